This is an optimization exercise on Yosys and OpenROAD, whose aim is small area, a short achievable clock period and few clock cycles, not a production implementation. RTL that was checked went through simulation tests only; none was proved equivalent to the original. The runs stand in the order in which they began. Some may have run side by side, so a run need not build on the results above it, and the first need not be the original design. The series may have gaps, and a smaller design here may also do less where the tests do not look. For runs 2 to 7, 10, 16 and 21 to 23, only the layout was checked, not whether the RTL still works. No activity file was given, so power comes from the tool's default toggle rates.

## flow/run.sh

```bash
#!/bin/bash
# synth_recipe.tcl (not shown) runs the flow's synth.tcl, then flattens the netlist and writes it again
# the make line also repeats each setting of config.mk as NAME=value (left out here)
make -C /OpenROAD-flow-scripts/flow DESIGN_CONFIG=/design/flow/config.mk WORK_HOME=/design/flow/orfs CLKGATE_MAP_FILE= SYNTH_SCRIPT=/design/flow/synth_recipe.tcl finish
```

## flow/config.mk

```make
export PLATFORM = sky130hd
export DESIGN_NAME = multicycle_datapath
export DESIGN_NICKNAME = multicycle_datapath
export VERILOG_FILES = /design/flow/design.v
export SDC_FILE = /design/flow/constraint.sdc
export NUM_CORES = 4
export LEC_CHECK = 0
export CAP_MARGIN = 20
export CORE_MARGIN = 2
export CORE_UTILIZATION = 25
export PLACE_DENSITY = 0.35
export SLEW_MARGIN = 20
```

## flow/constraint.sdc

```tcl
create_clock -name core_clock -period 8.0 [get_ports {clk}]
set_input_delay 1.6000 -clock core_clock [delete_from_list [all_inputs] [get_ports {clk}]]
set_output_delay 1.6000 -clock core_clock [all_outputs]
set_load 0.01 [all_outputs]
```

## flow/design.v

```verilog
package riscv_pkg;
    localparam logic [6:0] OP_R      = 7'b0110011;
    localparam logic [6:0] OP_I      = 7'b0010011;
    localparam logic [6:0] OP_LOAD   = 7'b0000011;
    localparam logic [6:0] OP_STORE  = 7'b0100011;
    localparam logic [6:0] OP_BRANCH = 7'b1100011;
    localparam logic [6:0] OP_SYSTEM = 7'b1110011;
    localparam logic [2:0] F3_ADD  = 3'b000;
    localparam logic [2:0] F3_SLT  = 3'b010;
    localparam logic [2:0] F3_OR   = 3'b110;
    localparam logic [2:0] F3_AND  = 3'b111;
    localparam logic [2:0] F3_BEQ  = 3'b000;
    localparam logic [2:0] F3_WORD = 3'b010;
    localparam logic [6:0] F7_BASE = 7'b0000000;
    localparam logic [6:0] F7_SUB  = 7'b0100000;
    localparam logic [2:0] FETCH  = 3'd0;
    localparam logic [2:0] DECODE = 3'd1;
    localparam logic [2:0] EXEC   = 3'd2;
    localparam logic [2:0] MEM    = 3'd3;
    localparam logic [2:0] WB     = 3'd4;
    localparam logic [2:0] HALT   = 3'd5;
    localparam logic [2:0] ALU_ADD = 3'd0;
    localparam logic [2:0] ALU_SUB = 3'd1;
    localparam logic [2:0] ALU_AND = 3'd2;
    localparam logic [2:0] ALU_OR  = 3'd3;
    localparam logic [2:0] ALU_SLT = 3'd4;
endpackage
import riscv_pkg::*;
module datapath_alu #(
    parameter int XLEN = 32
) (
    input  logic [2:0]      op_i,
    input  logic [XLEN-1:0] a_i,
    input  logic [XLEN-1:0] b_i,
    output logic [XLEN-1:0] y_o,
    output logic            zero_o
);
    logic lt;
    assign lt     = $signed(a_i) < $signed(b_i);
    assign y_o    = op_i == ALU_SUB ? a_i - b_i :
                    op_i == ALU_AND ? a_i & b_i :
                    op_i == ALU_OR  ? a_i | b_i :
                    op_i == ALU_SLT ? {{(XLEN-1){1'b0}}, lt} :
                                      a_i + b_i;
    assign zero_o = y_o == '0;
endmodule
import riscv_pkg::*;
module multicycle_datapath #(
    parameter int              XLEN     = 32,
    parameter int              NREG     = 32,
    parameter logic [XLEN-1:0] RESET_PC = '0
) (
    input  logic            clk,
    input  logic            reset,
    output logic            mem_req,
    output logic            mem_we,
    output logic [XLEN-1:0] mem_addr,
    output logic [XLEN-1:0] mem_wdata,
    input  logic            mem_ready,
    input  logic [XLEN-1:0] mem_rdata,
    output logic [XLEN-1:0] pc_out,
    output logic            retire,
    output logic            halted,
    output logic            illegal
);
    function automatic logic [2:0] alu_op_of(input logic [6:0] opc, input logic [2:0] f3,
                                             input logic [6:0] f7);
        if (opc == OP_BRANCH || (opc == OP_R && f7 == F7_SUB)) alu_op_of = ALU_SUB;
        else if (opc != OP_R && opc != OP_I)                   alu_op_of = ALU_ADD;
        else if (f3 == F3_AND)                                 alu_op_of = ALU_AND;
        else if (f3 == F3_OR)                                  alu_op_of = ALU_OR;
        else if (f3 == F3_SLT)                                 alu_op_of = ALU_SLT;
        else                                                   alu_op_of = ALU_ADD;
    endfunction
    function automatic logic is_legal(input logic [6:0] opc, input logic [2:0] f3,
                                      input logic [6:0] f7);
        case (opc)
            OP_R:              is_legal = (f3 == F3_ADD && (f7 == F7_BASE || f7 == F7_SUB)) ||
                                          (f7 == F7_BASE && (f3 == F3_SLT || f3 == F3_OR || f3 == F3_AND));
            OP_I:              is_legal = f3 == F3_ADD || f3 == F3_OR || f3 == F3_AND;
            OP_LOAD, OP_STORE: is_legal = f3 == F3_WORD;
            OP_BRANCH:         is_legal = f3 == F3_BEQ;
            OP_SYSTEM:         is_legal = 1'b1;
            default:           is_legal = 1'b0;
        endcase
    endfunction
    localparam int RW = $clog2(NREG);
    logic [2:0]      state_q, state_d;
    logic [XLEN-1:0] pc_q, pc_d, a_q, a_d, b_q, b_d, imm_q, imm_d;
    logic [XLEN-1:0] alu_q, alu_d, mdr_q, mdr_d;
    logic [31:0]     ir_q, ir_d;
    logic            illegal_q, illegal_d, started_q;
    logic [XLEN-1:0] regs_q [NREG];
    logic [6:0]      opc, f7;
    logic [4:0]      rd, rs1, rs2;
    logic [2:0]      f3;
    logic [XLEN-1:0] imm_i, imm_s, imm_b, rd_a, rd_b, alu_b, alu_y, pc_plus4;
    logic            alu_zero, legal, misaligned;
    logic [2:0]      alu_op;
    assign opc = ir_q[6:0];
    assign rd  = ir_q[11:7];
    assign f3  = ir_q[14:12];
    assign rs1 = ir_q[19:15];
    assign rs2 = ir_q[24:20];
    assign f7  = ir_q[31:25];
    assign imm_i = {{(XLEN-12){ir_q[31]}}, ir_q[31:20]};
    assign imm_s = {{(XLEN-12){ir_q[31]}}, ir_q[31:25], ir_q[11:7]};
    assign imm_b = {{(XLEN-13){ir_q[31]}}, ir_q[31], ir_q[7], ir_q[30:25], ir_q[11:8], 1'b0};
    assign rd_a       = rs1 == '0 ? '0 : regs_q[rs1[RW-1:0]];
    assign rd_b       = rs2 == '0 ? '0 : regs_q[rs2[RW-1:0]];
    assign legal      = is_legal(opc, f3, f7);
    assign alu_op     = alu_op_of(opc, f3, f7);
    assign alu_b      = (opc == OP_R || opc == OP_BRANCH) ? b_q : imm_q;
    assign misaligned = alu_y[1:0] != 2'b00;
    assign pc_plus4   = pc_q + XLEN'(4);
    datapath_alu #(.XLEN(XLEN)) u_alu (
        .op_i   (alu_op),
        .a_i    (a_q),
        .b_i    (alu_b),
        .y_o    (alu_y),
        .zero_o (alu_zero)
    );
    assign pc_out  = pc_q;
    assign halted  = state_q == HALT;
    assign illegal = illegal_q;
    always_comb begin
        state_d   = state_q;
        pc_d      = pc_q;
        ir_d      = ir_q;
        a_d       = a_q;
        b_d       = b_q;
        imm_d     = imm_q;
        alu_d     = alu_q;
        mdr_d     = mdr_q;
        illegal_d = illegal_q;
        mem_req   = 1'b0;
        mem_we    = 1'b0;
        mem_addr  = pc_q;
        mem_wdata = b_q;
        retire    = 1'b0;
        case (state_q)
            FETCH: begin
                mem_req = started_q;
                if (started_q && mem_ready) begin
                    ir_d    = mem_rdata[31:0];
                    state_d = DECODE;
                end
            end
            DECODE: begin
                a_d       = rd_a;
                b_d       = rd_b;
                imm_d     = opc == OP_STORE ? imm_s : opc == OP_BRANCH ? imm_b : imm_i;
                illegal_d = !legal;
                state_d   = legal ? EXEC : HALT;
            end
            EXEC: begin
                alu_d = alu_y;
                if (opc == OP_BRANCH) begin
                    pc_d    = alu_zero ? pc_q + imm_q : pc_plus4;
                    retire  = 1'b1;
                    state_d = FETCH;
                end else if (opc == OP_SYSTEM) begin
                    state_d = HALT;
                end else if (opc == OP_LOAD || opc == OP_STORE) begin
                    illegal_d = misaligned;
                    state_d   = misaligned ? HALT : MEM;
                end else begin
                    state_d = WB;
                end
            end
            MEM: begin
                mem_req  = 1'b1;
                mem_we   = opc == OP_STORE;
                mem_addr = alu_q;
                if (mem_ready) begin
                    mdr_d   = mem_rdata;
                    retire  = opc == OP_STORE;
                    pc_d    = opc == OP_STORE ? pc_plus4 : pc_q;
                    state_d = opc == OP_STORE ? FETCH : WB;
                end
            end
            WB: begin
                pc_d    = pc_plus4;
                retire  = 1'b1;
                state_d = FETCH;
            end
            HALT: state_d = HALT;
            default: state_d = HALT;
        endcase
    end
    always_ff @(posedge clk or negedge reset) begin
        if (!reset) begin
            state_q   <= FETCH;
            pc_q      <= RESET_PC;
            ir_q      <= '0;
            a_q       <= '0;
            b_q       <= '0;
            imm_q     <= '0;
            alu_q     <= '0;
            mdr_q     <= '0;
            illegal_q <= 1'b0;
            started_q <= 1'b0;
        end else begin
            state_q   <= state_d;
            pc_q      <= pc_d;
            ir_q      <= ir_d;
            a_q       <= a_d;
            b_q       <= b_d;
            imm_q     <= imm_d;
            alu_q     <= alu_d;
            mdr_q     <= mdr_d;
            illegal_q <= illegal_d;
            started_q <= 1'b1;
        end
    end
    always_ff @(posedge clk or negedge reset) begin
        if (!reset) begin
            for (int i = 0; i < NREG; i++) regs_q[i] <= '0;
        end else if (state_q == WB && rd != '0) begin
            regs_q[rd[RW-1:0]] <= opc == OP_LOAD ? mdr_q : alu_q;
        end
    end
endmodule
```

==> flow_metrics.env, run 1 <==
export IMPL_status="finished clean"
export IMPL_r2r_start="ir_q[2]"
export IMPL_r2r_slack_ns=0.64
export IMPL_fin_skew_ns=0.0514
export IMPL_grt_usage_pct=29.4
export IMPL_die_area_mm2=0.256
export IMPL_io_pins=136
export IMPL_finalSetupViolCount=0
export IMPL_postCtsSetupBuffers=0
export IMPL_postLayoutCoreUtil_pct=29.6
export IMPL_postRouteAntennaNets=0
export IMPL_rsz0062_at_grt="false"
export IMPL_grt_first_pass_wirelength_um=524000
export IMPL_synthTopCellsByArea="dfrtp_1, o21ai_0, nand2_1, a22oi_1, a21oi_1"
export IMPL_grt_remaining_overflow=0
export IMPL_rows=184
export IMPL_critPathMaxFanout=33
export IMPL_hpwlAfterDp_um=239000
export IMPL_fin_crit_sh_pct=92.0
export IMPL_cts_sinks=1202
export IMPL_crit_arrival_ns=8.09
export IMPL_syn_avg_cell_area_um2=8.99
export IMPL_cts_resized=0
export IMPL_cts_made_buffers=153
export IMPL_setup_tns_ns=0
export IMPL_worst_setup_path_type="flip-flop to flip-flop"
export IMPL_synth_cell_types=90
export IMPL_worstMarginPinSlew_ns=1.33
export IMPL_fin_nets=7060
export IMPL_clockRootBuffer="clkbuf_16"
export IMPL_cts_hold_buffers_added=0
export IMPL_synth_top_cell_by_area="dfrtp_1"
export IMPL_htreeDepth=4
export IMPL_wire_per_inst_um=37.3
export IMPL_cp_required_ns=8.73
export IMPL_synth_top_area_share_pct=47.8
export IMPL_cts_buffer_depth=3
export IMPL_cts_tree="built"
export IMPL_viasPerCell=5.90
export IMPL_min_from="regs_q[1][1]"
export IMPL_ys_ff_latch=1202
export IMPL_grt_pass1_vias=57800
export IMPL_num_vias=61200
export IMPL_synth_commonest_cells="dfrtp_1, nand2_1, o21ai_0"
export IMPL_peakVddDrop_mv=0.170
export IMPL_start_util_pct=25.1
export IMPL_syn2layout_area_growth_pct=18.1
export IMPL_hp_class="flip-flop to flip-flop"
export IMPL_total_power_mw=22.4
export IMPL_synth_edf_count=0
export IMPL_yosysSeqAreaShare_pct=47.8
export IMPL_drv_cap=0
export IMPL_ff2ff_path_depth=21
export IMPL_wirelength_um=387000
export IMPL_hold_viol=0
export IMPL_fp_dieH_um=506
export IMPL_startpoint_type="flip-flop"
export IMPL_synth_cells=7002
export IMPL_io_buffers=135
export IMPL_drv_slew=0
export IMPL_end_kind="flip-flop"
export IMPL_die_w_um=506
export IMPL_netlist_area_mm2=0.0629
export IMPL_slew_headroom_pct=10.7
export IMPL_first_pass_iters=9
export IMPL_yosysMostFrequentCell="dfrtp_1"
export IMPL_route_detailed_drc=0
export IMPL_grt_start_max_net_pins=150
export IMPL_period_minus_slack_ns=7.36
export IMPL_hold_end="regs_q[1][1]"
export IMPL_drive_gt1_share_pct=10.6
export IMPL_powerDensity_mw_per_mm2=301
export IMPL_r2r_end="pc_q[4]"
export IMPL_core_area_mm2=0.251
export IMPL_drtIter0Drc=8526
export IMPL_routabilityCongestion=0.931
export IMPL_p_leak_nw=30.9
export IMPL_clock_latency_ns=0.85
export IMPL_synth_main_ff_cell="dfrtp_1"
export IMPL_clk_pin_slew_ns=0.06
export IMPL_synth_async_reset_ratio_pct=100
export IMPL_yosysWarnings=2
export IMPL_timing_fmax_mhz=136
export IMPL_antenna_found_initial=36
export IMPL_hold_depth=2
area by class of cell:
cell class                 count  area (um2)
antenna                       11        27.5
clock buffer                 230        4560
clock inverter                44         614
fill                       26400      177000
inverter                     116         435
multi-input combinational   5071       31300
sequential                  1202       30100
tap                         3348        4190
timing repair buffer         346        3160
worst max path at each step:
stage / from / endpoint / cells past startpoint
2_1_floorplan: ir_q[4] / pc_q[10] / 24
3_3_place_gp: ir_q[2] / pc_q[4] / 21
3_5_place_dp: ir_q[2] / pc_q[4] / 21
4_1_cts: ir_q[2] / pc_q[4] / 21
5_1_grt: ir_q[2] / pc_q[4] / 21
6_report: ir_q[2] / pc_q[4] / 21
report_power, final:
| part | switching, mW | total (mW) | internal, mW |
|---|---|---|---|
| clock network | 3.02 | 7.29 | 4.27 |
| logic | 5.35 | 7.90 | 2.55 |
| registers | 0.751 | 7.19 | 6.44 |
| total | 9.12 | 22.4 | 13.3 |
layer usage:
layer,up-vias,GRT usage [%],wire length (um)
met5,-,0,248
met1,31400,39.5,164000
met2,3350,45.6,172000
li1,25600,-,-
met4,16,12.6,19100
met3,845,6.31,31600
placed cells by master, fill, tap and decap left out, types with 89 or more instances in the layout:
cell type        synthesis  final
a21oi_1                603    603
a221oi_1               209    209
a22o_1                 208    208
a22oi_1                441    441
buf_4                    9    196
clkbuf_16                0    157
clkdlybuf4s50_1          0    134
dfrtp_1               1202   1200
ha_1                   132    132
inv_1                  116    116
mux2_2                  89     89
nand2_1                920    902
nand3_1                109    107
nand4_1                165    165
nor2_1                 591    523
o21ai_0                816    816
flip-flops by register name, summed over array words and instances, names as in the netlist:
| signal | flops |
|---|---|
| state_q | 3 |
| illegal_q | 1 |
| b_q | 32 |
| alu_q | 32 |
| a_q | 32 |
| mdr_q | 32 |
| started_q | 1 |
| pc_q | 32 |
| regs_q | 992 |
| imm_q | 13 |
| ir_q | 32 |
stage by stage:
step	hold slack, ns	worst slack, ns	instance area (um2)	std cells
2_1_floorplan	0.466	2.17	62900	7002
3_3_place_gp	0.484	0.710	69000	10100
3_5_place_dp	0.492	0.614	69000	10100
4_1_cts	0.507	0.658	74200	10400
5_1_grt	0.526	0.119	74300	10400
6_report	0.501	0.643	74300	10400
cells by family after synthesis:
kind of cell / synth area share [%]
adder cells (fa/ha/maj): 2.72
AND/OR/NAND/NOR: 14.5
flip-flops: 47.8
buffers and inverters: 4.47
other: 0.00596
AO/OA/AOI/OAI: 27.2
XOR/XNOR: 0.668
multiplexers: 2.68
worst max-delay path, stage by stage (launching register included):
cell      delay [ns]
dfrtp_1         0.38
and4bb_1        0.63
and3_2          0.77
buf_4           0.34
a21o_1          0.17
inv_1           0.06
ha_1            0.62
nand3_1         0.25
nor4_1          0.50
o211ai_1        0.24
nand3_1         0.31
a311oi_1        0.16
mux2_2          0.29
a211oi_1        0.51
nand4_1         0.15
nor4_1          0.27
nand4_1         0.29
buf_4           0.28
nor4_4          0.18
buf_12          0.28
mux2_2          0.36
o22a_1          0.19
Testbench counts, summed over its fixed seeds: cycles 134,303.
==> inputs of run 2 (changes only) <==
==> flow/design.v (replaced) <==
package riscv_pkg;
    localparam logic [6:0] OP_R      = 7'b0110011;
    localparam logic [6:0] OP_I      = 7'b0010011;
    localparam logic [6:0] OP_LOAD   = 7'b0000011;
    localparam logic [6:0] OP_STORE  = 7'b0100011;
    localparam logic [6:0] OP_BRANCH = 7'b1100011;
    localparam logic [6:0] OP_SYSTEM = 7'b1110011;
    localparam logic [2:0] F3_ADD  = 3'b000;
    localparam logic [2:0] F3_SLT  = 3'b010;
    localparam logic [2:0] F3_OR   = 3'b110;
    localparam logic [2:0] F3_AND  = 3'b111;
    localparam logic [2:0] F3_BEQ  = 3'b000;
    localparam logic [2:0] F3_WORD = 3'b010;
    localparam logic [6:0] F7_BASE = 7'b0000000;
    localparam logic [6:0] F7_SUB  = 7'b0100000;
endpackage
import riscv_pkg::*;
module datapath_alu #(
    parameter int XLEN = 32
) (
    input  logic            sub_i,
    input  logic            and_i,
    input  logic            or_i,
    input  logic            slt_i,
    input  logic [XLEN-1:0] a_i,
    input  logic [XLEN-1:0] b_i,
    output logic [XLEN-1:0] y_o
);
    logic [XLEN-1:0] sum;
    logic            lt;
    assign sum = a_i + (sub_i ? ~b_i : b_i) + {{(XLEN-1){1'b0}}, sub_i};
    assign lt  = (a_i[XLEN-1] != b_i[XLEN-1]) ? a_i[XLEN-1] : sum[XLEN-1];
    assign y_o = and_i ? (a_i & b_i) :
                 or_i  ? (a_i | b_i) :
                 slt_i ? {{(XLEN-1){1'b0}}, lt} :
                         sum;
endmodule
import riscv_pkg::*;
module multicycle_datapath #(
    parameter int              XLEN     = 32,
    parameter int              NREG     = 32,
    parameter logic [XLEN-1:0] RESET_PC = '0
) (
    input  logic            clk,
    input  logic            reset,
    output logic            mem_req,
    output logic            mem_we,
    output logic [XLEN-1:0] mem_addr,
    output logic [XLEN-1:0] mem_wdata,
    input  logic            mem_ready,
    input  logic [XLEN-1:0] mem_rdata,
    output logic [XLEN-1:0] pc_out,
    output logic            retire,
    output logic            halted,
    output logic            illegal
);
    function automatic logic is_legal(input logic [6:0] opc, input logic [2:0] f3,
                                      input logic [6:0] f7);
        case (opc)
            OP_R:              is_legal = (f3 == F3_ADD && (f7 == F7_BASE || f7 == F7_SUB)) ||
                                          (f7 == F7_BASE && (f3 == F3_SLT || f3 == F3_OR || f3 == F3_AND));
            OP_I:              is_legal = f3 == F3_ADD || f3 == F3_OR || f3 == F3_AND;
            OP_LOAD, OP_STORE: is_legal = f3 == F3_WORD;
            OP_BRANCH:         is_legal = f3 == F3_BEQ;
            OP_SYSTEM:         is_legal = 1'b1;
            default:           is_legal = 1'b0;
        endcase
    endfunction
    localparam int RW = $clog2(NREG);
    logic            started_q;               
    logic            fpend_q;                 
    logic            rpend_q;                 
    logic [XLEN-1:1] pc_f_q;                  
    logic            d_valid_q, d_pred_q;
    logic [31:0]     d_ir_q;
    logic [XLEN-1:1] d_pc_q;
    logic            e_valid_q;
    logic [XLEN-1:1] e_pc_q, e_alt_q;
    logic [XLEN-1:0] e_a_q, e_b_q;
    logic [11:0]     e_imm_q;
    logic [4:0]      e_rd_q, e_rs1_q, e_rs2_q;
    logic            e_use_imm_q, e_sub_q, e_and_q, e_or_q, e_slt_q;
    logic            e_wb_q, e_ld_q, e_st_q, e_br_q, e_pred_q, e_halt_q, e_ill_q;
    logic            m_valid_q, m_we_q;
    logic [XLEN-1:2] m_addr_q;
    logic [XLEN-1:0] m_wdata_q;
    logic [4:0]      m_rd_q;
    logic [XLEN-1:0] regs_q [1:NREG-1];
    logic [NREG-1:1] rv_q;                    
    logic [XLEN-1:0] alu_b, alu_y;
    logic            e_mem, e_eq, e_mis, e_done, e_misp, halt_now, e_takes_d;
    assign alu_b = e_use_imm_q ? {{(XLEN-12){e_imm_q[11]}}, e_imm_q} : e_b_q;
    datapath_alu #(.XLEN(XLEN)) u_alu (
        .sub_i (e_sub_q),
        .and_i (e_and_q),
        .or_i  (e_or_q),
        .slt_i (e_slt_q),
        .a_i   (e_a_q),
        .b_i   (alu_b),
        .y_o   (alu_y)
    );
    assign e_mem     = e_ld_q | e_st_q;
    assign e_eq      = e_a_q == e_b_q;
    assign e_mis     = e_mem && (e_a_q[1:0] + e_imm_q[1:0]) != 2'b00;
    assign halt_now  = e_valid_q && !m_valid_q && !fpend_q && (e_halt_q || e_mis);
    assign e_done    = e_valid_q && !m_valid_q && !e_halt_q && !e_mis;
    assign e_misp    = e_done && e_br_q && (e_eq != e_pred_q);
    assign e_takes_d = !m_valid_q && (!e_valid_q || e_done);
    logic            f_req, f_acc, redirect, m_act;
    logic [31:0]     w;
    logic            w_take, w_pred;
    logic [12:0]     w_lo;                    
    logic [XLEN-1:1] pc_f4;
    assign f_req    = started_q && !halt_now &&
                      (fpend_q || (!m_valid_q && (!d_valid_q || e_takes_d)));
    assign m_act    = m_valid_q && !fpend_q;
    assign f_acc    = f_req && mem_ready;
    assign redirect = rpend_q || e_misp;
    assign pc_f4    = pc_f_q + 1'b1 + 1'b1;    
    assign w      = mem_rdata[31:0];
    assign w_take = w[6:0] == OP_BRANCH && w[14:12] == F3_BEQ && (w[31] || w[19:15] == w[24:20]);
    assign w_lo   = {1'b0, pc_f_q[12:1]} + {1'b0, w[31], w[7], w[30:25], w[11:8]};
    assign w_pred = w_take && (w_lo[12] == w[31]);
    logic [6:0]      d_opc, d_f7;
    logic [2:0]      d_f3;
    logic [4:0]      d_rd, d_rs1, d_rs2;
    logic [XLEN-1:0] d_a, d_b, d_immb;
    logic            d_legal, d_is_r, d_is_i, d_is_ld, d_is_st, d_is_br, d_is_sys;
    assign d_opc = d_ir_q[6:0];
    assign d_rd  = d_ir_q[11:7];
    assign d_f3  = d_ir_q[14:12];
    assign d_rs1 = d_ir_q[19:15];
    assign d_rs2 = d_ir_q[24:20];
    assign d_f7  = d_ir_q[31:25];
    assign d_immb = {{(XLEN-13){d_ir_q[31]}}, d_ir_q[31], d_ir_q[7], d_ir_q[30:25],
                     d_ir_q[11:8], 1'b0};
    assign d_legal  = is_legal(d_opc, d_f3, d_f7);
    assign d_is_r   = d_opc == OP_R;
    assign d_is_i   = d_opc == OP_I;
    assign d_is_ld  = d_opc == OP_LOAD;
    assign d_is_st  = d_opc == OP_STORE;
    assign d_is_br  = d_opc == OP_BRANCH;
    assign d_is_sys = d_opc == OP_SYSTEM;
    assign d_a = d_rs1 == '0 ? '0 :
                 (e_valid_q && e_wb_q && e_rd_q == d_rs1) ? alu_y :
                 rv_q[d_rs1] ? regs_q[d_rs1] : '0;
    assign d_b = d_rs2 == '0 ? '0 :
                 (e_valid_q && e_wb_q && e_rd_q == d_rs2) ? alu_y :
                 rv_q[d_rs2] ? regs_q[d_rs2] : '0;
    assign mem_req   = m_valid_q || f_req;
    assign mem_we    = m_act && m_we_q;
    assign mem_addr  = m_act ? {m_addr_q, 2'b00} : {pc_f_q, 1'b0};
    assign mem_wdata = m_wdata_q;
    assign pc_out    = {e_pc_q, 1'b0};
    assign retire    = e_done;
    assign halted    = halt_now;
    assign illegal   = halt_now && (e_ill_q || e_mis);
    always_ff @(posedge clk or negedge reset) begin
        if (!reset) begin
            started_q <= 1'b0;
            fpend_q   <= 1'b0;
            rpend_q   <= 1'b0;
            pc_f_q    <= RESET_PC[XLEN-1:1];
            d_valid_q <= 1'b0;
            e_valid_q <= 1'b0;
            m_valid_q <= 1'b0;
        end else begin
            started_q <= 1'b1;
            fpend_q   <= f_req && !mem_ready;
            rpend_q   <= redirect && !f_acc;
            if (f_acc)
                pc_f_q <= redirect ? e_alt_q : w_pred ? {pc_f_q[XLEN-1:13], w_lo[11:0]} : pc_f4;
            if (f_acc && !redirect)    d_valid_q <= 1'b1;
            else if (e_misp || e_takes_d) d_valid_q <= 1'b0;
            if (e_misp)                e_valid_q <= 1'b0;
            else if (e_takes_d)        e_valid_q <= d_valid_q;
            if (m_valid_q)             m_valid_q <= !(m_act && mem_ready);
            else if (e_done && e_mem)  m_valid_q <= 1'b1;
        end
    end
    always_ff @(posedge clk) begin
        if (f_acc && !redirect) begin
            d_ir_q   <= w;
            d_pc_q   <= pc_f_q;
            d_pred_q <= w_pred;
        end
        if (!e_misp && e_takes_d && d_valid_q) begin
            e_pc_q      <= d_pc_q;
            e_alt_q     <= d_pred_q ? d_pc_q + 1'b1 + 1'b1 : d_pc_q + d_immb[XLEN-1:1];
            e_a_q       <= d_a;
            e_b_q       <= d_b;
            e_imm_q     <= d_is_st ? {d_f7, d_rd} : d_ir_q[31:20];
            e_rd_q      <= d_rd;
            e_rs1_q     <= d_rs1;
            e_rs2_q     <= d_rs2;
            e_use_imm_q <= !(d_is_r || d_is_br);
            e_sub_q     <= d_is_r && (d_f7 == F7_SUB || d_f3 == F3_SLT);
            e_and_q     <= (d_is_r || d_is_i) && d_f3 == F3_AND;
            e_or_q      <= (d_is_r || d_is_i) && d_f3 == F3_OR;
            e_slt_q     <= d_is_r && d_f3 == F3_SLT;
            e_wb_q      <= d_legal && (d_is_r || d_is_i) && d_rd != '0;
            e_ld_q      <= d_legal && d_is_ld;
            e_st_q      <= d_legal && d_is_st;
            e_br_q      <= d_legal && d_is_br;
            e_pred_q    <= d_pred_q;
            e_halt_q    <= !d_legal || d_is_sys;
            e_ill_q     <= !d_legal;
        end else if (m_act && mem_ready && m_rd_q != '0) begin
            if (m_rd_q == e_rs1_q) e_a_q <= mem_rdata;
            if (m_rd_q == e_rs2_q) e_b_q <= mem_rdata;
        end
        if (!m_valid_q) begin
            m_we_q    <= e_st_q;
            m_addr_q  <= alu_y[XLEN-1:2];
            m_wdata_q <= e_b_q;
            m_rd_q    <= e_ld_q ? e_rd_q : '0;
        end
    end
    logic            rf_we;
    logic [4:0]      rf_wa;
    logic [XLEN-1:0] rf_wd;
    assign rf_we = m_valid_q ? (m_act && mem_ready && m_rd_q != '0) : (e_valid_q && e_wb_q);
    assign rf_wa = m_valid_q ? m_rd_q : e_rd_q;
    assign rf_wd = m_valid_q ? mem_rdata : alu_y;
    always_ff @(posedge clk or negedge reset) begin
        if (!reset) rv_q <= '0;
        else if (rf_we) rv_q[rf_wa[RW-1:0]] <= 1'b1;
    end
    always_ff @(posedge clk) begin
        if (rf_we) regs_q[rf_wa[RW-1:0]] <= rf_wd;
    end
endmodule
==> flow_metrics.env, run 2 <==
export IMPL_htreeDepth=4
export IMPL_yosysWarnings=1
export IMPL_slew_headroom_pct=16.7
export IMPL_num_vias=41700
export IMPL_fin_skew_ns=0.0673
export IMPL_cp_required_ns=8.44
export IMPL_clockRootBuffer="clkbuf_16"
export IMPL_route_detailed_drc=0
export IMPL_synthTopCellsByArea="edfxtp_1, mux4_2, dfrtp_1, mux2i_1, ha_1"
export IMPL_setup_tns_ns=0
export IMPL_hpwlAfterDp_um=172000
export IMPL_synth_commonest_cells="edfxtp_1, mux4_2, nor2_1"
export IMPL_end_kind="flip-flop"
export IMPL_netlist_area_mm2=0.0682
export IMPL_cts_tree="built"
export IMPL_fin_nets=4560
export IMPL_largest_register_ffs=992
export IMPL_wirelength_um=264000
export IMPL_synth_main_ff_cell="edfxtp_1"
export IMPL_peakVddDrop_mv=0.156
export IMPL_cts_sinks=1367
export IMPL_yosysMostFrequentCell="edfxtp_1"
export IMPL_die_w_um=526
export IMPL_startpoint_type="flip-flop"
export IMPL_timing_fmax_mhz=182
export IMPL_synth_top_cell_by_area="edfxtp_1"
export IMPL_io_buffers=133
export IMPL_p_leak_nw=26.0
export IMPL_fillerInstances=26900
export IMPL_slowest_delay_ns=0.81
export IMPL_cts_buffer_depth=4
export IMPL_grt_start_max_net_pins=100
export IMPL_crit_arrival_ns=5.95
export IMPL_status="finished clean"
export IMPL_die_area_mm2=0.277
export IMPL_clk_pin_slew_ns=0.06
export IMPL_start_util_pct=25.2
export IMPL_rsz0062_at_grt="false"
export IMPL_cp_num_buf_inv=2
export IMPL_synth_edf_count=1289
export IMPL_cts_made_buffers=175
export IMPL_postRouteAntennaNets=0
export IMPL_final_common_cell="edfxtp_1"
export IMPL_rows=191
export IMPL_total_power_mw=26.9
export IMPL_powerDensity_mw_per_mm2=336
export IMPL_finalSetupViolCount=0
export IMPL_grt_usage_pct=18.8
export IMPL_cts_hold_buffers_added=0
export IMPL_worst_setup_path_type="flip-flop to flip-flop"
export IMPL_timing_hold_ws_ns=0.489
export IMPL_postCtsSetupBuffers=0
export IMPL_ys_ff_latch=1367
export IMPL_hold_viol=0
export IMPL_synth_cell_types=90
export IMPL_period_minus_slack_ns=5.51
export IMPL_drv_slew=0
export IMPL_drv_cap=0
export IMPL_clock_latency_ns=0.86
export IMPL_core_area_mm2=0.271
export IMPL_synth_async_reset_ratio_pct=4.97
export IMPL_synth_top_area_share_pct=56.7
export IMPL_worstMarginPinSlew_ns=1.21
export IMPL_drive_gt1_share_pct=24.9
export IMPL_drtIter0Drc=3706
export IMPL_syn2layout_area_growth_pct=17.4
export IMPL_yosysSeqAreaShare_pct=59.5
export IMPL_syn_avg_cell_area_um2=16.1
export IMPL_hp_class="flip-flop to flip-flop"
export IMPL_crit_chain="buf_4, inv_1, a21oi_1, xnor2_1, ha_1, a21oi_1, o21ai_0, or2_2, o211ai_1, a21boi_0, o311ai_0, a21oi_1, o21ai_0, o21ai_4"
export IMPL_crit_slowest_cell="inv_1"
export IMPL_layout_common_cells="edfxtp_1, mux4_2, a21oi_1"
export IMPL_first_pass_iters=5
export IMPL_cpMostUsedCell="a21oi_1"
export IMPL_critPathMaxFanout=31
export IMPL_grt_pass1_vias=42700
export IMPL_grt_remaining_overflow=0
export IMPL_wire_per_inst_um=32.5
export IMPL_synth_cells=4226
export IMPL_antenna_found_initial=21
export IMPL_cts_resized=0
export IMPL_viasPerCell=5.13
export IMPL_routabilityCongestion=0.851
export IMPL_io_pins=136
export IMPL_grt_first_pass_wirelength_um=364000
export IMPL_fp_dieH_um=526
export IMPL_crit_family="compound AO/OA/AOI/OAI gates"
export IMPL_fin_crit_sh_pct=68.9
## run 2: cells by family after synthesis
group	synth area share (%)
buf+inv	1.81
flops	59.5
fa+ha+maj	1.79
simple gates	5.42
compound gates	6.38
mux	22.7
xor+xnor	2.32
other cells	0.0110
## run 2: report_power, final
part / leakage [nW] / total, mW / internal, mW / switching [mW]
clock: 2.59 / 7.54 / 4.36 / 3.18
sequential: 12.7 / 10.3 / 9.40 / 0.858
combinational: 10.7 / 9.13 / 3.55 / 5.58
total: 26.0 / 26.9 / 17.3 / 9.62
## run 2: path summary, 6_finish.rpt
path,start,end,slack [ns],depth (start not counted)
min in group asynchronous,reset,pc_f_q[26],0.66,1
worst max-delay path,e_use_imm_q,regs_q[27][22],2.49,14
max in group asynchronous,reset,m_valid_q,6.19,2
worst max register to register,e_use_imm_q,regs_q[27][22],2.49,14
worst min register to register,d_pc_q[31],e_pc_q[31],0.49,0
worst min-delay path,d_pc_q[31],e_pc_q[31],0.49,0
## run 2: stage by stage
stage	worst slack, ns	utilization (%)	cell area [um2]	std cells
after floorplan	2.33	-	68200	4227
after global placement	1.53	27.6	74700	7819
after detailed placement	2.30	27.6	74800	7822
after CTS	2.22	29.6	80100	8122
after global routing	2.09	29.6	80100	8123
final	2.49	29.6	80100	8127
## run 2: area by class of cell
cell class	instances	area (um2)	share of cell area, %
Antenna cell	5	12.5	0.0156
Clock inverter	90	649	0.810
Timing Repair Buffer	282	2650	3.31
Sequential cell	1367	40600	50.7
Inverter	64	246	0.308
Tap cell	3570	4470	5.57
Clock buffer	210	4650	5.80
Multi-Input combinational cell	2539	26800	33.4
## run 2: worst register-to-register path: stages, from the launching register on
cell      delay, ns
edfxtp_1       0.35
buf_4          0.23
inv_1          0.81
a21oi_1        0.26
xnor2_1        0.21
ha_1           0.40
a21oi_1        0.19
o21ai_0        0.18
or2_2          0.36
o211ai_1       0.27
a21boi_0       0.13
o311ai_0       0.61
a21oi_1        0.14
o21ai_0        0.64
o21ai_4        0.35
## run 2: per-layer routing
metal	global-route usage, %	share of wire [%]	vias to the layer above
met5	0	0.0026	-
met4	4.06	2.0	2
met3	2.28	4.2	273
li1	-	-	17700
met2	31.1	48	1129
met1	26.2	46	22600
==> inputs of run 3 (changes only) <==
--- a/flow/config.mk
+++ b/flow/config.mk
@@ -10,3 +10,4 @@
 export CORE_UTILIZATION = 25
 export PLACE_DENSITY = 0.35
+export SETUP_SLACK_MARGIN = 5
 export SLEW_MARGIN = 20
==> flow_metrics.env, run 3 <==
export IMPL_r2r_slack_ns=3.93
export IMPL_place_inst=7799
export IMPL_viasPerCell=5.26
export IMPL_clockRootBuffer="clkbuf_16"
export IMPL_timing_hold_ws_ns=0.490
export IMPL_num_vias=45700
export IMPL_cp_required_ns=6.40
export IMPL_synthTopCellsByArea="edfxtp_1, mux4_2, dfrtp_1, mux2i_1, ha_1"
export IMPL_timing_fmax_mhz=235
export IMPL_postLayoutCoreUtil_pct=33.7
export IMPL_seqPwrFrac_pct=32.6
export IMPL_r2r_end="regs_q[25][29]"
export IMPL_synth_cells=4226
export IMPL_fp_dieH_um=526
export IMPL_critPathMaxFanout=22
export IMPL_fin_nets=5104
export IMPL_slew_headroom_pct=37.9
export IMPL_start_util_pct=25.2
export IMPL_status="finished clean"
export IMPL_ff2ff_path_depth=16
export IMPL_synth_top_cell_by_area="edfxtp_1"
export IMPL_clock_latency_ns=0.85
export IMPL_share_comb_of_total_power_pct=43.5
export IMPL_largest_register_ffs=992
export IMPL_drtIter0Drc=4032
export IMPL_synth_edf_count=1289
export IMPL_grt_usage_pct=21.4
export IMPL_grt_first_pass_wirelength_um=410000
export IMPL_clkPwrFrac_pct=23.9
export IMPL_die_w_um=526
export IMPL_route_detailed_drc=0
export IMPL_period_minus_slack_ns=4.25
export IMPL_clk_pin_slew_ns=0.06
export IMPL_cts_tree="built"
export IMPL_peakVddDrop_mv=0.180
export IMPL_die_area_mm2=0.277
export IMPL_worst_setup_path_type="flip-flop to output pin"
export IMPL_routabilityCongestion=0.823
export IMPL_r2r_start="e_use_imm_q"
export IMPL_wirelength_um=306000
export IMPL_yosysSeqAreaShare_pct=59.5
export IMPL_drv_cap=0
export IMPL_yosysWarnings=1
export IMPL_cts_sinks=1367
export IMPL_startpoint_type="flip-flop"
export IMPL_postRouteAntennaNets=0
export IMPL_synth_commonest_cells="edfxtp_1, mux4_2, nor2_1"
export IMPL_finalSetupViolCount=0
export IMPL_grt_pass1_vias=46000
export IMPL_drv_slew=0
export IMPL_hpwlAfterDp_um=173000
export IMPL_first_pass_iters=7
export IMPL_synth_top_area_share_pct=56.7
export IMPL_grt_remaining_overflow=0
export IMPL_fin_crit_sh_pct=53.2
export IMPL_setup_tns_ns=0
export IMPL_p_leak_nw=30.9
export IMPL_crit_arrival_ns=2.65
export IMPL_antenna_found_initial=23
export IMPL_syn_avg_cell_area_um2=16.1
export IMPL_p_sw_mw=11.5
export IMPL_end_kind="output pin"
export IMPL_sw_frac_of_total_pct=36.8
export IMPL_post_dp_cell_area_mm2=0.0755
export IMPL_syn2layout_area_growth_pct=34.0
export IMPL_htreeDepth=4
export IMPL_cp_startpoint="m_valid_q"
export IMPL_grt_start_max_net_pins=84
export IMPL_synth_async_reset_ratio_pct=4.97
export IMPL_cts_hold_buffers_added=0
export IMPL_worstMarginPinSlew_ns=0.928
export IMPL_hold_viol=0
export IMPL_rsz0062_at_grt="true"
export IMPL_fin_skew_ns=0.0262
export IMPL_worstSetupEndpoint="mem_req"
export IMPL_cts_buffer_depth=3
export IMPL_stdcell_area_mm2=0.0914
export IMPL_final_common_cell="edfxtp_1"
export IMPL_ys_ff_latch=1367
export IMPL_powerDensity_mw_per_mm2=342
export IMPL_p_int_mw=19.7
export IMPL_rows=191
export IMPL_cts_made_buffers=166
export IMPL_drive_gt1_share_pct=43.0
export IMPL_synth_main_ff_cell="edfxtp_1"
export IMPL_wire_per_inst_um=35.2
export IMPL_io_buffers=133
export IMPL_final_cells=8680
export IMPL_netlist_area_mm2=0.0682
export IMPL_hp_class="flip-flop to flip-flop"
export IMPL_layout_common_cells="edfxtp_1, mux4_2, buf_4"
export IMPL_synth_cell_types=90
export IMPL_core_area_mm2=0.271
export IMPL_yosysMostFrequentCell="edfxtp_1"
export IMPL_io_pins=136
[run 3: worst min-delay path by stage]
stage | to | depth (start not counted) | slack, ns | from
2_1_floorplan | d_pc_q[20] | 0 | 0.42 | pc_f_q[20]
3_3_place_gp | rv_q[14] | 1 | 0.47 | rv_q[14]
3_5_place_dp | rv_q[6] | 1 | 0.48 | rv_q[6]
4_1_cts | rv_q[13] | 1 | 0.50 | rv_q[13]
5_1_grt | rv_q[6] | 1 | 0.51 | rv_q[6]
6_report | rv_q[19] | 1 | 0.49 | rv_q[19]
[run 3: cells by family after synthesis]
group           after synthesis  share of synthesized area (%)
flops                      1367                           59.5
mux                         804                           22.7
simple gates                778                           5.42
compound gates              679                           6.38
buf+inv                     321                           1.81
xor+xnor                    179                           2.32
fa+ha+maj                    96                           1.79
other cells                   2                         0.0110
[run 3: per-stage QoR]
step                setup slack [ns]  total power [mW]
finish                          3.75              31.3
global route                    3.75              32.4
CTS                             3.71              30.6
floorplan                       4.05              15.8
global placement                2.65              19.8
detailed placement              2.72              19.8
[run 3: cell type report]
cell class	count	area [um2]
Timing Repair Buffer	785	9790
Timing Repair inverter	3	41.3
Clock inverter	95	875
Clock buffer	205	4330
Antenna cell	5	12.5
Sequential cell	1367	40700
Fill cell	26100	180000
Inverter	64	308
Tap cell	3570	4470
Multi-Input combinational cell	2586	31000
[run 3: timing repair]
action	4_1_cts	5_1_grt
setup buffers	379	93
gates resized for setup	1304	217
pin swaps	181	136
setup endpoints to repair	2495	1814
cloned	86	18
[run 3: metal layers]
layer / track usage, % / vias to the layer above / share of wire [%]
met3: 2.48 / 387 / 4.4
met1: 29.2 / 24900 / 44
li1: - / 18900 / -
met4: 6.62 / 8 / 3.6
met2: 35.7 / 1439 / 48
met5: 0 / - / 0.018
[run 3: worst max-delay path: stages, from the launching register on]
cell	delay [ns]
dfrtp_4	0.48
buf_12	0.16
inv_16	0.10
buf_4	0.66
nand2_4	0.14
buf_6	0.18
[run 3: power by group through the flow]
stage                     sequential [mW]  combinational, mW  clock [mW]
final                                10.2               13.6        7.46
after detailed placement             10.4               9.34           0
after floorplan                      9.83               5.97           0
after CTS                            10.2               12.8        7.65
after global placement               10.5               9.39           0
after global routing                 10.2               14.2        7.90
==> inputs of run 4 (changes only) <==
--- a/flow/config.mk
+++ b/flow/config.mk
@@ -8,6 +8,7 @@
 export CAP_MARGIN = 20
 export CORE_MARGIN = 2
-export CORE_UTILIZATION = 25
-export PLACE_DENSITY = 0.35
-export SETUP_SLACK_MARGIN = 5
+export CORE_UTILIZATION = 50
+export PLACE_DENSITY = 0.6
+export SETUP_SLACK_MARGIN = 3
 export SLEW_MARGIN = 20
+export TNS_END_PERCENT = 100
==> flow_metrics.env, run 4 <==
export IMPL_viasPerCell=6.77
export IMPL_yosysMostFrequentCell="edfxtp_1"
export IMPL_drv_cap=0
export IMPL_cts_sinks=1367
export IMPL_syn_avg_cell_area_um2=16.1
export IMPL_period_minus_slack_ns=4.94
export IMPL_crit_chain="xor2_1, nor4_1, nand4_1, o31a_1, o2111ai_1, nor2b_2, buf_4, nand2_2, clkinv_4, buf_4, mux2_2"
export IMPL_cts_hold_buffers_added=0
export IMPL_hp_class="flip-flop to flip-flop"
export IMPL_clock_latency_ns=0.80
export IMPL_critPathMaxFanout=39
export IMPL_wire_per_inst_um=34.3
export IMPL_largest_register_ffs=992
export IMPL_synth_top_cell_by_area="edfxtp_1"
export IMPL_hold_end="e_pc_q[31]"
export IMPL_clk_pin_slew_ns=0.06
export IMPL_cts_tree="built"
export IMPL_grt_pass1_vias=41600
export IMPL_synthTopCellsByArea="edfxtp_1, mux4_2, dfrtp_1, mux2i_1, ha_1"
export IMPL_post_dp_cell_area_mm2=0.0720
export IMPL_route_detailed_drc=0
export IMPL_min_from="d_pc_q[31]"
export IMPL_stdcell_area_mm2=0.0770
export IMPL_start_util_pct=50.4
export IMPL_slew_headroom_pct=19.7
export IMPL_powerDensity_mw_per_mm2=331
export IMPL_crit_slowest_cell="o2111ai_1"
export IMPL_status="finished clean"
export IMPL_r2r_start="e_b_q[26]"
export IMPL_startpoint_type="flip-flop"
export IMPL_fin_nets=4504
export IMPL_cpMostUsedCell="buf_4"
export IMPL_fin_crit_sh_pct=61.8
export IMPL_drv_slew=0
export IMPL_grt_remaining_overflow=0
export IMPL_cts_buffer_depth=3
export IMPL_io_buffers=133
export IMPL_ff2ff_path_depth=11
export IMPL_worstMarginPinSlew_ns=1.17
export IMPL_synth_top_area_share_pct=56.7
export IMPL_p_leak_nw=25.6
export IMPL_peakVddDrop_mv=0.251
export IMPL_routabilityCongestion=0.934
export IMPL_drive_gt1_share_pct=24.1
export IMPL_yosysSeqAreaShare_pct=59.5
export IMPL_final_common_cell="edfxtp_1"
export IMPL_end_kind="flip-flop"
export IMPL_fp_dieH_um=373
export IMPL_timing_fmax_mhz=202
export IMPL_core_area_mm2=0.135
export IMPL_synth_async_reset_ratio_pct=4.97
export IMPL_netlist_area_mm2=0.0682
export IMPL_synth_edf_count=1289
export IMPL_finalSetupViolCount=0
export IMPL_first_pass_iters=10
export IMPL_worst_setup_path_type="flip-flop to flip-flop"
export IMPL_synth_cells=4226
export IMPL_hold_depth=0
export IMPL_wirelength_um=215000
export IMPL_crit_arrival_ns=5.63
export IMPL_syn2layout_area_growth_pct=12.8
export IMPL_fillerInstances=10500
export IMPL_htreeDepth=4
export IMPL_synth_commonest_cells="edfxtp_1, mux4_2, nor2_1"
export IMPL_die_area_mm2=0.139
export IMPL_rows=135
export IMPL_setup_tns_ns=0
export IMPL_synth_main_ff_cell="edfxtp_1"
export IMPL_hpwlAfterDp_um=135000
export IMPL_postRouteAntennaNets=0
export IMPL_io_pins=136
export IMPL_num_vias=42500
export IMPL_rsz0062_at_grt="true"
export IMPL_layout_common_cells="edfxtp_1, mux4_2, a21oi_1"
export IMPL_hold_viol=0
export IMPL_cp_required_ns=8.68
export IMPL_antenna_found_initial=10
export IMPL_grt_start_max_net_pins=122
export IMPL_drtIter0Drc=5521
export IMPL_slowest_delay_ns=0.69
export IMPL_grt_first_pass_wirelength_um=306000
export IMPL_r2r_slack_ns=3.06
export IMPL_cts_made_buffers=152
export IMPL_synth_cell_types=90
export IMPL_clockRootBuffer="clkbuf_16"
export IMPL_yosysWarnings=1
export IMPL_ys_ff_latch=1367
export IMPL_die_w_um=373
export IMPL_grt_usage_pct=30.9
export IMPL_fin_skew_ns=0.0320
[run 4: cell counts after synthesis]
No cell type changed its count.
[run 4: critical path, delay by kind of cell, from the launching register on]
family / cells / cell delay, ns
xor+xnor: 1 / 0.19
flops: 1 / 0.46
buf+inv: 3 / 1.23
simple gates: 4 / 1.46
compound gates: 2 / 1.05
mux: 1 / 0.39
[run 4: worst max-delay path by stage]
| stage | start | end | slack, ns | cells after the start |
|---|---|---|---|---|
| 6_report | e_b_q[26] | flip-flop | 3.06 | 11 |
| 5_1_grt | e_b_q[26] | flip-flop | 2.95 | 11 |
| 4_1_cts | e_sub_q | regs_q[21][24] | 3.02 | 13 |
| 3_5_place_dp | e_use_imm_q | regs_q[13][25] | 2.43 | 13 |
| 3_3_place_gp | e_use_imm_q | regs_q[14][25] | 2.48 | 13 |
| 2_1_floorplan | mem_ready | e_b_q[0] | 2.33 | 2 |
[run 4: cell families (layout without fill, tap and decap cells)]
kind of cell / Yosys count / count (layout) / share of synthesized area (%)
flip-flops: 1367 / 1367 / 59.5
multiplexers: 804 / 804 / 22.7
AND/OR/NAND/NOR: 778 / 779 / 5.42
AO/OA/AOI/OAI: 679 / 679 / 6.38
buffers and inverters: 321 / 583 / 1.81
XOR/XNOR: 179 / 179 / 2.32
adder cells (fa/ha/maj): 96 / 96 / 1.79
other: 2 / 9 / 0.0110
[run 4: through the flow]
stage | instances | util [%] | hold slack [ns] | setup WS, ns | power [mW]
2_1_floorplan | 4227 | - | 0.423 | 2.33 | 15.5
3_3_place_gp | 5984 | 53.1 | 0.469 | 2.48 | 18.7
3_5_place_dp | 5985 | 53.2 | 0.473 | 2.43 | 18.8
4_1_cts | 6261 | 56.7 | 0.489 | 3.02 | 25.5
5_1_grt | 6274 | 56.8 | 0.491 | 2.95 | 26.5
6_report | 6277 | 56.8 | 0.490 | 3.06 | 25.5
[run 4: repair_timing]
item / in CTS / in global routing
pin swaps: 1 / 0
endpoints found under the setup margin: 592 / 479
cloned: 2 / 0
gates resized for setup: 14 / 7
setup buffers: 3 / 7
hold endpoints to repair: 0 / 0
[run 4: area by class of cell]
cell class / instances / area (um2) / share of cell area, %
well taps: 1781 / 2230 / 2.89
inverters: 64 / 256 / 0.333
clock buffers: 190 / 4080 / 5.30
multi-input cells: 2540 / 26800 / 34.8
clock inverters: 81 / 618 / 0.803
repair inverters: 1 / 5.00 / 0.00650
diodes: 6 / 15.0 / 0.0195
repair buffers: 247 / 2300 / 2.99
flip-flops and latches: 1367 / 40600 / 52.8
[run 4: where the power goes]
group	total (mW)	switching (mW)	internal (mW)	leakage, nW
registers	10.2	0.820	9.39	12.7
logic	8.56	5.09	3.47	10.6
clock network	6.72	2.90	3.81	2.29
total	25.5	8.81	16.7	25.6
[run 4: per-layer routing]
layer  wire [um]  vias to the layer above  GRT usage [%]
li1            -                    17600              -
met1       84800                    22200           42.9
met2      102000                     2250           48.6
met3       19600                      377           5.90
met4        8620                        2           12.0
met5          13                        -              0
==> inputs of run 5 (changes only) <==
--- a/flow/design.v
+++ b/flow/design.v
@@ -74,7 +74,7 @@
     logic            d_valid_q, d_pred_q;
     logic [31:0]     d_ir_q;
-    logic [XLEN-1:1] d_pc_q;
     logic            e_valid_q;
-    logic [XLEN-1:1] e_pc_q, e_alt_q;
+    logic [XLEN-1:1] e_pc_q;                  
+    logic [XLEN-1:1] e_pc4, e_pcb, e_npc, e_alt;
     logic [XLEN-1:0] e_a_q, e_b_q;
     logic [11:0]     e_imm_q;
@@ -100,4 +100,8 @@
         .y_o   (alu_y)
     );
+    assign e_pc4     = e_pc_q + 1'b1 + 1'b1;
+    assign e_pcb     = e_pc_q + {{(XLEN-13){e_imm_q[11]}}, e_imm_q};
+    assign e_npc     = (e_br_q && e_eq) ? e_pcb : e_pc4;
+    assign e_alt     = rpend_q ? e_pc_q : e_pred_q ? e_pc4 : e_pcb;
     assign e_mem     = e_ld_q | e_st_q;
     assign e_eq      = e_a_q == e_b_q;
@@ -142,10 +146,15 @@
     assign d_is_br  = d_opc == OP_BRANCH;
     assign d_is_sys = d_opc == OP_SYSTEM;
-    assign d_a = d_rs1 == '0 ? '0 :
-                 (e_valid_q && e_wb_q && e_rd_q == d_rs1) ? alu_y :
-                 rv_q[d_rs1] ? regs_q[d_rs1] : '0;
-    assign d_b = d_rs2 == '0 ? '0 :
-                 (e_valid_q && e_wb_q && e_rd_q == d_rs2) ? alu_y :
-                 rv_q[d_rs2] ? regs_q[d_rs2] : '0;
+    logic [XLEN-1:0] rf_a, rf_b;
+    always_comb begin
+        rf_a = '0;
+        rf_b = '0;
+        for (int i = 1; i < NREG; i++) begin
+            rf_a = rf_a | ({XLEN{d_rs1 == i[4:0] && rv_q[i]}} & regs_q[i]);
+            rf_b = rf_b | ({XLEN{d_rs2 == i[4:0] && rv_q[i]}} & regs_q[i]);
+        end
+    end
+    assign d_a = (e_valid_q && e_wb_q && e_rd_q == d_rs1) ? alu_y : rf_a;
+    assign d_b = (e_valid_q && e_wb_q && e_rd_q == d_rs2) ? alu_y : rf_b;
     assign mem_req   = m_valid_q || f_req;
     assign mem_we    = m_act && m_we_q;
@@ -162,4 +171,5 @@
             rpend_q   <= 1'b0;
             pc_f_q    <= RESET_PC[XLEN-1:1];
+            e_pc_q    <= RESET_PC[XLEN-1:1];
             d_valid_q <= 1'b0;
             e_valid_q <= 1'b0;
@@ -170,9 +180,10 @@
             rpend_q   <= redirect && !f_acc;
             if (f_acc)
-                pc_f_q <= redirect ? e_alt_q : w_pred ? {pc_f_q[XLEN-1:13], w_lo[11:0]} : pc_f4;
+                pc_f_q <= redirect ? e_alt : w_pred ? {pc_f_q[XLEN-1:13], w_lo[11:0]} : pc_f4;
             if (f_acc && !redirect)    d_valid_q <= 1'b1;
             else if (e_misp || e_takes_d) d_valid_q <= 1'b0;
             if (e_misp)                e_valid_q <= 1'b0;
             else if (e_takes_d)        e_valid_q <= d_valid_q;
+            if (e_done)                e_pc_q <= e_npc;
             if (m_valid_q)             m_valid_q <= !(m_act && mem_ready);
             else if (e_done && e_mem)  m_valid_q <= 1'b1;
@@ -182,13 +193,10 @@
         if (f_acc && !redirect) begin
             d_ir_q   <= w;
-            d_pc_q   <= pc_f_q;
             d_pred_q <= w_pred;
         end
-        if (!e_misp && e_takes_d && d_valid_q) begin
-            e_pc_q      <= d_pc_q;
-            e_alt_q     <= d_pred_q ? d_pc_q + 1'b1 + 1'b1 : d_pc_q + d_immb[XLEN-1:1];
+        if (e_takes_d && d_valid_q) begin
             e_a_q       <= d_a;
             e_b_q       <= d_b;
-            e_imm_q     <= d_is_st ? {d_f7, d_rd} : d_ir_q[31:20];
+            e_imm_q     <= d_is_st ? {d_f7, d_rd} : d_is_br ? d_immb[12:1] : d_ir_q[31:20];
             e_rd_q      <= d_rd;
             e_rs1_q     <= d_rs1;
==> flow_metrics.env, run 5 <==
export IMPL_status="finished clean"
export IMPL_synth_edf_count=1196
export IMPL_route_detailed_drc=0
export IMPL_worst_setup_path_type="flip-flop to output pin"
export IMPL_p_leak_nw=24.3
export IMPL_cts_hold_buffers_added=0
export IMPL_crit_arrival_ns=3.38
export IMPL_share_comb_of_total_power_pct=23.9
export IMPL_stdcell_area_mm2=0.0718
export IMPL_synth_top_cell_by_area="edfxtp_1"
export IMPL_largest_register_ffs=992
export IMPL_cts_made_buffers=139
export IMPL_end_kind="output pin"
export IMPL_hp_class="flip-flop to flip-flop"
export IMPL_die_w_um=358
export IMPL_start_util_pct=50.5
export IMPL_p_int_mw=14.1
export IMPL_synth_top_area_share_pct=57.3
export IMPL_io_buffers=133
export IMPL_yosysSeqAreaShare_pct=61.3
export IMPL_final_common_cell="edfxtp_1"
export IMPL_finalSetupViolCount=0
export IMPL_grt_first_pass_wirelength_um=418000
export IMPL_timing_hold_ws_ns=0.440
export IMPL_fp_dieH_um=358
export IMPL_grt_usage_pct=47.7
export IMPL_layout_common_cells="edfxtp_1, a22oi_1, nand2_1"
export IMPL_crit_chain="ha_1, xnor3_1, a21oi_4, nor2_4, nand2_2, buf_12, clkinvlp_4, buf_12, clkdlybuf4s50_1"
export IMPL_core_area_mm2=0.124
export IMPL_seqPwrFrac_pct=44.0
export IMPL_cp_required_ns=6.40
export IMPL_sw_frac_of_total_pct=33.1
export IMPL_setup_tns_ns=0
export IMPL_slew_headroom_pct=14.8
export IMPL_drive_gt1_share_pct=13.0
export IMPL_postLayoutCoreUtil_pct=57.9
export IMPL_startpoint_type="flip-flop"
export IMPL_fin_crit_sh_pct=62.3
export IMPL_num_vias=55100
export IMPL_netlist_area_mm2=0.0626
export IMPL_htreeDepth=4
export IMPL_die_area_mm2=0.128
export IMPL_powerDensity_mw_per_mm2=294
export IMPL_antenna_found_initial=27
export IMPL_cts_sinks=1295
export IMPL_synth_cells=4975
export IMPL_slowest_delay_ns=0.54
export IMPL_cpMostUsedCell="buf_12"
export IMPL_postRouteAntennaNets=0
export IMPL_wire_per_inst_um=45.5
export IMPL_first_pass_iters=15
export IMPL_drv_slew=0
export IMPL_routabilityCongestion=1.00
export IMPL_post_dp_cell_area_mm2=0.0664
export IMPL_syn2layout_area_growth_pct=14.6
export IMPL_timing_fmax_mhz=201
export IMPL_clock_latency_ns=0.82
export IMPL_rows=129
export IMPL_grt_start_max_net_pins=96
export IMPL_synth_main_ff_cell="edfxtp_1"
export IMPL_ys_ff_latch=1295
export IMPL_critPathMaxFanout=20
export IMPL_peakVddDrop_mv=0.246
export IMPL_clkPwrFrac_pct=32.1
export IMPL_fin_nets=5208
export IMPL_syn_avg_cell_area_um2=12.6
export IMPL_cts_buffer_depth=3
export IMPL_r2r_slack_ns=3.09
export IMPL_wirelength_um=312000
export IMPL_grt_pass1_vias=50600
export IMPL_yosysWarnings=1
export IMPL_drtIter0Drc=13600
export IMPL_synth_cell_types=103
export IMPL_p_sw_mw=6.99
export IMPL_yosysMostFrequentCell="edfxtp_1"
export IMPL_clk_pin_slew_ns=0.06
export IMPL_synth_commonest_cells="edfxtp_1, a22oi_1, clkbuf_1"
export IMPL_worstMarginPinSlew_ns=1.27
export IMPL_rsz0062_at_grt="true"
export IMPL_synthTopCellsByArea="edfxtp_1, a22oi_1, dfrtp_1, a221oi_1, a22o_1"
export IMPL_fin_skew_ns=0.0363
export IMPL_grt_remaining_overflow=0
export IMPL_drv_cap=0
export IMPL_clockRootBuffer="clkbuf_16"
export IMPL_period_minus_slack_ns=4.98
export IMPL_crit_slowest_cell="clkdlybuf4s50_1"
export IMPL_hold_viol=0
export IMPL_viasPerCell=8.02
export IMPL_io_pins=136
export IMPL_cts_tree="built"
export IMPL_synth_async_reset_ratio_pct=7.64
export IMPL_hpwlAfterDp_um=190000
run 5: cell count changes after synthesis, sizes merged, moves of 63 or more:
| cell | previous run | this run |
|---|---|---|
| a22o | 12 | 241 |
| edfxtp | 1289 | 1196 |
| nand4 | 27 | 158 |
| clkbuf | 163 | 272 |
| a22oi | 6 | 464 |
| mux2i | 155 | 34 |
| a221oi | 2 | 244 |
| a222oi | 0 | 63 |
| nand3 | 65 | 139 |
| mux4 | 591 | 0 |
run 5: worst paths after layout:
| kind | startpoint | endpoint | depth (start not counted) |
|---|---|---|---|
| max | e_imm_q[0] | retire | 9 |
| min | d_pred_q | e_pred_q | 0 |
| max reg2reg | e_imm_q[0] | regs_q[16][20] | 13 |
| min reg2reg | d_pred_q | e_pred_q | 0 |
| max in group asynchronous | reset | m_valid_q | 2 |
| min in group asynchronous | reset | e_pc_q[25] | 1 |
run 5: power by group through the flow:
stage	registers, mW	clock network (mW)	logic [mW]
floorplan	9.10	0	2.68
global placement	9.40	0	4.55
detailed placement	9.40	0	4.58
CTS	9.24	6.72	4.69
global route	9.28	7.01	5.22
finish	9.27	6.78	5.04
run 5: cell type report:
type                    count  area (um2)
clock inverters            89        1040
fillers                  9982       52200
flip-flops and latches   1295       38400
multi-input cells        3218       23200
clock buffers             166        3650
repair inverters            1        5.00
inverters                  88         345
repair buffers            338        3070
well taps                1637        2050
diodes                     30        75.1
run 5: cell families after synthesis:
group / Yosys count / share of synthesized area (%)
fa+ha+maj: 92 / 1.87
buf+inv: 466 / 3.01
compound gates: 1771 / 21.1
xor+xnor: 161 / 2.27
simple gates: 1115 / 9.17
other cells: 2 / 0.0120
mux: 73 / 1.25
flops: 1295 / 61.3
run 5: critical path, delay by kind of cell (launching register included):
| kind | cells | cell delay (ns) |
|---|---|---|
| buffers and inverters | 4 | 1.06 |
| DFF | 1 | 0.50 |
| and+or+nand+nor | 2 | 0.42 |
| xor gates and xnor gates | 1 | 0.25 |
| adders and majority gates | 1 | 0.24 |
| AOI/OAI and AO/OA | 1 | 0.10 |
run 5: per-stage QoR:
stage	cells	power, mW	worst slack (ns)
floorplan	4976	11.8	2.35
global placement	6545	14.0	2.31
detailed placement	6547	14.0	2.19
CTS	6821	20.7	2.98
global route	6835	21.5	2.98
finish	6862	21.1	3.02
run 5: layer usage:
| layer | global-route usage (%) | wire length, um | up-vias |
|---|---|---|---|
| met4 | 35.4 | 31000 | 24 |
| met2 | 67.9 | 127000 | 6014 |
| li1 | - | - | 20700 |
| met1 | 55.7 | 101000 | 26500 |
| met3 | 23.1 | 52200 | 1881 |
| met5 | 1.63 | 425 | - |
run 5: repair_timing:
item                       in CTS  in global routing
setup buffers                  16                  3
cloned                          3                  3
gates resized for setup        19                 14
pin swaps                       4                  4
setup endpoints to repair     440                133
==> inputs of run 6 (changes only) <==
--- a/flow/design.v
+++ b/flow/design.v
@@ -16,4 +16,32 @@
 endpackage
 import riscv_pkg::*;
+module prefix_add #(
+    parameter int W = 32
+) (
+    input  logic [W-1:0] a,
+    input  logic [W-1:0] b,
+    input  logic         ci,
+    output logic [W-1:0] s
+);
+    logic [W-1:0] p, g, gg, pp, gn, pn;
+    always_comb begin
+        p  = a ^ b;
+        g  = a & b;
+        gg = g;
+        gg[0] = g[0] | (p[0] & ci);
+        pp = p;
+        for (int d = 1; d < W; d = d * 2) begin
+            gn = gg;
+            pn = pp;
+            for (int i = d; i < W; i++) begin
+                gn[i] = gg[i] | (pp[i] & gg[i-d]);
+                pn[i] = pp[i] & pp[i-d];
+            end
+            gg = gn;
+            pp = pn;
+        end
+        s = p ^ {gg[W-2:0], ci};
+    end
+endmodule
 module datapath_alu #(
     parameter int XLEN = 32
@@ -29,5 +57,10 @@
     logic [XLEN-1:0] sum;
     logic            lt;
-    assign sum = a_i + (sub_i ? ~b_i : b_i) + {{(XLEN-1){1'b0}}, sub_i};
+    prefix_add #(.W(XLEN)) u_add (
+        .a  (a_i),
+        .b  (sub_i ? ~b_i : b_i),
+        .ci (sub_i),
+        .s  (sum)
+    );
     assign lt  = (a_i[XLEN-1] != b_i[XLEN-1]) ? a_i[XLEN-1] : sum[XLEN-1];
     assign y_o = and_i ? (a_i & b_i) :
@@ -68,6 +101,5 @@
     endfunction
     localparam int RW = $clog2(NREG);
-    logic            started_q;               
-    logic            fpend_q;                 
+    logic            req_q, reqm_q, we_q;     
     logic            rpend_q;                 
     logic [XLEN-1:1] pc_f_q;                  
@@ -76,18 +108,24 @@
     logic            e_valid_q;
     logic [XLEN-1:1] e_pc_q;                  
-    logic [XLEN-1:1] e_pc4, e_pcb, e_npc, e_alt;
     logic [XLEN-1:0] e_a_q, e_b_q;
-    logic [11:0]     e_imm_q;
+    logic [11:0]     e_imm_q;                 
     logic [4:0]      e_rd_q, e_rs1_q, e_rs2_q;
     logic            e_use_imm_q, e_sub_q, e_and_q, e_or_q, e_slt_q;
     logic            e_wb_q, e_ld_q, e_st_q, e_br_q, e_pred_q, e_halt_q, e_ill_q;
-    logic            m_valid_q, m_we_q;
+    logic            m_valid_q, m_st_q;
     logic [XLEN-1:2] m_addr_q;
     logic [XLEN-1:0] m_wdata_q;
     logic [4:0]      m_rd_q;
+    logic            retire_q, halted_q, illegal_q;
+    logic [XLEN-1:1] pc_out_q;
     logic [XLEN-1:0] regs_q [1:NREG-1];
     logic [NREG-1:1] rv_q;                    
+    logic hold, f_acc, m_acc;
+    assign hold  = req_q && !mem_ready;       
+    assign f_acc = req_q && !reqm_q && mem_ready;
+    assign m_acc = req_q && reqm_q && mem_ready;
     logic [XLEN-1:0] alu_b, alu_y;
-    logic            e_mem, e_eq, e_mis, e_done, e_misp, halt_now, e_takes_d;
+    logic [XLEN-1:1] e_pc4, e_pcb, e_npc, e_alt;
+    logic            e_mem, e_eq, e_mis, e_stop, e_done, e_misp, e_takes_d, m_start;
     assign alu_b = e_use_imm_q ? {{(XLEN-12){e_imm_q[11]}}, e_imm_q} : e_b_q;
     datapath_alu #(.XLEN(XLEN)) u_alu (
@@ -100,30 +138,44 @@
         .y_o   (alu_y)
     );
+    prefix_add #(.W(XLEN-1)) u_pcb (
+        .a  (e_pc_q),
+        .b  ({{(XLEN-13){e_imm_q[11]}}, e_imm_q}),
+        .ci (1'b0),
+        .s  (e_pcb)
+    );
     assign e_pc4     = e_pc_q + 1'b1 + 1'b1;
-    assign e_pcb     = e_pc_q + {{(XLEN-13){e_imm_q[11]}}, e_imm_q};
+    assign e_eq      = e_a_q == e_b_q;
     assign e_npc     = (e_br_q && e_eq) ? e_pcb : e_pc4;
     assign e_alt     = rpend_q ? e_pc_q : e_pred_q ? e_pc4 : e_pcb;
     assign e_mem     = e_ld_q | e_st_q;
-    assign e_eq      = e_a_q == e_b_q;
     assign e_mis     = e_mem && (e_a_q[1:0] + e_imm_q[1:0]) != 2'b00;
-    assign halt_now  = e_valid_q && !m_valid_q && !fpend_q && (e_halt_q || e_mis);
+    assign e_stop    = e_valid_q && !m_valid_q && (e_halt_q || e_mis);
     assign e_done    = e_valid_q && !m_valid_q && !e_halt_q && !e_mis;
     assign e_misp    = e_done && e_br_q && (e_eq != e_pred_q);
     assign e_takes_d = !m_valid_q && (!e_valid_q || e_done);
-    logic            f_req, f_acc, redirect, m_act;
+    assign m_start   = e_done && e_mem;
+    logic            redirect, d_accept, d_load, halt_set, m_valid_n;
     logic [31:0]     w;
     logic            w_take, w_pred;
-    logic [12:0]     w_lo;                    
+    logic [11:0]     w_lo;                    
     logic [XLEN-1:1] pc_f4;
-    assign f_req    = started_q && !halt_now &&
-                      (fpend_q || (!m_valid_q && (!d_valid_q || e_takes_d)));
-    assign m_act    = m_valid_q && !fpend_q;
-    assign f_acc    = f_req && mem_ready;
     assign redirect = rpend_q || e_misp;
-    assign pc_f4    = pc_f_q + 1'b1 + 1'b1;    
+    assign d_accept = !d_valid_q || e_takes_d;
+    assign d_load   = f_acc && !redirect && d_accept;
+    assign pc_f4    = pc_f_q + 1'b1 + 1'b1;
     assign w      = mem_rdata[31:0];
     assign w_take = w[6:0] == OP_BRANCH && w[14:12] == F3_BEQ && (w[31] || w[19:15] == w[24:20]);
-    assign w_lo   = {1'b0, pc_f_q[12:1]} + {1'b0, w[31], w[7], w[30:25], w[11:8]};
-    assign w_pred = w_take && (w_lo[12] == w[31]);
+    prefix_add #(.W(12)) u_wlo (
+        .a  (pc_f_q[12:1]),
+        .b  ({w[31], w[7], w[30:25], w[11:8]}),
+        .ci (1'b0),
+        .s  (w_lo)
+    );
+    logic w_c11, w_cout;
+    assign w_c11  = w_lo[11] ^ pc_f_q[12] ^ w[31];
+    assign w_cout = (pc_f_q[12] && w[31]) || ((pc_f_q[12] ^ w[31]) && w_c11);
+    assign w_pred = w_take && (w_cout == w[31]);
+    assign halt_set  = e_stop && !hold;
+    assign m_valid_n = (m_valid_q && !m_acc) || m_start;
     logic [6:0]      d_opc, d_f7;
     logic [2:0]      d_f3;
@@ -157,16 +209,17 @@
     assign d_a = (e_valid_q && e_wb_q && e_rd_q == d_rs1) ? alu_y : rf_a;
     assign d_b = (e_valid_q && e_wb_q && e_rd_q == d_rs2) ? alu_y : rf_b;
-    assign mem_req   = m_valid_q || f_req;
-    assign mem_we    = m_act && m_we_q;
-    assign mem_addr  = m_act ? {m_addr_q, 2'b00} : {pc_f_q, 1'b0};
+    assign mem_req   = req_q;
+    assign mem_we    = we_q;
+    assign mem_addr  = reqm_q ? {m_addr_q, 2'b00} : {pc_f_q, 1'b0};
     assign mem_wdata = m_wdata_q;
-    assign pc_out    = {e_pc_q, 1'b0};
-    assign retire    = e_done;
-    assign halted    = halt_now;
-    assign illegal   = halt_now && (e_ill_q || e_mis);
+    assign pc_out    = {pc_out_q, 1'b0};
+    assign retire    = retire_q;
+    assign halted    = halted_q;
+    assign illegal   = illegal_q;
     always_ff @(posedge clk or negedge reset) begin
         if (!reset) begin
-            started_q <= 1'b0;
-            fpend_q   <= 1'b0;
+            req_q     <= 1'b0;
+            reqm_q    <= 1'b0;
+            we_q      <= 1'b0;
             rpend_q   <= 1'b0;
             pc_f_q    <= RESET_PC[XLEN-1:1];
@@ -175,21 +228,34 @@
             e_valid_q <= 1'b0;
             m_valid_q <= 1'b0;
+            retire_q  <= 1'b0;
+            halted_q  <= 1'b0;
+            illegal_q <= 1'b0;
         end else begin
-            started_q <= 1'b1;
-            fpend_q   <= f_req && !mem_ready;
-            rpend_q   <= redirect && !f_acc;
-            if (f_acc)
-                pc_f_q <= redirect ? e_alt : w_pred ? {pc_f_q[XLEN-1:13], w_lo[11:0]} : pc_f4;
-            if (f_acc && !redirect)    d_valid_q <= 1'b1;
+            if (!hold) begin
+                req_q  <= m_valid_n || !(halted_q || halt_set);
+                reqm_q <= m_valid_n;
+                we_q   <= m_valid_n && (m_valid_q ? m_st_q : e_st_q);
+            end
+            rpend_q   <= redirect && hold;
+            if (redirect && !hold)
+                pc_f_q <= e_alt;
+            else if (d_load)
+                pc_f_q <= w_pred ? {pc_f_q[XLEN-1:13], w_lo} : pc_f4;
+            if (d_load)                d_valid_q <= 1'b1;
             else if (e_misp || e_takes_d) d_valid_q <= 1'b0;
             if (e_misp)                e_valid_q <= 1'b0;
             else if (e_takes_d)        e_valid_q <= d_valid_q;
-            if (e_done)                e_pc_q <= e_npc;
-            if (m_valid_q)             m_valid_q <= !(m_act && mem_ready);
-            else if (e_done && e_mem)  m_valid_q <= 1'b1;
+            if (e_done)                e_pc_q    <= e_npc;
+            m_valid_q <= m_valid_n;
+            retire_q  <= e_done;
+            if (halt_set) begin
+                halted_q  <= 1'b1;
+                illegal_q <= e_ill_q || e_mis;
+            end
         end
     end
     always_ff @(posedge clk) begin
-        if (f_acc && !redirect) begin
+        pc_out_q <= e_pc_q;
+        if (d_load) begin
             d_ir_q   <= w;
             d_pred_q <= w_pred;
@@ -214,10 +280,10 @@
             e_halt_q    <= !d_legal || d_is_sys;
             e_ill_q     <= !d_legal;
-        end else if (m_act && mem_ready && m_rd_q != '0) begin
+        end else if (m_acc && m_rd_q != '0) begin
             if (m_rd_q == e_rs1_q) e_a_q <= mem_rdata;
             if (m_rd_q == e_rs2_q) e_b_q <= mem_rdata;
         end
         if (!m_valid_q) begin
-            m_we_q    <= e_st_q;
+            m_st_q    <= e_st_q;
             m_addr_q  <= alu_y[XLEN-1:2];
             m_wdata_q <= e_b_q;
@@ -228,5 +294,5 @@
     logic [4:0]      rf_wa;
     logic [XLEN-1:0] rf_wd;
-    assign rf_we = m_valid_q ? (m_act && mem_ready && m_rd_q != '0) : (e_valid_q && e_wb_q);
+    assign rf_we = m_valid_q ? (m_acc && m_rd_q != '0) : (e_valid_q && e_wb_q);
     assign rf_wa = m_valid_q ? m_rd_q : e_rd_q;
     assign rf_wd = m_valid_q ? mem_rdata : alu_y;
==> flow_metrics.env, run 6 <==
export IMPL_status="finished clean"
export IMPL_timing_fmax_mhz=197
export IMPL_synth_cell_types=94
export IMPL_min_from="e_pc_q[1]"
export IMPL_p_leak_nw=24.6
export IMPL_setup_tns_ns=0
export IMPL_clk_pin_slew_ns=0.07
export IMPL_yosysSeqAreaShare_pct=62.5
export IMPL_synth_async_reset_ratio_pct=7.74
export IMPL_die_area_mm2=0.128
export IMPL_yosys_area_share_simple_pct=9.15
export IMPL_synth_xor_area_share_pct=2.35
export IMPL_cts_made_buffers=140
export IMPL_synth_comb_area_leader="compound AO/OA/AOI/OAI gates"
export IMPL_clock_latency_ns=0.82
export IMPL_synthMuxAreaShare_pct=1.47
export IMPL_grt_remaining_overflow=0
export IMPL_synth_compound_area_share_pct=19.9
export IMPL_layout_common_cells="edfxtp_1, a22oi_1, nand2_1"
export IMPL_wire_per_inst_um=45.9
export IMPL_slew_headroom_pct=9.07
export IMPL_drtIter0Drc=12800
export IMPL_io_buffers=133
export IMPL_viasPerCell=8.01
export IMPL_cp_startpoint="mem_ready"
export IMPL_grt_pass1_vias=49700
export IMPL_cts_sinks=1330
export IMPL_core_area_mm2=0.124
export IMPL_total_power_mw=22.1
export IMPL_grt_first_pass_wirelength_um=417000
export IMPL_route_detailed_drc=0
export IMPL_fin_skew_ns=0.0387
export IMPL_critPathMaxFanout=18
export IMPL_netlist_area_mm2=0.0626
export IMPL_worst_setup_path_type="primary input to flip-flop"
export IMPL_stdcell_area_mm2=0.0719
export IMPL_post_dp_cell_area_mm2=0.0666
export IMPL_rows=129
export IMPL_drive_gt1_share_pct=12.9
export IMPL_synth_top_cell_by_area="edfxtp_1"
export IMPL_postLayoutCoreUtil_pct=58.0
export IMPL_syn_avg_cell_area_um2=12.7
export IMPL_synth_commonest_cells="edfxtp_1, a22oi_1, clkbuf_1"
export IMPL_io_pins=136
export IMPL_period_minus_slack_ns=5.08
export IMPL_powerDensity_mw_per_mm2=308
export IMPL_drv_cap=0
export IMPL_hold_viol=0
export IMPL_hpwlAfterDp_um=195000
export IMPL_synth_main_ff_cell="edfxtp_1"
export IMPL_startpoint_type="primary input"
export IMPL_fp_dieH_um=358
export IMPL_yosysWarnings=4
export IMPL_synth_edf_count=1195
export IMPL_grt_usage_pct=48.0
export IMPL_yosysMostFrequentCell="edfxtp_1"
export IMPL_timing_hold_ws_ns=0.477
export IMPL_clockRootBuffer="clkbuf_16"
export IMPL_postRouteAntennaNets=0
export IMPL_synthTopCellsByArea="edfxtp_1, a22oi_1, dfrtp_1, a221oi_1, a22o_1"
export IMPL_first_pass_iters=15
export IMPL_cp_required_ns=8.44
export IMPL_rsz0062_at_grt="false"
export IMPL_grt_start_max_net_pins=56
export IMPL_wirelength_um=314000
export IMPL_worstMarginPinSlew_ns=1.36
export IMPL_end_kind="flip-flop"
export IMPL_r2r_start="e_use_imm_q"
export IMPL_syn2layout_area_growth_pct=14.9
export IMPL_ys_ff_latch=1330
export IMPL_synth_top_area_share_pct=57.4
export IMPL_finalSetupViolCount=0
export IMPL_synthAdderAreaFrac_pct=1.86
export IMPL_largest_register_ffs=992
export IMPL_num_vias=54800
export IMPL_fin_nets=5193
export IMPL_peakVddDrop_mv=0.226
export IMPL_htreeDepth=4
export IMPL_synth_cells=4931
export IMPL_fin_crit_sh_pct=63.5
export IMPL_cts_buffer_depth=3
export IMPL_crit_arrival_ns=5.53
export IMPL_final_common_cell="edfxtp_1"
export IMPL_cts_tree="built"
export IMPL_routabilityCongestion=1.01
export IMPL_start_util_pct=50.5
export IMPL_die_w_um=358
export IMPL_hp_class="flip-flop to flip-flop"
export IMPL_antenna_found_initial=30
export IMPL_drv_slew=0
-- run 6: cell types whose count changed in the layout (fill, tap and decap cells not counted), moves of 18 or more --
cell      change
nand3_1      +24
and3_1       +18
xor2_1       -36
a221o_1      +20
a221oi_1     -31
a31o_2       -29
xnor2_1      +41
o21ai_0      -22
a22o_1       -39
a22oi_1      +45
nand4_1      -19
dfxtp_1      +32
-- run 6: layer usage --
layer	global-route usage (%)	part of all wire, %	vias up
met5	2.26	0.25	-
met1	57.1	32	26200
met4	33.9	9.8	38
li1	-	-	20400
met3	24.7	18	2004
met2	66.7	40	6138
-- run 6: through the flow --
stage / setup WS (ns) / std cells
finish: 2.92 / 6833
global route: 3.01 / 6822
CTS: 3.01 / 6772
detailed placement: 2.20 / 6518
global placement: 2.15 / 6511
floorplan: 2.19 / 4932
-- run 6: cell families after synthesis --
family	after synthesis
AOI/OAI and AO/OA	1677
xor gates and xnor gates	166
adders and majority gates	91
buffers and inverters	450
DFF	1330
muxes	86
other	1
and+or+nand+nor	1130
-- run 6: critical path: stages --
cell and delay [ns]:
clkdlybuf4s50_1 0.56, and3_1 0.26, o21ai_0 0.28, mux2i_1 0.71
nand2_1 0.64, nor2_4 0.91, buf_4 0.54
-- run 6: path summary, 6_finish.rpt --
check	endpoint	slack, ns	cells past startpoint
max in group asynchronous	m_valid_q	5.90	2
worst min register to register	pc_out_q[1]	0.48	0
worst max register to register	regs_q[19][18]	3.13	14
worst min-delay path	pc_out_q[1]	0.48	0
min in group asynchronous	e_pc_q[20]	0.81	1
worst max-delay path	regs_q[9][11]	2.92	7
-- run 6: layout make-up --
class	instances	area (um2)
antenna	22	55.1
clock buffer	174	3810
clock inverter	75	732
fill	10000	52100
inverter	78	309
multi-input combinational	3160	22600
sequential	1330	39100
tap	1637	2050
timing repair buffer	356	3260
timing repair inverter	1	5.00
-- run 6: power breakdown --
group / internal, mW / leakage (nW) / switching, mW / total, mW
combinational: 1.70 / 9.83 / 3.91 / 5.61
sequential: 9.16 / 12.5 / 0.709 / 9.87
clock: 3.78 / 2.24 / 2.88 / 6.66
-- run 6: timing repair --
action	4_1_cts	5_1_grt
gates cloned	4	5
setup buffers	1	31
endpoints found under the setup margin	501	622
hold buffers	0	0
pin swaps	3	15
gates resized for setup	11	17
==> inputs of run 7 (changes only) <==
--- a/flow/config.mk
+++ b/flow/config.mk
@@ -8,7 +8,7 @@
 export CAP_MARGIN = 20
 export CORE_MARGIN = 2
-export CORE_UTILIZATION = 50
-export PLACE_DENSITY = 0.6
-export SETUP_SLACK_MARGIN = 3
+export CORE_UTILIZATION = 35
+export PLACE_DENSITY = 0.45
+export SETUP_SLACK_MARGIN = 5
 export SLEW_MARGIN = 20
 export TNS_END_PERCENT = 100
==> flow_metrics.env, run 7 <==
export IMPL_setup_tns_ns=0
export IMPL_grt_pass1_vias=53100
export IMPL_cts_made_buffers=150
export IMPL_p_int_mw=16.7
export IMPL_hpwlAfterDp_um=210000
export IMPL_num_vias=58000
export IMPL_grt_start_max_net_pins=58
export IMPL_status="finished clean"
export IMPL_io_pins=136
export IMPL_ys_ff_latch=1330
export IMPL_fp_dieH_um=427
export IMPL_crit_arrival_ns=4.87
export IMPL_r2r_end="regs_q[21][30]"
export IMPL_grt_first_pass_wirelength_um=492000
export IMPL_cts_sinks=1330
export IMPL_synthTopCellsByArea="edfxtp_1, a22oi_1, dfrtp_1, a221oi_1, a22o_1"
export IMPL_worstMarginPinSlew_ns=1.31
export IMPL_hp_class="flip-flop to flip-flop"
export IMPL_postRouteAntennaNets=0
export IMPL_grt_usage_pct=40.3
export IMPL_period_minus_slack_ns=4.35
export IMPL_core_area_mm2=0.178
export IMPL_share_comb_of_total_power_pct=34.6
export IMPL_drv_slew=0
export IMPL_slew_headroom_pct=12.1
export IMPL_layout_common_cells="edfxtp_1, a22oi_1, buf_4"
export IMPL_r2r_slack_ns=3.65
export IMPL_rsz0062_at_grt="true"
export IMPL_wirelength_um=381000
export IMPL_synth_main_ff_cell="edfxtp_1"
export IMPL_synth_cell_types=94
export IMPL_fin_skew_ns=0.0367
export IMPL_fin_nets=5700
export IMPL_worst_setup_path_type="flip-flop to flip-flop"
export IMPL_die_area_mm2=0.182
export IMPL_cts_tree="built"
export IMPL_yosysMostFrequentCell="edfxtp_1"
export IMPL_largest_register_ffs=992
export IMPL_antenna_found_initial=33
export IMPL_netlist_area_mm2=0.0626
export IMPL_p_sw_mw=9.14
export IMPL_yosysSeqAreaShare_pct=62.5
export IMPL_startpoint_type="flip-flop"
export IMPL_synth_commonest_cells="edfxtp_1, a22oi_1, clkbuf_1"
export IMPL_syn_avg_cell_area_um2=12.7
export IMPL_clockRootBuffer="clkbuf_16"
export IMPL_powerDensity_mw_per_mm2=312
export IMPL_timing_fmax_mhz=230
export IMPL_synth_top_cell_by_area="edfxtp_1"
export IMPL_die_w_um=427
export IMPL_finalSetupViolCount=0
export IMPL_drtIter0Drc=11900
export IMPL_synth_edf_count=1195
export IMPL_min_from="d_pred_q"
export IMPL_clkPwrFrac_pct=27.1
export IMPL_end_kind="flip-flop"
export IMPL_yosysWarnings=4
export IMPL_hold_depth=0
export IMPL_final_cells=8076
export IMPL_fillerInstances=15800
export IMPL_crit_chain="buf_6, buf_6, buf_16, mux2i_4, xnor2_2, ha_1, o21a_1, o31a_1, o31a_1, o31a_4, a31oi_4, buf_6, o21ai_4, o311ai_4, mux2_4, nor2_4, buf_12, o21ai_4"
export IMPL_place_inst=7225
export IMPL_seqPwrFrac_pct=38.3
export IMPL_io_buffers=133
export IMPL_syn2layout_area_growth_pct=32.6
export IMPL_drive_gt1_share_pct=27.8
export IMPL_ff2ff_path_depth=18
export IMPL_start_util_pct=35.1
export IMPL_synth_cells=4931
export IMPL_clk_pin_slew_ns=0.06
export IMPL_hold_viol=0
export IMPL_critPathMaxFanout=8
export IMPL_route_detailed_drc=0
export IMPL_r2r_start="e_use_imm_q"
export IMPL_p_leak_nw=29.0
export IMPL_final_common_cell="edfxtp_1"
export IMPL_cts_buffer_depth=3
export IMPL_routabilityCongestion=0.966
export IMPL_synth_top_area_share_pct=57.4
export IMPL_slowest_delay_ns=0.47
export IMPL_cpMostUsedCell="buf_6"
export IMPL_crit_slowest_cell="edfxtp_1"
export IMPL_drv_cap=0
export IMPL_wire_per_inst_um=47.2
export IMPL_sw_frac_of_total_pct=35.3
export IMPL_grt_remaining_overflow=0
export IMPL_clock_latency_ns=0.83
export IMPL_viasPerCell=7.19
export IMPL_hold_end="e_pred_q"
export IMPL_fin_crit_sh_pct=54.4
export IMPL_synth_async_reset_ratio_pct=7.74
export IMPL_cts_hold_buffers_added=0
export IMPL_cp_required_ns=8.52
export IMPL_rows=155
export IMPL_first_pass_iters=12
export IMPL_htreeDepth=4
export IMPL_peakVddDrop_mv=0.242
-- run 7: through the flow --
step / instance area (um2) / setup slack, ns / util, % / total power, mW / hold WS (ns)
6_report: 82900 / 3.65 / 46.6 / 25.9 / 0.421
5_1_grt: 82900 / 3.59 / 46.6 / 26.4 / 0.439
4_1_cts: 80600 / 3.73 / 45.3 / 24.8 / 0.420
3_5_place_dp: 68000 / 2.34 / 38.2 / 15.3 / 0.407
3_3_place_gp: 67900 / 2.26 / 38.2 / 15.4 / 0.402
2_1_floorplan: 63700 / 3.97 / - / 12.8 / 0.372
-- run 7: power groups by stage --
stage | logic (mW) | registers [mW] | clock network, mW
6_report | 8.96 | 9.89 | 7.01
5_1_grt | 9.17 | 9.91 | 7.27
4_1_cts | 7.95 | 9.86 | 7.01
3_5_place_dp | 5.29 | 10.1 | 0
3_3_place_gp | 5.28 | 10.1 | 0
2_1_floorplan | 3.18 | 9.58 | 0
-- run 7: repair_timing --
action                     4_1_cts  5_1_grt
gates cloned                    60       18
setup buffers                  373      100
gates resized for setup       1171      245
pin swaps                      218      149
setup endpoints to repair     2395     1459
-- run 7: cell type report --
class,count,area (um2),share of cell area (%)
sequential,1330,39100,47.1
multi-input combinational,3196,26000,31.3
timing repair buffer,818,9660,11.7
clock buffer,199,4060,4.89
tap,2355,2950,3.55
clock inverter,73,766,0.923
inverter,78,373,0.450
antenna,27,67.6,0.0815
-- run 7: how the worst max path moves through the flow --
stage | slack (ns) | endpoint | from | cells past startpoint
after global routing | 3.59 | regs_q[2][30] | e_use_imm_q | 18
after CTS | 3.73 | regs_q[3][30] | e_use_imm_q | 18
after global placement | 2.26 | regs_q[21][22] | e_use_imm_q | 15
after floorplan | 3.97 | regs_q[10][30] | e_imm_q[11] | 17
final | 3.65 | regs_q[21][30] | e_use_imm_q | 18
after detailed placement | 2.34 | regs_q[7][28] | e_use_imm_q | 16
-- run 7: worst max-delay path: cells and delay by family, from the launching register on --
family / cells / cell delay [ns]
xor gates and xnor gates: 1 / 0.17
adders and majority gates: 1 / 0.35
AOI/OAI and AO/OA: 8 / 1.61
and+or+nand+nor: 1 / 0.17
DFF: 1 / 0.47
muxes: 2 / 0.55
buffers and inverters: 5 / 0.69
-- run 7: per-layer routing --
metal | wire (um) | vias to the layer above | global-route usage (%)
met3 | 57900 | 1756 | 17.5
met4 | 36200 | 26 | 29.2
met2 | 156000 | 5755 | 57.4
met5 | 258 | - | 0.767
met1 | 131000 | 29000 | 48.2
li1 | - | 21500 | -
-- run 7: cells by family (layout without fill, tap and decap cells) --
kind of cell | Yosys count | in the layout | share of synthesized area (%)
adder cells (fa/ha/maj) | 91 | 91 | 1.86
AO/OA/AOI/OAI | 1677 | 1697 | 19.9
flip-flops | 1330 | 1330 | 62.5
other | 1 | 29 | 0.00599
XOR/XNOR | 166 | 166 | 2.35
AND/OR/NAND/NOR | 1130 | 1136 | 9.15
multiplexers | 86 | 104 | 1.47
buffers and inverters | 450 | 1168 | 2.75
==> inputs of run 8 (changes only) <==
--- a/flow/design.v
+++ b/flow/design.v
@@ -111,5 +111,6 @@
     logic [11:0]     e_imm_q;                 
     logic [4:0]      e_rd_q, e_rs1_q, e_rs2_q;
-    logic            e_use_imm_q, e_sub_q, e_and_q, e_or_q, e_slt_q;
+    logic            e_sel_imm_q, e_fwd_a_q, e_fwd_b_q;
+    logic            e_sub_q, e_and_q, e_or_q, e_slt_q;
     logic            e_wb_q, e_ld_q, e_st_q, e_br_q, e_pred_q, e_halt_q, e_ill_q;
     logic            m_valid_q, m_st_q;
@@ -117,4 +118,7 @@
     logic [XLEN-1:0] m_wdata_q;
     logic [4:0]      m_rd_q;
+    logic            w_we_q;
+    logic [4:0]      w_rd_q;
+    logic [XLEN-1:0] w_q;
     logic            retire_q, halted_q, illegal_q;
     logic [XLEN-1:1] pc_out_q;
@@ -125,8 +129,10 @@
     assign f_acc = req_q && !reqm_q && mem_ready;
     assign m_acc = req_q && reqm_q && mem_ready;
-    logic [XLEN-1:0] alu_b, alu_y;
+    logic [XLEN-1:0] op_a, op_r2, alu_b, alu_y;
     logic [XLEN-1:1] e_pc4, e_pcb, e_npc, e_alt;
     logic            e_mem, e_eq, e_mis, e_stop, e_done, e_misp, e_takes_d, m_start;
-    assign alu_b = e_use_imm_q ? {{(XLEN-12){e_imm_q[11]}}, e_imm_q} : e_b_q;
+    assign op_a  = e_fwd_a_q ? w_q : e_a_q;
+    assign op_r2 = e_fwd_b_q ? w_q : e_b_q;
+    assign alu_b = e_sel_imm_q ? {{(XLEN-12){e_imm_q[11]}}, e_imm_q} : op_r2;
     datapath_alu #(.XLEN(XLEN)) u_alu (
         .sub_i (e_sub_q),
@@ -134,5 +140,5 @@
         .or_i  (e_or_q),
         .slt_i (e_slt_q),
-        .a_i   (e_a_q),
+        .a_i   (op_a),
         .b_i   (alu_b),
         .y_o   (alu_y)
@@ -145,9 +151,9 @@
     );
     assign e_pc4     = e_pc_q + 1'b1 + 1'b1;
-    assign e_eq      = e_a_q == e_b_q;
+    assign e_eq      = op_a == op_r2;
     assign e_npc     = (e_br_q && e_eq) ? e_pcb : e_pc4;
     assign e_alt     = rpend_q ? e_pc_q : e_pred_q ? e_pc4 : e_pcb;
     assign e_mem     = e_ld_q | e_st_q;
-    assign e_mis     = e_mem && (e_a_q[1:0] + e_imm_q[1:0]) != 2'b00;
+    assign e_mis     = e_mem && (op_a[1:0] + e_imm_q[1:0]) != 2'b00;
     assign e_stop    = e_valid_q && !m_valid_q && (e_halt_q || e_mis);
     assign e_done    = e_valid_q && !m_valid_q && !e_halt_q && !e_mis;
@@ -207,6 +213,6 @@
         end
     end
-    assign d_a = (e_valid_q && e_wb_q && e_rd_q == d_rs1) ? alu_y : rf_a;
-    assign d_b = (e_valid_q && e_wb_q && e_rd_q == d_rs2) ? alu_y : rf_b;
+    assign d_a = (w_we_q && w_rd_q == d_rs1) ? w_q : rf_a;
+    assign d_b = (w_we_q && w_rd_q == d_rs2) ? w_q : rf_b;
     assign mem_req   = req_q;
     assign mem_we    = we_q;
@@ -228,4 +234,5 @@
             e_valid_q <= 1'b0;
             m_valid_q <= 1'b0;
+            w_we_q    <= 1'b0;
             retire_q  <= 1'b0;
             halted_q  <= 1'b0;
@@ -248,4 +255,5 @@
             if (e_done)                e_pc_q    <= e_npc;
             m_valid_q <= m_valid_n;
+            w_we_q    <= e_done && e_wb_q;
             retire_q  <= e_done;
             if (halt_set) begin
@@ -257,4 +265,6 @@
     always_ff @(posedge clk) begin
         pc_out_q <= e_pc_q;
+        w_q      <= alu_y;
+        w_rd_q   <= e_rd_q;
         if (d_load) begin
             d_ir_q   <= w;
@@ -268,5 +278,7 @@
             e_rs1_q     <= d_rs1;
             e_rs2_q     <= d_rs2;
-            e_use_imm_q <= !(d_is_r || d_is_br);
+            e_sel_imm_q <= !(d_is_r || d_is_br);
+            e_fwd_a_q   <= e_valid_q && e_wb_q && e_rd_q == d_rs1;
+            e_fwd_b_q   <= e_valid_q && e_wb_q && e_rd_q == d_rs2;
             e_sub_q     <= d_is_r && (d_f7 == F7_SUB || d_f3 == F3_SLT);
             e_and_q     <= (d_is_r || d_is_i) && d_f3 == F3_AND;
@@ -287,5 +299,5 @@
             m_st_q    <= e_st_q;
             m_addr_q  <= alu_y[XLEN-1:2];
-            m_wdata_q <= e_b_q;
+            m_wdata_q <= op_r2;
             m_rd_q    <= e_ld_q ? e_rd_q : '0;
         end
@@ -294,7 +306,7 @@
     logic [4:0]      rf_wa;
     logic [XLEN-1:0] rf_wd;
-    assign rf_we = m_valid_q ? (m_acc && m_rd_q != '0) : (e_valid_q && e_wb_q);
-    assign rf_wa = m_valid_q ? m_rd_q : e_rd_q;
-    assign rf_wd = m_valid_q ? mem_rdata : alu_y;
+    assign rf_we = m_valid_q ? (m_acc && m_rd_q != '0) : w_we_q;
+    assign rf_wa = m_valid_q ? m_rd_q : w_rd_q;
+    assign rf_wd = m_valid_q ? mem_rdata : w_q;
     always_ff @(posedge clk or negedge reset) begin
         if (!reset) rv_q <= '0;
--- a/flow/config.mk
+++ b/flow/config.mk
@@ -9,4 +9,6 @@
 export CORE_MARGIN = 2
 export CORE_UTILIZATION = 35
+export CTS_CLUSTER_DIAMETER = 80
+export CTS_CLUSTER_SIZE = 40
 export PLACE_DENSITY = 0.45
 export SETUP_SLACK_MARGIN = 5
==> flow_metrics.env, run 8 <==
export IMPL_status="finished clean"
export IMPL_powerDensity_mw_per_mm2=296
export IMPL_hold_viol=0
export IMPL_synth_edf_count=1197
export IMPL_cts_buffer_depth=3
export IMPL_cts_sinks=1370
export IMPL_synth_compound_area_share_pct=19.3
export IMPL_startpoint_type="flip-flop"
export IMPL_setup_tns_ns=0
export IMPL_p_int_mw=15.6
export IMPL_synth_top_area_share_pct=55.4
export IMPL_r2r_end="m_addr_q[20]"
export IMPL_cts_made_buffers=93
export IMPL_rows=157
export IMPL_rsz0062_at_grt="true"
export IMPL_netlist_area_mm2=0.0648
export IMPL_synth_comb_area_leader="compound AO/OA/AOI/OAI gates"
export IMPL_fp_dieH_um=434
export IMPL_p_leak_nw=29.9
export IMPL_synthTopCellsByArea="edfxtp_1, a221oi_1, a22o_1, dfrtp_1, a22oi_1"
export IMPL_num_vias=57500
export IMPL_yosysWarnings=4
export IMPL_synth_xor_area_share_pct=2.80
export IMPL_cp_num_buf_inv=2
export IMPL_die_w_um=434
export IMPL_io_pins=136
export IMPL_drv_cap=0
export IMPL_critPathMaxFanout=6
export IMPL_ys_ff_latch=1370
export IMPL_clk_pin_slew_ns=0.10
export IMPL_synth_async_reset_ratio_pct=7.59
export IMPL_hold_depth=0
export IMPL_synthAdderAreaFrac_pct=1.81
export IMPL_synthMuxAreaShare_pct=2.83
export IMPL_fillerInstances=16300
export IMPL_grt_remaining_overflow=0
export IMPL_grt_start_max_net_pins=63
export IMPL_postRouteAntennaNets=0
export IMPL_worst_setup_path_type="flip-flop to flip-flop"
export IMPL_drtIter0Drc=11100
export IMPL_drive_gt1_share_pct=31.9
export IMPL_drv_slew=0
export IMPL_slew_headroom_pct=28.9
export IMPL_fin_crit_sh_pct=51.4
export IMPL_routabilityCongestion=0.898
export IMPL_slowest_delay_ns=0.38
export IMPL_synth_commonest_cells="edfxtp_1, clkbuf_1, a221oi_1"
export IMPL_crit_slowest_cell="a221o_1"
export IMPL_period_minus_slack_ns=4.12
export IMPL_core_area_mm2=0.183
export IMPL_fin_skew_ns=0.0662
export IMPL_crit_family="compound AO/OA/AOI/OAI gates"
export IMPL_yosys_area_share_simple_pct=8.73
export IMPL_hp_class="flip-flop to flip-flop"
export IMPL_crit_arrival_ns=4.61
export IMPL_io_buffers=133
export IMPL_r2r_start="e_fwd_b_q"
export IMPL_hold_end="e_imm_q[11]"
export IMPL_htreeDepth=3
export IMPL_grt_first_pass_wirelength_um=476000
export IMPL_antenna_found_initial=14
export IMPL_peakVddDrop_mv=0.200
export IMPL_first_pass_iters=17
export IMPL_timing_hold_ws_ns=0.468
export IMPL_clockRootBuffer="clkbuf_16"
export IMPL_final_cells=8227
export IMPL_clock_latency_ns=0.82
export IMPL_fin_nets=5800
export IMPL_finalSetupViolCount=0
export IMPL_layout_common_cells="edfxtp_1, buf_4, a22o_1"
export IMPL_p_sw_mw=9.67
export IMPL_r2r_slack_ns=3.88
export IMPL_synth_cell_types=83
export IMPL_seqPwrFrac_pct=41.3
export IMPL_hpwlAfterDp_um=195000
export IMPL_viasPerCell=6.99
export IMPL_cpMostUsedCell="a21oi_2"
export IMPL_cts_tree="built"
export IMPL_synth_cells=5079
export IMPL_worstMarginPinSlew_ns=1.06
export IMPL_cp_required_ns=8.49
export IMPL_route_detailed_drc=0
export IMPL_yosysSeqAreaShare_pct=61.6
export IMPL_yosysMostFrequentCell="edfxtp_1"
export IMPL_share_comb_of_total_power_pct=36.4
export IMPL_crit_chain="buf_6, buf_12, mux2i_4, a21o_1, nor2_2, a21oi_2, fa_2, nor2b_4, o31a_1, o2111ai_4, a21oi_4, or2_4, a221o_1, a21o_1, a21oi_2, xor2_2, a21oi_2"
export IMPL_clkPwrFrac_pct=22.3
export IMPL_grt_usage_pct=37.3
export IMPL_postLayoutCoreUtil_pct=46.5
export IMPL_cts_hold_buffers_added=0
export IMPL_start_util_pct=35.3
export IMPL_sw_frac_of_total_pct=38.2
export IMPL_wirelength_um=368000
export IMPL_syn_avg_cell_area_um2=12.8
export IMPL_place_inst=7431
export IMPL_synth_main_ff_cell="edfxtp_1"
export IMPL_stdcell_area_mm2=0.0854
export IMPL_largest_register_ffs=992
export IMPL_wire_per_inst_um=44.7
export IMPL_min_from="d_ir_q[31]"
export IMPL_syn2layout_area_growth_pct=31.7
export IMPL_grt_pass1_vias=53100
export IMPL_ff2ff_path_depth=17
export IMPL_synth_top_cell_by_area="edfxtp_1"
export IMPL_end_kind="flip-flop"
export IMPL_timing_fmax_mhz=243
export IMPL_final_common_cell="edfxtp_1"
export IMPL_post_dp_cell_area_mm2=0.0697
export IMPL_die_area_mm2=0.189
[run 8: changes by cell type after synthesis, moves of 28 or more]
| cell | change |
|---|---|
| o21ai_0 | +132 |
| nor3_1 | +54 |
| nor2_1 | -80 |
| inv_1 | +28 |
| mux2i_1 | +31 |
| a22oi_1 | -251 |
| nand2_1 | -91 |
| a221oi_1 | +117 |
| a22o_1 | +124 |
| dfxtp_1 | +37 |
| xnor2_1 | +32 |
| mux2_2 | +50 |
| a21oi_1 | -53 |
[run 8: timing repair]
| item | 4_1_cts | 5_1_grt |
|---|---|---|
| endpoints found under the setup margin | 1451 | 729 |
| gates cloned | 61 | 24 |
| setup buffers | 403 | 124 |
| resized for setup | 1256 | 571 |
| pin swaps | 246 | 267 |
[run 8: cell type report]
type / instances / area (um2) / share of cell area (%)
Antenna cell: 8 / 20.0 / 0.0234
Clock buffer: 99 / 2400 / 2.81
Clock inverter: 77 / 1050 / 1.23
Inverter: 105 / 459 / 0.538
Multi-Input combinational cell: 3244 / 28000 / 32.8
Sequential cell: 1370 / 39900 / 46.8
Tap cell: 2464 / 3080 / 3.61
Timing Repair Buffer: 851 / 10300 / 12.1
Timing Repair inverter: 9 / 129 / 0.151
[run 8: logic make-up (layout without fill, tap and decap cells)]
family,after synthesis,after routing
xor gates and xnor gates,207,207
adders and majority gates,92,92
and+or+nand+nor,1061,1094
DFF,1370,1370
buffers and inverters,499,1141
AOI/OAI and AO/OA,1680,1680
other,1,10
muxes,169,169
[run 8: per-layer routing]
| layer | vias up | GRT usage, % | wire (um) |
|---|---|---|---|
| li1 | 21900 | - | - |
| met1 | 28800 | 44.9 | 128000 |
| met2 | 5185 | 55.7 | 157000 |
| met3 | 1522 | 13.3 | 50300 |
| met4 | 16 | 25.4 | 32200 |
| met5 | - | 1.02 | 420 |
[run 8: how the worst max path moves through the flow]
stage | depth (start not counted) | endpoint | slack (ns) | start
finish | 17 | m_addr_q[20] | 3.88 | e_fwd_b_q
global route | 17 | m_addr_q[30] | 3.80 | e_fwd_b_q
CTS | 16 | m_addr_q[20] | 3.90 | e_fwd_b_q
detailed placement | 14 | pc_f_q[6] | 2.24 | e_fwd_a_q
global placement | 14 | pc_f_q[6] | 2.27 | e_fwd_a_q
floorplan | 11 | pc_f_q[31] | 3.90 | mem_rdata[9]
[run 8: per-stage QoR]
step           total power, mW  setup slack, ns
2_1_floorplan             14.0             3.90
3_3_place_gp              16.9             2.27
3_5_place_dp              16.9             2.24
4_1_cts                   24.1             3.90
5_1_grt                   25.9             3.80
6_report                  25.3             3.88
[run 8: power groups by stage]
stage	registers [mW]	logic [mW]	clock network [mW]
finish	10.4	9.21	5.63
floorplan	10.0	4.03	0
detailed placement	10.5	6.34	0
global placement	10.5	6.36	0
CTS	10.4	8.09	5.62
global route	10.5	9.61	5.86
Testbench counts for the RTL of run 8, summed over its fixed seeds: cycles 45,162.
==> inputs of run 9 (changes only) <==
--- a/flow/config.mk
+++ b/flow/config.mk
@@ -9,6 +9,4 @@
 export CORE_MARGIN = 2
 export CORE_UTILIZATION = 35
-export CTS_CLUSTER_DIAMETER = 80
-export CTS_CLUSTER_SIZE = 40
 export PLACE_DENSITY = 0.45
 export SETUP_SLACK_MARGIN = 5
==> flow_metrics.env, run 9 <==
export IMPL_status="finished clean"
export IMPL_num_vias=57300
export IMPL_seqPwrFrac_pct=39.2
export IMPL_drv_slew=0
export IMPL_timing_fmax_mhz=242
export IMPL_hold_viol=0
export IMPL_syn2layout_area_growth_pct=30.1
export IMPL_cp_num_buf_inv=2
export IMPL_critPathMaxFanout=6
export IMPL_die_area_mm2=0.189
export IMPL_antenna_found_initial=13
export IMPL_yosysSeqAreaShare_pct=61.6
export IMPL_crit_slowest_cell="o31a_1"
export IMPL_clk_pin_slew_ns=0.06
export IMPL_fin_crit_sh_pct=51.7
export IMPL_slowest_delay_ns=0.37
export IMPL_clkPwrFrac_pct=26.1
export IMPL_grt_usage_pct=37.1
export IMPL_cts_made_buffers=155
export IMPL_startpoint_type="flip-flop"
export IMPL_end_kind="flip-flop"
export IMPL_multi_input_area_mm2=0.0271
export IMPL_clockRootBuffer="clkbuf_16"
export IMPL_synth_top_cell_by_area="edfxtp_1"
export IMPL_hpwlAfterDp_um=195000
export IMPL_route_detailed_drc=0
export IMPL_p_leak_nw=29.4
export IMPL_period_minus_slack_ns=4.14
export IMPL_fin_skew_ns=0.0616
export IMPL_routabilityCongestion=0.898
export IMPL_wire_per_inst_um=44.0
export IMPL_crit_arrival_ns=4.71
export IMPL_wirelength_um=362000
export IMPL_p_sw_mw=9.67
export IMPL_grt_start_max_net_pins=63
export IMPL_fillerInstances=16300
export IMPL_io_buffers=133
export IMPL_synth_top_area_share_pct=55.4
export IMPL_crit_chain="buf_6, buf_12, mux2i_4, a21o_1, nor2_2, a21oi_2, fa_2, nor2b_4, o31a_1, o2111ai_4, a21oi_4, or2_4, a221o_1, a21o_1, a21oi_2, xor2_2, a21oi_2"
export IMPL_p_int_mw=17.0
export IMPL_rsz0062_at_grt="true"
export IMPL_synth_cell_types=83
export IMPL_worst_setup_path_type="flip-flop to flip-flop"
export IMPL_worstMarginPinSlew_ns=1.05
export IMPL_synth_commonest_cells="edfxtp_1, clkbuf_1, a221oi_1"
export IMPL_rows=157
export IMPL_powerDensity_mw_per_mm2=316
export IMPL_drive_gt1_share_pct=28.9
export IMPL_setup_tns_ns=0
export IMPL_synth_async_reset_ratio_pct=7.59
export IMPL_cts_sinks=1370
export IMPL_synth_edf_count=1197
export IMPL_timing_hold_ws_ns=0.474
export IMPL_sw_frac_of_total_pct=36.3
export IMPL_layout_common_cells="edfxtp_1, a22o_1, a221oi_1"
export IMPL_first_pass_iters=9
export IMPL_cts_tree="built"
export IMPL_final_common_cell="edfxtp_1"
export IMPL_synth_main_ff_cell="edfxtp_1"
export IMPL_core_area_mm2=0.183
export IMPL_cpMostUsedCell="a21oi_2"
export IMPL_cts_buffer_depth=3
export IMPL_peakVddDrop_mv=0.203
export IMPL_synth_cells=5079
export IMPL_yosysWarnings=4
export IMPL_die_w_um=434
export IMPL_drtIter0Drc=10900
export IMPL_finalSetupViolCount=0
export IMPL_start_util_pct=35.3
export IMPL_viasPerCell=6.97
export IMPL_netlist_area_mm2=0.0648
export IMPL_slew_headroom_pct=30.1
export IMPL_grt_remaining_overflow=0
export IMPL_ys_ff_latch=1370
export IMPL_crit_family="compound AO/OA/AOI/OAI gates"
export IMPL_hp_class="flip-flop to flip-flop"
export IMPL_io_pins=136
export IMPL_synthTopCellsByArea="edfxtp_1, a221oi_1, a22o_1, dfrtp_1, a22oi_1"
export IMPL_regArea_mm2=0.0399
export IMPL_largest_register_ffs=992
export IMPL_syn_avg_cell_area_um2=12.8
export IMPL_grt_first_pass_wirelength_um=473000
export IMPL_htreeDepth=4
export IMPL_grt_pass1_vias=53500
export IMPL_clock_latency_ns=0.85
export IMPL_cp_required_ns=8.57
export IMPL_drv_cap=0
export IMPL_postRouteAntennaNets=0
export IMPL_share_comb_of_total_power_pct=34.7
export IMPL_yosysMostFrequentCell="edfxtp_1"
export IMPL_fp_dieH_um=434
export IMPL_fin_nets=5762
run 9: cell count changes in the layout (fill, tap and decap cells not counted), sizes merged, moves of 3 or more:
cell / previous run / this run
buf: 759 / 682
inv: 146 / 107
clkbuf: 121 / 227
dlygate4sd2: 39 / 11
bufinv: 1 / 4
clkinv: 33 / 65
clkdlybuf4s15: 16 / 19
diode: 8 / 12
bufbuf: 7 / 4
run 9: area by class of cell:
class                           instances  area share [%]
Clock inverter                         72           0.775
Clock buffer                          200            4.89
Timing Repair Buffer                  752            10.4
Timing Repair inverter                  9           0.157
Inverter                              105           0.550
Tap cell                             2464            3.66
Sequential cell                      1370            47.4
Antenna cell                           12          0.0356
Multi-Input combinational cell       3243            32.2
run 9: power groups by stage:
stage | Clock, mW | Combinational [mW] | Sequential (mW)
3_3_place_gp | 0 | 6.36 | 10.5
4_1_cts | 6.97 | 8.26 | 10.4
3_5_place_dp | 0 | 6.34 | 10.5
5_1_grt | 7.24 | 9.67 | 10.5
2_1_floorplan | 0 | 4.03 | 10.0
6_report | 6.96 | 9.26 | 10.5
run 9: kinds of logic (layout without fill, tap and decap cells):
logic type,after synthesis,after routing,synth area share (%)
multiplexers,169,169,2.83
flip-flops,1370,1370,61.6
AND/OR/NAND/NOR,1061,1093,8.73
XOR/XNOR,207,207,2.80
buffers and inverters,499,1138,2.96
AO/OA/AOI/OAI,1680,1680,19.3
adder cells (fa/ha/maj),92,92,1.81
other,1,14,0.00578
run 9: worst paths after layout:
path,startpoint,endpoint,cells after the start,slack (ns)
hold / removal,m_st_q,m_st_q,1,0.47
setup / recovery,e_fwd_b_q,m_addr_q[20],17,3.86
max in group asynchronous,reset,req_q,2,5.84
min in group asynchronous,reset,e_pc_q[17],1,0.79
hold reg to reg,m_st_q,m_st_q,1,0.47
setup reg to reg,e_fwd_b_q,m_addr_q[20],17,3.86
run 9: through the flow:
stage	cell area, um2	setup slack [ns]	instances	util (%)	power (mW)
after floorplan	65700	3.90	5080	-	14.0
after global placement	69600	2.27	7431	38.0	16.9
after detailed placement	69700	2.24	7431	38.0	16.9
after CTS	82000	3.86	8109	44.7	25.6
after global routing	84300	3.74	8217	45.9	27.4
final	84300	3.86	8227	46.0	26.7
run 9: repair_timing:
action / 4_1_cts / 5_1_grt
pin swaps: 190 / 141
setup buffers: 338 / 90
hold buffers: 0 / 0
resized for setup: 1239 / 371
cloned: 68 / 16
setup endpoints to repair: 1445 / 830
run 9: routing by layer:
| metal | share of wire, % | GRT usage, % |
|---|---|---|
| met3 | 13 | 13.3 |
| met4 | 8.7 | 26.0 |
| met1 | 35 | 44.6 |
| met5 | 0.17 | 0.564 |
| met2 | 43 | 55.2 |
==> inputs of run 10 (changes only) <==
--- a/flow/design.v
+++ b/flow/design.v
@@ -53,5 +53,6 @@
     input  logic [XLEN-1:0] a_i,
     input  logic [XLEN-1:0] b_i,
-    output logic [XLEN-1:0] y_o
+    output logic [XLEN-1:0] y_o,
+    output logic [XLEN-1:0] sum_o
 );
     logic [XLEN-1:0] sum;
@@ -63,4 +64,5 @@
         .s  (sum)
     );
+    assign sum_o = sum;
     assign lt  = (a_i[XLEN-1] != b_i[XLEN-1]) ? a_i[XLEN-1] : sum[XLEN-1];
     assign y_o = and_i ? (a_i & b_i) :
@@ -104,4 +106,5 @@
     logic            rpend_q;                 
     logic [XLEN-1:1] pc_f_q;                  
+    logic [15:0]     bht_q;                   
     logic            d_valid_q, d_pred_q;
     logic [31:0]     d_ir_q;
@@ -124,10 +127,10 @@
     logic [XLEN-1:1] pc_out_q;
     logic [XLEN-1:0] regs_q [1:NREG-1];
-    logic [NREG-1:1] rv_q;                    
+    logic            run_q;                   
     logic hold, f_acc, m_acc;
     assign hold  = req_q && !mem_ready;       
     assign f_acc = req_q && !reqm_q && mem_ready;
     assign m_acc = req_q && reqm_q && mem_ready;
-    logic [XLEN-1:0] op_a, op_r2, alu_b, alu_y;
+    logic [XLEN-1:0] op_a, op_r2, alu_b, alu_y, alu_sum;
     logic [XLEN-1:1] e_pc4, e_pcb, e_npc, e_alt;
     logic            e_mem, e_eq, e_mis, e_stop, e_done, e_misp, e_takes_d, m_start;
@@ -142,5 +145,6 @@
         .a_i   (op_a),
         .b_i   (alu_b),
-        .y_o   (alu_y)
+        .y_o   (alu_y),
+        .sum_o (alu_sum)
     );
     prefix_add #(.W(XLEN-1)) u_pcb (
@@ -151,5 +155,6 @@
     );
     assign e_pc4     = e_pc_q + 1'b1 + 1'b1;
-    assign e_eq      = op_a == op_r2;
+    assign e_eq      = e_fwd_a_q ? (e_fwd_b_q || w_q == e_b_q) :
+                       e_fwd_b_q ? e_a_q == w_q : e_a_q == e_b_q;
     assign e_npc     = (e_br_q && e_eq) ? e_pcb : e_pc4;
     assign e_alt     = rpend_q ? e_pc_q : e_pred_q ? e_pc4 : e_pcb;
@@ -171,5 +176,6 @@
     assign pc_f4    = pc_f_q + 1'b1 + 1'b1;
     assign w      = mem_rdata[31:0];
-    assign w_take = w[6:0] == OP_BRANCH && w[14:12] == F3_BEQ && (w[31] || w[19:15] == w[24:20]);
+    assign w_take = w[6:0] == OP_BRANCH && w[14:12] == F3_BEQ &&
+                    (w[31] || w[19:15] == w[24:20] || bht_q[pc_f_q[5:2]]);
     prefix_add #(.W(12)) u_wlo (
         .a  (pc_f_q[12:1]),
@@ -209,6 +215,6 @@
         rf_b = '0;
         for (int i = 1; i < NREG; i++) begin
-            rf_a = rf_a | ({XLEN{d_rs1 == i[4:0] && rv_q[i]}} & regs_q[i]);
-            rf_b = rf_b | ({XLEN{d_rs2 == i[4:0] && rv_q[i]}} & regs_q[i]);
+            rf_a = rf_a | ({XLEN{d_rs1 == i[4:0]}} & regs_q[i]);
+            rf_b = rf_b | ({XLEN{d_rs2 == i[4:0]}} & regs_q[i]);
         end
     end
@@ -230,4 +236,5 @@
             rpend_q   <= 1'b0;
             pc_f_q    <= RESET_PC[XLEN-1:1];
+            bht_q     <= '0;
             e_pc_q    <= RESET_PC[XLEN-1:1];
             d_valid_q <= 1'b0;
@@ -254,4 +261,5 @@
             else if (e_takes_d)        e_valid_q <= d_valid_q;
             if (e_done)                e_pc_q    <= e_npc;
+            if (e_done && e_br_q)      bht_q[e_pc_q[5:2]] <= e_eq;
             m_valid_q <= m_valid_n;
             w_we_q    <= e_done && e_wb_q;
@@ -298,5 +306,5 @@
         if (!m_valid_q) begin
             m_st_q    <= e_st_q;
-            m_addr_q  <= alu_y[XLEN-1:2];
+            m_addr_q  <= alu_sum[XLEN-1:2];
             m_wdata_q <= op_r2;
             m_rd_q    <= e_ld_q ? e_rd_q : '0;
@@ -310,9 +318,10 @@
     assign rf_wd = m_valid_q ? mem_rdata : w_q;
     always_ff @(posedge clk or negedge reset) begin
-        if (!reset) rv_q <= '0;
-        else if (rf_we) rv_q[rf_wa[RW-1:0]] <= 1'b1;
+        if (!reset) run_q <= 1'b0;
+        else        run_q <= 1'b1;
     end
     always_ff @(posedge clk) begin
-        if (rf_we) regs_q[rf_wa[RW-1:0]] <= rf_wd;
+        for (int i = 1; i < NREG; i++)
+            if (!run_q || (rf_we && rf_wa == i[4:0])) regs_q[i] <= run_q ? rf_wd : '0;
     end
 endmodule
--- a/flow/config.mk
+++ b/flow/config.mk
@@ -12,3 +12,3 @@
 export SETUP_SLACK_MARGIN = 5
 export SLEW_MARGIN = 20
-export TNS_END_PERCENT = 100
+export TNS_END_PERCENT = 5
==> flow_metrics.env, run 10 <==
export IMPL_status="finished clean"
export IMPL_die_area_mm2=0.186
export IMPL_fin_skew_ns=0.0674
export IMPL_cpMostUsedCell="a21oi_4"
export IMPL_cts_tree="built"
export IMPL_synth_cell_types=87
export IMPL_largest_register_ffs=992
export IMPL_finalSetupViolCount=0
export IMPL_worstSetupEndpoint="w_q[0]"
export IMPL_critPathMaxFanout=6
export IMPL_worstMarginPinSlew_ns=1.23
export IMPL_ff2ff_path_depth=14
export IMPL_htreeDepth=4
export IMPL_synth_edf_count=1197
export IMPL_synth_top_cell_by_area="edfxtp_1"
export IMPL_viasPerCell=6.87
export IMPL_r2r_slack_ns=4.03
export IMPL_postRouteAntennaNets=0
export IMPL_hold_viol=0
export IMPL_cts_sinks=1356
export IMPL_synth_main_ff_cell="edfxtp_1"
export IMPL_route_detailed_drc=0
export IMPL_yosysWarnings=5
export IMPL_synth_async_reset_ratio_pct=6.64
export IMPL_crit_slowest_cell="dfxtp_1"
export IMPL_wirelength_um=348000
export IMPL_fp_dieH_um=432
export IMPL_grt_pass1_vias=51500
export IMPL_drtIter0Drc=10200
export IMPL_core_area_mm2=0.181
export IMPL_place_inst=7414
export IMPL_crit_chain="mux2_2, mux2i_4, xnor2_1, ha_2, nand4_1, or3_1, a21o_1, a21oi_4, a221o_1, a21oi_2, buf_4, a21oi_4, xnor2_4, o311ai_2"
export IMPL_hp_class="flip-flop to flip-flop"
export IMPL_cp_startpoint="w_q[10]"
export IMPL_drv_cap=0
export IMPL_yosysSeqAreaShare_pct=61.8
export IMPL_total_power_mw=29.5
export IMPL_synth_top_area_share_pct=56.2
export IMPL_routabilityCongestion=0.939
export IMPL_setup_tns_ns=0
export IMPL_cts_buffer_depth=3
export IMPL_peakVddDrop_mv=0.190
export IMPL_startpoint_type="flip-flop"
export IMPL_syn_avg_cell_area_um2=12.7
export IMPL_synthTopCellsByArea="edfxtp_1, a22oi_1, dfrtp_1, a22o_1, a221oi_1"
export IMPL_slowest_delay_ns=0.79
export IMPL_clock_latency_ns=0.83
export IMPL_r2r_end="w_q[0]"
export IMPL_fin_crit_sh_pct=49.7
export IMPL_grt_start_max_net_pins=63
export IMPL_clk_pin_slew_ns=0.06
export IMPL_syn2layout_area_growth_pct=26.5
export IMPL_cts_hold_buffers_added=0
export IMPL_start_util_pct=35.3
export IMPL_timing_fmax_mhz=252
export IMPL_worst_setup_path_type="flip-flop to flip-flop"
export IMPL_die_w_um=432
export IMPL_synth_commonest_cells="edfxtp_1, a22oi_1, clkbuf_1"
export IMPL_postLayoutCoreUtil_pct=44.7
export IMPL_crit_arrival_ns=4.67
export IMPL_slew_headroom_pct=17.6
export IMPL_antenna_found_initial=22
export IMPL_ys_ff_latch=1356
export IMPL_rows=156
export IMPL_io_buffers=133
export IMPL_rsz0062_at_grt="true"
export IMPL_synth_cells=5044
export IMPL_r2r_start="w_q[10]"
export IMPL_cts_made_buffers=155
export IMPL_drv_slew=0
export IMPL_cp_required_ns=8.69
export IMPL_final_common_cell="edfxtp_1"
export IMPL_yosysMostFrequentCell="edfxtp_1"
export IMPL_hpwlAfterDp_um=206000
export IMPL_p_leak_nw=28.8
export IMPL_drive_gt1_share_pct=22.3
export IMPL_period_minus_slack_ns=3.97
export IMPL_wire_per_inst_um=43.2
export IMPL_fin_nets=5672
export IMPL_grt_remaining_overflow=0
export IMPL_first_pass_iters=9
export IMPL_clockRootBuffer="clkbuf_16"
export IMPL_grt_usage_pct=35.5
export IMPL_end_kind="flip-flop"
export IMPL_grt_first_pass_wirelength_um=453000
export IMPL_netlist_area_mm2=0.0640
export IMPL_io_pins=136
export IMPL_final_cells=8059
export IMPL_num_vias=55400
export IMPL_layout_common_cells="edfxtp_1, a22oi_1, buf_4"
export IMPL_powerDensity_mw_per_mm2=364
## run 10: worst min-delay path by stage
stage	startpoint	endpoint	slack (ns)	cells past startpoint
after CTS	d_pred_q	e_pred_q	0.42	0
after detailed placement	d_pred_q	e_pred_q	0.41	0
after global routing	d_pred_q	e_pred_q	0.43	0
after global placement	d_pred_q	e_pred_q	0.41	0
final	d_pred_q	e_pred_q	0.42	0
after floorplan	e_pc_q[15]	pc_out_q[15]	0.37	0
## run 10: through the flow
stage               worst slack, ns  hold WS (ns)  cell area, um2
floorplan                      4.12         0.368           64500
global placement               2.14         0.408           69600
detailed placement             2.13         0.407           69700
CTS                            4.04         0.422           77600
global route                   3.92         0.425           81000
finish                         4.03         0.422           81000
## run 10: cell type report
class	instances	area (um2)
diodes	6	15.0
clock buffers	194	4170
clock inverters	92	941
fillers	16300	100000
inverters	91	383
multi-input cells	3265	25800
flip-flops and latches	1356	39600
well taps	2370	2970
repair buffers	677	7020
repair inverters	8	108
## run 10: worst max-delay path: cells and delay by family, from the launching register on
kind | cells | cell delay, ns
AND/OR/NAND/NOR | 2 | 0.53
flip-flops | 1 | 0.79
multiplexers | 2 | 0.57
AO/OA/AOI/OAI | 6 | 1.13
buffers and inverters | 1 | 0.14
XOR/XNOR | 2 | 0.30
adder cells (fa/ha/maj) | 1 | 0.40
## run 10: routing by layer
metal	wire length (um)	track usage [%]	vias to the layer above
met5	142	0	-
met1	125000	44.0	27700
li1	-	-	21500
met2	150000	53.7	4764
met4	26000	20.9	22
met3	46000	12.2	1311
## run 10: power by group
| part | switching (mW) | internal (mW) |
|---|---|---|
| combinational | 6.41 | 3.72 |
| sequential | 1.90 | 10.2 |
| clock | 3.12 | 4.17 |
| total | 11.4 | 18.1 |
## run 10: cells by family after synthesis
logic type	Yosys count	synth area share, %
AO/OA/AOI/OAI	1631	18.8
flip-flops	1356	61.8
AND/OR/NAND/NOR	1132	8.86
buffers and inverters	433	2.63
XOR/XNOR	222	3.04
multiplexers	185	3.17
adder cells (fa/ha/maj)	83	1.66
other	2	0.0117
## run 10: repair_timing
action	CTS	global route
gates resized for setup	349	344
pin swaps	132	106
endpoints found under the setup margin	1617	1433
setup buffers	128	184
gates cloned	25	16
==> inputs of run 11 (changes only) <==
--- a/flow/design.v
+++ b/flow/design.v
@@ -106,5 +106,4 @@
     logic            rpend_q;                 
     logic [XLEN-1:1] pc_f_q;                  
-    logic [15:0]     bht_q;                   
     logic            d_valid_q, d_pred_q;
     logic [31:0]     d_ir_q;
@@ -176,6 +175,5 @@
     assign pc_f4    = pc_f_q + 1'b1 + 1'b1;
     assign w      = mem_rdata[31:0];
-    assign w_take = w[6:0] == OP_BRANCH && w[14:12] == F3_BEQ &&
-                    (w[31] || w[19:15] == w[24:20] || bht_q[pc_f_q[5:2]]);
+    assign w_take = w[6:0] == OP_BRANCH && w[14:12] == F3_BEQ && (w[31] || w[19:15] == w[24:20]);
     prefix_add #(.W(12)) u_wlo (
         .a  (pc_f_q[12:1]),
@@ -236,5 +234,4 @@
             rpend_q   <= 1'b0;
             pc_f_q    <= RESET_PC[XLEN-1:1];
-            bht_q     <= '0;
             e_pc_q    <= RESET_PC[XLEN-1:1];
             d_valid_q <= 1'b0;
@@ -261,5 +258,4 @@
             else if (e_takes_d)        e_valid_q <= d_valid_q;
             if (e_done)                e_pc_q    <= e_npc;
-            if (e_done && e_br_q)      bht_q[e_pc_q[5:2]] <= e_eq;
             m_valid_q <= m_valid_n;
             w_we_q    <= e_done && e_wb_q;
--- a/flow/config.mk
+++ b/flow/config.mk
@@ -12,3 +12,3 @@
 export SETUP_SLACK_MARGIN = 5
 export SLEW_MARGIN = 20
-export TNS_END_PERCENT = 5
+export TNS_END_PERCENT = 0
==> flow_metrics.env, run 11 <==
export IMPL_drtIter0Drc=11300
export IMPL_drv_cap=0
export IMPL_status="finished clean"
export IMPL_cts_tree="built"
export IMPL_finalSetupViolCount=0
export IMPL_io_buffers=133
export IMPL_cts_made_buffers=153
export IMPL_antenna_found_initial=18
export IMPL_viasPerCell=7.00
export IMPL_final_cells=7774
export IMPL_grt_usage_pct=36.2
export IMPL_wire_per_inst_um=44.2
export IMPL_synth_top_area_share_pct=57.1
export IMPL_grt_pass1_vias=51000
export IMPL_io_pins=136
export IMPL_worst_setup_path_type="flip-flop to flip-flop"
export IMPL_clk_pin_slew_ns=0.06
export IMPL_synth_async_reset_ratio_pct=5.52
export IMPL_route_detailed_drc=0
export IMPL_hold_viol=0
export IMPL_synthTopCellsByArea="edfxtp_1, a22oi_1, a221oi_1, a22o_1, dfrtp_1"
export IMPL_synth_cells=4940
export IMPL_slew_headroom_pct=24.7
export IMPL_synth_commonest_cells="edfxtp_1, a22oi_1, clkbuf_1"
export IMPL_syn_avg_cell_area_um2=12.7
export IMPL_min_from="d_pred_q"
export IMPL_synth_main_ff_cell="edfxtp_1"
export IMPL_multi_input_area_mm2=0.0242
export IMPL_core_area_mm2=0.179
export IMPL_period_minus_slack_ns=4.04
export IMPL_clockRootBuffer="clkbuf_16"
export IMPL_clock_latency_ns=0.84
export IMPL_grt_start_max_net_pins=68
export IMPL_largest_register_ffs=992
export IMPL_num_vias=54400
export IMPL_drive_gt1_share_pct=18.2
export IMPL_netlist_area_mm2=0.0630
export IMPL_start_util_pct=35.3
export IMPL_grt_first_pass_wirelength_um=455000
export IMPL_ys_ff_latch=1340
export IMPL_place_inst=7311
export IMPL_stdcell_area_mm2=0.0765
export IMPL_setup_tns_ns=0
export IMPL_r2r_start="d_ir_q[24]"
export IMPL_yosysWarnings=5
export IMPL_post_dp_cell_area_mm2=0.0687
export IMPL_fin_skew_ns=0.0544
export IMPL_layout_common_cells="edfxtp_1, a22oi_1, buf_4"
export IMPL_wirelength_um=343000
export IMPL_cts_buffer_depth=3
export IMPL_timing_fmax_mhz=247
export IMPL_cts_hold_buffers_added=0
export IMPL_fillerInstances=16300
export IMPL_yosysMostFrequentCell="edfxtp_1"
export IMPL_hp_class="flip-flop to flip-flop"
export IMPL_synth_cell_types=88
export IMPL_fin_crit_sh_pct=50.5
export IMPL_fp_dieH_um=428
export IMPL_hpwlAfterDp_um=212000
export IMPL_grt_remaining_overflow=0
export IMPL_startpoint_type="flip-flop"
export IMPL_die_w_um=428
export IMPL_fin_nets=5387
export IMPL_cp_required_ns=8.66
export IMPL_regArea_mm2=0.0392
export IMPL_cts_sinks=1340
export IMPL_timing_hold_ws_ns=0.450
export IMPL_yosysSeqAreaShare_pct=62.2
export IMPL_final_common_cell="edfxtp_1"
export IMPL_end_kind="flip-flop"
export IMPL_postRouteAntennaNets=0
export IMPL_syn2layout_area_growth_pct=21.5
export IMPL_synth_edf_count=1197
export IMPL_die_area_mm2=0.183
export IMPL_worstMarginPinSlew_ns=1.13
export IMPL_rsz0062_at_grt="true"
export IMPL_first_pass_iters=16
export IMPL_p_leak_nw=26.9
export IMPL_synth_top_cell_by_area="edfxtp_1"
export IMPL_drv_slew=0
export IMPL_peakVddDrop_mv=0.151
export IMPL_crit_arrival_ns=4.70
export IMPL_total_power_mw=28.2
export IMPL_routabilityCongestion=0.970
export IMPL_powerDensity_mw_per_mm2=369
export IMPL_rows=155
export IMPL_critPathMaxFanout=20
export IMPL_htreeDepth=4
export IMPL_cp_startpoint="d_ir_q[24]"
==> run 11: changes by cell type after synthesis, moves of 14 or more <==
cell / delta
xnor2_1: -15
a22o_1: -20
a22oi_1: +21
nand2_1: -24
a21oi_1: +38
mux2_2: -14
nor2_1: +28
dfrtp_1: -16
o21ai_0: -21
mux2_4: +14
nor4_1: -17
==> run 11: path summary, 6_finish.rpt <==
kind | cells after the start | slack, ns | to
worst max-delay path | 7 | 3.96 | e_b_q[21]
worst min-delay path | 0 | 0.45 | e_pred_q
worst max register to register | 7 | 3.96 | e_b_q[21]
worst min register to register | 0 | 0.45 | e_pred_q
max in group asynchronous | 2 | 6.13 | m_valid_q
min in group asynchronous | 1 | 0.69 | e_pc_q[21]
==> run 11: area by class of cell <==
class | count | share of cell area (%)
repair inverters | 2 | 0.0229
multi-input cells | 3192 | 31.7
repair buffers | 498 | 5.98
flip-flops and latches | 1340 | 51.2
clock buffers | 180 | 5.15
inverters | 86 | 0.460
well taps | 2355 | 3.85
clock inverters | 105 | 1.55
diodes | 16 | 0.0523
==> run 11: metrics by stage <==
| step | setup WS, ns | utilization (%) |
|---|---|---|
| finish | 3.96 | 42.8 |
| global route | 4.06 | 42.8 |
| CTS | 4.27 | 42.7 |
| floorplan | 4.05 | - |
| detailed placement | 2.58 | 38.5 |
| global placement | 2.62 | 38.4 |
==> run 11: report_power, final <==
group          leakage, nW  switching, mW  internal (mW)
Sequential            13.6           1.85           10.0
Combinational         10.9           5.85           3.19
Clock                 2.47           3.19           4.13
==> run 11: timing repair <==
item,in CTS,in global routing
gates resized for setup,328,17
pin swaps,119,9
setup endpoints to repair,1519,1421
setup buffers,143,5
gates cloned,14,0
==> run 11: critical path: stages, from the launching register on <==
cell and delay [ns]:
edfxtp_1 0.64, or3b_2 0.68, nor2_4 0.82, buf_4 0.64, a222oi_1 0.23, nand4_1 0.34, o22ai_2 0.23, o21ai_0 0.23
==> run 11: routing by layer <==
| layer | vias to the layer above | GRT usage [%] | wire (um) |
|---|---|---|---|
| li1 | 20800 | - | - |
| met1 | 27100 | 44.9 | 125000 |
| met5 | - | 0.572 | 690 |
| met3 | 1439 | 14.3 | 47300 |
| met2 | 5102 | 53.4 | 146000 |
| met4 | 22 | 21.0 | 24900 |
==> run 11: cells by family (layout without fill, tap and decap cells) <==
kind of cell	count (synthesis)	in the layout	share of synthesized area, %
AO/OA/AOI/OAI	1658	1658	19.4
flip-flops	1340	1340	62.2
AND/OR/NAND/NOR	1069	1074	8.36
buffers and inverters	414	871	2.57
XOR/XNOR	205	205	2.85
multiplexers	173	173	3.03
adder cells (fa/ha/maj)	79	79	1.61
other	2	19	0.0119
Testbench counts for the RTL of run 11, summed over its fixed seeds: cycles 45,162.
==> inputs of run 12 (changes only) <==
--- a/flow/config.mk
+++ b/flow/config.mk
@@ -12,3 +12,3 @@
 export SETUP_SLACK_MARGIN = 5
 export SLEW_MARGIN = 20
-export TNS_END_PERCENT = 0
+export TNS_END_PERCENT = 5
==> flow_metrics.env, run 12 <==
export IMPL_fillerInstances=16300
export IMPL_hpwlAfterDp_um=205000
export IMPL_period_minus_slack_ns=3.97
export IMPL_clk_pin_slew_ns=0.07
export IMPL_synth_cells=4940
export IMPL_io_pins=136
export IMPL_cp_required_ns=8.51
export IMPL_p_sw_mw=10.8
export IMPL_timing_fmax_mhz=252
export IMPL_start_util_pct=35.3
export IMPL_setup_tns_ns=0
export IMPL_rows=155
export IMPL_syn2layout_area_growth_pct=23.4
export IMPL_share_comb_of_total_power_pct=32.4
export IMPL_p_int_mw=17.6
export IMPL_critPathMaxFanout=17
export IMPL_grt_first_pass_wirelength_um=457000
export IMPL_clkPwrFrac_pct=25.7
export IMPL_routabilityCongestion=0.923
export IMPL_crit_arrival_ns=4.48
export IMPL_yosysSeqAreaShare_pct=62.2
export IMPL_io_buffers=133
export IMPL_synth_async_reset_ratio_pct=5.52
export IMPL_antenna_found_initial=19
export IMPL_worst_setup_path_type="flip-flop to flip-flop"
export IMPL_end_kind="flip-flop"
export IMPL_seqPwrFrac_pct=41.9
export IMPL_grt_pass1_vias=50800
export IMPL_fin_nets=5463
export IMPL_cts_made_buffers=152
export IMPL_synth_main_ff_cell="edfxtp_1"
export IMPL_synth_commonest_cells="edfxtp_1, a22oi_1, clkbuf_1"
export IMPL_layout_common_cells="edfxtp_1, a22oi_1, buf_4"
export IMPL_cpMostUsedCell="buf_4"
export IMPL_finalSetupViolCount=0
export IMPL_rsz0062_at_grt="true"
export IMPL_die_area_mm2=0.183
export IMPL_p_leak_nw=27.5
export IMPL_synth_top_cell_by_area="edfxtp_1"
export IMPL_synthTopCellsByArea="edfxtp_1, a22oi_1, a221oi_1, a22o_1, dfrtp_1"
export IMPL_grt_usage_pct=36.4
export IMPL_largest_register_ffs=992
export IMPL_fin_skew_ns=0.0451
export IMPL_slew_headroom_pct=19.4
export IMPL_clockRootBuffer="clkbuf_16"
export IMPL_timing_hold_ws_ns=0.447
export IMPL_synth_edf_count=1197
export IMPL_drv_slew=0
export IMPL_fin_crit_sh_pct=49.6
export IMPL_worstMarginPinSlew_ns=1.21
export IMPL_final_cells=7844
export IMPL_status="finished clean"
export IMPL_drv_cap=0
export IMPL_final_common_cell="edfxtp_1"
export IMPL_grt_remaining_overflow=0
export IMPL_cts_tree="built"
export IMPL_grt_start_max_net_pins=88
export IMPL_ys_ff_latch=1340
export IMPL_postRouteAntennaNets=0
export IMPL_htreeDepth=4
export IMPL_hold_viol=0
export IMPL_core_area_mm2=0.179
export IMPL_num_vias=54500
export IMPL_drtIter0Drc=9643
export IMPL_crit_slowest_cell="o22ai_1"
export IMPL_postLayoutCoreUtil_pct=43.5
export IMPL_cts_buffer_depth=3
export IMPL_synth_top_area_share_pct=57.1
export IMPL_startpoint_type="flip-flop"
export IMPL_hp_class="flip-flop to flip-flop"
export IMPL_first_pass_iters=13
export IMPL_wirelength_um=346000
export IMPL_wire_per_inst_um=44.1
export IMPL_sw_frac_of_total_pct=38.1
export IMPL_post_dp_cell_area_mm2=0.0687
export IMPL_clock_latency_ns=0.84
export IMPL_yosysWarnings=5
export IMPL_netlist_area_mm2=0.0630
export IMPL_peakVddDrop_mv=0.193
export IMPL_die_w_um=428
export IMPL_synth_cell_types=88
export IMPL_fp_dieH_um=428
export IMPL_cts_sinks=1340
export IMPL_slowest_delay_ns=0.59
export IMPL_crit_chain="nand2b_4, nor2_4, buf_4, buf_4, a22o_1, a221oi_1, nand3_1, nor2_1, nand4_1, o22ai_1, o21ai_0"
export IMPL_yosysMostFrequentCell="edfxtp_1"
export IMPL_cts_hold_buffers_added=0
export IMPL_viasPerCell=6.95
export IMPL_drive_gt1_share_pct=19.9
export IMPL_stdcell_area_mm2=0.0777
export IMPL_route_detailed_drc=0
export IMPL_powerDensity_mw_per_mm2=365
export IMPL_syn_avg_cell_area_um2=12.7
export IMPL_place_inst=7304
run 12: cell counts after synthesis:
Identical to the previous run, type by type.
run 12: area by class of cell:
class                   instances  area [um2]  share of cell area, %
flip-flops and latches       1340       39200                   50.4
multi-input cells            3191       24500                   31.6
repair buffers                577        5540                   7.13
clock buffers                 191        4080                   5.25
well taps                    2355        2950                   3.79
clock inverters                89        1010                   1.30
inverters                      86         352                  0.452
diodes                         14        35.0                 0.0451
repair inverters                1        8.76                 0.0113
run 12: layer usage:
metal / routed length, um / GRT usage (%) / vias to the layer above
met2: 146000 / 53.9 / 4956
li1: - / - / 20900
met5: 506 / 1.17 / -
met1: 125000 / 45.0 / 27200
met3: 47600 / 13.9 / 1378
met4: 26100 / 21.6 / 26
run 12: repair_timing:
item / CTS / global route
pin swaps: 102 / 56
endpoints found under the setup margin: 1589 / 1452
resized for setup: 385 / 143
setup buffers: 165 / 65
cloned: 14 / 2
run 12: logic make-up (layout without fill, tap and decap cells):
kind of cell / count (synthesis) / after routing / synth area share (%)
other: 2 / 17 / 0.0119
adder cells (fa/ha/maj): 79 / 79 / 1.61
flip-flops: 1340 / 1340 / 62.2
XOR/XNOR: 205 / 205 / 2.85
multiplexers: 173 / 173 / 3.03
buffers and inverters: 414 / 944 / 2.57
AO/OA/AOI/OAI: 1658 / 1658 / 19.4
AND/OR/NAND/NOR: 1069 / 1073 / 8.36
run 12: worst paths after layout:
path,from,end,slack (ns),cells after the start
max,d_ir_q[16],e_a_q[2],4.03,11
min,d_ir_q[31],e_imm_q[11],0.45,0
max reg2reg,d_ir_q[16],e_a_q[2],4.03,11
min reg2reg,d_ir_q[31],e_imm_q[11],0.45,0
max in group asynchronous,reset,run_q,6.08,2
min in group asynchronous,reset,e_pc_q[21],0.65,1
run 12: metrics by stage:
stage / total power, mW / setup WS (ns)
2_1_floorplan: 15.4 / 4.05
3_3_place_gp: 19.7 / 2.63
3_5_place_dp: 19.6 / 2.70
4_1_cts: 27.7 / 4.23
5_1_grt: 29.2 / 4.05
6_report: 28.4 / 4.03
run 12: power by group through the flow:
stage                     logic (mW)  clock network, mW  registers (mW)
after floorplan                 4.38                  0            11.0
after global placement          7.74                  0            12.0
after detailed placement        7.72                  0            11.9
after CTS                       8.56               7.32            11.8
after global routing            9.61               7.60            12.0
final                           9.18               7.30            11.9
run 12: worst max-delay path, delay by kind of cell (launching register included):
family          cells  cell delay, ns
buf+inv             2            0.63
compound gates      4            1.59
simple gates        5            0.82
flops               1            0.58
==> inputs of run 13 (changes only) <==
--- a/flow/config.mk
+++ b/flow/config.mk
@@ -9,4 +9,6 @@
 export CORE_MARGIN = 2
 export CORE_UTILIZATION = 35
+export CTS_CLUSTER_DIAMETER = 60
+export CTS_CLUSTER_SIZE = 25
 export PLACE_DENSITY = 0.45
 export SETUP_SLACK_MARGIN = 5
==> flow_metrics.env, run 13 <==
export IMPL_end_kind="flip-flop"
export IMPL_hold_depth=0
export IMPL_regArea_mm2=0.0392
export IMPL_syn_avg_cell_area_um2=12.7
export IMPL_hp_class="flip-flop to flip-flop"
export IMPL_setup_tns_ns=0
export IMPL_critPathMaxFanout=16
export IMPL_r2r_slack_ns=4.15
export IMPL_die_w_um=428
export IMPL_synth_cell_types=88
export IMPL_fin_crit_sh_pct=48.1
export IMPL_grt_first_pass_wirelength_um=457000
export IMPL_drv_cap=0
export IMPL_synth_main_ff_cell="edfxtp_1"
export IMPL_clk_pin_slew_ns=0.08
export IMPL_synthTopCellsByArea="edfxtp_1, a22oi_1, a221oi_1, a22o_1, dfrtp_1"
export IMPL_rsz0062_at_grt="true"
export IMPL_cts_buffer_depth=3
export IMPL_cts_sinks=1340
export IMPL_cp_required_ns=8.69
export IMPL_p_leak_nw=27.5
export IMPL_status="finished clean"
export IMPL_htreeDepth=3
export IMPL_synth_top_cell_by_area="edfxtp_1"
export IMPL_core_area_mm2=0.179
export IMPL_place_inst=7304
export IMPL_wirelength_um=349000
export IMPL_multi_input_area_mm2=0.0247
export IMPL_hpwlAfterDp_um=205000
export IMPL_start_util_pct=35.3
export IMPL_peakVddDrop_mv=0.202
export IMPL_drv_slew=0
export IMPL_antenna_found_initial=16
export IMPL_worstMarginPinSlew_ns=1.19
export IMPL_drive_gt1_share_pct=21.3
export IMPL_fillerInstances=16300
export IMPL_synth_top_area_share_pct=57.1
export IMPL_startpoint_type="flip-flop"
export IMPL_finalSetupViolCount=0
export IMPL_r2r_end="w_q[0]"
export IMPL_viasPerCell=6.97
export IMPL_slew_headroom_pct=20.7
export IMPL_hold_end="pc_out_q[1]"
export IMPL_cts_made_buffers=119
export IMPL_final_cells=7848
export IMPL_rows=155
export IMPL_timing_fmax_mhz=260
export IMPL_grt_usage_pct=36.4
export IMPL_clockRootBuffer="clkbuf_16"
export IMPL_io_pins=136
export IMPL_drtIter0Drc=10300
export IMPL_num_vias=54700
export IMPL_wire_per_inst_um=44.5
export IMPL_synth_cells=4940
export IMPL_synth_async_reset_ratio_pct=5.52
export IMPL_crit_arrival_ns=4.54
export IMPL_die_area_mm2=0.183
export IMPL_grt_pass1_vias=50500
export IMPL_largest_register_ffs=992
export IMPL_powerDensity_mw_per_mm2=354
export IMPL_io_buffers=133
export IMPL_ff2ff_path_depth=14
export IMPL_fin_nets=5495
export IMPL_routabilityCongestion=0.923
export IMPL_grt_start_max_net_pins=88
export IMPL_first_pass_iters=10
export IMPL_min_from="e_pc_q[1]"
export IMPL_synth_edf_count=1197
export IMPL_syn2layout_area_growth_pct=23.4
export IMPL_hold_viol=0
export IMPL_fp_dieH_um=428
export IMPL_r2r_start="e_fwd_b_q"
export IMPL_cts_tree="built"
export IMPL_layout_common_cells="edfxtp_1, a22oi_1, buf_4"
export IMPL_period_minus_slack_ns=3.85
export IMPL_yosysSeqAreaShare_pct=62.2
export IMPL_grt_remaining_overflow=0
export IMPL_synth_commonest_cells="edfxtp_1, a22oi_1, clkbuf_1"
export IMPL_yosysMostFrequentCell="edfxtp_1"
export IMPL_postRouteAntennaNets=0
export IMPL_final_common_cell="edfxtp_1"
export IMPL_netlist_area_mm2=0.0630
export IMPL_yosysWarnings=5
export IMPL_ys_ff_latch=1340
export IMPL_clock_latency_ns=0.81
export IMPL_fin_skew_ns=0.0438
export IMPL_route_detailed_drc=0
export IMPL_worst_setup_path_type="flip-flop to flip-flop"
run 13: final cells by class:
cell class / instances / area share [%]
sequential: 1340 / 50.4
multi-input combinational: 3193 / 31.8
timing repair buffer: 640 / 8.10
clock buffer: 125 / 3.86
tap: 2355 / 3.79
clock inverter: 97 / 1.50
inverter: 86 / 0.470
antenna: 11 / 0.0354
timing repair inverter: 1 / 0.0145
run 13: worst max path at each step:
stage | end | depth (start not counted) | start
floorplan | pc_f_q[31] | 12 | mem_rdata[25]
global placement | w_q[0] | 14 | e_sel_imm_q
detailed placement | pc_f_q[3] | 11 | e_fwd_b_q
CTS | regs_q[6][22] | 7 | mem_ready
global route | w_q[0] | 14 | e_fwd_b_q
finish | w_q[0] | 14 | e_fwd_b_q
run 13: layer usage:
metal	vias up	GRT usage (%)	wire, um
met1	27400	44.9	126000
met2	4952	53.9	148000
li1	21000	-	-
met3	1310	13.6	48600
met5	-	0.833	406
met4	22	22.0	26400
run 13: cell families (layout without fill, tap and decap cells):
family / after synthesis / in the layout / synth area share, %
xor gates and xnor gates: 205 / 205 / 2.85
other: 2 / 14 / 0.0119
DFF: 1340 / 1340 / 62.2
muxes: 173 / 173 / 3.03
AOI/OAI and AO/OA: 1658 / 1658 / 19.4
and+or+nand+nor: 1069 / 1075 / 8.36
adders and majority gates: 79 / 79 / 1.61
buffers and inverters: 414 / 949 / 2.57
run 13: report_power, final:
group / switching, mW / internal, mW / total [mW]
Sequential: 1.87 / 10.0 / 11.9
Combinational: 5.93 / 3.46 / 9.39
Clock: 3.17 / 3.09 / 6.26
run 13: stage by stage:
step                cell area, um2  setup slack (ns)  power (mW)  hold WS, ns  utilization [%]
floorplan                    63300              4.05        15.4        0.372                -
global placement             68600              2.63        19.7        0.412             38.4
detailed placement           68700              2.70        19.6        0.426             38.5
CTS                          76100              4.23        26.8        0.443             42.6
global route                 77700              4.06        28.3        0.452             43.5
finish                       77700              4.15        27.5        0.446             43.5
run 13: critical path, stage by stage, from the launching register on:
cell,delay (ns)
edfxtp_1,0.35
buf_6,0.17
bufbuf_16,0.34
mux2_4,0.34
o21ai_4,0.24
xnor2_1,0.10
ha_1,0.39
a21o_1,0.20
a21o_1,0.21
a21o_1,0.20
a21o_1,0.19
a2111oi_4,0.34
a211oi_4,0.13
xor2_1,0.25
a41o_1,0.28
run 13: what timing repair did:
item / 4_1_cts / 5_1_grt
endpoints found under the setup margin: 1580 / 1481
hold buffers: 0 / 0
cloned: 14 / 7
pin swaps: 127 / 56
gates resized for setup: 449 / 174
setup buffers: 198 / 91
==> inputs of run 14 (changes only) <==
--- a/flow/design.v
+++ b/flow/design.v
@@ -108,4 +108,6 @@
     logic            d_valid_q, d_pred_q;
     logic [31:0]     d_ir_q;
+    logic [3:0]      d_s1h_q, d_s2h_q;        
+    logic [7:0]      d_s1l_q, d_s2l_q;        
     logic            e_valid_q;
     logic [XLEN-1:1] e_pc_q;                  
@@ -213,6 +215,6 @@
         rf_b = '0;
         for (int i = 1; i < NREG; i++) begin
-            rf_a = rf_a | ({XLEN{d_rs1 == i[4:0]}} & regs_q[i]);
-            rf_b = rf_b | ({XLEN{d_rs2 == i[4:0]}} & regs_q[i]);
+            rf_a = rf_a | ({XLEN{d_s1h_q[i/8] && d_s1l_q[i%8]}} & regs_q[i]);
+            rf_b = rf_b | ({XLEN{d_s2h_q[i/8] && d_s2l_q[i%8]}} & regs_q[i]);
         end
     end
@@ -273,4 +275,12 @@
         if (d_load) begin
             d_ir_q   <= w;
+            for (int j = 0; j < 4; j++) begin
+                d_s1h_q[j] <= w[19:18] == j[1:0];
+                d_s2h_q[j] <= w[24:23] == j[1:0];
+            end
+            for (int j = 0; j < 8; j++) begin
+                d_s1l_q[j] <= w[17:15] == j[2:0];
+                d_s2l_q[j] <= w[22:20] == j[2:0];
+            end
             d_pred_q <= w_pred;
         end
--- a/flow/config.mk
+++ b/flow/config.mk
@@ -8,8 +8,6 @@
 export CAP_MARGIN = 20
 export CORE_MARGIN = 2
-export CORE_UTILIZATION = 35
-export CTS_CLUSTER_DIAMETER = 60
-export CTS_CLUSTER_SIZE = 25
-export PLACE_DENSITY = 0.45
+export CORE_UTILIZATION = 45
+export PLACE_DENSITY = 0.55
 export SETUP_SLACK_MARGIN = 5
 export SLEW_MARGIN = 20
==> flow_metrics.env, run 14 <==
export IMPL_grt_first_pass_wirelength_um=420000
export IMPL_top_layer="met5"
export IMPL_htreeDepth=4
export IMPL_peakVddDrop_mv=0.219
export IMPL_rows=138
export IMPL_drv_slew=0
export IMPL_synth_commonest_cells="edfxtp_1, a22oi_1, clkbuf_1"
export IMPL_powerDensity_mw_per_mm2=381
export IMPL_status="finished clean"
export IMPL_fin_ws_ns=3.87
export IMPL_hold_viol=0
export IMPL_synth_main_ff_cell="edfxtp_1"
export IMPL_crit_chain="and2_2, buf_4, a22oi_1, nand4_1, nor3_1, nand4_1, o21ai_0, o21ai_0"
export IMPL_cp_num_buf_inv=1
export IMPL_finalSetupViolCount=0
export IMPL_pre_cts_ws_ns=2.47
export IMPL_clkPwrFrac_pct=23.7
export IMPL_p_sw_mw=11.4
export IMPL_grt_start_max_net_pins=93
export IMPL_cts_tree="built"
export IMPL_critPathMaxFanout=19
export IMPL_io_buffers=133
export IMPL_period_minus_slack_ns=4.13
export IMPL_share_comb_of_total_power_pct=35.4
export IMPL_netlist_area_mm2=0.0642
export IMPL_hpwlAfterDp_um=178000
export IMPL_core_area_mm2=0.142
export IMPL_routabilityCongestion=0.947
export IMPL_route_detailed_drc=0
export IMPL_num_vias=55100
export IMPL_start_util_pct=45.3
export IMPL_startpoint_type="flip-flop"
export IMPL_place_inst=6892
export IMPL_viasPerCell=7.49
export IMPL_yosysWarnings=5
export IMPL_cts_buffer_depth=3
export IMPL_wirelength_um=315000
export IMPL_timing_fmax_mhz=242
export IMPL_worstMarginPinSlew_ns=1.31
export IMPL_sw_frac_of_total_pct=38.9
export IMPL_crit_arrival_ns=4.61
export IMPL_fp_dieH_um=382
export IMPL_wire_per_inst_um=42.8
export IMPL_dr_wl_met3_um=51500
export IMPL_slowest_delay_ns=1.07
export IMPL_drv_cap=0
export IMPL_route_met2_wl_um=130000
export IMPL_synth_cell_types=90
export IMPL_syn2layout_area_growth_pct=19.5
export IMPL_drive_gt1_share_pct=17.4
export IMPL_synth_top_cell_by_area="edfxtp_1"
export IMPL_post_dp_cell_area_mm2=0.0682
export IMPL_synthTopCellsByArea="edfxtp_1, a22oi_1, dfrtp_1, o21ai_0, a221oi_1"
export IMPL_final_cells=7355
export IMPL_layout_common_cells="edfxtp_1, a22oi_1, o21ai_0"
export IMPL_yosysMostFrequentCell="edfxtp_1"
export IMPL_die_area_mm2=0.146
export IMPL_synth_cells=5109
export IMPL_setup_tns_ns=0
export IMPL_fin_skew_ns=0.0337
export IMPL_die_w_um=382
export IMPL_drt_met1_wl_um=107000
export IMPL_io_pins=136
export IMPL_clock_latency_ns=0.81
export IMPL_postRouteAntennaNets=0
export IMPL_cts_made_buffers=148
export IMPL_cp_required_ns=8.48
export IMPL_rsz0062_at_grt="true"
export IMPL_clk_pin_slew_ns=0.06
export IMPL_crit_family="simple AND/OR/NAND/NOR gates"
export IMPL_synth_async_reset_ratio_pct=5.43
export IMPL_synth_top_area_share_pct=57.1
export IMPL_largest_register_ffs=992
export IMPL_p_int_mw=17.8
export IMPL_p_leak_nw=27.1
export IMPL_yosysSeqAreaShare_pct=62.2
export IMPL_end_kind="flip-flop"
export IMPL_first_pass_iters=13
export IMPL_slew_headroom_pct=12.3
export IMPL_crit_slowest_cell="and2_2"
export IMPL_clockRootBuffer="clkbuf_16"
export IMPL_grt_remaining_overflow=0
export IMPL_final_common_cell="edfxtp_1"
export IMPL_worst_setup_path_type="flip-flop to flip-flop"
export IMPL_grt_pass1_vias=51100
export IMPL_fin_nets=5451
export IMPL_antenna_found_initial=21
export IMPL_stdcell_area_mm2=0.0767
export IMPL_grt_usage_pct=41.6
export IMPL_hp_class="flip-flop to flip-flop"
export IMPL_cts_hold_buffers_added=0
export IMPL_cts_sinks=1364
export IMPL_seqPwrFrac_pct=40.9
export IMPL_syn_avg_cell_area_um2=12.6
export IMPL_fin_crit_sh_pct=51.6
export IMPL_ys_ff_latch=1364
export IMPL_drtIter0Drc=12100
export IMPL_synth_edf_count=1221
==> run 14: cell count changes after synthesis, sizes merged, moves of 60 or more <==
cell    previous run  this run
a22oi            482       598
and2              17        87
a221oi           222       159
o21ai            228       320
o22ai             71         5
nor2             272       184
a22o             212       152
==> run 14: per-stage QoR <==
stage | util, % | hold slack, ns | power [mW]
final | 54.1 | 0.453 | 29.2
after global routing | 54.1 | 0.465 | 29.8
after CTS | 53.1 | 0.439 | 28.0
after detailed placement | 48.2 | 0.418 | 20.5
after global placement | 48.1 | 0.418 | 20.6
after floorplan | - | 0.372 | 16.3
==> run 14: path summary, 6_finish.rpt <==
check                                 from            to  slack (ns)  cells after the start
worst max-delay path            d_s2h_q[2]     e_b_q[18]        3.87                      8
worst min-delay path            e_pc_q[31]  pc_out_q[31]        0.45                      0
worst max register to register  d_s2h_q[2]     e_b_q[18]        3.87                      8
worst min register to register  e_pc_q[31]  pc_out_q[31]        0.45                      0
max in group asynchronous            reset    pc_f_q[12]        6.18                      2
min in group asynchronous            reset    e_pc_q[22]        0.77                      1
==> run 14: final cells by class <==
type,count,area [um2]
fill,11800,64900
clock inverter,90,845
inverter,86,332
sequential,1364,39900
multi-input combinational,3269,24400
timing repair buffer,468,4850
tap,1890,2360
clock buffer,180,3970
antenna,8,20.0
==> run 14: layer usage <==
layer	up-vias	track usage (%)
met1	26900	51.8
met4	29	25.1
met5	-	0
met3	1529	17.9
li1	21100	-
met2	5594	59.7
==> run 14: power groups by stage <==
stage	sequential [mW]	combinational (mW)	clock [mW]
global placement	12.0	8.60	0
floorplan	11.2	5.10	0
CTS	11.8	9.24	6.90
detailed placement	11.9	8.60	0
global route	12.0	10.7	7.16
finish	11.9	10.3	6.91
==> run 14: repair_timing <==
item,in CTS,in global routing
gates cloned,25,8
gates resized for setup,219,204
endpoints found under the setup margin,1538,1521
pin swaps,54,70
setup buffers,85,65
==> run 14: cells by family (layout without fill, tap and decap cells) <==
group                    count (synthesis)  in the layout  share of synthesized area [%]
AND/OR/NAND/NOR                       1119           1128                           8.97
other                                    2             11                         0.0117
multiplexers                           165            166                           2.77
buffers and inverters                  488            824                           2.92
AO/OA/AOI/OAI                         1685           1686                           18.8
XOR/XNOR                               207            207                           2.82
adder cells (fa/ha/maj)                 79             79                           1.58
flip-flops                            1364           1364                           62.2
Testbench counts for the RTL of run 14, summed over its fixed seeds: cycles 45,162.
==> inputs of run 15 (changes only) <==
--- a/flow/config.mk
+++ b/flow/config.mk
@@ -8,6 +8,8 @@
 export CAP_MARGIN = 20
 export CORE_MARGIN = 2
-export CORE_UTILIZATION = 45
-export PLACE_DENSITY = 0.55
+export CORE_UTILIZATION = 35
+export CTS_CLUSTER_DIAMETER = 60
+export CTS_CLUSTER_SIZE = 25
+export PLACE_DENSITY = 0.45
 export SETUP_SLACK_MARGIN = 5
 export SLEW_MARGIN = 20
==> flow_metrics.env, run 15 <==
export IMPL_synth_cell_types=90
export IMPL_timing_hold_ws_ns=0.426
export IMPL_cp_startpoint="d_ir_q[24]"
export IMPL_routabilityCongestion=0.908
export IMPL_io_buffers=133
export IMPL_crit_slowest_cell="nand3_4"
export IMPL_drv_slew=0
export IMPL_r2r_slack_ns=3.93
export IMPL_cts_made_buffers=138
export IMPL_slowest_delay_ns=0.86
export IMPL_powerDensity_mw_per_mm2=383
export IMPL_wire_per_inst_um=43.5
export IMPL_wirelength_um=339000
export IMPL_worstSetupEndpoint="e_b_q[23]"
export IMPL_end_kind="flip-flop"
export IMPL_hp_class="flip-flop to flip-flop"
export IMPL_postRouteAntennaNets=0
export IMPL_total_power_mw=29.4
export IMPL_slew_headroom_pct=17.2
export IMPL_synth_commonest_cells="edfxtp_1, a22oi_1, clkbuf_1"
export IMPL_yosysMostFrequentCell="edfxtp_1"
export IMPL_drive_gt1_share_pct=17.5
export IMPL_clk_pin_slew_ns=0.08
export IMPL_cts_tree="built"
export IMPL_status="finished clean"
export IMPL_crit_chain="xor2_1, nor4_1, nand3_4, nand4_1, nor3_1, nand4_1, o21ai_0, o21ai_0"
export IMPL_peakVddDrop_mv=0.171
export IMPL_syn_avg_cell_area_um2=12.6
export IMPL_finalSetupViolCount=0
export IMPL_layout_common_cells="edfxtp_1, a22oi_1, o21ai_0"
export IMPL_ff2ff_path_depth=8
export IMPL_syn2layout_area_growth_pct=19.6
export IMPL_final_common_cell="edfxtp_1"
export IMPL_grt_start_max_net_pins=82
export IMPL_rsz0062_at_grt="true"
export IMPL_num_vias=54300
export IMPL_setup_tns_ns=0
export IMPL_cp_required_ns=8.54
export IMPL_grt_pass1_vias=50900
export IMPL_clockRootBuffer="clkbuf_16"
export IMPL_htreeDepth=4
export IMPL_fin_crit_sh_pct=50.9
export IMPL_fp_dieH_um=432
export IMPL_yosysWarnings=5
export IMPL_p_leak_nw=26.8
export IMPL_synth_main_ff_cell="edfxtp_1"
export IMPL_final_cells=7808
export IMPL_route_detailed_drc=0
export IMPL_largest_register_ffs=992
export IMPL_worst_setup_path_type="flip-flop to flip-flop"
export IMPL_hold_viol=0
export IMPL_synth_top_area_share_pct=57.1
export IMPL_postLayoutCoreUtil_pct=42.0
export IMPL_netlist_area_mm2=0.0642
export IMPL_grt_usage_pct=35.3
export IMPL_drv_cap=0
export IMPL_r2r_end="e_b_q[23]"
export IMPL_io_pins=136
export IMPL_fin_nets=5413
export IMPL_clock_latency_ns=0.84
export IMPL_cts_buffer_depth=3
export IMPL_rows=157
export IMPL_timing_fmax_mhz=246
export IMPL_crit_arrival_ns=4.61
export IMPL_startpoint_type="flip-flop"
export IMPL_viasPerCell=6.96
export IMPL_first_pass_iters=8
export IMPL_synth_edf_count=1221
export IMPL_cts_sinks=1364
export IMPL_die_area_mm2=0.187
export IMPL_core_area_mm2=0.183
export IMPL_period_minus_slack_ns=4.07
export IMPL_die_w_um=432
export IMPL_grt_remaining_overflow=0
export IMPL_synth_cells=5109
export IMPL_fin_skew_ns=0.0418
export IMPL_yosysSeqAreaShare_pct=62.2
export IMPL_critPathMaxFanout=25
export IMPL_start_util_pct=35.1
export IMPL_antenna_found_initial=14
export IMPL_r2r_start="d_ir_q[24]"
export IMPL_hpwlAfterDp_um=196000
export IMPL_ys_ff_latch=1364
export IMPL_synth_async_reset_ratio_pct=5.43
export IMPL_grt_first_pass_wirelength_um=450000
export IMPL_drtIter0Drc=10100
export IMPL_synth_top_cell_by_area="edfxtp_1"
export IMPL_synthTopCellsByArea="edfxtp_1, a22oi_1, dfrtp_1, o21ai_0, a221oi_1"
export IMPL_place_inst=7398
export IMPL_worstMarginPinSlew_ns=1.24
[run 15: cell counts after synthesis]
No cell type changed its count.
[run 15: cells by family after synthesis]
group           Yosys count  synth area share, %
compound gates         1685                 18.8
flops                  1364                 62.2
simple gates           1119                 8.97
buf+inv                 488                 2.92
xor+xnor                207                 2.82
mux                     165                 2.77
fa+ha+maj                79                 1.58
other cells               2               0.0117
[run 15: how the worst min path moves through the flow]
stage	endpoint	start	cells after the start	slack [ns]
6_report	e_pred_q	d_pred_q	0	0.43
5_1_grt	e_pred_q	d_pred_q	0	0.43
4_1_cts	e_pred_q	d_pred_q	0	0.42
3_3_place_gp	e_pred_q	d_pred_q	0	0.41
2_1_floorplan	pc_out_q[10]	e_pc_q[10]	0	0.37
3_5_place_dp	e_pred_q	d_pred_q	0	0.41
[run 15: area by class of cell]
type / instances / area (um2)
flip-flops and latches: 1364 / 39900
clock inverters: 114 / 1360
inverters: 86 / 332
repair buffers: 441 / 4270
diodes: 7 / 17.5
fillers: 16900 / 106000
multi-input cells: 3268 / 24400
clock buffers: 143 / 3490
well taps: 2385 / 2980
[run 15: routing by layer]
| metal | part of all wire (%) | vias to the layer above | global-route usage, % |
|---|---|---|---|
| met2 | 44 | 4550 | 54.2 |
| met5 | 0.045 | - | 0.130 |
| met1 | 37 | 27500 | 44.2 |
| met3 | 13 | 1213 | 11.5 |
| met4 | 6.6 | 18 | 18.5 |
| li1 | - | 21000 | - |
[run 15: stage by stage]
stage / setup WS, ns / instance area, um2
final: 3.93 / 76800
after global routing: 3.95 / 76800
after CTS: 4.08 / 75800
after detailed placement: 2.55 / 68900
after global placement: 2.56 / 68900
after floorplan: 4.24 / 64500
[run 15: worst max-delay path: cells and delay by family, from the launching register on]
kind            cells  cell delay, ns
simple gates        5            2.19
compound gates      2            0.77
flops               1            0.55
xor+xnor            1            0.20
[run 15: timing repair]
item / in CTS / in global routing
gates cloned: 18 / 4
endpoints found under the hold margin: 0 / 0
hold buffers: 0 / 0
endpoints found under the setup margin: 1549 / 1502
resized for setup: 227 / 133
setup buffers: 89 / 35
pin swaps: 67 / 61
[run 15: report_power, final]
part           switching [mW]  leakage (nW)  internal [mW]  total (mW)
Sequential               1.74          13.8           10.3        12.0
Clock                    3.35          2.34           3.75        7.10
Combinational            6.72          10.6           3.58        10.3
Total                    11.8          26.8           17.6        29.4
==> inputs of run 16 (changes only) <==
--- a/flow/design.v
+++ b/flow/design.v
@@ -106,4 +106,5 @@
     logic            rpend_q;                 
     logic [XLEN-1:1] pc_f_q;                  
+    logic [15:0]     bht_q;                   
     logic            d_valid_q, d_pred_q;
     logic [31:0]     d_ir_q;
@@ -177,5 +178,6 @@
     assign pc_f4    = pc_f_q + 1'b1 + 1'b1;
     assign w      = mem_rdata[31:0];
-    assign w_take = w[6:0] == OP_BRANCH && w[14:12] == F3_BEQ && (w[31] || w[19:15] == w[24:20]);
+    assign w_take = w[6:0] == OP_BRANCH && w[14:12] == F3_BEQ &&
+                    (w[31] || w[19:15] == w[24:20] || bht_q[pc_f_q[5:2]]);
     prefix_add #(.W(12)) u_wlo (
         .a  (pc_f_q[12:1]),
@@ -236,4 +238,5 @@
             rpend_q   <= 1'b0;
             pc_f_q    <= RESET_PC[XLEN-1:1];
+            bht_q     <= '0;
             e_pc_q    <= RESET_PC[XLEN-1:1];
             d_valid_q <= 1'b0;
@@ -260,4 +263,5 @@
             else if (e_takes_d)        e_valid_q <= d_valid_q;
             if (e_done)                e_pc_q    <= e_npc;
+            if (e_done && e_br_q)      bht_q[e_pc_q[5:2]] <= e_eq;
             m_valid_q <= m_valid_n;
             w_we_q    <= e_done && e_wb_q;
==> flow_metrics.env, run 16 <==
export IMPL_crit_arrival_ns=4.76
export IMPL_yosysSeqAreaShare_pct=61.9
export IMPL_fillerInstances=17100
export IMPL_io_buffers=133
export IMPL_final_common_cell="edfxtp_1"
export IMPL_seqPwrFrac_pct=39.5
export IMPL_htreeDepth=3
export IMPL_p_int_mw=17.9
export IMPL_syn_avg_cell_area_um2=12.6
export IMPL_first_pass_iters=11
export IMPL_critPathMaxFanout=8
export IMPL_synth_top_cell_by_area="edfxtp_1"
export IMPL_hp_class="flip-flop to flip-flop"
export IMPL_synth_main_ff_cell="edfxtp_1"
export IMPL_post_dp_cell_area_mm2=0.0701
export IMPL_timing_hold_ws_ns=0.424
export IMPL_end_kind="flip-flop"
export IMPL_clock_latency_ns=0.83
export IMPL_cts_sinks=1380
export IMPL_wirelength_um=338000
export IMPL_grt_remaining_overflow=0
export IMPL_yosysWarnings=5
export IMPL_num_vias=54600
export IMPL_hpwlAfterDp_um=203000
export IMPL_fin_ws_ns=3.94
export IMPL_grt_pass1_vias=50700
export IMPL_layout_common_cells="edfxtp_1, a22oi_1, buf_4"
export IMPL_drv_slew=0
export IMPL_largest_register_ffs=992
export IMPL_cts_tree="built"
export IMPL_clockRootBuffer="clkbuf_16"
export IMPL_setup_tns_ns=0
export IMPL_period_minus_slack_ns=4.06
export IMPL_place_inst=7547
export IMPL_antenna_found_initial=23
export IMPL_synth_edf_count=1221
export IMPL_route_detailed_drc=0
export IMPL_cts_made_buffers=121
export IMPL_fin_skew_ns=0.0649
export IMPL_worst_setup_path_type="flip-flop to flip-flop"
export IMPL_synth_commonest_cells="edfxtp_1, a22oi_1, o21ai_0"
export IMPL_fin_nets=5526
export IMPL_postLayoutCoreUtil_pct=42.3
export IMPL_syn2layout_area_growth_pct=20.3
export IMPL_grt_usage_pct=33.9
export IMPL_start_util_pct=35.2
export IMPL_hold_viol=0
export IMPL_powerDensity_mw_per_mm2=396
export IMPL_rows=158
export IMPL_finalSetupViolCount=0
export IMPL_cp_required_ns=8.71
export IMPL_fin_crit_sh_pct=50.7
export IMPL_rsz0062_at_grt="true"
export IMPL_synth_top_area_share_pct=56.3
export IMPL_synth_async_reset_ratio_pct=6.52
export IMPL_worstMarginPinSlew_ns=1.24
export IMPL_clk_pin_slew_ns=0.09
export IMPL_ys_ff_latch=1380
export IMPL_postRouteAntennaNets=0
export IMPL_clkPwrFrac_pct=21.2
export IMPL_fp_dieH_um=435
export IMPL_netlist_area_mm2=0.0651
export IMPL_peakVddDrop_mv=0.223
export IMPL_cts_buffer_depth=3
export IMPL_pre_cts_ws_ns=2.35
export IMPL_share_comb_of_total_power_pct=39.3
export IMPL_routabilityCongestion=0.918
export IMPL_die_w_um=435
export IMPL_io_pins=136
export IMPL_p_leak_nw=27.3
export IMPL_timing_fmax_mhz=247
export IMPL_total_power_mw=31.0
export IMPL_sw_frac_of_total_pct=42.3
export IMPL_core_area_mm2=0.185
export IMPL_synthTopCellsByArea="edfxtp_1, a22oi_1, dfrtp_1, o21ai_0, a221oi_1"
export IMPL_final_cells=8009
export IMPL_slew_headroom_pct=16.2
export IMPL_drive_gt1_share_pct=18.4
export IMPL_p_sw_mw=13.1
export IMPL_viasPerCell=6.81
export IMPL_wire_per_inst_um=42.3
export IMPL_drv_cap=0
export IMPL_startpoint_type="flip-flop"
export IMPL_yosysMostFrequentCell="edfxtp_1"
export IMPL_synth_cells=5154
export IMPL_status="finished clean"
export IMPL_synth_cell_types=105
export IMPL_die_area_mm2=0.189
export IMPL_drtIter0Drc=10000
export IMPL_stdcell_area_mm2=0.0783
export IMPL_grt_start_max_net_pins=80
export IMPL_grt_first_pass_wirelength_um=445000
[run 16: area by class of cell]
| cell class | count | area, um2 | share of cell area [%] |
|---|---|---|---|
| clock inverter | 103 | 1300 | 1.66 |
| timing repair buffer | 519 | 5360 | 6.84 |
| tap | 2480 | 3100 | 3.96 |
| clock buffer | 126 | 3120 | 3.98 |
| antenna | 15 | 37.5 | 0.0479 |
| multi-input combinational | 3285 | 24700 | 31.5 |
| inverter | 98 | 398 | 0.508 |
| sequential | 1380 | 40300 | 51.5 |
| timing repair inverter | 3 | 38.8 | 0.0495 |
[run 16: logic make-up after synthesis]
group                    count (synthesis)  synth area share (%)
AO/OA/AOI/OAI                         1682                  18.4
XOR/XNOR                               220                  2.97
adder cells (fa/ha/maj)                 83                  1.63
buffers and inverters                  494                  3.03
flip-flops                            1380                  61.9
multiplexers                           178                  3.05
other                                    2                0.0115
AND/OR/NAND/NOR                       1115                  9.01
[run 16: metal layers]
metal	share of wire [%]	track usage (%)	wire [um]	vias to the layer above
met3	13	11.8	44400	1270
met4	6.8	18.8	23000	24
met2	44	51.9	148000	4722
met1	36	41.9	122000	27300
met5	0.11	0	362	-
li1	-	-	-	21200
[run 16: path summary, 6_finish.rpt]
kind / start / endpoint / slack [ns] / depth (start not counted)
max: e_fwd_b_q / w_q[30] / 3.94 / 18
min: d_pred_q / e_pred_q / 0.42 / 0
max reg2reg: e_fwd_b_q / w_q[30] / 3.94 / 18
min reg2reg: d_pred_q / e_pred_q / 0.42 / 0
max in group asynchronous: reset / reqm_q / 5.95 / 2
min in group asynchronous: reset / e_pc_q[20] / 0.88 / 1
[run 16: worst max-delay path, stage by stage (launching register included)]
cell,delay [ns]
edfxtp_1,0.38
buf_6,0.15
buf_12,0.14
mux2_4,0.30
mux2_4,0.29
xor2_1,0.14
ha_1,0.33
buf_6,0.14
nor2b_4,0.12
o21ai_2,0.14
a21boi_2,0.09
o311ai_2,0.31
o31a_1,0.28
nor4_4,0.05
buf_4,0.16
o2111ai_4,0.27
o211ai_1,0.17
a2111o_1,0.40
o211ai_1,0.10
[run 16: power groups by stage]
stage          Sequential [mW]  Clock (mW)  Combinational, mW
6_report                  12.2        6.59               12.2
5_1_grt                   12.3        6.89               12.5
4_1_cts                   12.1        6.64               11.0
3_5_place_dp              12.3           0               10.2
3_3_place_gp              12.4           0               10.2
2_1_floorplan             11.3           0               5.87
[run 16: repair_timing]
action / 4_1_cts / 5_1_grt
pin swaps: 80 / 58
cloned: 17 / 13
hold buffers: 0 / 0
setup endpoints to repair: 1526 / 1507
setup buffers: 112 / 75
gates resized for setup: 229 / 185
==> inputs of run 17 (changes only) <==
--- a/flow/design.v
+++ b/flow/design.v
@@ -106,5 +106,4 @@
     logic            rpend_q;                 
     logic [XLEN-1:1] pc_f_q;                  
-    logic [15:0]     bht_q;                   
     logic            d_valid_q, d_pred_q;
     logic [31:0]     d_ir_q;
@@ -178,6 +177,5 @@
     assign pc_f4    = pc_f_q + 1'b1 + 1'b1;
     assign w      = mem_rdata[31:0];
-    assign w_take = w[6:0] == OP_BRANCH && w[14:12] == F3_BEQ &&
-                    (w[31] || w[19:15] == w[24:20] || bht_q[pc_f_q[5:2]]);
+    assign w_take = w[6:0] == OP_BRANCH && w[14:12] == F3_BEQ && (w[31] || w[19:15] == w[24:20]);
     prefix_add #(.W(12)) u_wlo (
         .a  (pc_f_q[12:1]),
@@ -238,5 +236,4 @@
             rpend_q   <= 1'b0;
             pc_f_q    <= RESET_PC[XLEN-1:1];
-            bht_q     <= '0;
             e_pc_q    <= RESET_PC[XLEN-1:1];
             d_valid_q <= 1'b0;
@@ -263,5 +260,4 @@
             else if (e_takes_d)        e_valid_q <= d_valid_q;
             if (e_done)                e_pc_q    <= e_npc;
-            if (e_done && e_br_q)      bht_q[e_pc_q[5:2]] <= e_eq;
             m_valid_q <= m_valid_n;
             w_we_q    <= e_done && e_wb_q;
--- a/flow/config.mk
+++ b/flow/config.mk
@@ -9,8 +9,6 @@
 export CORE_MARGIN = 2
 export CORE_UTILIZATION = 35
-export CTS_CLUSTER_DIAMETER = 60
-export CTS_CLUSTER_SIZE = 25
 export PLACE_DENSITY = 0.45
-export SETUP_SLACK_MARGIN = 5
+export SETUP_SLACK_MARGIN = 4
 export SLEW_MARGIN = 20
 export TNS_END_PERCENT = 5
==> flow_metrics.env, run 17 <==
export IMPL_place_inst=7406
export IMPL_rsz0062_at_grt="true"
export IMPL_period_minus_slack_ns=4.50
export IMPL_worstMarginPinSlew_ns=1.23
export IMPL_hp_class="flip-flop to flip-flop"
export IMPL_drv_cap=0
export IMPL_num_vias=53800
export IMPL_critPathMaxFanout=20
export IMPL_yosysSeqAreaShare_pct=62.2
export IMPL_synth_edf_count=1221
export IMPL_crit_arrival_ns=4.95
export IMPL_postLayoutCoreUtil_pct=41.3
export IMPL_clockRootBuffer="clkbuf_16"
export IMPL_cts_made_buffers=155
export IMPL_layout_common_cells="edfxtp_1, a22oi_1, o21ai_0"
export IMPL_netlist_area_mm2=0.0642
export IMPL_synth_cell_types=90
export IMPL_rows=157
export IMPL_setup_tns_ns=0
export IMPL_fin_skew_ns=0.0449
export IMPL_synth_top_area_share_pct=57.1
export IMPL_cts_hold_buffers_added=0
export IMPL_timing_fmax_mhz=222
export IMPL_crit_slowest_cell="o21ai_4"
export IMPL_startpoint_type="primary input"
export IMPL_crit_family="buffers and inverters"
export IMPL_largest_register_ffs=992
export IMPL_fin_nets=5358
export IMPL_synth_cells=5109
export IMPL_total_power_mw=29.1
export IMPL_antenna_found_initial=29
export IMPL_yosysMostFrequentCell="edfxtp_1"
export IMPL_grt_first_pass_wirelength_um=447000
export IMPL_finalSetupViolCount=0
export IMPL_grt_remaining_overflow=0
export IMPL_worst_setup_path_type="primary input to flip-flop"
export IMPL_die_w_um=432
export IMPL_io_pins=136
export IMPL_cp_num_cells=7
export IMPL_p_leak_nw=26.2
export IMPL_final_common_cell="edfxtp_1"
export IMPL_start_util_pct=35.1
export IMPL_cp_required_ns=8.45
export IMPL_postRouteAntennaNets=0
export IMPL_status="finished clean"
export IMPL_viasPerCell=6.92
export IMPL_syn_avg_cell_area_um2=12.6
export IMPL_cts_tree="built"
export IMPL_slew_headroom_pct=18.2
export IMPL_end_kind="flip-flop"
export IMPL_syn2layout_area_growth_pct=17.5
export IMPL_clk_pin_slew_ns=0.06
export IMPL_grt_usage_pct=35.0
export IMPL_cp_num_buf_inv=2
export IMPL_clock_latency_ns=0.84
export IMPL_powerDensity_mw_per_mm2=386
export IMPL_synth_commonest_cells="edfxtp_1, a22oi_1, clkbuf_1"
export IMPL_first_pass_iters=7
export IMPL_grt_pass1_vias=50800
export IMPL_wire_per_inst_um=43.2
export IMPL_grt_start_max_net_pins=101
export IMPL_cts_sinks=1364
export IMPL_die_area_mm2=0.187
export IMPL_final_cells=7769
export IMPL_crit_chain="clkdlybuf4s50_1, nand3_1, a21oi_1, mux2_2, nand2_1, o21ai_4, buf_4"
export IMPL_fin_crit_sh_pct=56.3
export IMPL_synth_main_ff_cell="edfxtp_1"
export IMPL_ys_ff_latch=1364
export IMPL_htreeDepth=4
export IMPL_slowest_delay_ns=0.90
export IMPL_drtIter0Drc=10100
export IMPL_hpwlAfterDp_um=203000
export IMPL_synthTopCellsByArea="edfxtp_1, a22oi_1, dfrtp_1, o21ai_0, a221oi_1"
export IMPL_fp_dieH_um=432
export IMPL_peakVddDrop_mv=0.249
export IMPL_core_area_mm2=0.183
export IMPL_routabilityCongestion=0.936
export IMPL_wirelength_um=336000
export IMPL_route_detailed_drc=0
export IMPL_cts_buffer_depth=3
export IMPL_synth_top_cell_by_area="edfxtp_1"
export IMPL_yosysWarnings=5
export IMPL_drv_slew=0
export IMPL_drive_gt1_share_pct=14.2
export IMPL_hold_viol=0
export IMPL_hold_depth=0
export IMPL_synth_async_reset_ratio_pct=5.43
export IMPL_ff2ff_path_depth=8
export IMPL_io_buffers=133
run 17: layout make-up:
type                            count  area [um2]
Timing Repair Buffer              374        3400
Tap cell                         2385        2980
Fill cell                       17000      107000
Antenna cell                       14        35.0
Multi-Input combinational cell   3263       23600
Clock inverter                     76         852
Inverter                           86         333
Clock buffer                      207        4280
Sequential cell                  1364       39900
run 17: cell families (layout without fill, tap and decap cells):
kind of cell | after synthesis | count (layout) | synth area share [%]
AO/OA/AOI/OAI | 1685 | 1687 | 18.8
XOR/XNOR | 207 | 207 | 2.82
adder cells (fa/ha/maj) | 79 | 79 | 1.58
buffers and inverters | 488 | 743 | 2.92
flip-flops | 1364 | 1364 | 62.2
multiplexers | 165 | 166 | 2.77
other | 2 | 17 | 0.0117
AND/OR/NAND/NOR | 1119 | 1121 | 8.97
run 17: where the power goes:
| part | switching, mW | total (mW) | internal (mW) | leakage (nW) |
|---|---|---|---|---|
| combinational | 6.41 | 9.63 | 3.23 | 9.87 |
| clock | 3.13 | 7.36 | 4.23 | 2.51 |
| sequential | 1.85 | 12.1 | 10.3 | 13.8 |
run 17: repair_timing:
action                     4_1_cts  5_1_grt
pin swaps                        4       29
setup endpoints to repair      957      968
setup buffers                   27       31
cloned                           6        2
gates resized for setup         47      102
run 17: per-stage QoR:
stage | setup WS, ns | instance area (um2) | hold WS, ns
final | 3.50 | 75400 | 0.455
after global routing | 3.49 | 75400 | 0.462
after CTS | 3.61 | 74600 | 0.451
after detailed placement | 2.42 | 68900 | 0.431
after global placement | 2.52 | 68900 | 0.434
after floorplan | 3.14 | 64200 | 0.372
run 17: path summary, 6_finish.rpt:
kind                            start             end  slack (ns)
max reg2reg                d_ir_q[17]       e_a_q[19]        3.55
max in group asynchronous       reset       m_valid_q        6.08
min reg2reg                d_ir_q[31]     e_imm_q[11]        0.46
min                        d_ir_q[31]     e_imm_q[11]        0.46
max                         mem_ready  regs_q[17][21]        3.50
min in group asynchronous       reset      e_pc_q[28]        0.61
run 17: per-layer routing:
layer | GRT usage, % | part of all wire, %
met3 | 12.0 | 13
met1 | 43.5 | 36
met2 | 53.1 | 44
met4 | 19.9 | 7.0
met5 | 0.234 | 0.043
Testbench counts for the RTL of run 17, summed over its fixed seeds: cycles 45,162.
==> inputs of run 18 (changes only) <==
--- a/flow/config.mk
+++ b/flow/config.mk
@@ -10,5 +10,5 @@
 export CORE_UTILIZATION = 35
 export PLACE_DENSITY = 0.45
-export SETUP_SLACK_MARGIN = 4
+export SETUP_SLACK_MARGIN = 5
 export SLEW_MARGIN = 20
 export TNS_END_PERCENT = 5
==> flow_metrics.env, run 18 <==
export IMPL_status="finished clean"
export IMPL_yosysMostFrequentCell="edfxtp_1"
export IMPL_drive_gt1_share_pct=16.1
export IMPL_route_detailed_drc=0
export IMPL_cts_sinks=1364
export IMPL_cts_buffer_depth=3
export IMPL_slowest_delay_ns=0.40
export IMPL_grt_first_pass_wirelength_um=451000
export IMPL_powerDensity_mw_per_mm2=382
export IMPL_synth_cell_types=90
export IMPL_io_pins=136
export IMPL_p_leak_nw=26.8
export IMPL_synth_cells=5109
export IMPL_period_minus_slack_ns=3.97
export IMPL_hpwlAfterDp_um=196000
export IMPL_die_w_um=432
export IMPL_viasPerCell=6.97
export IMPL_total_power_mw=29.3
export IMPL_crit_chain="buf_6, buf_12, mux2_4, mux2i_4, xnor2_1, ha_1, a21oi_2, nor2b_1, o21ai_2, a21oi_2, a221o_1, a311oi_4, o31ai_4, nor4_4, nor3_4, o41a_1"
export IMPL_slew_headroom_pct=17.8
export IMPL_grt_usage_pct=35.4
export IMPL_cts_hold_buffers_added=0
export IMPL_syn2layout_area_growth_pct=19.4
export IMPL_grt_remaining_overflow=0
export IMPL_finalSetupViolCount=0
export IMPL_clk_pin_slew_ns=0.06
export IMPL_fin_nets=5426
export IMPL_cp_num_buf_inv=2
export IMPL_synth_commonest_cells="edfxtp_1, a22oi_1, clkbuf_1"
export IMPL_worstMarginPinSlew_ns=1.23
export IMPL_layout_common_cells="edfxtp_1, a22oi_1, o21ai_0"
export IMPL_die_area_mm2=0.187
export IMPL_end_kind="flip-flop"
export IMPL_first_pass_iters=11
export IMPL_cpMostUsedCell="a21oi_2"
export IMPL_place_inst=7398
export IMPL_hp_class="flip-flop to flip-flop"
export IMPL_drv_slew=0
export IMPL_drtIter0Drc=10500
export IMPL_synthTopCellsByArea="edfxtp_1, a22oi_1, dfrtp_1, o21ai_0, a221oi_1"
export IMPL_routabilityCongestion=0.908
export IMPL_yosysSeqAreaShare_pct=62.2
export IMPL_rsz0062_at_grt="true"
export IMPL_wire_per_inst_um=43.6
export IMPL_fin_crit_sh_pct=49.6
export IMPL_worst_setup_path_type="flip-flop to flip-flop"
export IMPL_synth_edf_count=1221
export IMPL_multi_input_area_mm2=0.0241
export IMPL_setup_tns_ns=0
export IMPL_final_cells=7839
export IMPL_fp_dieH_um=432
export IMPL_crit_family="compound AO/OA/AOI/OAI gates"
export IMPL_drv_cap=0
export IMPL_io_buffers=133
export IMPL_synth_top_cell_by_area="edfxtp_1"
export IMPL_cp_required_ns=8.73
export IMPL_netlist_area_mm2=0.0642
export IMPL_grt_start_max_net_pins=82
export IMPL_ys_ff_latch=1364
export IMPL_syn_avg_cell_area_um2=12.6
export IMPL_core_area_mm2=0.183
export IMPL_crit_slowest_cell="edfxtp_1"
export IMPL_timing_fmax_mhz=252
export IMPL_wirelength_um=342000
export IMPL_grt_pass1_vias=51100
export IMPL_htreeDepth=4
export IMPL_synth_main_ff_cell="edfxtp_1"
export IMPL_yosysWarnings=5
export IMPL_clockRootBuffer="clkbuf_16"
export IMPL_startpoint_type="flip-flop"
export IMPL_fillerInstances=16900
export IMPL_rows=157
export IMPL_postRouteAntennaNets=0
export IMPL_largest_register_ffs=992
export IMPL_start_util_pct=35.1
export IMPL_crit_arrival_ns=4.70
export IMPL_synth_top_area_share_pct=57.1
export IMPL_peakVddDrop_mv=0.167
export IMPL_clock_latency_ns=0.87
export IMPL_cts_tree="built"
export IMPL_final_common_cell="edfxtp_1"
export IMPL_regArea_mm2=0.0399
export IMPL_synth_async_reset_ratio_pct=5.43
export IMPL_antenna_found_initial=18
export IMPL_cts_made_buffers=158
export IMPL_critPathMaxFanout=7
export IMPL_num_vias=54600
export IMPL_hold_viol=0
export IMPL_fin_skew_ns=0.0819
## run 18: cell counts after synthesis
No cell type changed its count.
## run 18: logic make-up after synthesis
family,count (synthesis),synth area share (%)
compound gates,1685,18.8
xor+xnor,207,2.82
fa+ha+maj,79,1.58
buf+inv,488,2.92
flops,1364,62.2
mux,165,2.77
other cells,2,0.0117
simple gates,1119,8.97
## run 18: metrics by stage
stage / utilization, % / cell area, um2 / hold slack (ns) / setup slack (ns)
2_1_floorplan: - / 64500 / 0.372 / 4.24
5_1_grt: 41.9 / 76600 / 0.443 / 3.88
3_5_place_dp: 37.7 / 68900 / 0.406 / 2.55
6_report: 41.9 / 76600 / 0.446 / 4.03
4_1_cts: 41.5 / 75800 / 0.420 / 4.11
3_3_place_gp: 37.7 / 68900 / 0.412 / 2.56
## run 18: cell type report
type / count / share of cell area, %
flip-flops and latches: 1364 / 52.1
multi-input cells: 3267 / 31.5
repair buffers: 435 / 5.62
clock buffers: 199 / 5.46
well taps: 2385 / 3.90
clock inverters: 90 / 0.985
inverters: 86 / 0.436
diodes: 13 / 0.0425
## run 18: final timing paths
check / cells past startpoint / endpoint / from / slack [ns]
worst max-delay path: 16 / w_q[0] / e_fwd_b_q / 4.03
worst min-delay path: 0 / e_pred_q / d_pred_q / 0.45
worst max register to register: 16 / w_q[0] / e_fwd_b_q / 4.03
worst min register to register: 0 / e_pred_q / d_pred_q / 0.45
max in group asynchronous: 2 / m_valid_q / reset / 6.16
min in group asynchronous: 1 / e_pc_q[26] / reset / 0.72
## run 18: worst reg2reg max path, delay by kind of cell, from the launching register on
family | cells | cell delay, ns
xor+xnor | 1 | 0.10
mux | 2 | 0.55
simple gates | 3 | 0.45
fa+ha+maj | 1 | 0.38
flops | 1 | 0.40
compound gates | 7 | 1.71
buf+inv | 2 | 0.27
## run 18: repair_timing
item / 4_1_cts / 5_1_grt
pin swaps: 52 / 41
cloned: 19 / 8
setup endpoints to repair: 1544 / 1502
setup buffers: 82 / 29
gates resized for setup: 226 / 85
## run 18: power breakdown
group	internal, mW	switching (mW)
clock network	3.92	3.18
registers	10.3	1.75
logic	3.50	6.68
## run 18: per-layer routing
layer / routed length (um) / global-route usage [%] / part of all wire [%]
met5: 124 / 0.885 / 0.036
met2: 151000 / 54.4 / 44
met1: 125000 / 44.3 / 37
met4: 22600 / 18.9 / 6.6
met3: 43000 / 11.3 / 13
==> inputs of run 19 (changes only) <==
--- a/flow/config.mk
+++ b/flow/config.mk
@@ -9,4 +9,5 @@
 export CORE_MARGIN = 2
 export CORE_UTILIZATION = 35
+export CTS_BUF_LIST = sky130_fd_sc_hd__clkbuf_8
 export PLACE_DENSITY = 0.45
 export SETUP_SLACK_MARGIN = 5
==> flow_metrics.env, run 19 <==
export IMPL_status="finished clean"
export IMPL_fin_nets=5490
export IMPL_hp_class="flip-flop to flip-flop"
export IMPL_finalSetupViolCount=0
export IMPL_synth_commonest_cells="edfxtp_1, a22oi_1, clkbuf_1"
export IMPL_postRouteAntennaNets=0
export IMPL_fp_dieH_um=432
export IMPL_clk_pin_slew_ns=0.07
export IMPL_worst_setup_path_type="flip-flop to flip-flop"
export IMPL_ff2ff_path_depth=15
export IMPL_die_area_mm2=0.187
export IMPL_syn2layout_area_growth_pct=18.6
export IMPL_htreeDepth=4
export IMPL_routabilityCongestion=0.908
export IMPL_num_vias=54800
export IMPL_clockRootBuffer="clkbuf_8"
export IMPL_start_util_pct=35.1
export IMPL_synthTopCellsByArea="edfxtp_1, a22oi_1, dfrtp_1, o21ai_0, a221oi_1"
export IMPL_peakVddDrop_mv=0.162
export IMPL_netlist_area_mm2=0.0642
export IMPL_r2r_end="w_q[0]"
export IMPL_rsz0062_at_grt="true"
export IMPL_hpwlAfterDp_um=196000
export IMPL_synth_cell_types=90
export IMPL_grt_usage_pct=35.4
export IMPL_r2r_start="e_fwd_b_q"
export IMPL_hold_viol=0
export IMPL_hold_depth=0
export IMPL_drtIter0Drc=11000
export IMPL_yosysSeqAreaShare_pct=62.2
export IMPL_cts_buffer_depth=3
export IMPL_grt_pass1_vias=51600
export IMPL_io_pins=136
export IMPL_wirelength_um=341000
export IMPL_timing_hold_ws_ns=0.417
export IMPL_critPathMaxFanout=14
export IMPL_grt_start_max_net_pins=82
export IMPL_cts_made_buffers=234
export IMPL_largest_register_ffs=992
export IMPL_drive_gt1_share_pct=17.5
export IMPL_synth_edf_count=1221
export IMPL_synth_cells=5109
export IMPL_timing_fmax_mhz=251
export IMPL_grt_first_pass_wirelength_um=452000
export IMPL_synth_main_ff_cell="edfxtp_1"
export IMPL_setup_tns_ns=0
export IMPL_layout_common_cells="edfxtp_1, a22oi_1, o21ai_0"
export IMPL_fillerInstances=17000
export IMPL_core_area_mm2=0.183
export IMPL_cts_sinks=1364
export IMPL_first_pass_iters=9
export IMPL_io_buffers=133
export IMPL_hold_end="e_pred_q"
export IMPL_slew_headroom_pct=16.7
export IMPL_synth_async_reset_ratio_pct=5.43
export IMPL_fin_skew_ns=0.0731
export IMPL_yosysWarnings=5
export IMPL_worstMarginPinSlew_ns=1.21
export IMPL_route_detailed_drc=0
export IMPL_viasPerCell=6.88
export IMPL_grt_remaining_overflow=0
export IMPL_clock_latency_ns=1.04
export IMPL_drv_cap=0
export IMPL_end_kind="flip-flop"
export IMPL_r2r_slack_ns=4.02
export IMPL_period_minus_slack_ns=3.98
export IMPL_synth_top_area_share_pct=57.1
export IMPL_startpoint_type="flip-flop"
export IMPL_cts_tree="built"
export IMPL_die_w_um=432
export IMPL_syn_avg_cell_area_um2=12.6
export IMPL_crit_arrival_ns=4.89
export IMPL_antenna_found_initial=18
export IMPL_wire_per_inst_um=42.8
export IMPL_final_common_cell="edfxtp_1"
export IMPL_p_leak_nw=26.9
export IMPL_yosysMostFrequentCell="edfxtp_1"
export IMPL_rows=157
export IMPL_powerDensity_mw_per_mm2=376
export IMPL_cp_required_ns=8.91
export IMPL_drv_slew=0
export IMPL_ys_ff_latch=1364
export IMPL_synth_top_cell_by_area="edfxtp_1"
export IMPL_fin_crit_sh_pct=49.7
export IMPL_min_from="d_pred_q"
run 19: cell count changes in the layout (fill, tap and decap cells not counted), sizes merged, moves of 2 or more:
cell,before,now
inv,88,169
clkdlybuf4s50,90,97
clkinvlp,8,5
dlygate4sd2,40,3
bufinv,6,13
bufbuf,5,7
buf,291,299
nand2,214,216
clkdlybuf4s15,1,13
clkinv,74,83
clkbuf,206,247
diode,13,9
run 19: kinds of logic (layout without fill, tap and decap cells):
| family | count (synthesis) | after routing | share of synthesized area, % |
|---|---|---|---|
| AO/OA/AOI/OAI | 1685 | 1687 | 18.8 |
| XOR/XNOR | 207 | 207 | 2.82 |
| adder cells (fa/ha/maj) | 79 | 79 | 1.58 |
| buffers and inverters | 488 | 937 | 2.92 |
| flip-flops | 1364 | 1364 | 62.2 |
| multiplexers | 165 | 166 | 2.77 |
| other | 2 | 12 | 0.0117 |
| AND/OR/NAND/NOR | 1119 | 1126 | 8.97 |
run 19: report_power, final:
part	internal [mW]	switching, mW	leakage, nW	total (mW)
Combinational	3.49	6.69	10.5	10.2
Clock	3.27	3.17	2.64	6.44
Sequential	10.3	1.74	13.8	12.0
Total	17.0	11.6	26.9	28.6
run 19: final cells by class:
| class | instances | area [um2] | area share [%] |
|---|---|---|---|
| Tap cell | 2385 | 2980 | 3.92 |
| Clock inverter | 184 | 1220 | 1.60 |
| Inverter | 86 | 332 | 0.436 |
| Timing Repair Buffer | 422 | 4100 | 5.39 |
| Sequential cell | 1364 | 39900 | 52.4 |
| Multi-Input combinational cell | 3268 | 24200 | 31.7 |
| Clock buffer | 245 | 3370 | 4.43 |
| Antenna cell | 9 | 22.5 | 0.0296 |
run 19: layer usage:
metal	part of all wire (%)	vias to the layer above	global-route usage [%]
met5	0.054	-	0.234
met1	37	27600	44.5
met4	6.5	20	19.2
li1	-	21200	-
met2	44	4733	54.2
met3	13	1238	11.2
run 19: worst max-delay path by stage:
stage,start,end,slack [ns]
after floorplan,e_imm_q[11],w_q[0],4.24
after global placement,e_fwd_a_q,pc_f_q[30],2.56
after detailed placement,e_fwd_a_q,pc_f_q[19],2.55
after CTS,reqm_q,mem_addr[24],4.07
after global routing,e_fwd_b_q,w_q[0],3.91
final,e_fwd_b_q,w_q[0],4.02
run 19: critical path, cell delays in order (launching register included):
cell and delay, ns:
edfxtp_1 0.40, buf_4 0.17, bufbuf_16 0.29, mux2_4 0.34
o21ai_4 0.22, xnor2_2 0.16, ha_4 0.24, or2_4 0.25
a21oi_2 0.13, a21oi_2 0.05, a221o_1 0.39, a311oi_4 0.37
o31ai_4 0.14, nor4_2 0.31, nor3_2 0.12, o41a_1 0.33
run 19: repair_timing:
| action | CTS | global route |
|---|---|---|
| setup buffers | 72 | 32 |
| hold endpoints to repair | 0 | 0 |
| hold buffers | 0 | 0 |
| pin swaps | 52 | 52 |
| gates resized for setup | 289 | 91 |
| endpoints found under the setup margin | 1469 | 1435 |
| cloned | 22 | 0 |
run 19: metrics by stage:
step / util, % / cells / worst slack [ns] / instance area, um2 / power, mW
6_report: 41.6 / 7963 / 4.02 / 76100 / 28.6
5_1_grt: 41.6 / 7955 / 3.91 / 76100 / 29.4
4_1_cts: 41.3 / 7921 / 4.07 / 75400 / 27.9
3_5_place_dp: 37.7 / 7398 / 2.55 / 68900 / 20.9
3_3_place_gp: 37.7 / 7397 / 2.56 / 68900 / 21.0
2_1_floorplan: - / 5110 / 4.24 / 64500 / 16.3
==> inputs of run 20 (changes only) <==
--- a/flow/config.mk
+++ b/flow/config.mk
@@ -9,5 +9,5 @@
 export CORE_MARGIN = 2
 export CORE_UTILIZATION = 35
-export CTS_BUF_LIST = sky130_fd_sc_hd__clkbuf_8
+export CTS_BUF_LIST = sky130_fd_sc_hd__clkbuf_4 sky130_fd_sc_hd__clkbuf_8
 export PLACE_DENSITY = 0.45
 export SETUP_SLACK_MARGIN = 5
==> flow_metrics.env, run 20 <==
export IMPL_status="finished clean"
export IMPL_core_area_mm2=0.183
export IMPL_yosysSeqAreaShare_pct=62.2
export IMPL_period_minus_slack_ns=4.02
export IMPL_synth_async_reset_ratio_pct=5.43
export IMPL_crit_arrival_ns=4.78
export IMPL_io_buffers=133
export IMPL_grt_start_max_net_pins=82
export IMPL_num_vias=54900
export IMPL_timing_hold_ws_ns=0.417
export IMPL_wirelength_um=342000
export IMPL_fp_dieH_um=432
export IMPL_drv_cap=0
export IMPL_die_area_mm2=0.187
export IMPL_largest_register_ffs=992
export IMPL_final_common_cell="edfxtp_1"
export IMPL_synth_main_ff_cell="edfxtp_1"
export IMPL_end_kind="flip-flop"
export IMPL_cts_made_buffers=234
export IMPL_die_w_um=432
export IMPL_syn_avg_cell_area_um2=12.6
export IMPL_routabilityCongestion=0.908
export IMPL_drive_gt1_share_pct=19.2
export IMPL_slew_headroom_pct=16.6
export IMPL_synth_cell_types=90
export IMPL_first_pass_iters=12
export IMPL_fin_nets=5509
export IMPL_timing_fmax_mhz=249
export IMPL_synth_commonest_cells="edfxtp_1, a22oi_1, clkbuf_1"
export IMPL_htreeDepth=4
export IMPL_grt_first_pass_wirelength_um=453000
export IMPL_worst_setup_path_type="flip-flop to flip-flop"
export IMPL_p_leak_nw=27.0
export IMPL_fin_skew_ns=0.0762
export IMPL_rows=157
export IMPL_start_util_pct=35.1
export IMPL_hold_viol=0
export IMPL_peakVddDrop_mv=0.162
export IMPL_netlist_area_mm2=0.0642
export IMPL_rsz0062_at_grt="true"
export IMPL_ys_ff_latch=1364
export IMPL_fin_ws_ns=3.98
export IMPL_yosysWarnings=5
export IMPL_cts_sinks=1364
export IMPL_hp_class="flip-flop to flip-flop"
export IMPL_hpwlAfterDp_um=196000
export IMPL_total_power_mw=29.1
export IMPL_layout_common_cells="edfxtp_1, a22oi_1, o21ai_0"
export IMPL_cts_hold_buffers_added=0
export IMPL_synth_cells=5109
export IMPL_clock_latency_ns=1.05
export IMPL_viasPerCell=6.88
export IMPL_antenna_found_initial=18
export IMPL_finalSetupViolCount=0
export IMPL_powerDensity_mw_per_mm2=380
export IMPL_startpoint_type="flip-flop"
export IMPL_critPathMaxFanout=24
export IMPL_clockRootBuffer="clkbuf_8"
export IMPL_yosysMostFrequentCell="edfxtp_1"
export IMPL_synth_top_cell_by_area="edfxtp_1"
export IMPL_syn2layout_area_growth_pct=19.5
export IMPL_drtIter0Drc=10600
export IMPL_postRouteAntennaNets=0
export IMPL_cts_buffer_depth=3
export IMPL_synthTopCellsByArea="edfxtp_1, a22oi_1, dfrtp_1, o21ai_0, a221oi_1"
export IMPL_grt_pass1_vias=51700
export IMPL_pre_cts_ws_ns=2.55
export IMPL_setup_tns_ns=0
export IMPL_cp_required_ns=8.76
export IMPL_clk_pin_slew_ns=0.07
export IMPL_synth_edf_count=1221
export IMPL_worstMarginPinSlew_ns=1.25
export IMPL_fin_crit_sh_pct=50.2
export IMPL_cts_tree="built"
export IMPL_synth_top_area_share_pct=57.1
export IMPL_grt_usage_pct=35.4
export IMPL_io_pins=136
export IMPL_drv_slew=0
export IMPL_route_detailed_drc=0
export IMPL_grt_remaining_overflow=0
export IMPL_wire_per_inst_um=42.8
## run 20: cell types whose count changed in the layout (fill, tap and decap cells not counted), sizes merged
cell and delta:
buf +16, clkbuf +82, clkinv -1, clkinvlp +1, diode -4, inv -80
nand2 +1
## run 20: repair_timing
item                                    in CTS  in global routing
gates cloned                                23                  5
gates resized for setup                    291                103
endpoints found under the setup margin    1469               1437
pin swaps                                   49                 56
setup buffers                               79                 38
## run 20: cell type report
class | instances | area [um2]
clock inverter | 104 | 916
antenna | 5 | 12.5
multi-input combinational | 3269 | 24200
fill | 17000 | 106000
timing repair buffer | 440 | 4350
tap | 2385 | 2980
sequential | 1364 | 39900
clock buffer | 325 | 3970
inverter | 86 | 335
## run 20: critical path, stage by stage (launching register included)
cell and delay, ns:
edfxtp_1 0.55, xor2_1 0.20, nor4_1 0.46, nand3_4 0.92
nand4_1 0.32, nor3_1 0.12, nand4_1 0.42, o21ai_0 0.20
o21ai_0 0.55
## run 20: cell families (layout without fill, tap and decap cells)
group	count (synthesis)	after routing	share of synthesized area, %
compound gates	1685	1687	18.8
flops	1364	1364	62.2
simple gates	1119	1127	8.97
buf+inv	488	955	2.92
xor+xnor	207	207	2.82
mux	165	166	2.77
fa+ha+maj	79	79	1.58
other cells	2	8	0.0117
## run 20: per-stage QoR
| stage | cell area, um2 | utilization (%) | instances |
|---|---|---|---|
| 3_3_place_gp | 68900 | 37.7 | 7397 |
| 3_5_place_dp | 68900 | 37.7 | 7398 |
| 6_report | 76700 | 42.0 | 7978 |
| 2_1_floorplan | 64500 | - | 5110 |
| 5_1_grt | 76700 | 42.0 | 7974 |
| 4_1_cts | 75800 | 41.5 | 7929 |
## run 20: worst paths after layout
check | from | end | slack (ns) | cells past startpoint
worst max-delay path | d_ir_q[24] | e_b_q[23] | 3.98 | 8
worst min-delay path | d_pred_q | e_pred_q | 0.42 | 0
worst max register to register | d_ir_q[24] | e_b_q[23] | 3.98 | 8
worst min register to register | d_pred_q | e_pred_q | 0.42 | 0
max in group asynchronous | reset | m_valid_q | 6.31 | 2
min in group asynchronous | reset | retire_q | 0.59 | 1
## run 20: power by group
part,internal [mW],switching (mW),total [mW]
Combinational,3.58,6.73,10.3
Sequential,10.3,1.75,12.0
Clock,3.64,3.18,6.82
## run 20: layer usage
layer,routed length [um],GRT usage (%),vias to the layer above
li1,-,-,21200
met1,126000,44.6,27800
met2,150000,54.4,4693
met3,42700,11.1,1239
met4,22200,18.9,31
met5,269,0.364,-
==> inputs of run 21 (changes only) <==
--- a/flow/design.v
+++ b/flow/design.v
@@ -114,5 +114,6 @@
     logic [XLEN-1:0] e_a_q, e_b_q;
     logic [11:0]     e_imm_q;                 
-    logic [4:0]      e_rd_q, e_rs1_q, e_rs2_q;
+    logic [4:0]      e_rd_q;
+    logic            e_fix_a_q, e_fix_b_q;    
     logic            e_sel_imm_q, e_fwd_a_q, e_fwd_b_q;
     logic            e_sub_q, e_and_q, e_or_q, e_slt_q;
@@ -290,6 +291,6 @@
             e_imm_q     <= d_is_st ? {d_f7, d_rd} : d_is_br ? d_immb[12:1] : d_ir_q[31:20];
             e_rd_q      <= d_rd;
-            e_rs1_q     <= d_rs1;
-            e_rs2_q     <= d_rs2;
+            e_fix_a_q   <= e_valid_q && e_ld_q && e_rd_q == d_rs1 && d_rs1 != '0;
+            e_fix_b_q   <= e_valid_q && e_ld_q && e_rd_q == d_rs2 && d_rs2 != '0;
             e_sel_imm_q <= !(d_is_r || d_is_br);
             e_fwd_a_q   <= e_valid_q && e_wb_q && e_rd_q == d_rs1;
@@ -306,7 +307,7 @@
             e_halt_q    <= !d_legal || d_is_sys;
             e_ill_q     <= !d_legal;
-        end else if (m_acc && m_rd_q != '0) begin
-            if (m_rd_q == e_rs1_q) e_a_q <= mem_rdata;
-            if (m_rd_q == e_rs2_q) e_b_q <= mem_rdata;
+        end else if (m_acc) begin
+            if (e_fix_a_q) e_a_q <= mem_rdata;
+            if (e_fix_b_q) e_b_q <= mem_rdata;
         end
         if (!m_valid_q) begin
--- a/flow/config.mk
+++ b/flow/config.mk
@@ -9,5 +9,4 @@
 export CORE_MARGIN = 2
 export CORE_UTILIZATION = 35
-export CTS_BUF_LIST = sky130_fd_sc_hd__clkbuf_4 sky130_fd_sc_hd__clkbuf_8
 export PLACE_DENSITY = 0.45
 export SETUP_SLACK_MARGIN = 5
==> flow_metrics.env, run 21 <==
export IMPL_status="finished clean"
export IMPL_grt_pass1_vias=50100
export IMPL_finalSetupViolCount=0
export IMPL_synth_main_ff_cell="edfxtp_1"
export IMPL_worst_setup_path_type="flip-flop to flip-flop"
export IMPL_cp_required_ns=8.53
export IMPL_rows=156
export IMPL_powerDensity_mw_per_mm2=379
export IMPL_regArea_mm2=0.0397
export IMPL_fin_nets=5370
export IMPL_startpoint_type="flip-flop"
export IMPL_num_vias=53800
export IMPL_period_minus_slack_ns=4.14
export IMPL_pre_cts_ws_ns=2.38
export IMPL_syn2layout_area_growth_pct=19.0
export IMPL_drive_gt1_share_pct=16.1
export IMPL_grt_start_max_net_pins=68
export IMPL_setup_tns_ns=0
export IMPL_drv_slew=0
export IMPL_die_w_um=431
export IMPL_worstMarginPinSlew_ns=1.09
export IMPL_synthTopCellsByArea="edfxtp_1, a22oi_1, dfrtp_1, o21ai_0, a221oi_1"
export IMPL_start_util_pct=35.2
export IMPL_fin_ws_ns=3.86
export IMPL_postRouteAntennaNets=0
export IMPL_clk_pin_slew_ns=0.06
export IMPL_slew_headroom_pct=25.3
export IMPL_cts_sinks=1356
export IMPL_cts_buffer_depth=3
export IMPL_wirelength_um=337000
export IMPL_multi_input_area_mm2=0.0236
export IMPL_synth_async_reset_ratio_pct=5.46
export IMPL_grt_first_pass_wirelength_um=448000
export IMPL_synth_cell_types=84
export IMPL_crit_arrival_ns=4.68
export IMPL_synth_top_area_share_pct=57.2
export IMPL_fin_skew_ns=0.0481
export IMPL_yosysMostFrequentCell="edfxtp_1"
export IMPL_core_area_mm2=0.181
export IMPL_fin_crit_sh_pct=51.8
export IMPL_viasPerCell=6.93
export IMPL_route_detailed_drc=0
export IMPL_yosysWarnings=5
export IMPL_hp_class="flip-flop to flip-flop"
export IMPL_fp_dieH_um=431
export IMPL_synth_edf_count=1213
export IMPL_final_common_cell="edfxtp_1"
export IMPL_routabilityCongestion=0.914
export IMPL_cts_tree="built"
export IMPL_largest_register_ffs=992
export IMPL_timing_fmax_mhz=241
export IMPL_rsz0062_at_grt="true"
export IMPL_ys_ff_latch=1356
export IMPL_grt_remaining_overflow=0
export IMPL_htreeDepth=4
export IMPL_synth_top_cell_by_area="edfxtp_1"
export IMPL_hpwlAfterDp_um=201000
export IMPL_syn_avg_cell_area_um2=12.6
export IMPL_fillerInstances=16700
export IMPL_layout_common_cells="edfxtp_1, a22oi_1, o21ai_0"
export IMPL_io_buffers=133
export IMPL_drv_cap=0
export IMPL_hold_depth=0
export IMPL_synth_cells=5042
export IMPL_critPathMaxFanout=31
export IMPL_io_pins=136
export IMPL_cts_made_buffers=155
export IMPL_synth_commonest_cells="edfxtp_1, a22oi_1, o21ai_0"
export IMPL_peakVddDrop_mv=0.195
export IMPL_drtIter0Drc=10400
export IMPL_netlist_area_mm2=0.0637
export IMPL_ff2ff_path_depth=10
export IMPL_grt_usage_pct=35.3
export IMPL_yosysSeqAreaShare_pct=62.3
export IMPL_clock_latency_ns=0.84
export IMPL_first_pass_iters=9
export IMPL_die_area_mm2=0.185
export IMPL_wire_per_inst_um=43.4
export IMPL_hold_viol=0
export IMPL_p_leak_nw=26.7
export IMPL_antenna_found_initial=22
export IMPL_clockRootBuffer="clkbuf_16"
export IMPL_end_kind="flip-flop"
-- run 21: changes by cell type after synthesis, sizes merged, moves of 19 or more --
cell,previous run,this run
nor2,184,123
a21oi,191,148
nor2b,20,50
xnor2,119,91
nand4,208,189
o211ai,12,31
-- run 21: worst paths after layout --
kind	from	end	slack (ns)
max	w_rd_q[3]	e_a_q[23]	3.86
min	e_pc_q[31]	pc_out_q[31]	0.48
max reg2reg	w_rd_q[3]	e_a_q[23]	3.86
min reg2reg	e_pc_q[31]	pc_out_q[31]	0.48
max in group asynchronous	reset	m_valid_q	6.07
min in group asynchronous	reset	e_pc_q[27]	0.68
-- run 21: layout make-up --
class                           instances  area share [%]
Clock inverter                         82            1.13
Clock buffer                          202            5.52
Antenna cell                           12          0.0396
Sequential cell                      1356            52.3
Tap cell                             2370            3.91
Timing Repair inverter                  2          0.0214
Inverter                               88           0.469
Multi-Input combinational cell       3213            31.1
Timing Repair Buffer                  440            5.48
-- run 21: cells by family after synthesis --
family	Yosys count	share of synthesized area, %
buf+inv	476	2.86
simple gates	1110	9.12
flops	1356	62.3
other cells	2	0.0118
mux	171	2.90
xor+xnor	190	2.61
fa+ha+maj	79	1.59
compound gates	1658	18.7
-- run 21: through the flow --
step | utilization [%] | instances | hold slack (ns) | instance area, um2 | power (mW)
3_5_place_dp | 38.0 | 7347 | 0.420 | 68600 | 20.5
6_report | 42.0 | 7765 | 0.476 | 75800 | 28.8
4_1_cts | 41.6 | 7717 | 0.464 | 75100 | 28.1
3_3_place_gp | 37.9 | 7346 | 0.439 | 68600 | 20.6
5_1_grt | 41.9 | 7758 | 0.487 | 75800 | 29.5
2_1_floorplan | - | 5043 | 0.372 | 63900 | 15.9
-- run 21: repair_timing --
action | 4_1_cts | 5_1_grt
hold buffers | 0 | 0
setup buffers | 73 | 33
gates resized for setup | 180 | 71
setup endpoints to repair | 1745 | 1523
cloned | 13 | 2
pin swaps | 59 | 31
-- run 21: worst max-delay path, stage by stage, from the launching register on --
cell	delay, ns
dfxtp_1	0.58
xor2_1	0.19
nor4_1	0.10
nand3_4	0.33
buf_4	0.54
buf_4	0.62
nand4_1	0.18
nor3_1	0.23
nand4_1	0.63
o21ai_0	0.26
o21ai_0	0.12
-- run 21: where the power goes --
group | switching (mW) | internal, mW
Clock | 3.13 | 4.13
Sequential | 1.70 | 10.1
Combinational | 6.35 | 3.37
Total | 11.2 | 17.6
-- run 21: metal layers --
metal | track usage, % | routed length (um) | up-vias
met5 | 1.09 | 130 | -
met4 | 19.2 | 23600 | 12
met3 | 11.3 | 42100 | 1242
met2 | 53.4 | 146000 | 4599
met1 | 44.7 | 125000 | 27100
li1 | - | - | 20800
==> inputs of run 22 (changes only) <==
--- a/flow/config.mk
+++ b/flow/config.mk
@@ -9,4 +9,5 @@
 export CORE_MARGIN = 2
 export CORE_UTILIZATION = 35
+export CTS_BUF_LIST = sky130_fd_sc_hd__clkbuf_8
 export PLACE_DENSITY = 0.45
 export SETUP_SLACK_MARGIN = 5
==> flow_metrics.env, run 22 <==
export IMPL_p_int_mw=16.9
export IMPL_p_sw_mw=11.3
export IMPL_first_pass_iters=10
export IMPL_critPathMaxFanout=24
export IMPL_slew_headroom_pct=11.5
export IMPL_powerDensity_mw_per_mm2=371
export IMPL_stdcell_area_mm2=0.0761
export IMPL_setup_tns_ns=0
export IMPL_die_w_um=431
export IMPL_io_pins=136
export IMPL_num_vias=54700
export IMPL_core_area_mm2=0.181
export IMPL_worst_setup_path_type="flip-flop to flip-flop"
export IMPL_grt_first_pass_wirelength_um=452000
export IMPL_die_area_mm2=0.185
export IMPL_worstMarginPinSlew_ns=1.31
export IMPL_synth_edf_count=1213
export IMPL_rsz0062_at_grt="true"
export IMPL_route_detailed_drc=0
export IMPL_drv_cap=0
export IMPL_cp_required_ns=8.66
export IMPL_layout_common_cells="edfxtp_1, a22oi_1, buf_4"
export IMPL_hp_class="flip-flop to flip-flop"
export IMPL_cts_hold_buffers_added=0
export IMPL_crit_slowest_cell="o21ai_0"
export IMPL_total_power_mw=28.2
export IMPL_cpMostUsedCell="o21ai_0"
export IMPL_grt_usage_pct=35.5
export IMPL_grt_start_max_net_pins=68
export IMPL_fin_skew_ns=0.0833
export IMPL_io_buffers=133
export IMPL_wire_per_inst_um=42.7
export IMPL_rows=156
export IMPL_netlist_area_mm2=0.0637
export IMPL_start_util_pct=35.2
export IMPL_post_dp_cell_area_mm2=0.0686
export IMPL_fp_dieH_um=431
export IMPL_cts_sinks=1356
export IMPL_drtIter0Drc=10200
export IMPL_grt_pass1_vias=51300
export IMPL_cts_buffer_depth=3
export IMPL_drv_slew=0
export IMPL_yosysWarnings=5
export IMPL_peakVddDrop_mv=0.176
export IMPL_yosysMostFrequentCell="edfxtp_1"
export IMPL_drive_gt1_share_pct=18.4
export IMPL_crit_arrival_ns=4.95
export IMPL_fin_nets=5498
export IMPL_clk_pin_slew_ns=0.07
export IMPL_timing_fmax_mhz=233
export IMPL_synthMuxAreaShare_pct=2.90
export IMPL_sw_frac_of_total_pct=40.2
export IMPL_synth_cells=5042
export IMPL_synth_xor_area_share_pct=2.61
export IMPL_ys_ff_latch=1356
export IMPL_finalSetupViolCount=0
export IMPL_synth_compound_area_share_pct=18.7
export IMPL_cts_tree="built"
export IMPL_antenna_found_initial=28
export IMPL_slowest_delay_ns=1.03
export IMPL_crit_family="compound AO/OA/AOI/OAI gates"
export IMPL_synth_top_area_share_pct=57.2
export IMPL_synth_top_cell_by_area="edfxtp_1"
export IMPL_yosysSeqAreaShare_pct=62.3
export IMPL_synthAdderAreaFrac_pct=1.59
export IMPL_fin_crit_sh_pct=53.7
export IMPL_status="finished clean"
export IMPL_hpwlAfterDp_um=201000
export IMPL_share_comb_of_total_power_pct=35.3
export IMPL_htreeDepth=4
export IMPL_syn_avg_cell_area_um2=12.6
export IMPL_startpoint_type="flip-flop"
export IMPL_routabilityCongestion=0.914
export IMPL_clock_latency_ns=1.06
export IMPL_yosys_area_share_simple_pct=9.12
export IMPL_cp_num_buf_inv=1
export IMPL_synth_async_reset_ratio_pct=5.46
export IMPL_clockRootBuffer="clkbuf_8"
export IMPL_period_minus_slack_ns=4.29
export IMPL_synth_commonest_cells="edfxtp_1, a22oi_1, o21ai_0"
export IMPL_viasPerCell=6.87
export IMPL_cts_made_buffers=233
export IMPL_largest_register_ffs=992
export IMPL_hold_viol=0
export IMPL_postRouteAntennaNets=0
export IMPL_final_common_cell="edfxtp_1"
export IMPL_synth_comb_area_leader="compound AO/OA/AOI/OAI gates"
export IMPL_wirelength_um=340000
export IMPL_crit_chain="and2_2, buf_4, a22o_1, a221oi_1, nand3_1, nor3_1, nand4_1, o21ai_0, o21ai_0"
export IMPL_synth_cell_types=84
export IMPL_syn2layout_area_growth_pct=19.4
export IMPL_end_kind="flip-flop"
export IMPL_seqPwrFrac_pct=41.8
export IMPL_synthTopCellsByArea="edfxtp_1, a22oi_1, dfrtp_1, o21ai_0, a221oi_1"
export IMPL_clkPwrFrac_pct=22.8
export IMPL_synth_main_ff_cell="edfxtp_1"
export IMPL_p_leak_nw=27.2
export IMPL_grt_remaining_overflow=0
[run 22: final cells by class]
| class | count | area (um2) |
|---|---|---|
| timing repair buffer | 490 | 4740 |
| antenna | 14 | 35.0 |
| clock inverter | 188 | 1290 |
| inverter | 88 | 355 |
| tap | 2370 | 2970 |
| multi-input combinational | 3213 | 23700 |
| sequential | 1356 | 39700 |
| timing repair inverter | 2 | 16.3 |
| clock buffer | 241 | 3320 |
| fill | 16800 | 105000 |
[run 22: per-layer routing]
layer  up-vias  global-route usage (%)  part of all wire [%]
met3      1317                    12.4                    13
li1      21100                       -                     -
met4        28                    20.6                   7.3
met1     27300                    44.3                    36
met2      4931                    53.3                    43
met5         -                       0                 0.078
[run 22: cells by family (layout without fill, tap and decap cells)]
group                    after synthesis  after routing
AO/OA/AOI/OAI                       1658           1658
flip-flops                          1356           1356
AND/OR/NAND/NOR                     1110           1112
buffers and inverters                476           1009
XOR/XNOR                             190            190
multiplexers                         171            171
adder cells (fa/ha/maj)               79             79
other                                  2             17
[run 22: worst paths after layout]
check	start	endpoint	slack [ns]	depth (start not counted)
setup / recovery	d_s1h_q[2]	e_a_q[19]	3.71	9
hold / removal	d_pred_q	e_pred_q	0.45	0
setup reg to reg	d_s1h_q[2]	e_a_q[19]	3.71	9
hold reg to reg	d_pred_q	e_pred_q	0.45	0
max in group asynchronous	reset	m_valid_q	6.29	2
min in group asynchronous	reset	e_pc_q[27]	0.51	1
[run 22: per-stage QoR]
stage / utilization, % / setup WS [ns] / hold WS, ns / cells
floorplan: - / 3.92 / 0.372 / 5043
global placement: 37.9 / 2.37 / 0.439 / 7346
detailed placement: 38.0 / 2.38 / 0.420 / 7347
CTS: 41.6 / 4.01 / 0.440 / 7903
global route: 42.1 / 3.88 / 0.474 / 7950
finish: 42.1 / 3.71 / 0.450 / 7962
[run 22: power groups by stage]
stage               combinational, mW  sequential (mW)  clock, mW
floorplan                        4.89             11.0          0
global placement                 8.73             11.9          0
detailed placement               8.70             11.8          0
CTS                              9.32             11.7       6.50
global route                     10.3             11.9       6.80
finish                           9.97             11.8       6.44
[run 22: repair_timing]
item | 4_1_cts | 5_1_grt
gates cloned | 17 | 5
gates resized for setup | 230 | 72
endpoints found under the setup margin | 1662 | 1461
pin swaps | 52 | 33
setup buffers | 110 | 38
[run 22: worst register-to-register path, delay by kind of cell (launching register included)]
| kind | cells | cell delay (ns) |
|---|---|---|
| compound gates | 4 | 1.51 |
| buf+inv | 1 | 0.72 |
| flops | 1 | 0.52 |
| simple gates | 4 | 1.19 |
==> inputs of run 23 (changes only) <==
--- a/flow/design.v
+++ b/flow/design.v
@@ -106,4 +106,5 @@
     logic            rpend_q;                 
     logic [XLEN-1:1] pc_f_q;                  
+    logic [15:0]     bht_q;                   
     logic            d_valid_q, d_pred_q;
     logic [31:0]     d_ir_q;
@@ -114,6 +115,5 @@
     logic [XLEN-1:0] e_a_q, e_b_q;
     logic [11:0]     e_imm_q;                 
-    logic [4:0]      e_rd_q;
-    logic            e_fix_a_q, e_fix_b_q;    
+    logic [4:0]      e_rd_q, e_rs1_q, e_rs2_q;
     logic            e_sel_imm_q, e_fwd_a_q, e_fwd_b_q;
     logic            e_sub_q, e_and_q, e_or_q, e_slt_q;
@@ -178,5 +178,6 @@
     assign pc_f4    = pc_f_q + 1'b1 + 1'b1;
     assign w      = mem_rdata[31:0];
-    assign w_take = w[6:0] == OP_BRANCH && w[14:12] == F3_BEQ && (w[31] || w[19:15] == w[24:20]);
+    assign w_take = w[6:0] == OP_BRANCH && w[14:12] == F3_BEQ &&
+                    (w[31] || w[19:15] == w[24:20] || bht_q[pc_f_q[5:2]]);
     prefix_add #(.W(12)) u_wlo (
         .a  (pc_f_q[12:1]),
@@ -237,4 +238,5 @@
             rpend_q   <= 1'b0;
             pc_f_q    <= RESET_PC[XLEN-1:1];
+            bht_q     <= '0;
             e_pc_q    <= RESET_PC[XLEN-1:1];
             d_valid_q <= 1'b0;
@@ -261,4 +263,5 @@
             else if (e_takes_d)        e_valid_q <= d_valid_q;
             if (e_done)                e_pc_q    <= e_npc;
+            if (e_done && e_br_q)      bht_q[e_pc_q[5:2]] <= e_eq;
             m_valid_q <= m_valid_n;
             w_we_q    <= e_done && e_wb_q;
@@ -291,6 +294,6 @@
             e_imm_q     <= d_is_st ? {d_f7, d_rd} : d_is_br ? d_immb[12:1] : d_ir_q[31:20];
             e_rd_q      <= d_rd;
-            e_fix_a_q   <= e_valid_q && e_ld_q && e_rd_q == d_rs1 && d_rs1 != '0;
-            e_fix_b_q   <= e_valid_q && e_ld_q && e_rd_q == d_rs2 && d_rs2 != '0;
+            e_rs1_q     <= d_rs1;
+            e_rs2_q     <= d_rs2;
             e_sel_imm_q <= !(d_is_r || d_is_br);
             e_fwd_a_q   <= e_valid_q && e_wb_q && e_rd_q == d_rs1;
@@ -307,7 +310,7 @@
             e_halt_q    <= !d_legal || d_is_sys;
             e_ill_q     <= !d_legal;
-        end else if (m_acc) begin
-            if (e_fix_a_q) e_a_q <= mem_rdata;
-            if (e_fix_b_q) e_b_q <= mem_rdata;
+        end else if (m_acc && m_rd_q != '0) begin
+            if (m_rd_q == e_rs1_q) e_a_q <= mem_rdata;
+            if (m_rd_q == e_rs2_q) e_b_q <= mem_rdata;
         end
         if (!m_valid_q) begin
--- a/flow/config.mk
+++ b/flow/config.mk
@@ -9,5 +9,4 @@
 export CORE_MARGIN = 2
 export CORE_UTILIZATION = 35
-export CTS_BUF_LIST = sky130_fd_sc_hd__clkbuf_8
 export PLACE_DENSITY = 0.45
 export SETUP_SLACK_MARGIN = 5
==> flow_metrics.env, run 23 <==
export IMPL_stdcell_area_mm2=0.0788
export IMPL_p_int_mw=18.9
export IMPL_crit_arrival_ns=4.63
export IMPL_antenna_found_initial=24
export IMPL_syn_avg_cell_area_um2=12.6
export IMPL_cts_buffer_depth=3
export IMPL_synth_top_cell_by_area="edfxtp_1"
export IMPL_netlist_area_mm2=0.0651
export IMPL_clock_latency_ns=0.84
export IMPL_place_inst=7547
export IMPL_p_sw_mw=13.0
export IMPL_synth_async_reset_ratio_pct=6.52
export IMPL_cts_tree="built"
export IMPL_fin_nets=5531
export IMPL_synth_main_ff_cell="edfxtp_1"
export IMPL_clkPwrFrac_pct=23.7
export IMPL_synth_top_area_share_pct=56.3
export IMPL_htreeDepth=4
export IMPL_cts_made_buffers=157
export IMPL_powerDensity_mw_per_mm2=404
export IMPL_grt_start_max_net_pins=80
export IMPL_die_w_um=435
export IMPL_synth_edf_count=1221
export IMPL_postLayoutCoreUtil_pct=42.6
export IMPL_timing_hold_ws_ns=0.426
export IMPL_synth_commonest_cells="edfxtp_1, a22oi_1, o21ai_0"
export IMPL_drv_slew=0
export IMPL_syn2layout_area_growth_pct=21.0
export IMPL_first_pass_iters=11
export IMPL_startpoint_type="flip-flop"
export IMPL_cp_startpoint="e_fwd_b_q"
export IMPL_drive_gt1_share_pct=17.9
export IMPL_io_pins=136
export IMPL_postRouteAntennaNets=0
export IMPL_io_buffers=133
export IMPL_layout_common_cells="edfxtp_1, a22oi_1, o21ai_0"
export IMPL_core_area_mm2=0.185
export IMPL_critPathMaxFanout=7
export IMPL_fin_ws_ns=3.94
export IMPL_cts_hold_buffers_added=0
export IMPL_grt_usage_pct=34.2
export IMPL_finalSetupViolCount=0
export IMPL_ys_ff_latch=1380
export IMPL_period_minus_slack_ns=4.06
export IMPL_viasPerCell=6.84
export IMPL_status="finished clean"
export IMPL_grt_pass1_vias=51000
export IMPL_grt_first_pass_wirelength_um=448000
export IMPL_fp_dieH_um=435
export IMPL_drtIter0Drc=10300
export IMPL_largest_register_ffs=992
export IMPL_yosysWarnings=5
export IMPL_die_area_mm2=0.189
export IMPL_worst_setup_path_type="flip-flop to flip-flop"
export IMPL_rows=158
export IMPL_routabilityCongestion=0.918
export IMPL_synthTopCellsByArea="edfxtp_1, a22oi_1, dfrtp_1, o21ai_0, a221oi_1"
export IMPL_peakVddDrop_mv=0.237
export IMPL_clk_pin_slew_ns=0.06
export IMPL_clockRootBuffer="clkbuf_16"
export IMPL_num_vias=55000
export IMPL_cts_sinks=1380
export IMPL_p_leak_nw=27.6
export IMPL_hpwlAfterDp_um=203000
export IMPL_final_common_cell="edfxtp_1"
export IMPL_setup_tns_ns=0
export IMPL_post_dp_cell_area_mm2=0.0701
export IMPL_wire_per_inst_um=42.2
export IMPL_total_power_mw=31.8
export IMPL_timing_fmax_mhz=246
export IMPL_route_detailed_drc=0
export IMPL_grt_remaining_overflow=0
export IMPL_start_util_pct=35.2
export IMPL_slew_headroom_pct=15.9
export IMPL_hold_viol=0
export IMPL_drv_cap=0
export IMPL_min_from="d_pred_q"
export IMPL_sw_frac_of_total_pct=40.7
export IMPL_yosysMostFrequentCell="edfxtp_1"
export IMPL_final_cells=8039
export IMPL_fin_skew_ns=0.0522
export IMPL_cp_required_ns=8.57
export IMPL_hp_class="flip-flop to flip-flop"
export IMPL_r2r_start="e_fwd_b_q"
export IMPL_synth_cell_types=105
export IMPL_wirelength_um=339000
export IMPL_share_comb_of_total_power_pct=37.8
export IMPL_yosysSeqAreaShare_pct=61.9
export IMPL_rsz0062_at_grt="true"
export IMPL_pre_cts_ws_ns=2.35
export IMPL_end_kind="flip-flop"
export IMPL_seqPwrFrac_pct=38.5
export IMPL_worstMarginPinSlew_ns=1.25
export IMPL_fin_crit_sh_pct=50.8
export IMPL_synth_cells=5154
==> run 23: cells by family after synthesis <==
logic type	synth area share [%]
AND/OR/NAND/NOR	9.01
multiplexers	3.05
adder cells (fa/ha/maj)	1.63
flip-flops	61.9
XOR/XNOR	2.97
AO/OA/AOI/OAI	18.4
buffers and inverters	3.03
other	0.0115
==> run 23: final timing paths <==
check                               end  slack [ns]  depth (start not counted)
setup / recovery           m_addr_q[29]        3.94                         16
hold / removal                 e_pred_q        0.43                          0
setup reg to reg           m_addr_q[29]        3.94                         16
hold reg to reg                e_pred_q        0.43                          0
max in group asynchronous        reqm_q        5.97                          2
min in group asynchronous    e_pc_q[20]        0.81                          1
==> run 23: power groups by stage <==
stage               sequential, mW  combinational (mW)  clock (mW)
global route                  12.3                12.4        7.87
finish                        12.3                12.0        7.54
CTS                           12.2                11.0        7.59
floorplan                     11.3                5.87           0
global placement              12.4                10.2           0
detailed placement            12.3                10.2           0
==> run 23: critical path, stage by stage (launching register included) <==
cell	delay, ns
edfxtp_1	0.37
buf_6	0.15
buf_12	0.12
buf_16	0.14
mux2_4	0.31
mux2i_4	0.17
xnor2_1	0.11
ha_1	0.37
and3_4	0.20
and2_1	0.12
nand4_1	0.22
a211oi_2	0.40
o21ai_2	0.14
o21a_1	0.25
a311o_1	0.30
a31o_2	0.24
and2_1	0.17
==> run 23: area by class of cell <==
class                      count  area (um2)
inverter                      98         390
multi-input combinational   3286       24600
clock buffer                 188        4120
timing repair buffer         485        4990
tap                         2480        3100
fill                       17100      106000
antenna                       11        27.5
sequential                  1380       40300
timing repair inverter         5        80.1
clock inverter               106        1190
==> run 23: repair_timing <==
item	CTS	global route
pin swaps	68	56
setup endpoints to repair	1527	1505
resized for setup	203	160
cloned	20	6
hold endpoints to repair	0	0
setup buffers	104	57
==> run 23: layer usage <==
layer  share of wire [%]  global-route usage [%]  up-vias  wire length [um]
met1                  36                    42.5    27500            123000
li1                    -                       -    21200                 -
met5               0.090                       0        -               304
met4                 7.3                    19.2       26             24700
met3                  13                    11.7     1403             43900
met2                  43                    52.1     4863            148000

## what the ideal ports hide
The flow's constraints put no driver on any port. The routed layouts listed below were extracted and timed again, unchanged, in two steps.
Step 1 (the two cells are an assumption about what drives the block):
set clk [get_ports {clk}]
set_driving_cell -lib_cell sky130_fd_sc_hd__clkbuf_16 $clk
set_driving_cell -lib_cell sky130_fd_sc_hd__buf_2 [delete_from_list [all_inputs] $clk]
Step 2 adds t to the input delays and takes it off the output delays; t is the mean of the earliest and latest rising clock arrival at the registers after step 1. Input paths then give back, and output paths get back, about the clock's delay inside the block.
a / b / c = ideal ports / drivers / drivers and shift; a / b = the first two.
run	t (ns)	setup slack, ns	hold slack, ns	slew at the worst register clock pin (ns)	cell pins on the clock port's net
run 1	0.920	0.643 / 0.643 / 0.643	0.501 / 0.501 / 0.501	0.06 / 0.06	1
run 2	0.905	2.491 / 2.491 / 2.420	0.489 / 0.489 / 0.489	0.06 / 0.06	1
run 3	0.934	3.746 / 3.646 / 3.567	0.490 / 0.490 / 0.490	0.07 / 0.07	1
run 4	0.873	3.059 / 2.992 / 2.508	0.490 / 0.490 / 0.490	0.07 / 0.07	1
run 5	0.872	3.016 / 2.942 / 2.408	0.440 / 0.440 / 0.440	0.07 / 0.07	1
run 6	0.881	2.918 / 2.965 / 2.084	0.477 / 0.477 / 0.477	0.07 / 0.07	1
run 7	0.895	3.646 / 3.646 / 3.529	0.421 / 0.421 / 0.421	0.07 / 0.07	1
run 8	0.883	3.884 / 3.884 / 3.505	0.468 / 0.468 / 0.468	0.12 / 0.12	1
run 9	0.910	3.862 / 3.862 / 3.399	0.474 / 0.474 / 0.474	0.07 / 0.07	1
run 10	0.887	4.027 / 3.998 / 3.430	0.422 / 0.422 / 0.422	0.07 / 0.07	1
run 11	0.905	3.958 / 3.958 / 3.192	0.450 / 0.450 / 0.450	0.07 / 0.07	1
run 12	0.907	4.029 / 4.029 / 3.539	0.447 / 0.447 / 0.447	0.07 / 0.07	1
run 13	0.873	4.149 / 4.149 / 3.579	0.446 / 0.446 / 0.446	0.09 / 0.09	1
run 14	0.874	3.868 / 3.868 / 3.409	0.453 / 0.453 / 0.453	0.07 / 0.07	1
run 15	0.906	3.929 / 3.929 / 3.436	0.426 / 0.426 / 0.426	0.08 / 0.08	1
run 16	0.883	3.944 / 3.944 / 3.286	0.424 / 0.424 / 0.424	0.10 / 0.10	1
run 17	0.903	3.499 / 3.546 / 2.654	0.455 / 0.455 / 0.455	0.07 / 0.07	1
run 18	0.919	4.030 / 4.030 / 3.510	0.446 / 0.446 / 0.446	0.06 / 0.06	1
run 19	1.099	4.022 / 4.022 / 3.198	0.417 / 0.417 / 0.417	0.07 / 0.07	1
run 20	1.099	3.984 / 3.984 / 3.230	0.417 / 0.417 / 0.417	0.07 / 0.07	1
run 21	0.898	3.858 / 3.858 / 3.262	0.476 / 0.476 / 0.476	0.07 / 0.07	1
run 22	1.103	3.707 / 3.707 / 3.022	0.450 / 0.449 / 0.450	0.07 / 0.07	1
run 23	0.912	3.939 / 3.939 / 3.231	0.426 / 0.426 / 0.426	0.07 / 0.07	1
After both steps setup and hold are still met in every run listed. The setup slack of run 17, which loses most, moves by +0.047 ns with the drivers and by -0.845 ns with both steps.
